Background: an optimization exercise with open tools, aiming at small area, a short achievable clock period and few clock cycles per item. Do not read the settings as production practice. At most, simulation tests tie the RTL to the original design; equivalence was not proved. Runs are listed by start time; runs that overlapped did not see each other's results, and the first one shown may already differ from the original design. Not every run is shown, and edits may drop behaviour that the tests do not exercise. Only the layout flow was run in runs 2 to 12, 14 to 20, 29 and 30; the RTL was not checked for function there.

## flow/config.mk

```make
export PLATFORM = sky130hd
export DESIGN_NAME = decimal_digit_square_root
export DESIGN_NICKNAME = decimal_digit_square_root
export VERILOG_FILES = /design/flow/design.v
export SDC_FILE = /design/flow/constraint.sdc
export NUM_CORES = 4
export LEC_CHECK = 0
export CAP_MARGIN = 20
export CORE_MARGIN = 2
export CORE_UTILIZATION = 40
export PLACE_DENSITY = 0.6
export SLEW_MARGIN = 20
```

## flow/constraint.sdc

```tcl
create_clock -name core_clock -period 10.0 [get_ports {clk}]
set_input_delay 2.0000 -clock core_clock [delete_from_list [all_inputs] [get_ports {clk}]]
set_output_delay 2.0000 -clock core_clock [all_outputs]
set_load 0.01 [all_outputs]
```

## flow/design.v

```verilog
`default_nettype none
package dds_pkg;
	localparam int unsigned RAD_W  = 64;
	localparam int unsigned ROOT_W = 32;
	localparam int unsigned CAND_W = 34;
	localparam int unsigned POS_W  = 4;
	localparam logic [POS_W-1:0] TOP_POSITION = 4'd9;
	localparam logic [POS_W-1:0] DIGIT_MAX    = 4'd9;
	typedef struct packed {
		logic              vld;
		logic              ovf;
		logic [RAD_W-1:0]  sq;
	} sq_res_t;
	function automatic logic [ROOT_W-1:0] pow10(input logic [POS_W-1:0] p);
		case (p)
			4'd0:    pow10 = 32'd1;
			4'd1:    pow10 = 32'd10;
			4'd2:    pow10 = 32'd100;
			4'd3:    pow10 = 32'd1000;
			4'd4:    pow10 = 32'd10000;
			4'd5:    pow10 = 32'd100000;
			4'd6:    pow10 = 32'd1000000;
			4'd7:    pow10 = 32'd10000000;
			4'd8:    pow10 = 32'd100000000;
			4'd9:    pow10 = 32'd1000000000;
			default: pow10 = 32'd0;
		endcase
	endfunction
endpackage
`default_nettype wire
`default_nettype none
import dds_pkg::*;
module dds_square (
	input  wire logic              clk,
	input  wire logic              arst_n,
	input  wire logic              issue,
	input  wire logic [dds_pkg::CAND_W-1:0] operand,
	output dds_pkg::sq_res_t       res
);
	logic              vld_s1;
	logic              ovf_s1;
	logic [RAD_W-1:0]  sq_s1;
	always_ff @(posedge clk or negedge arst_n) begin
		if (!arst_n) begin
			vld_s1 <= 1'b0;
		end else begin
			vld_s1 <= issue;
		end
	end
	always_ff @(posedge clk) begin
		ovf_s1 <= |operand[CAND_W-1:ROOT_W];
		sq_s1  <= RAD_W'(operand[ROOT_W-1:0]) * RAD_W'(operand[ROOT_W-1:0]);
	end
	assign res.vld = vld_s1;
	assign res.ovf = ovf_s1;
	assign res.sq  = sq_s1;
endmodule
`default_nettype wire
`default_nettype none
import dds_pkg::*;
module decimal_digit_square_root #(
	parameter int unsigned MAX_DIGITS = 16
) (
	input  wire logic                    clk,
	input  wire logic                    arst_n,
	input  wire logic                    start,
	output logic                         busy,
	input  wire logic signed [dds_pkg::RAD_W-1:0] radicand,
	output logic                         done,
	output logic [dds_pkg::ROOT_W-1:0]   root,
	output logic                         negative_input
);
	localparam int unsigned TW = $clog2(MAX_DIGITS + 1);
	typedef enum logic [1:0] {IDLE, LEAD, SEED, TRY} state_t;
	state_t             state_q;
	logic [RAD_W-1:0]   raw_q;
	logic [ROOT_W-1:0]  root_q;
	logic [ROOT_W-1:0]  step_q;
	logic [CAND_W-1:0]  cand_q;
	logic [CAND_W-1:0]  cand_s1;
	logic [POS_W-1:0]   dig_q;
	logic [POS_W-1:0]   dig_s1;
	logic [POS_W-1:0]   iss_q;
	logic [POS_W-1:0]   pos_q;
	logic [TW-1:0]      tried_q;
	logic               issue_q;
	logic               done_q;
	logic               neg_q;
	dds_pkg::sq_res_t   sq_res;
	logic               fits;
	logic               exact;
	logic               end_pos;
	logic               finish;
	dds_square u_square (
		.clk     (clk),
		.arst_n  (arst_n),
		.issue   (issue_q),
		.operand (cand_q),
		.res     (sq_res)
	);
	assign fits    = !sq_res.ovf && (sq_res.sq <= raw_q);
	assign exact   = !sq_res.ovf && (sq_res.sq == raw_q);
	assign end_pos = !fits || exact || (dig_s1 == DIGIT_MAX);
	assign finish  = exact || (pos_q == '0) || (tried_q == TW'(MAX_DIGITS - 1));
	always_ff @(posedge clk) begin
		cand_s1 <= cand_q;
		dig_s1  <= dig_q;
	end
	always_ff @(posedge clk or negedge arst_n) begin
		if (!arst_n) begin
			state_q <= IDLE;
			issue_q <= 1'b0;
			done_q  <= 1'b0;
		end else begin
			done_q <= 1'b0;
			case (state_q)
				IDLE: begin
					issue_q <= 1'b0;
					if (start) begin
						raw_q   <= RAD_W'(radicand);
						root_q  <= '0;
						neg_q   <= radicand[RAD_W-1];
						pos_q   <= '0;
						tried_q <= '0;
						if (radicand[RAD_W-1] || (radicand == '0)) begin
							done_q <= 1'b1;
						end else begin
							iss_q   <= 4'd1;
							cand_q  <= CAND_W'(dds_pkg::pow10(4'd1));
							issue_q <= 1'b1;
							state_q <= LEAD;
						end
					end
				end
				LEAD: begin
					if (iss_q < TOP_POSITION) begin
						iss_q   <= iss_q + 4'd1;
						cand_q  <= CAND_W'(dds_pkg::pow10(iss_q + 4'd1));
						issue_q <= 1'b1;
					end else begin
						issue_q <= 1'b0;
					end
					if (sq_res.vld) begin
						if (fits) begin
							pos_q <= pos_q + 4'd1;
							if (pos_q + 4'd1 == TOP_POSITION) begin
								issue_q <= 1'b0;
								state_q <= SEED;
							end
						end else begin
							issue_q <= 1'b0;
							state_q <= SEED;
						end
					end
				end
				SEED: begin
					step_q  <= dds_pkg::pow10(pos_q);
					cand_q  <= CAND_W'(root_q) + CAND_W'(dds_pkg::pow10(pos_q));
					dig_q   <= 4'd1;
					issue_q <= 1'b1;
					state_q <= TRY;
				end
				TRY: begin
					if (dig_q < DIGIT_MAX) begin
						cand_q  <= cand_q + CAND_W'(step_q);
						dig_q   <= dig_q + 4'd1;
						issue_q <= 1'b1;
					end else begin
						issue_q <= 1'b0;
					end
					if (sq_res.vld) begin
						if (fits) begin
							root_q <= cand_s1[ROOT_W-1:0];
						end
						if (end_pos) begin
							issue_q <= 1'b0;
							if (finish) begin
								done_q  <= 1'b1;
								state_q <= IDLE;
							end else begin
								pos_q   <= pos_q - 4'd1;
								tried_q <= tried_q + TW'(1);
								state_q <= SEED;
							end
						end
					end
				end
				default: begin
					issue_q <= 1'b0;
					state_q <= IDLE;
				end
			endcase
		end
	end
	assign busy           = (state_q != IDLE);
	assign done           = done_q;
	assign root           = root_q;
	assign negative_input = neg_q;
endmodule
`default_nettype wire
```

## flow/run.sh

```bash
#!/bin/bash
# synth_recipe.tcl (not shown) runs the flow's synth.tcl, then flattens the netlist and writes it again
# the make line also repeats each setting of config.mk as NAME=value (left out here)
make -C /OpenROAD-flow-scripts/flow DESIGN_CONFIG=/design/flow/config.mk WORK_HOME=/design/flow/orfs CLKGATE_MAP_FILE= SYNTH_SCRIPT=/design/flow/synth_recipe.tcl finish
```

==> impl_metrics.yaml, run 1 <==
yosys:
  synth_edf_count: 170
  yosysSeqAreaShare_pct: 17.4
  ys_async_sr_fraction_pct: 1.68
  synth_top_area_share_pct: 36.1
  ys_ff_latch: 297
  post-synth-top-count-cell: "inv_1"
  synth_fp_nets: 5811
  synth_area_sq_um: 44000
  synth_top_flop_cell: "edfxtp_1"
  yosys-top-cells-count: "inv_1 (1,087), fa_1 (794), ha_1 (450)"
  syn_area_per_cell_sq_um: 9.79
  synth_cell_types: 80
  synth_cells: 4500
  synth_area_leader_cell: "fa_1"
  synth.area.top_cells: "fa_1 (36%), ha_1 (13%), edfxtp_1 (12%), inv_1 (9.3%), dfxtp_1 (5.5%)"
  ys_warn_count: 2
run:
  cap_violations: 0
critical_path:
  cpMostUsedCell: "fa_1"
  arrival_ns: 9.48
  r2r_setup_slack_ns: 0.95
  critPathMaxFanout: 12
  r2r-start: "cand_q[9]$_SDFFCE_PP0P_"
  crit_chain: "inv_1, nor2_1, fa_1, fa_1, inv_1, fa_1, fa_1, inv_1, fa_1, fa_1, fa_1, fa_1, ha_1, and2_1, nand3_1, or3_1, o211ai_1, nor2_1, o21a_1, o21ai_0, a21oi_1, nor2_1, nor2_1, xnor2_1"
  crit_type: "register to register"
  start_kind: "register"
  max_stage_delay_ns: 0.76
  cp-end-kind: "register"
  r2r_end: "u_square.sq_s1[45]$_DFF_P_"
  r2r_cells: 24
  required_ns: 10.43
  crit_slowest_cell: "edfxtp_1"
sta:
  min_period_ns: 9.05
  grt_setup_unrepaired: "no"
  fin_setup_tns_ns: 0
  slew_headroom_pct: 19.4
  period_share_pct: 90.5
  finalClockSkew_ns: 0.0277
  max_freq_mhz: 110
  hold_violations: 0
  slew_violations: 0
  worstMarginPinSlew_ns: 1.20
  setup_viol: 0
clocking:
  htreeDepth: 2
  insertion_delay_ns: 0.56
  root_buffer: "clkbuf_16"
  cts.path.max_buffers: 3
  ctsResizeCount: 0
  cts_made_buffers: 36
  post-cts-setup-buffer-count: 0
  clkSlewWorstSetupHoldPaths_ns: 0.06
  hold_buffers: 0
  cts_tree: "built"
  cts.sinks: 297
min_path:
  hold_path_depth: 0
  hold_start: "issue_q$_DFF_PN0_"
  min_path_type: "register to register"
  hold_path_end: "u_square.vld_s1$_DFF_PN0_"
layout:
  drive_above_1_share_pct: 4.05
  syn_to_final_growth_pct: 9.21
  nFillCells: 10500
  fin_util_pct: 44.1
  final_cell_count_no_fill: 6003
  fin_nets: 5873
die:
  ios: 102
  die_area_sq_um: 113000
  fp.coreArea_sq_um: 109000
  dieHeight_um: 336
  row_count: 121
  die_x_um: 336
  initial_core_util_pct: 40.4
drt:
  route.detailed.drc: 0
  dr.first_iter.drc_count: 2033
  postRouteAntennaNets: 0
  routed_wl_um: 123000
  route.vias.total: 30800
  avgRoutedWirePerCell_um: 20.5
  vias_per_cell: 5.13
  first_pass_iters: 5
global_route:
  overflow: 0
  grt_pass1_vias: 33000
  antenna_found_initial: 6
  grtUsageTotal_pct: 22.3
  grt_max_degree: 72
  grt_first_pass_wirelength_um: 191000
placement:
  placement.io_buffers: 101
  placedCellCount: 5937
  dpl.hpwl_um: 102000
  place_congestion: 0.936
run_status:
  status: "finished clean"
## how the worst max path moves through the flow
stage,startpoint,end,slack [ns],cells after the start
3_5_place_dp,cand_q[14]$_SDFFCE_PP0P_,u_square.sq_s1[63]$_DFF_P_,1.08,28
5_1_grt,cand_q[16]$_SDFFCE_PP0P_,u_square.sq_s1[45]$_DFF_P_,0.68,25
6_report,cand_q[9]$_SDFFCE_PP0P_,u_square.sq_s1[45]$_DFF_P_,0.95,24
4_1_cts,cand_q[14]$_SDFFCE_PP0P_,u_square.sq_s1[63]$_DFF_P_,1.05,28
3_3_place_gp,cand_q[2]$_SDFFCE_PP0P_,u_square.sq_s1[48]$_DFF_P_,1.05,26
2_1_floorplan,cand_q[14]$_SDFFCE_PP0P_,u_square.sq_s1[63]$_DFF_P_,2.22,29
## cell usage in the layout, fill, tap and decap left out, drive strengths merged, types with 15 or more instances in the layout
cell           Yosys  final
and2             279    279
nor4              22     22
clkdlybuf4s50      0    101
o21ai             89     89
inv             1087   1093
buf                5     78
o21a              19     19
clkbuf           150     45
xnor2             92     92
a221oi            15     15
nand3             44     44
a21o              95     95
a21oi            164    164
a31o              18     18
a211oi            16     16
nor2             122    122
nand4             33     33
nand2b            18     18
fa               794    794
xor2              76     76
ha               450    450
and3              18     18
edfxtp           170    170
nand2            364    364
dfxtp            122    122
or2               16     16
a31oi             24     24
o21bai            21     21
nor2b             20     20
nor3              21     21
## worst max-delay path: cells and delay by family (launching register included)
family / cells / cell delay (ns)
AOI/OAI and AO/OA: 4 / 1.57
xor gates and xnor gates: 1 / 0.12
adders and majority gates: 9 / 4.41
buffers and inverters: 3 / 0.54
DFF: 1 / 0.76
and+or+nand+nor: 7 / 1.52
## sequential cells by signal, summed over array words and instances (netlist names), 4 cells and up, named ones only
signal and flops:
tried_q 5, dig_q 4, u_square.sq_s1 63, step_q 23, cand_q 34, raw_q 64, dig_s1 4, root_q 32
pos_q 4, cand_s1 31, iss_q 4
## cell families (layout without fill, tap and decap cells)
| family | count (synthesis) | after routing | share of synthesized area, % |
|---|---|---|---|
| adder cells (fa/ha/maj) | 1244 | 1244 | 48.9 |
| XOR/XNOR | 168 | 168 | 3.34 |
| AND/OR/NAND/NOR | 987 | 987 | 11.2 |
| buffers and inverters | 1244 | 1332 | 10.6 |
| other | 0 | 1 | 0 |
| multiplexers | 10 | 10 | 0.301 |
| flip-flops | 297 | 297 | 17.4 |
| AO/OA/AOI/OAI | 550 | 550 | 8.23 |
## final cells by class
class / instances / area [sq um] / area share, %
Multi-Input combinational cell: 2959 / 31700 / 66.0
Sequential cell: 297 / 7670 / 16.0
Inverter: 1089 / 4090 / 8.50
Tap cell: 1414 / 1770 / 3.68
Timing Repair Buffer: 179 / 1630 / 3.39
Clock buffer: 45 / 955 / 1.98
Clock inverter: 19 / 259 / 0.538
Antenna cell: 1 / 2.50 / 0.00520
## stage by stage
stage	area, sq um	hold slack (ns)	setup slack [ns]
after floorplan	44000	0.331	2.22
after global placement	46900	0.343	1.05
after detailed placement	46900	0.347	1.08
after CTS	48100	0.351	1.05
after global routing	48100	0.353	0.676
final	48100	0.350	0.947
## per-layer routing
metal  vias to the layer above  part of all wire [%]  track usage, %
met1                     15600                    43            29.4
met3                       209                   5.7            3.47
met5                         -                 0.033               0
li1                      14100                     -               -
met4                         6                   3.7            7.33
met2                       858                    48            37.4
Testbench counts, summed over its fixed seeds: cycles 142,752, roots 2,400.
Power of run 1 is not shown: default switching activity piles up to over one toggle a cycle in this logic, so the estimate is an artifact.
==> run 2, diff against run 1 <==
==> flow/design.v (replaced) <==
`default_nettype none
package dds_pkg;
	localparam int unsigned RAD_W  = 64;
	localparam int unsigned ROOT_W = 32;
endpackage
`default_nettype wire
`default_nettype none
module dds_square (
	input  wire logic [30:0] rem,     
	input  wire logic [29:0] q,       
	input  wire logic [3:0]  bits,    
	output logic      [1:0]  digit,
	output logic      [30:0] rem_n    
);
	logic [35:0] r4;
	logic [35:0] t1;
	logic [35:0] t2;
	logic [35:0] t3;
	logic [35:0] a3;
	logic [35:0] b3;
	logic [35:0] s3;
	logic [35:0] c3;
	logic [36:0] t3w;
	assign r4 = {1'b0, rem, bits};
	assign t1 = r4 - {3'b000, q, 3'b001};
	assign t2 = r4 - {2'b00, q, 4'b0100};
	assign a3 = ~{2'b00, q, 4'b1000};
	assign b3 = ~{3'b000, q, 3'b001};
	assign s3 = r4 ^ a3 ^ b3;
	assign c3 = {(r4[34:0] & a3[34:0]) | (r4[34:0] & b3[34:0]) | (a3[34:0] & b3[34:0]), 1'b1};
	assign t3w = {s3, 1'b1} + {c3, 1'b1};
	assign t3 = t3w[36:1];
	always_comb begin
		if (!t3[35]) begin
			digit = 2'd3;
			rem_n = t3[30:0];
		end else if (!t2[35]) begin
			digit = 2'd2;
			rem_n = t2[30:0];
		end else if (!t1[35]) begin
			digit = 2'd1;
			rem_n = t1[30:0];
		end else begin
			digit = 2'd0;
			rem_n = r4[30:0];
		end
	end
endmodule
`default_nettype wire
`default_nettype none
module decimal_digit_square_root (
	input  wire logic                    clk,
	input  wire logic                    arst_n,
	input  wire logic                    start,
	output logic                         busy,
	input  wire logic signed [dds_pkg::RAD_W-1:0] radicand,
	output logic                         done,
	output logic [dds_pkg::ROOT_W-1:0]   root,
	output logic                         negative_input
);
	logic        busy_q;
	logic        first_q;
	logic        done_q;
	logic        neg_q;
	logic [63:0] x_q;       
	logic [30:0] rem_q;     
	logic [31:0] q_q;       
	logic [3:0]  cnt_q;     
	logic        hz;
	logic [3:0]  top4;
	logic [1:0]  d0;
	logic [2:0]  r0;
	logic [1:0]  digit;
	logic [30:0] rem_n;
	assign hz   = ~|x_q[63:32];
	assign top4 = hz ? x_q[31:28] : x_q[63:60];
	always_comb begin
		if (top4 >= 4'd9)      d0 = 2'd3;
		else if (top4 >= 4'd4) d0 = 2'd2;
		else if (top4 >= 4'd1) d0 = 2'd1;
		else                   d0 = 2'd0;
	end
	assign r0 = 3'(top4 - 4'(d0 * d0));
	dds_square u_step (
		.rem   (rem_q),
		.q     (q_q[29:0]),
		.bits  (x_q[63:60]),
		.digit (digit),
		.rem_n (rem_n)
	);
	always_ff @(posedge clk or negedge arst_n) begin
		if (!arst_n) begin
			busy_q  <= 1'b0;
			first_q <= 1'b0;
			done_q  <= 1'b0;
		end else begin
			done_q  <= 1'b0;
			first_q <= 1'b0;
			if (!busy_q) begin
				if (start) begin
					if (radicand[63]) begin
						done_q <= 1'b1;
					end else begin
						busy_q  <= 1'b1;
						first_q <= 1'b1;
					end
				end
			end else if (!first_q && cnt_q == 4'd0) begin
				busy_q <= 1'b0;
				done_q <= 1'b1;
			end
		end
	end
	always_ff @(posedge clk) begin
		x_q[3:0] <= radicand[3:0];
		if (!busy_q) begin
			x_q[63:4] <= radicand[63:4];
			neg_q     <= radicand[63];
			q_q       <= '0;
		end else if (first_q) begin
			x_q[63:4] <= hz ? {x_q[27:0], 32'd0} : x_q[59:0];
			rem_q     <= {28'd0, r0};
			q_q       <= {30'd0, d0};
			cnt_q     <= hz ? 4'd6 : 4'd14;
		end else begin
			x_q[63:4] <= x_q[59:0];
			rem_q     <= rem_n;
			q_q       <= {q_q[29:0], digit};
			cnt_q     <= cnt_q - 4'd1;
		end
	end
	assign busy           = busy_q;
	assign done           = done_q;
	assign root           = q_q;
	assign negative_input = neg_q;
endmodule
`default_nettype wire
==> impl_metrics.yaml, run 2 <==
layout:
  fin_nets: 1544
  final_cell_mix: "a21oi_1 (133), nand2_1 (112), ha_1 (101), clkdlybuf4s50_1 (101), dfxtp_1 (96)"
  syn_to_final_growth_pct: 16.4
  largest_reg_flops: 64
  final_cell_count_no_fill: 1701
  top_regs: "x_q x64, q_q x32, rem_q x31"
  drive_above_1_share_pct: 5.88
  regMostFlops: "x_q"
  final_common_cell: "a21oi_1"
  n_antenna_cell: 0
drt:
  avgRoutedWirePerCell_um: 20.7
  route.vias.total: 10100
  postRouteAntennaNets: 0
  routed_wl_um: 35200
  dr.first_iter.drc_count: 820
  route.detailed.drc: 0
  first_pass_iters: 5
  vias_per_cell: 5.92
die:
  dieHeight_um: 170
  row_count: 60
  ios: 102
  initial_core_util_pct: 40.8
  fp.coreArea_sq_um: 27000
  die_area_sq_um: 28800
  die_x_um: 170
yosys:
  ys_async_sr_fraction_pct: 2.22
  synth_fp_nets: 1476
  synth_cell_types: 84
  yosys-top-cells-count: "a21oi_1 (133), nand2_1 (112), ha_1 (101)"
  synth_area_leader_cell: "dfxtp_1"
  synth_top_area_share_pct: 17.5
  post-synth-top-count-cell: "a21oi_1"
  synth_edf_count: 36
  synth_top_flop_cell: "dfxtp_1"
  synth_cells: 1279
  yosysSeqAreaShare_pct: 28.0
  synth.area.top_cells: "dfxtp_1 (17%), ha_1 (11%), edfxtp_1 (9.8%), a21oi_1 (6.1%), fa_1 (5.3%)"
  synth_area_sq_um: 11000
  syn_area_per_cell_sq_um: 8.60
  ys_warn_count: 2
  ys_ff_latch: 135
clocking:
  insertion_delay_ns: 0.44
  htreeDepth: 4
  hold_buffers: 0
  root_buffer: "clkbuf_16"
  cts.sinks: 135
  cts_made_buffers: 17
  clkSlewWorstSetupHoldPaths_ns: 0.07
  cts.path.max_buffers: 2
  post-cts-setup-buffer-count: 0
  cts_tree: "built"
  ctsResizeCount: 0
run:
  cap_violations: 0
sta:
  holdWs_ns: 0.456
  fin_setup_tns_ns: 0
  max_freq_mhz: 201
  slew_violations: 0
  slew_headroom_pct: 31.8
  period_share_pct: 49.7
  finalClockSkew_ns: 0.0127
  finalWorstSetupSlack_ns: 5.03
  min_period_ns: 4.97
  worstMarginPinSlew_ns: 1.01
  setup_viol: 0
  hold_violations: 0
  grt_setup_unrepaired: "no"
global_route:
  grt_first_pass_wirelength_um: 55800
  grt_pass1_vias: 9793
  grtUsageTotal_pct: 24.7
  antenna_found_initial: 0
  grt_max_degree: 81
  overflow: 0
placement:
  placedCellCount: 1669
  pre_cts_slack_ns: 5.21
  place_congestion: 0.920
  dpl.hpwl_um: 26800
  placement.io_buffers: 101
critical_path:
  r2r-start: "rem_q[24]$_SDFFCE_PP0P_"
  crit_type: "register to register"
  required_ns: 10.15
  cp-end-kind: "register"
  arrival_ns: 5.12
  critPathLaunch: "rem_q[24]$_SDFFCE_PP0P_"
  critPathMaxFanout: 22
  start_kind: "register"
min_path:
  min_path_type: "register to register"
  hold_start: "x_q[4]$_DFF_P_"
run_status:
  status: "finished clean"
run 2: cell types whose count changed after synthesis, moves of 40 or more:
cell	change
a21o_1	-53
xnor2_1	-40
and2_1	-273
xor2_1	-47
edfxtp_1	-134
inv_1	-1023
clkbuf_1	-113
fa_1	-765
ha_1	-349
nand2_1	-252
run 2: critical path: stages, from the launching register on:
cell and delay [ns]:
edfxtp_1 0.43, inv_1 0.11, fa_1 0.49, inv_1 0.04, ha_1 0.37, a21o_1 0.20
a21o_1 0.18, a21o_1 0.17, a211oi_1 0.22, o21ai_0 0.25, nor3_4 0.89, nand2_1 0.55
o32ai_1 0.76
run 2: logic make-up after synthesis:
family                     after synthesis  share of synthesized area, %
xor gates and xnor gates                81                          6.45
DFF                                    135                          28.0
AOI/OAI and AO/OA                      413                          25.3
buffers and inverters                  122                          4.93
and+or+nand+nor                        379                          16.8
adders and majority gates              130                          16.8
muxes                                   19                          1.85
run 2: layer usage:
| layer | part of all wire, % | global-route usage [%] | vias to the layer above |
|---|---|---|---|
| li1 | - | - | 4850 |
| met1 | 47 | 35.2 | 4798 |
| met2 | 44 | 37.8 | 367 |
| met3 | 6.5 | 4.51 | 54 |
| met4 | 2.6 | 8.25 | 0 |
| met5 | 0 | 0 | - |
run 2: path summary, 6_finish.rpt:
kind,end,slack [ns],cells after the start
min in group asynchronous,done_q$_DFF_PN0_,1.74,1
min reg2reg,x_q[8]$_DFF_P_,0.46,2
max,rem_q[10]$_SDFFCE_PP0P_,5.03,12
max reg2reg,rem_q[10]$_SDFFCE_PP0P_,5.03,12
max in group asynchronous,busy_q$_DFF_PN0_,8.10,1
min,x_q[8]$_DFF_P_,0.46,2
run 2: metrics by stage:
stage	area, sq um	utilization (%)
after detailed placement	12200	45.2
after floorplan	11000	-
after global placement	12200	45.2
after global routing	12800	47.5
after CTS	12800	47.5
final	12800	47.5
run 2: cell type report:
type,count,area [sq um]
timing repair buffer,107,1060
fill,2608,14100
tap,341,427
sequential,135,3080
inverter,64,240
clock inverter,15,186
clock buffer,17,425
multi-input combinational,1022,7380
Power of run 2 is left out for the same reason.
==> run 3, diff against run 2 <==
--- a/flow/config.mk
+++ b/flow/config.mk
@@ -5,8 +5,10 @@
 export SDC_FILE = /design/flow/constraint.sdc
 export NUM_CORES = 4
 export LEC_CHECK = 0
+export ABC_CLOCK_PERIOD_IN_PS = 3000
 export CAP_MARGIN = 20
 export CORE_MARGIN = 2
 export CORE_UTILIZATION = 40
 export PLACE_DENSITY = 0.6
+export SETUP_SLACK_MARGIN = 5
 export SLEW_MARGIN = 20
==> impl_metrics.yaml, run 3 <==
run_status:
  status: "finished clean"
layout:
  fin_nets: 1545
  final_common_cell: "a21oi_1"
  largest_reg_flops: 64
  fin_util_pct: 47.5
  syn_to_final_growth_pct: 16.5
  regMostFlops: "x_q"
  n_antenna_cell: 0
  drive_above_1_share_pct: 5.95
  top_regs: "x_q x64, q_q x32, rem_q x31"
  final_cell_mix: "a21oi_1 (133), nand2_1 (112), ha_1 (101), clkdlybuf4s50_1 (101), dfxtp_1 (96)"
drt:
  routed_wl_um: 35400
  dr.first_iter.drc_count: 837
  postRouteAntennaNets: 0
  route.vias.total: 10100
  first_pass_iters: 5
  vias_per_cell: 5.91
  avgRoutedWirePerCell_um: 20.8
  route.detailed.drc: 0
yosys:
  post-synth-top-count-cell: "a21oi_1"
  ys_async_sr_fraction_pct: 2.22
  synth_top_area_share_pct: 17.5
  synth_area_sq_um: 11000
  ys_warn_count: 2
  yosys-top-cells-count: "a21oi_1 (133), nand2_1 (112), ha_1 (101)"
  synth_cells: 1279
  synth_cell_types: 84
  synth_edf_count: 36
  syn_area_per_cell_sq_um: 8.60
  synth_fp_nets: 1476
  synth.area.top_cells: "dfxtp_1 (17%), ha_1 (11%), edfxtp_1 (9.8%), a21oi_1 (6.1%), fa_1 (5.3%)"
  ys_ff_latch: 135
  synth_area_leader_cell: "dfxtp_1"
  synth_top_flop_cell: "dfxtp_1"
  yosysSeqAreaShare_pct: 28.0
die:
  die_area_sq_um: 28800
  row_count: 60
  dieHeight_um: 170
  die_x_um: 170
  initial_core_util_pct: 40.8
  ios: 102
  fp.coreArea_sq_um: 27000
sta:
  finalClockSkew_ns: 0.0127
  slew_headroom_pct: 36.6
  setup_viol: 0
  max_freq_mhz: 208
  period_share_pct: 48.1
  holdWs_ns: 0.455
  min_period_ns: 4.81
  hold_violations: 0
  fin_setup_tns_ns: 0
  worstMarginPinSlew_ns: 0.939
  grt_setup_unrepaired: "no"
  slew_violations: 0
clocking:
  hold_buffers: 0
  insertion_delay_ns: 0.44
  ctsResizeCount: 0
  root_buffer: "clkbuf_16"
  cts.path.max_buffers: 2
  cts_made_buffers: 17
  htreeDepth: 4
  cts.sinks: 135
  cts_tree: "built"
  post-cts-setup-buffer-count: 0
  clkSlewWorstSetupHoldPaths_ns: 0.08
min_path:
  hold_path_end: "x_q[17]$_DFF_P_"
  hold_start: "x_q[13]$_DFF_P_"
  min_path_type: "register to register"
  hold_path_depth: 2
global_route:
  grtUsageTotal_pct: 24.7
  antenna_found_initial: 0
  overflow: 0
  grt_pass1_vias: 9793
  grt_first_pass_wirelength_um: 55800
  grt_max_degree: 81
critical_path:
  r2r_setup_slack_ns: 5.19
  required_ns: 10.15
  r2r_end: "rem_q[10]$_SDFFCE_PP0P_"
  cp-end-kind: "register"
  crit_type: "register to register"
  arrival_ns: 4.96
  critPathMaxFanout: 11
  start_kind: "register"
  r2r-start: "rem_q[24]$_SDFFCE_PP0P_"
  r2r_cells: 12
placement:
  dpl.hpwl_um: 26800
  place_congestion: 0.920
  placement.io_buffers: 101
run:
  cap_violations: 0
run 3: metrics by stage:
stage / cells / worst slack (ns) / instance area, sq um
2_1_floorplan: 1279 / 6.55 / 11000
6_report: 1702 / 5.19 / 12800
5_1_grt: 1702 / 5.03 / 12800
4_1_cts: 1701 / 5.17 / 12800
3_5_place_dp: 1669 / 5.21 / 12200
3_3_place_gp: 1669 / 5.17 / 12200
run 3: final cells by class:
type	instances	area, sq um
multi-input cells	1023	7390
clock buffers	17	425
repair buffers	107	1060
flip-flops and latches	135	3080
well taps	341	427
clock inverters	15	186
inverters	64	240
fillers	2607	14100
run 3: routing by layer:
metal / part of all wire, % / track usage [%] / vias to the layer above
li1: - / - / 4855
met1: 47 / 35.2 / 4749
met2: 44 / 37.8 / 399
met3: 6.7 / 4.51 / 56
met4: 2.6 / 8.25 / 0
met5: 0 / 0 / -
run 3: worst max path at each step:
stage,from,slack (ns),cells past startpoint,end
6_report,rem_q[24]$_SDFFCE_PP0P_,5.19,12,rem_q[10]$_SDFFCE_PP0P_
3_3_place_gp,q_q[2]$_SDFF_PP0_,5.17,11,rem_q[10]$_SDFFCE_PP0P_
3_5_place_dp,q_q[2]$_SDFF_PP0_,5.21,11,rem_q[10]$_SDFFCE_PP0P_
2_1_floorplan,q_q[1]$_SDFF_PN0_,6.55,13,rem_q[25]$_SDFFCE_PP0P_
4_1_cts,q_q[2]$_SDFF_PP0_,5.17,11,rem_q[10]$_SDFFCE_PP0P_
5_1_grt,rem_q[24]$_SDFFCE_PP0P_,5.03,12,rem_q[10]$_SDFFCE_PP0P_
run 3: cell families (layout without fill, tap and decap cells):
| group | Yosys count | after routing | share of synthesized area (%) |
|---|---|---|---|
| AO/OA/AOI/OAI | 413 | 413 | 25.3 |
| AND/OR/NAND/NOR | 379 | 380 | 16.8 |
| flip-flops | 135 | 135 | 28.0 |
| adder cells (fa/ha/maj) | 130 | 130 | 16.8 |
| buffers and inverters | 122 | 203 | 4.93 |
| XOR/XNOR | 81 | 81 | 6.45 |
| multiplexers | 19 | 19 | 1.85 |
run 3: worst max-delay path, stage by stage (launching register included):
cell and delay, ns:
edfxtp_1 0.43, inv_1 0.11, fa_1 0.49, inv_1 0.04
ha_1 0.37, a21o_1 0.20, a21o_1 0.18, a21o_1 0.17
a211oi_1 0.22, o21ai_0 0.36, nor3_4 0.69, nand2_1 0.48
o32ai_1 0.77
Power of run 3 is left out for the same reason.
==> run 4, diff against run 3 <==
--- a/flow/config.mk
+++ b/flow/config.mk
@@ -5,7 +5,6 @@
 export SDC_FILE = /design/flow/constraint.sdc
 export NUM_CORES = 4
 export LEC_CHECK = 0
-export ABC_CLOCK_PERIOD_IN_PS = 3000
 export CAP_MARGIN = 20
 export CORE_MARGIN = 2
 export CORE_UTILIZATION = 40
==> impl_metrics.yaml, run 4 <==
global_route:
  grt_first_pass_wirelength_um: 55800
  grtUsageTotal_pct: 24.7
  grt_pass1_vias: 9793
  grt_max_degree: 81
  overflow: 0
  antenna_found_initial: 0
yosys:
  yosys-top-cells-count: "a21oi_1 (133), nand2_1 (112), ha_1 (101)"
  synth.area.top_cells: "dfxtp_1 (17%), ha_1 (11%), edfxtp_1 (9.8%), a21oi_1 (6.1%), fa_1 (5.3%)"
  ys_async_sr_fraction_pct: 2.22
  synth_area_sq_um: 11000
  synth_fp_nets: 1476
  synth_area_leader_cell: "dfxtp_1"
  synth_top_flop_cell: "dfxtp_1"
  ys_ff_latch: 135
  synth_cells: 1279
  ys_warn_count: 2
  yosysSeqAreaShare_pct: 28.0
  syn_area_per_cell_sq_um: 8.60
  synth_cell_types: 84
  post-synth-top-count-cell: "a21oi_1"
  synth_top_area_share_pct: 17.5
  synth_edf_count: 36
clocking:
  cts_tree: "built"
  cts.path.max_buffers: 2
  root_buffer: "clkbuf_16"
  cts_made_buffers: 17
  ctsResizeCount: 0
  hold_buffers: 0
  htreeDepth: 4
  cts.sinks: 135
  post-cts-setup-buffer-count: 0
  insertion_delay_ns: 0.44
  clkSlewWorstSetupHoldPaths_ns: 0.08
sta:
  slew_violations: 0
  min_period_ns: 4.81
  finalClockSkew_ns: 0.0127
  hold_violations: 0
  max_freq_mhz: 208
  slew_headroom_pct: 36.6
  grt_setup_unrepaired: "no"
  fin_setup_tns_ns: 0
  period_share_pct: 48.1
  setup_viol: 0
  worstMarginPinSlew_ns: 0.939
die:
  die_area_sq_um: 28800
  dieHeight_um: 170
  fp.coreArea_sq_um: 27000
  ios: 102
  row_count: 60
  initial_core_util_pct: 40.8
  die_x_um: 170
layout:
  fin_util_pct: 47.5
  largest_reg_flops: 64
  final_common_cell: "a21oi_1"
  fin_nets: 1545
  regMostFlops: "x_q"
  syn_to_final_growth_pct: 16.5
  final_cell_count_no_fill: 1702
  drive_above_1_share_pct: 5.95
  n_antenna_cell: 0
  top_regs: "x_q x64, q_q x32, rem_q x31"
  final_cell_mix: "a21oi_1 (133), nand2_1 (112), ha_1 (101), clkdlybuf4s50_1 (101), dfxtp_1 (96)"
min_path:
  hold_start: "x_q[13]$_DFF_P_"
  min_path_type: "register to register"
  hold_path_depth: 2
  hold_path_end: "x_q[17]$_DFF_P_"
drt:
  postRouteAntennaNets: 0
  first_pass_iters: 5
  avgRoutedWirePerCell_um: 20.8
  routed_wl_um: 35400
  route.vias.total: 10100
  vias_per_cell: 5.91
  route.detailed.drc: 0
  dr.first_iter.drc_count: 837
critical_path:
  start_kind: "register"
  critPathMaxFanout: 11
  r2r_end: "rem_q[10]$_SDFFCE_PP0P_"
  r2r_cells: 12
  cp_num_buf_inv: 2
  r2r_setup_slack_ns: 5.19
  critPathTopFamily: "compound AO/OA/AOI/OAI gates"
  cpMostUsedCell: "a21o_1"
  crit_type: "register to register"
  crit_slowest_cell: "o32ai_1"
  max_stage_delay_ns: 0.77
  crit_chain: "inv_1, fa_1, inv_1, ha_1, a21o_1, a21o_1, a21o_1, a211oi_1, o21ai_0, nor3_4, nand2_1, o32ai_1"
  arrival_ns: 4.96
  cp-end-kind: "register"
  required_ns: 10.15
  r2r-start: "rem_q[24]$_SDFFCE_PP0P_"
run:
  cap_violations: 0
placement:
  placedCellCount: 1669
  dpl.hpwl_um: 26800
  place_congestion: 0.920
  placement.io_buffers: 101
run_status:
  status: "finished clean"
-- run 4: cell counts after synthesis --
No cell type changed its count.
-- run 4: tightest hold or removal path: stages, from the launching register on --
cell,delay [ns]
dfxtp_1,0.31
nand2_1,0.06
o2bb2ai_1,0.05
-- run 4: layout make-up --
| cell class | count | area, sq um |
|---|---|---|
| tap | 341 | 427 |
| fill | 2607 | 14100 |
| clock buffer | 17 | 425 |
| multi-input combinational | 1023 | 7390 |
| timing repair buffer | 107 | 1060 |
| inverter | 64 | 240 |
| sequential | 135 | 3080 |
| clock inverter | 15 | 186 |
-- run 4: kinds of logic (layout without fill, tap and decap cells) --
family | after synthesis | after routing | synth area share (%)
flops | 135 | 135 | 28.0
mux | 19 | 19 | 1.85
compound gates | 413 | 413 | 25.3
simple gates | 379 | 380 | 16.8
fa+ha+maj | 130 | 130 | 16.8
xor+xnor | 81 | 81 | 6.45
buf+inv | 122 | 203 | 4.93
-- run 4: per-stage QoR --
step | instance area (sq um) | hold WS [ns] | worst slack (ns)
finish | 12800 | 0.455 | 5.19
floorplan | 11000 | 0.430 | 6.55
detailed placement | 12200 | 0.450 | 5.21
global route | 12800 | 0.479 | 5.03
global placement | 12200 | 0.443 | 5.17
CTS | 12800 | 0.460 | 5.17
-- run 4: how the worst max path moves through the flow --
stage | startpoint | end | slack [ns] | cells after the start
finish | rem_q[24]$_SDFFCE_PP0P_ | rem_q[10]$_SDFFCE_PP0P_ | 5.19 | 12
global route | rem_q[24]$_SDFFCE_PP0P_ | rem_q[10]$_SDFFCE_PP0P_ | 5.03 | 12
CTS | q_q[2]$_SDFF_PP0_ | rem_q[10]$_SDFFCE_PP0P_ | 5.17 | 11
detailed placement | q_q[2]$_SDFF_PP0_ | rem_q[10]$_SDFFCE_PP0P_ | 5.21 | 11
global placement | q_q[2]$_SDFF_PP0_ | rem_q[10]$_SDFFCE_PP0P_ | 5.17 | 11
floorplan | q_q[1]$_SDFF_PN0_ | rem_q[25]$_SDFFCE_PP0P_ | 6.55 | 13
-- run 4: per-layer routing --
metal | vias up | wire length [um] | global-route usage [%]
met1 | 4749 | 16500 | 35.2
met5 | - | 0 | 0
met2 | 399 | 15600 | 37.8
li1 | 4855 | - | -
met4 | 0 | 902 | 8.25
met3 | 56 | 2350 | 4.51
Power of run 4 is left out for the same reason.
==> run 5, diff against run 4 <==
--- a/flow/design.v
+++ b/flow/design.v
@@ -62,29 +62,40 @@
 	logic        first_q;
 	logic        done_q;
 	logic        neg_q;
-	logic [63:0] x_q;       
+	logic [59:0] x_q;       
 	logic [30:0] rem_q;     
 	logic [31:0] q_q;       
 	logic [3:0]  cnt_q;     
+	logic [2:0]  in3;
+	logic [1:0]  din;
+	logic [1:0]  rin;
 	logic        hz;
-	logic [3:0]  top4;
-	logic [1:0]  d0;
-	logic [2:0]  r0;
+	logic [3:0]  lo4;
+	logic [1:0]  dlo;
+	logic [2:0]  rlo;
 	logic [1:0]  digit;
 	logic [30:0] rem_n;
-	assign hz   = ~|x_q[63:32];
-	assign top4 = hz ? x_q[31:28] : x_q[63:60];
+	assign in3 = radicand[62:60];
 	always_comb begin
-		if (top4 >= 4'd9)      d0 = 2'd3;
-		else if (top4 >= 4'd4) d0 = 2'd2;
-		else if (top4 >= 4'd1) d0 = 2'd1;
-		else                   d0 = 2'd0;
+		if (radicand[63])      din = 2'd0;
+		else if (in3[2])       din = 2'd2;
+		else if (in3 != 3'd0)  din = 2'd1;
+		else                   din = 2'd0;
 	end
-	assign r0 = 3'(top4 - 4'(d0 * d0));
+	assign rin = 2'(in3 - 3'(din * din));
+	assign hz  = (q_q[1:0] == 2'd0) && (x_q[59:32] == 28'd0);
+	assign lo4 = x_q[31:28];
+	always_comb begin
+		if (lo4 >= 4'd9)      dlo = 2'd3;
+		else if (lo4 >= 4'd4) dlo = 2'd2;
+		else if (lo4 >= 4'd1) dlo = 2'd1;
+		else                  dlo = 2'd0;
+	end
+	assign rlo = 3'(lo4 - 4'(dlo * dlo));
 	dds_square u_step (
 		.rem   (rem_q),
 		.q     (q_q[29:0]),
-		.bits  (x_q[63:60]),
+		.bits  (x_q[59:56]),
 		.digit (digit),
 		.rem_n (rem_n)
 	);
@@ -114,19 +125,20 @@
 	always_ff @(posedge clk) begin
 		x_q[3:0] <= radicand[3:0];
 		if (!busy_q) begin
-			x_q[63:4] <= radicand[63:4];
+			x_q[59:4] <= radicand[59:4];
 			neg_q     <= radicand[63];
-			q_q       <= '0;
-		end else if (first_q) begin
-			x_q[63:4] <= hz ? {x_q[27:0], 32'd0} : x_q[59:0];
-			rem_q     <= {28'd0, r0};
-			q_q       <= {30'd0, d0};
-			cnt_q     <= hz ? 4'd6 : 4'd14;
+			rem_q     <= {29'd0, rin};
+			q_q       <= {30'd0, din};
+		end else if (first_q && hz) begin
+			x_q[59:32] <= x_q[27:0];
+			rem_q      <= {28'd0, rlo};
+			q_q        <= {30'd0, dlo};
+			cnt_q      <= 4'd6;
 		end else begin
-			x_q[63:4] <= x_q[59:0];
+			x_q[59:4] <= x_q[55:0];
 			rem_q     <= rem_n;
 			q_q       <= {q_q[29:0], digit};
-			cnt_q     <= cnt_q - 4'd1;
+			cnt_q     <= first_q ? 4'd13 : cnt_q - 4'd1;
 		end
 	end
 	assign busy           = busy_q;
==> flow/flow/run.sh (new file) <==
#!/bin/bash
set -euo pipefail
bash standard.sh finish SETUP_SLACK_MARGIN=7.5 > standard.log 2>&1
==> flow/standard.sh (new file) <==
#!/bin/bash
# synth_recipe.tcl (not shown) runs the flow's synth.tcl, then flattens the netlist and writes it again
# the make line also repeats each setting of config.mk as NAME=value (left out here)
make -C /OpenROAD-flow-scripts/flow DESIGN_CONFIG=/design/flow/config.mk WORK_HOME=/design/flow/orfs CLKGATE_MAP_FILE= SYNTH_SCRIPT=/design/flow/synth_recipe.tcl "${@:-finish}"
--- a/flow/config.mk
+++ b/flow/config.mk
@@ -9,5 +9,4 @@
 export CORE_MARGIN = 2
 export CORE_UTILIZATION = 40
 export PLACE_DENSITY = 0.6
-export SETUP_SLACK_MARGIN = 5
 export SLEW_MARGIN = 20
removed: flow/run.sh
==> impl_metrics.yaml, run 5 <==
sta:
  period_share_pct: 33.3
  holdWs_ns: 0.506
  slew_headroom_pct: 33.8
  worstMarginPinSlew_ns: 0.989
  grt_setup_unrepaired: "yes"
  finalClockSkew_ns: 0.0192
  slew_violations: 0
  fin_setup_tns_ns: 0
  setup_viol: 0
  min_period_ns: 3.33
  hold_violations: 0
  max_freq_mhz: 300
critical_path:
  crit_chain: "inv_4, fa_1, ha_4, a2111oi_4, nor3_2, or4b_4, o211ai_4, a21oi_2, or3_4, a21oi_2, xor2_1, o21ai_1"
  critPathTopFamily: "simple AND/OR/NAND/NOR gates"
  cp-end-kind: "register"
  start_kind: "register"
  crit_slowest_cell: "fa_1"
  max_stage_delay_ns: 0.57
  cpMostUsedCell: "a21oi_2"
  required_ns: 10.31
  cp_num_buf_inv: 1
  critPathMaxFanout: 4
  crit_type: "register to register"
  arrival_ns: 3.64
die:
  dieHeight_um: 165
  fp.coreArea_sq_um: 25300
  die_area_sq_um: 27200
  initial_core_util_pct: 41.0
  die_x_um: 165
  ios: 102
  row_count: 58
global_route:
  grt_first_pass_wirelength_um: 47800
  overflow: 0
  grt_max_degree: 71
  grt_pass1_vias: 9099
  grtUsageTotal_pct: 22.6
  antenna_found_initial: 0
yosys:
  ys_ff_latch: 131
  synth_edf_count: 33
  ys_warn_count: 2
  yosys-top-cells-count: "a21oi_1 (134), nor2_1 (134), ha_1 (106)"
  synth_top_flop_cell: "dfxtp_1"
  synth_area_sq_um: 10400
  synth.area.top_cells: "dfxtp_1 (18%), ha_1 (13%), edfxtp_1 (9.5%), a21oi_1 (6.5%), fa_1 (5.6%)"
  synth_cell_types: 77
  syn_area_per_cell_sq_um: 8.66
  ys_async_sr_fraction_pct: 2.29
  synth_cells: 1198
  synth_top_area_share_pct: 18.3
  synth_fp_nets: 1400
  synth_area_leader_cell: "dfxtp_1"
  yosysSeqAreaShare_pct: 28.6
clocking:
  cts.sinks: 131
  cts_made_buffers: 17
  htreeDepth: 4
  insertion_delay_ns: 0.44
  root_buffer: "clkbuf_16"
  cts.path.max_buffers: 2
  cts_tree: "built"
  clkSlewWorstSetupHoldPaths_ns: 0.07
placement:
  dpl_cell_area_sq_um: 11900
  placement.io_buffers: 101
  dpl.hpwl_um: 22200
  place_congestion: 0.889
layout:
  regMostFlops: "x_q"
  seq_area_sq_um: 3040
  syn_to_final_growth_pct: 29.9
  final_common_cell: "nor2_1"
  fin_util_pct: 53.2
  stdcell_area_sq_um: 13500
  multiInputGateArea_sq_um: 7630
  top_regs: "x_q x60, q_q x32, rem_q x31"
  largest_reg_flops: 60
  n_antenna_cell: 0
  final_cell_mix: "nor2_1 (130), a21oi_1 (125), ha_1 (81)"
  nFillCells: 2328
  fin_nets: 1524
  drive_above_1_share_pct: 23.4
drt:
  routed_wl_um: 30400
  first_pass_iters: 5
  vias_per_cell: 5.62
  avgRoutedWirePerCell_um: 18.3
  dr.first_iter.drc_count: 540
  route.detailed.drc: 0
  postRouteAntennaNets: 0
  route.vias.total: 9360
min_path:
  min_path_type: "register to register"
run_status:
  status: "finished clean"
run:
  cap_violations: 0
==> run 5: cell types whose count changed in the layout (fill, tap and decap cells not counted), moves of 30 or more <==
cell | previous run | this run
clkdlybuf4s50_1 | 101 | 57
dfxtp_2 | 0 | 30
o2bb2ai_1 | 34 | 3
nor2_1 | 93 | 130
buf_6 | 0 | 41
dfxtp_1 | 96 | 58
nand2_1 | 112 | 76
nor3_1 | 57 | 13
==> run 5: layer usage <==
layer  global-route usage [%]  part of all wire, %  vias up
met4                     6.84                  2.1        0
met2                     37.6                   48      234
met5                        0                    0        -
met3                     3.92                  4.1       42
li1                         -                    -     4584
met1                     29.9                   46     4500
==> run 5: timing repair <==
item                       CTS  global route
setup buffers               25            10
hold buffers                 0             0
gates resized for setup    254            80
pin swaps                   35            43
setup endpoints to repair  100           106
gates cloned                 2             0
==> run 5: per-stage QoR <==
stage                     setup WS [ns]  instances
after global placement             6.11       1596
after global routing               6.53       1665
final                              6.67       1665
after floorplan                    6.76       1198
after detailed placement           6.08       1596
after CTS                          6.64       1655
==> run 5: tightest hold or removal path, cell delays in order (launching register included) <==
cell and delay, ns:
dfxtp_2 0.34, inv_4 0.09, nor2_1 0.05
==> run 5: kinds of logic (layout without fill, tap and decap cells) <==
group	Yosys count	in the layout	synth area share [%]
compound gates	374	374	23.2
simple gates	315	315	13.7
fa+ha+maj	135	135	18.4
flops	131	131	28.6
buf+inv	117	254	4.61
xor+xnor	83	83	7.00
mux	43	43	4.52
==> run 5: final timing paths <==
path / from / endpoint / slack [ns] / cells past startpoint
min reg2reg: q_q[16]$_SDFF_PP0_ / q_q[18]$_SDFF_PP0_ / 0.51 / 2
min in group asynchronous: arst_n / busy_q$_DFF_PN0_ / 1.74 / 1
max reg2reg: q_q[0]$_DFF_P_ / rem_q[17]$_SDFF_PP0_ / 6.67 / 12
max: q_q[0]$_DFF_P_ / rem_q[17]$_SDFF_PP0_ / 6.67 / 12
min: q_q[16]$_SDFF_PP0_ / q_q[18]$_SDFF_PP0_ / 0.51 / 2
max in group asynchronous: arst_n / busy_q$_DFF_PN0_ / 8.10 / 1
==> run 5: cell type report <==
| type | count | area share, % |
|---|---|---|
| Clock inverter | 15 | 1.32 |
| Sequential cell | 131 | 22.5 |
| Clock buffer | 17 | 3.16 |
| Multi-Input combinational cell | 950 | 56.6 |
| Inverter | 79 | 2.44 |
| Tap cell | 330 | 3.06 |
| Timing Repair Buffer | 143 | 10.9 |
Power of run 5 is left out for the same reason.
==> run 6, diff against run 5 <==
==> flow/flow/run.sh (replaced) <==
#!/bin/bash
set -euo pipefail
bash standard.sh finish SETUP_SLACK_MARGIN=6.8 > standard.log 2>&1
==> impl_metrics.yaml, run 6 <==
drt:
  first_pass_iters: 5
  route.detailed.drc: 0
  route.vias.total: 9518
  routed_wl_um: 32900
  postRouteAntennaNets: 0
  dr.first_iter.drc_count: 623
  avgRoutedWirePerCell_um: 19.5
  vias_per_cell: 5.66
global_route:
  grt_max_degree: 50
  use_met2_pct: 38.8
  overflow: 0
  grt_pass1_vias: 9263
  grt_first_pass_wirelength_um: 50100
  antenna_found_initial: 1
  grt_use_met3_pct: 3.82
  grtUsageTotal_pct: 23.8
  use_met1_pct: 32.0
  grt.busiest_layer: "met2"
critical_path:
  arrival_ns: 3.69
  cp-end-kind: "register"
  critPathMaxFanout: 6
  cpMostUsedCell: "inv_1"
  crit_type: "register to register"
  critPathTopFamily: "compound AO/OA/AOI/OAI gates"
  start_kind: "register"
  max_stage_delay_ns: 0.50
  cp_num_buf_inv: 4
  crit_chain: "inv_1, fa_1, inv_1, ha_1, a21oi_1, o21ai_1, a31oi_1, nor2b_1, a311oi_2, a21bo_4, buf_6, buf_8, nor2_4, a22oi_1, o22ai_1"
  crit_slowest_cell: "fa_1"
  required_ns: 10.34
yosys:
  ys_async_sr_fraction_pct: 2.29
  syn_area_per_cell_sq_um: 8.66
  synth_area_leader_cell: "dfxtp_1"
  synth_edf_count: 33
  synth_cells: 1198
  synth_top_flop_cell: "dfxtp_1"
  yosys-top-cells-count: "a21oi_1 (134), nor2_1 (134), ha_1 (106)"
  ys_warn_count: 2
  synth_cell_types: 77
  synth_area_sq_um: 10400
  synth.area.top_cells: "dfxtp_1 (18%), ha_1 (13%), edfxtp_1 (9.5%), a21oi_1 (6.5%), fa_1 (5.6%)"
  ys_ff_latch: 131
  yosysSeqAreaShare_pct: 28.6
  synth_fp_nets: 1400
  synth_top_area_share_pct: 18.3
sta:
  worstMarginPinSlew_ns: 1.11
  min_period_ns: 3.35
  finalClockSkew_ns: 0.0130
  hold_violations: 0
  setup_viol: 0
  slew_headroom_pct: 25.9
  slew_violations: 0
  period_share_pct: 33.5
  fin_setup_tns_ns: 0
  max_freq_mhz: 299
  grt_setup_unrepaired: "yes"
placement:
  place_congestion: 0.920
  dpl.hpwl_um: 22400
  placement.io_buffers: 101
layout:
  n_antenna_cell: 0
  syn_to_final_growth_pct: 33.0
  fin_nets: 1542
  seq_area_sq_um: 3000
  regMostFlops: "x_q"
  final_cell_mix: "nor2_1 (127), a21oi_1 (125), ha_1 (78)"
  largest_reg_flops: 60
  fin_util_pct: 54.5
  drive_above_1_share_pct: 22.5
  multiInputGateArea_sq_um: 7920
  final_common_cell: "nor2_1"
  nFillCells: 2310
  top_regs: "x_q x60, q_q x32, rem_q x31"
die:
  row_count: 58
  dieHeight_um: 165
  ios: 102
  initial_core_util_pct: 41.0
  fp.coreArea_sq_um: 25300
  die_x_um: 165
  die_area_sq_um: 27200
clocking:
  root_buffer: "clkbuf_16"
  htreeDepth: 4
  insertion_delay_ns: 0.44
  cts.path.max_buffers: 2
  cts_tree: "built"
  cts.sinks: 131
  clkSlewWorstSetupHoldPaths_ns: 0.07
  cts_made_buffers: 17
run_status:
  status: "finished clean"
run:
  cap_violations: 0
min_path:
  min_path_type: "register to register"
## run 6: path summary, 6_finish.rpt
path                                       from  slack, ns                    to  cells after the start
setup / recovery           rem_q[24]$_SDFF_PP0_       6.65  rem_q[25]$_SDFF_PP0_                     15
hold / removal                q_q[4]$_SDFF_PP0_       0.51     q_q[6]$_SDFF_PP0_                      2
setup reg to reg           rem_q[24]$_SDFF_PP0_       6.65  rem_q[25]$_SDFF_PP0_                     15
hold reg to reg               q_q[4]$_SDFF_PP0_       0.51     q_q[6]$_SDFF_PP0_                      2
max in group asynchronous                arst_n       8.10      busy_q$_DFF_PN0_                      1
min in group asynchronous                arst_n       1.74      busy_q$_DFF_PN0_                      1
## run 6: tightest hold or removal path, stage by stage (launching register included)
cell,delay (ns)
dfxtp_2,0.33
inv_4,0.08
nor2_1,0.05
## run 6: layer usage
metal  share of wire [%]  routed length (um)
met5               0.040                  13
met4                 2.5                 829
met3                 5.0                1640
met2                  47               15500
met1                  45               14900
## run 6: area by class of cell
cell class | instances | area share [%]
Clock buffer | 17 | 3.08
Clock inverter | 15 | 1.09
Inverter | 79 | 2.24
Multi-Input combinational cell | 953 | 57.4
Sequential cell | 131 | 21.7
Tap cell | 330 | 2.99
Timing Repair Buffer | 158 | 11.5
## run 6: cell families (layout without fill, tap and decap cells)
logic type / Yosys count / in the layout / synth area share (%)
compound gates: 374 / 374 / 23.2
xor+xnor: 83 / 83 / 7.00
fa+ha+maj: 135 / 135 / 18.4
buf+inv: 117 / 269 / 4.61
flops: 131 / 131 / 28.6
mux: 43 / 43 / 4.52
simple gates: 315 / 318 / 13.7
## run 6: per-stage QoR
step	cell area [sq um]	cells	hold slack, ns	setup slack [ns]
5_1_grt	13800	1683	0.544	6.54
2_1_floorplan	10400	1198	0.490	6.76
3_3_place_gp	11700	1596	0.519	5.93
3_5_place_dp	11700	1596	0.513	5.90
4_1_cts	13100	1656	0.524	6.63
6_report	13800	1683	0.507	6.65
## run 6: what timing repair did
item	4_1_cts	5_1_grt
pin swaps	44	63
setup buffers	26	24
setup endpoints to repair	68	34
gates cloned	2	3
resized for setup	167	106
hold buffers	0	0
endpoints found under the hold margin	0	0
Power of run 6 is left out for the same reason.
==> run 7, diff against run 6 <==
==> flow/design.v (replaced) <==
`default_nettype none
package dds_pkg;
	localparam int unsigned RAD_W  = 64;
	localparam int unsigned ROOT_W = 32;
endpackage
`default_nettype wire
`default_nettype none
module dds_square (
	input  wire logic [31:0] rem,     
	input  wire logic [30:0] q,       
	input  wire logic [1:0]  bits,    
	output logic             digit,
	output logic      [31:0] rem_n    
);
	logic [34:0] r2;
	logic [34:0] t;
	assign r2 = {1'b0, rem, bits};
	assign t  = r2 - {2'b00, q, 2'b01};
	assign digit = !t[34];
	assign rem_n = t[34] ? r2[31:0] : t[31:0];
endmodule
`default_nettype wire
`default_nettype none
module decimal_digit_square_root (
	input  wire logic                    clk,
	input  wire logic                    arst_n,
	input  wire logic                    start,
	output logic                         busy,
	input  wire logic signed [dds_pkg::RAD_W-1:0] radicand,
	output logic                         done,
	output logic [dds_pkg::ROOT_W-1:0]   root,
	output logic                         negative_input
);
	logic        busy_q;
	logic        first_q;
	logic        done_q;
	logic        neg_q;
	logic [61:0] x_q;       
	logic [31:0] rem_q;     
	logic [31:0] q_q;       
	logic [4:0]  cnt_q;     
	logic        hz;
	logic [1:0]  lo2;
	logic        digit;
	logic [31:0] rem_n;
	assign hz  = !q_q[0] && (x_q[61:32] == 30'd0);
	assign lo2 = x_q[31:30];
	dds_square u_step (
		.rem   (rem_q),
		.q     (q_q[30:0]),
		.bits  (x_q[61:60]),
		.digit (digit),
		.rem_n (rem_n)
	);
	always_ff @(posedge clk or negedge arst_n) begin
		if (!arst_n) begin
			busy_q  <= 1'b0;
			first_q <= 1'b0;
			done_q  <= 1'b0;
		end else begin
			done_q  <= 1'b0;
			first_q <= 1'b0;
			if (!busy_q) begin
				if (start) begin
					if (radicand[63]) begin
						done_q <= 1'b1;
					end else begin
						busy_q  <= 1'b1;
						first_q <= 1'b1;
					end
				end
			end else if (!first_q && cnt_q == 5'd0) begin
				busy_q <= 1'b0;
				done_q <= 1'b1;
			end
		end
	end
	always_ff @(posedge clk) begin
		x_q[1:0] <= radicand[1:0];
		if (!busy_q) begin
			x_q[61:2] <= radicand[61:2];
			neg_q     <= radicand[63];
			rem_q     <= '0;
			q_q       <= {31'd0, radicand[62] & !radicand[63]};
		end else if (first_q && hz) begin
			x_q[61:32] <= x_q[29:0];
			rem_q      <= {30'd0, lo2[1] & lo2[0], lo2[1] & !lo2[0]};
			q_q        <= {31'd0, lo2 != 2'd0};
			cnt_q      <= 5'd14;
		end else begin
			x_q[61:2] <= x_q[59:0];
			rem_q     <= rem_n;
			q_q       <= {q_q[30:0], digit};
			cnt_q     <= first_q ? 5'd29 : cnt_q - 5'd1;
		end
	end
	assign busy           = busy_q;
	assign done           = done_q;
	assign root           = q_q;
	assign negative_input = neg_q;
endmodule
`default_nettype wire
==> flow/flow/run.sh (replaced) <==
#!/bin/bash
set -euo pipefail
bash standard.sh finish SETUP_SLACK_MARGIN=7.5 > standard.log 2>&1
==> impl_metrics.yaml, run 7 <==
placement:
  dpl.hpwl_um: 10900
  place_congestion: 0.862
  placement.io_buffers: 101
drt:
  dr.first_iter.drc_count: 246
  first_pass_iters: 4
  avgRoutedWirePerCell_um: 16.0
  vias_per_cell: 5.17
  routed_wl_um: 16600
  route.vias.total: 5349
  postRouteAntennaNets: 0
  route.detailed.drc: 0
critical_path:
  crit_type: "register to output port"
  cp_num_buf_inv: 1
  critPathTopFamily: "flip-flops"
  r2r_setup_slack_ns: 7.37
  r2r_end: "rem_q[23]$_SDFF_PP0_"
  crit_chain: "buf_6"
  r2r-start: "q_q[4]$_SDFF_PP0_"
  max_stage_delay_ns: 0.47
  required_ns: 8.00
  cp.depth: 1
  critPathMaxFanout: 2
  r2r_cells: 12
  arrival_ns: 1.01
  crit_slowest_cell: "dfrtp_4"
  start_kind: "register"
  cp-end-kind: "output port"
yosys:
  ys_ff_latch: 135
  synth_cell_types: 57
  synthXorXnorAreaFrac_pct: 4.37
  synth_comb_area_leader: "compound AO/OA/AOI/OAI gates"
  synth_compound_area_share_pct: 17.6
  yosys-top-cells-count: "nor2_1 (100), dfxtp_1 (96), a21oi_1 (89)"
  synth_cells: 679
  synth_area_leader_cell: "dfxtp_1"
  synth_mux_area_share_pct: 8.29
  yosys.area_share.simple_pct: 11.9
  synth_fp_nets: 781
  synth.area.top_cells: "dfxtp_1 (29%), edfxtp_1 (16%), a21oi_1 (6.7%), ha_1 (6.6%), nor2_1 (5.7%)"
  synth_top_flop_cell: "dfxtp_1"
  synth_edf_count: 36
  syn_area_per_cell_sq_um: 9.73
  synthAdderAreaFrac_pct: 6.63
  synth_area_sq_um: 6610
  synth_top_area_share_pct: 29.1
  ys_async_sr_fraction_pct: 2.22
  post-synth-top-count-cell: "nor2_1"
  yosysSeqAreaShare_pct: 46.6
  ys_warn_count: 1
global_route:
  use_met1_pct: 22.2
  grt_use_met3_pct: 5.63
  antenna_found_initial: 0
  overflow: 0
  grt_pass1_vias: 5369
  grtUsageTotal_pct: 18.5
  grt_max_degree: 60
  use_met2_pct: 31.8
  grt.busiest_layer: "met2"
  grt_first_pass_wirelength_um: 26000
sta:
  slew_violations: 0
  max_freq_mhz: 332
  setup_viol: 0
  min_period_ns: 3.01
  fin_setup_tns_ns: 0
  holdWs_ns: 0.471
  finalClockSkew_ns: 0.0104
  worstMarginPinSlew_ns: 0.638
  hold_violations: 0
  slew_headroom_pct: 57.5
  period_share_pct: 30.1
  grt_setup_unrepaired: "yes"
layout:
  regMostFlops: "x_q"
  fin_util_pct: 58.5
  final_common_cell: "nor2_1"
  fin_nets: 909
  final_cell_mix: "nor2_1 (92), a21oi_1 (77), dfxtp_1 (63)"
  largest_reg_flops: 62
  n_antenna_cell: 0
  top_regs: "x_q x62, q_q x32, rem_q x32"
  nFillCells: 1366
  drive_above_1_share_pct: 30.9
  syn_to_final_growth_pct: 41.6
min_path:
  hold_path_depth: 2
  hold_start: "q_q[10]$_SDFF_PP0_"
  min_path_type: "register to register"
  hold_path_end: "q_q[11]$_SDFF_PP0_"
run_status:
  status: "finished clean"
die:
  die_x_um: 133
  initial_core_util_pct: 41.3
  row_count: 46
  die_area_sq_um: 17600
  dieHeight_um: 133
  fp.coreArea_sq_um: 16000
  ios: 102
clocking:
  cts_tree: "built"
  hold_buffers: 0
  cts.path.max_buffers: 2
  clkSlewWorstSetupHoldPaths_ns: 0.06
  root_buffer: "clkbuf_16"
  cts_made_buffers: 17
  cts.sinks: 135
  htreeDepth: 4
  insertion_delay_ns: 0.42
run:
  cap_violations: 0
==> run 7: cell count changes in the layout (fill, tap and decap cells not counted), moves of 15 or more <==
cell,delta
ha_1,-62
nand2_1,-50
dlygate4sd2_1,-31
buf_6,+28
o21ai_1,-25
o21ai_0,-27
inv_2,-19
xnor2_1,-27
xor2_1,-22
nor2_1,-35
dfxtp_2,+15
a21oi_1,-48
fa_1,-28
==> run 7: worst reg2reg max path, delay by kind of cell, from the launching register on <==
kind | cells | cell delay (ns)
xor gates and xnor gates | 1 | 0.17
DFF | 1 | 0.35
AOI/OAI and AO/OA | 5 | 0.88
and+or+nand+nor | 3 | 0.75
buffers and inverters | 2 | 0.13
adders and majority gates | 1 | 0.23
==> run 7: layout make-up <==
class / instances / area, sq um / share of cell area (%)
well taps: 216 / 270 / 2.89
repair buffers: 141 / 1490 / 15.9
multi-input cells: 470 / 3680 / 39.4
clock buffers: 18 / 429 / 4.59
flip-flops and latches: 135 / 3130 / 33.4
clock inverters: 13 / 195 / 2.09
inverters: 42 / 163 / 1.74
==> run 7: per-stage QoR <==
step                area [sq um]  instances  worst slack, ns
finish                      9350       1035             6.99
floorplan                   6630        679             7.49
global route                9350       1035             6.95
detailed placement          7810        968             6.56
CTS                         8900       1016             6.96
global placement            7810        968             6.63
==> run 7: worst max path at each step <==
stage | startpoint | to | slack (ns)
2_1_floorplan | q_q[2]$_SDFF_PP0_ | rem_q[23]$_SDFF_PP0_ | 7.49
3_3_place_gp | busy_q$_DFF_PN0_ | busy | 6.63
3_5_place_dp | q_q[0]$_DFF_P_ | rem_q[28]$_SDFF_PP0_ | 6.56
4_1_cts | busy_q$_DFF_PN0_ | busy | 6.96
5_1_grt | busy_q$_DFF_PN0_ | busy | 6.95
6_report | busy_q$_DFF_PN0_ | busy | 6.99
==> run 7: per-layer routing <==
metal / vias up / part of all wire, %
met5: - / 0
met4: 0 / 1.5
met3: 21 / 5.0
met1: 2558 / 44
li1: 2650 / -
met2: 120 / 50
==> run 7: kinds of logic after synthesis <==
| family | count (synthesis) |
|---|---|
| muxes | 51 |
| and+or+nand+nor | 175 |
| buffers and inverters | 74 |
| xor gates and xnor gates | 33 |
| adders and majority gates | 35 |
| DFF | 135 |
| AOI/OAI and AO/OA | 176 |
==> run 7: what timing repair did <==
action	CTS	global route
setup endpoints to repair	101	103
gates resized for setup	258	58
pin swaps	25	34
gates cloned	1	3
setup buffers	16	16
Power of run 7 is not shown: the default activity estimate is doubtful for this run.
==> run 8, diff against run 7 <==
==> flow/design.v (replaced) <==
`default_nettype none
package dds_pkg;
	localparam int unsigned RAD_W  = 64;
	localparam int unsigned ROOT_W = 32;
	function automatic logic [8:0] isqrt8(input logic [7:0] v);
		logic [3:0] q;
		logic [4:0] r;
		logic [6:0] r4;
		logic [6:0] t;
		q = 4'd0;
		r = 5'd0;
		for (int i = 3; i >= 0; i--) begin
			r4 = {r, v[2*i+1 -: 2]};
			t  = r4 - {1'b0, q, 2'b01};
			if (!t[6] && ({1'b0, q, 2'b01} <= r4)) begin
				r = t[4:0];
				q = {q[2:0], 1'b1};
			end else begin
				r = r4[4:0];
				q = {q[2:0], 1'b0};
			end
		end
		isqrt8 = {r, q};
	endfunction
endpackage
`default_nettype wire
`default_nettype none
module dds_square (
	input  wire logic [30:0] rem,     
	input  wire logic [29:0] q,       
	input  wire logic [3:0]  bits,    
	output logic      [1:0]  digit,
	output logic      [30:0] rem_n    
);
	logic [35:0] r4;
	logic [35:0] t1;
	logic [35:0] t2;
	logic [35:0] t3;
	logic [35:0] a3;
	logic [35:0] b3;
	logic [35:0] s3;
	logic [35:0] c3;
	logic [36:0] t3w;
	assign r4 = {1'b0, rem, bits};
	assign t1 = r4 - {3'b000, q, 3'b001};
	assign t2 = r4 - {2'b00, q, 4'b0100};
	assign a3 = ~{2'b00, q, 4'b1000};
	assign b3 = ~{3'b000, q, 3'b001};
	assign s3 = r4 ^ a3 ^ b3;
	assign c3 = {(r4[34:0] & a3[34:0]) | (r4[34:0] & b3[34:0]) | (a3[34:0] & b3[34:0]), 1'b1};
	assign t3w = {s3, 1'b1} + {c3, 1'b1};
	assign t3 = t3w[36:1];
	always_comb begin
		if (!t3[35]) begin
			digit = 2'd3;
			rem_n = t3[30:0];
		end else if (!t2[35]) begin
			digit = 2'd2;
			rem_n = t2[30:0];
		end else if (!t1[35]) begin
			digit = 2'd1;
			rem_n = t1[30:0];
		end else begin
			digit = 2'd0;
			rem_n = r4[30:0];
		end
	end
endmodule
`default_nettype wire
`default_nettype none
import dds_pkg::*;
module decimal_digit_square_root (
	input  wire logic                    clk,
	input  wire logic                    arst_n,
	input  wire logic                    start,
	output logic                         busy,
	input  wire logic signed [dds_pkg::RAD_W-1:0] radicand,
	output logic                         done,
	output logic [dds_pkg::ROOT_W-1:0]   root,
	output logic                         negative_input
);
	logic        busy_q;
	logic        first_q;
	logic        done_q;
	logic        neg_q;
	logic [55:0] x_q;       
	logic [30:0] rem_q;     
	logic [31:0] q_q;       
	logic [3:0]  cnt_q;     
	logic [8:0]  lead;
	logic        hz;
	logic [8:0]  low;
	logic [1:0]  digit;
	logic [30:0] rem_n;
	assign lead = dds_pkg::isqrt8({1'b0, radicand[62:56]});
	assign hz  = (q_q[3:0] == 4'd0) && (x_q[55:32] == 24'd0);
	assign low = dds_pkg::isqrt8(x_q[31:24]);
	dds_square u_step (
		.rem   (rem_q),
		.q     (q_q[29:0]),
		.bits  (x_q[55:52]),
		.digit (digit),
		.rem_n (rem_n)
	);
	always_ff @(posedge clk or negedge arst_n) begin
		if (!arst_n) begin
			busy_q  <= 1'b0;
			first_q <= 1'b0;
			done_q  <= 1'b0;
		end else begin
			done_q  <= 1'b0;
			first_q <= 1'b0;
			if (!busy_q) begin
				if (start) begin
					if (radicand[63]) begin
						done_q <= 1'b1;
					end else begin
						busy_q  <= 1'b1;
						first_q <= 1'b1;
					end
				end
			end else if (!first_q && cnt_q == 4'd0) begin
				busy_q <= 1'b0;
				done_q <= 1'b1;
			end
		end
	end
	always_ff @(posedge clk) begin
		x_q[3:0] <= radicand[3:0];
		if (!busy_q) begin
			x_q[55:4] <= radicand[55:4];
			neg_q     <= radicand[63];
			rem_q     <= {26'd0, lead[8:4]};
			q_q       <= {28'd0, radicand[63] ? 4'd0 : lead[3:0]};
		end else if (first_q && hz) begin
			x_q[55:32] <= x_q[23:0];
			rem_q      <= {26'd0, low[8:4]};
			q_q        <= {28'd0, low[3:0]};
			cnt_q      <= 4'd5;
		end else begin
			x_q[55:4] <= x_q[51:0];
			rem_q     <= rem_n;
			q_q       <= {q_q[29:0], digit};
			cnt_q     <= first_q ? 4'd12 : cnt_q - 4'd1;
		end
	end
	assign busy           = busy_q;
	assign done           = done_q;
	assign root           = q_q;
	assign negative_input = neg_q;
endmodule
`default_nettype wire
==> impl_metrics.yaml, run 8 <==
run_status:
  status: "finished clean"
critical_path:
  r2r-start: "x_q[28]$_DFFE_PP_"
  cp-end-kind: "register"
  r2r_end: "rem_q[2]$_DFF_P_"
  r2r_cells: 20
  start_kind: "primary input"
  critPathMaxFanout: 7
  crit_type: "primary input to register"
  r2r_setup_slack_ns: 4.97
  required_ns: 10.38
  arrival_ns: 5.87
layout:
  regMostFlops: "x_q"
  syn_to_final_growth_pct: 37.8
  fin_nets: 1735
  n_antenna_cell: 0
  drive_above_1_share_pct: 26.7
  top_regs: "x_q x56, q_q x32, rem_q x31"
  final_cell_count_no_fill: 1908
  final_cell_mix: "a21oi_1 (140), nor2_1 (117), ha_1 (100)"
  largest_reg_flops: 56
  final_common_cell: "a21oi_1"
  nFillCells: 2466
  fin_util_pct: 55.9
yosys:
  synth_edf_count: 33
  syn_area_per_cell_sq_um: 8.47
  synth.area.top_cells: "dfxtp_1 (16%), ha_1 (14%), edfxtp_1 (8.8%), a21oi_1 (6.9%), fa_1 (5.2%)"
  ys_async_sr_fraction_pct: 2.36
  post-synth-top-count-cell: "a21oi_1"
  synth_fp_nets: 1544
  synth_top_area_share_pct: 16.2
  ys_ff_latch: 127
  synth_area_leader_cell: "dfxtp_1"
  yosys-top-cells-count: "a21oi_1 (156), nor2_1 (125), ha_1 (122)"
  synth_top_flop_cell: "dfxtp_1"
  ys_warn_count: 2
  synth_cells: 1326
  synth_area_sq_um: 11200
  synth_cell_types: 81
  yosysSeqAreaShare_pct: 25.7
min_path:
  hold_path_end: "x_q[45]$_DFF_P_"
  hold_start: "x_q[41]$_DFF_P_"
  min_path_type: "register to register"
  hold_path_depth: 2
placement:
  dpl.hpwl_um: 24400
  placedCellCount: 1772
  place_congestion: 0.876
  placement.io_buffers: 101
die:
  die_area_sq_um: 29400
  row_count: 61
  ios: 102
  dieHeight_um: 172
  die_x_um: 172
  initial_core_util_pct: 40.6
  fp.coreArea_sq_um: 27700
run:
  cap_violations: 0
clocking:
  insertion_delay_ns: 0.43
  cts.sinks: 127
  htreeDepth: 4
  cts_tree: "built"
  root_buffer: "clkbuf_16"
  cts.path.max_buffers: 2
  clkSlewWorstSetupHoldPaths_ns: 0.07
  cts_made_buffers: 17
sta:
  max_freq_mhz: 182
  min_period_ns: 5.50
  grt_setup_unrepaired: "yes"
  slew_headroom_pct: 49.2
  worstMarginPinSlew_ns: 0.762
  finalClockSkew_ns: 0.0174
  setup_viol: 0
  period_share_pct: 55.0
  fin_setup_tns_ns: 0
  slew_violations: 0
  hold_violations: 0
global_route:
  grtUsageTotal_pct: 24.5
  overflow: 0
  grt_pass1_vias: 10500
  grt_first_pass_wirelength_um: 56300
  grt_max_degree: 72
  antenna_found_initial: 0
drt:
  route.vias.total: 10700
  avgRoutedWirePerCell_um: 19.0
  first_pass_iters: 5
  postRouteAntennaNets: 0
  dr.first_iter.drc_count: 697
  vias_per_cell: 5.61
  route.detailed.drc: 0
  routed_wl_um: 36300
-- run 8: cell types whose count changed after synthesis, sizes merged, moves of 14 or more --
cell	change
a21o	+14
a21oi	+67
fa	+29
ha	+87
inv	+42
nand2	+55
nand2b	+19
nor2	+27
nor2b	+14
nor3	+22
o21ai	+60
xnor2	+34
xor2	+20
-- run 8: what timing repair did --
| item | in CTS | in global routing |
|---|---|---|
| resized for setup | 338 | 57 |
| endpoints found under the setup margin | 105 | 132 |
| pin swaps | 48 | 31 |
| hold buffers | 0 | 0 |
| cloned | 9 | 0 |
| setup buffers | 66 | 29 |
-- run 8: metal layers --
layer / wire, um / global-route usage [%]
met5: 0 / 0
met4: 846 / 6.48
met3: 1720 / 3.18
met2: 17500 / 41.9
met1: 16200 / 32.5
-- run 8: worst max path at each step --
stage	endpoint	startpoint	cells after the start	slack (ns)
6_report	rem_q[2]$_DFF_P_	radicand[60]	24	4.50
5_1_grt	rem_q[2]$_DFF_P_	radicand[60]	24	4.35
4_1_cts	rem_q[2]$_DFF_P_	radicand[60]	24	4.64
3_5_place_dp	rem_q[2]$_DFF_P_	radicand[60]	23	2.93
3_3_place_gp	rem_q[2]$_DFF_P_	radicand[60]	23	3.09
2_1_floorplan	rem_q[2]$_DFF_P_	radicand[61]	24	4.27
-- run 8: worst max-delay path, cell delays in order --
cell	delay, ns
buf_12	0.09
inv_8	0.03
ha_4	0.14
inv_2	0.06
ha_4	0.14
nor2b_4	0.16
o21ai_2	0.06
a22o_1	0.23
inv_2	0.09
ha_4	0.20
nor2b_4	0.12
o21ai_2	0.07
a22oi_2	0.11
or2_4	0.33
buf_6	0.13
a21oi_4	0.19
ha_4	0.25
nand2_4	0.06
o41ai_4	0.08
a2111o_1	0.47
a22oi_4	0.21
mux2_4	0.31
o211ai_1	0.17
a311o_1	0.14
-- run 8: cell type report --
| class | instances | area [sq um] | area share, % |
|---|---|---|---|
| multi-input combinational | 1073 | 8860 | 57.2 |
| sequential | 127 | 2950 | 19.0 |
| timing repair buffer | 213 | 2240 | 14.4 |
| tap | 378 | 473 | 3.05 |
| clock buffer | 18 | 429 | 2.77 |
| inverter | 85 | 360 | 2.33 |
| clock inverter | 14 | 180 | 1.16 |
-- run 8: cell families (layout without fill, tap and decap cells) --
logic type / after synthesis / in the layout / share of synthesized area, %
AOI/OAI and AO/OA: 421 / 421 / 23.9
xor gates and xnor gates: 87 / 87 / 6.78
adders and majority gates: 151 / 151 / 18.8
buffers and inverters: 126 / 330 / 4.39
DFF: 127 / 127 / 25.7
muxes: 48 / 48 / 4.86
and+or+nand+nor: 366 / 366 / 15.6
-- run 8: through the flow --
step	cell area, sq um	setup WS, ns	hold slack, ns
final	15500	4.50	0.526
after CTS	15000	4.64	0.530
after global placement	13000	3.09	0.511
after detailed placement	13000	2.93	0.511
after global routing	15500	4.35	0.558
after floorplan	11700	4.27	0.490
Power of run 8 is left out: the tool's default activity adds up to more than one toggle a clock period on the data nets, which glitch-free logic cannot reach.
==> run 9, diff against run 8 <==
==> flow/flow/run.sh (replaced) <==
#!/bin/bash
set -euo pipefail
bash standard.sh finish SETUP_SLACK_MARGIN=6.8 \
	"BUFFER_PORTS_ARGS=-buffer_cell sky130_fd_sc_hd__buf_1" > standard.log 2>&1
--- a/flow/config.mk
+++ b/flow/config.mk
@@ -8,5 +8,6 @@
 export CAP_MARGIN = 20
 export CORE_MARGIN = 2
 export CORE_UTILIZATION = 40
+export CTS_BUF_LIST = sky130_fd_sc_hd__clkbuf_4 sky130_fd_sc_hd__clkbuf_8
 export PLACE_DENSITY = 0.6
 export SLEW_MARGIN = 20
==> impl_metrics.yaml, run 9 <==
placement:
  placement.io_buffers: 101
  dpl_cell_area_sq_um: 12300
  place_congestion: 0.876
  dpl.hpwl_um: 24000
layout:
  stdcell_area_sq_um: 14100
  regMostFlops: "x_q"
  n_antenna_cell: 0
  final_common_cell: "a21oi_1"
  syn_to_final_growth_pct: 25.1
  top_regs: "x_q x56, q_q x32, rem_q x31"
  nFillCells: 2600
  final_cell_mix: "a21oi_1 (148), nor2_1 (118), ha_1 (104)"
  largest_reg_flops: 56
  drive_above_1_share_pct: 19.4
  fin_nets: 1712
die:
  die_x_um: 172
  fp.coreArea_sq_um: 27700
  dieHeight_um: 172
  row_count: 61
  die_area_sq_um: 29400
  initial_core_util_pct: 40.6
  ios: 102
yosys:
  ys_ff_latch: 127
  synth_cells: 1326
  synth.area.top_cells: "dfxtp_1 (16%), ha_1 (14%), edfxtp_1 (8.8%), a21oi_1 (6.9%), fa_1 (5.2%)"
  post-synth-top-count-cell: "a21oi_1"
  yosys-top-cells-count: "a21oi_1 (156), nor2_1 (125), ha_1 (122)"
  synth_cell_types: 81
  synth_top_area_share_pct: 16.2
  synth_area_sq_um: 11200
  synth_area_leader_cell: "dfxtp_1"
  synth_top_flop_cell: "dfxtp_1"
  synth_fp_nets: 1544
  ys_async_sr_fraction_pct: 2.36
  ys_warn_count: 2
  syn_area_per_cell_sq_um: 8.47
  yosysSeqAreaShare_pct: 25.7
  synth_edf_count: 33
clocking:
  clkSlewWorstSetupHoldPaths_ns: 0.09
  htreeDepth: 4
  cts_made_buffers: 17
  cts.sinks: 127
  root_buffer: "clkbuf_8"
  insertion_delay_ns: 0.48
  cts_tree: "built"
  cts.path.max_buffers: 2
  hold_buffers: 0
sta:
  min_period_ns: 5.35
  max_freq_mhz: 187
  holdWs_ns: 0.530
  slew_headroom_pct: 51.6
  grt_setup_unrepaired: "yes"
  setup_viol: 0
  hold_violations: 0
  period_share_pct: 53.5
  slew_violations: 0
  worstMarginPinSlew_ns: 0.727
  finalClockSkew_ns: 0.0211
  fin_setup_tns_ns: 0
drt:
  route.detailed.drc: 0
  routed_wl_um: 35000
  route.vias.total: 10600
  vias_per_cell: 5.62
  avgRoutedWirePerCell_um: 18.6
  dr.first_iter.drc_count: 791
  first_pass_iters: 5
  postRouteAntennaNets: 0
global_route:
  grtUsageTotal_pct: 23.9
  antenna_found_initial: 0
  overflow: 0
  grt_pass1_vias: 10200
  grt_first_pass_wirelength_um: 54600
  grt_max_degree: 74
min_path:
  min_path_type: "register to register"
run:
  cap_violations: 0
critical_path:
  cp-end-kind: "register"
  required_ns: 10.36
  arrival_ns: 5.71
  critPathMaxFanout: 6
  crit_type: "primary input to register"
  start_kind: "primary input"
run_status:
  status: "finished clean"
[run 9: cell counts after synthesis]
Identical to the previous run, type by type.
[run 9: final timing paths]
check | startpoint | end | slack [ns] | cells after the start
worst min-delay path | x_q[46]$_DFF_P_ | x_q[50]$_DFF_P_ | 0.53 | 2
worst max-delay path | radicand[60] | rem_q[2]$_DFF_P_ | 4.65 | 24
max in group asynchronous | arst_n | busy_q$_DFF_PN0_ | 8.52 | 1
worst min register to register | x_q[46]$_DFF_P_ | x_q[50]$_DFF_P_ | 0.53 | 2
min in group asynchronous | arst_n | busy_q$_DFF_PN0_ | 1.31 | 1
worst max register to register | x_q[29]$_DFFE_PP_ | rem_q[2]$_DFF_P_ | 4.92 | 21
[run 9: logic make-up (layout without fill, tap and decap cells)]
group,count (synthesis),count (layout),synth area share [%]
adders and majority gates,151,151,18.8
AOI/OAI and AO/OA,421,421,23.9
xor gates and xnor gates,87,87,6.78
buffers and inverters,126,307,4.39
and+or+nand+nor,366,366,15.6
DFF,127,127,25.7
muxes,48,48,4.86
[run 9: cell type report]
class	instances	area [sq um]	area share, %
multi-input cells	1073	8600	61.2
flip-flops and latches	127	2910	20.7
repair buffers	190	1360	9.67
well taps	378	473	3.37
inverters	85	347	2.47
clock buffers	17	234	1.66
clock inverters	15	138	0.979
[run 9: layer usage]
metal / global-route usage, % / vias up / part of all wire [%]
li1: - / 5181 / -
met1: 31.9 / 5057 / 45
met2: 40.0 / 290 / 48
met3: 3.29 / 58 / 4.5
met4: 7.30 / 0 / 2.1
met5: 0 / - / 0
[run 9: critical path: stages]
cell and delay (ns):
buf_12 0.11, inv_8 0.05, ha_4 0.13, inv_4 0.03
ha_4 0.15, nor2b_4 0.13, o21ai_2 0.05, a22o_1 0.18
inv_2 0.06, ha_4 0.28, nor2b_4 0.14, o21ai_2 0.07
a22oi_2 0.19, or2_4 0.22, nor2_2 0.06, a21oi_2 0.18
ha_4 0.24, inv_1 0.09, o41ai_4 0.08, a2111o_1 0.48
a22oi_4 0.21, mux2_4 0.17, o211ai_1 0.07, a311o_1 0.32
[run 9: timing repair]
action | CTS | global route
resized for setup | 102 | 41
endpoints found under the setup margin | 34 | 54
pin swaps | 29 | 10
gates cloned | 8 | 0
setup buffers | 57 | 15
[run 9: stage by stage]
stage          util, %  cells  setup WS (ns)
2_1_floorplan        -   1326           4.27
3_3_place_gp      44.3   1773           3.50
3_5_place_dp      44.3   1773           3.37
4_1_cts           49.8   1870           4.73
5_1_grt           50.7   1885           4.52
6_report          50.7   1885           4.65
Power of run 9 is left out for the same reason.
==> run 10, diff against run 9 <==
==> flow/design.v (replaced) <==
`default_nettype none
package dds_pkg;
	localparam int unsigned RAD_W  = 64;
	localparam int unsigned ROOT_W = 32;
endpackage
`default_nettype wire
`default_nettype none
module dds_square (
	input  wire logic [30:0] rem,     
	input  wire logic [29:0] q,       
	input  wire logic [3:0]  bits,    
	output logic      [1:0]  digit,
	output logic      [30:0] rem_n    
);
	logic [35:0] r4;
	logic [35:0] t1;
	logic [35:0] t2;
	logic [35:0] t3;
	logic [35:0] a3;
	logic [35:0] b3;
	logic [35:0] s3;
	logic [35:0] c3;
	logic [36:0] t3w;
	assign r4 = {1'b0, rem, bits};
	assign t1 = r4 - {3'b000, q, 3'b001};
	assign t2 = r4 - {2'b00, q, 4'b0100};
	assign a3 = ~{2'b00, q, 4'b1000};
	assign b3 = ~{3'b000, q, 3'b001};
	assign s3 = r4 ^ a3 ^ b3;
	assign c3 = {(r4[34:0] & a3[34:0]) | (r4[34:0] & b3[34:0]) | (a3[34:0] & b3[34:0]), 1'b1};
	assign t3w = {s3, 1'b1} + {c3, 1'b1};
	assign t3 = t3w[36:1];
	always_comb begin
		if (!t3[35]) begin
			digit = 2'd3;
			rem_n = t3[30:0];
		end else if (!t2[35]) begin
			digit = 2'd2;
			rem_n = t2[30:0];
		end else if (!t1[35]) begin
			digit = 2'd1;
			rem_n = t1[30:0];
		end else begin
			digit = 2'd0;
			rem_n = r4[30:0];
		end
	end
endmodule
`default_nettype wire
`default_nettype none
module decimal_digit_square_root (
	input  wire logic                    clk,
	input  wire logic                    arst_n,
	input  wire logic                    start,
	output logic                         busy,
	input  wire logic signed [dds_pkg::RAD_W-1:0] radicand,
	output logic                         done,
	output logic [dds_pkg::ROOT_W-1:0]   root,
	output logic                         negative_input
);
	logic        busy_q;
	logic        done_q;
	logic        neg_q;
	logic [59:0] x_q;       
	logic [30:0] rem_q;     
	logic [31:0] q_q;       
	logic [3:0]  cnt_q;     
	logic        hz;
	logic [1:0]  d_hi;
	logic [1:0]  r_hi;
	logic [1:0]  d_lo;
	logic [2:0]  r_lo;
	logic [1:0]  digit;
	logic [30:0] rem_n;
	assign hz = (radicand[63:32] == 32'd0);
	always_comb begin
		if (radicand[62])            d_hi = 2'd2;
		else if (radicand[61:60] != 2'd0) d_hi = 2'd1;
		else                         d_hi = 2'd0;
		if (radicand[31:28] >= 4'd9)      d_lo = 2'd3;
		else if (radicand[31:28] >= 4'd4) d_lo = 2'd2;
		else if (radicand[31:28] >= 4'd1) d_lo = 2'd1;
		else                              d_lo = 2'd0;
	end
	assign r_hi = 2'({1'b0, radicand[62:60]} - 4'(d_hi * d_hi));
	assign r_lo = 3'(radicand[31:28] - 4'(d_lo * d_lo));
	dds_square u_step (
		.rem   (rem_q),
		.q     (q_q[29:0]),
		.bits  (x_q[59:56]),
		.digit (digit),
		.rem_n (rem_n)
	);
	always_ff @(posedge clk or negedge arst_n) begin
		if (!arst_n) begin
			busy_q <= 1'b0;
			done_q <= 1'b0;
		end else begin
			done_q <= 1'b0;
			if (!busy_q) begin
				if (start) begin
					if (radicand[63]) begin
						done_q <= 1'b1;
					end else begin
						busy_q <= 1'b1;
					end
				end
			end else if (cnt_q == 4'd0) begin
				busy_q <= 1'b0;
				done_q <= 1'b1;
			end
		end
	end
	always_ff @(posedge clk) begin
		if (!busy_q) begin
			x_q[59:32] <= hz ? radicand[27:0] : radicand[59:32];
			x_q[31:0]  <= radicand[31:0];
			neg_q      <= radicand[63];
			rem_q      <= {28'd0, hz ? r_lo : {1'b0, r_hi}};
			q_q        <= {30'd0, radicand[63] ? 2'd0 : (hz ? d_lo : d_hi)};
			cnt_q      <= hz ? 4'd6 : 4'd14;
		end else begin
			x_q[59:4]  <= x_q[55:0];
			x_q[3:0]   <= radicand[3:0];
			rem_q      <= rem_n;
			q_q        <= {q_q[29:0], digit};
			cnt_q      <= cnt_q - 4'd1;
		end
	end
	assign busy           = busy_q;
	assign done           = done_q;
	assign root           = q_q;
	assign negative_input = neg_q;
endmodule
`default_nettype wire
==> flow/flow/run.sh (replaced) <==
#!/bin/bash
set -euo pipefail
bash standard.sh finish SETUP_SLACK_MARGIN=6.3 \
	"BUFFER_PORTS_ARGS=-buffer_cell sky130_fd_sc_hd__buf_1" > standard.log 2>&1
==> impl_metrics.yaml, run 10 <==
run_status:
  status: "finished clean"
critical_path:
  r2r_end: "rem_q[27]$_SDFF_PN0_"
  endpoint: "rem_q[27]$_SDFF_PN0_"
  cp-end-kind: "register"
  start_kind: "register"
  arrival_ns: 4.10
  required_ns: 10.42
  r2r_setup_slack_ns: 6.32
  r2r-start: "rem_q[2]$_DFF_P_"
  crit_type: "register to register"
  critPathLaunch: "rem_q[2]$_DFF_P_"
  critPathMaxFanout: 6
  r2r_cells: 13
sta:
  max_freq_mhz: 272
  finalClockSkew_ns: 0.0178
  setup_viol: 0
  min_period_ns: 3.68
  hold_violations: 0
  slew_violations: 0
  grt_setup_unrepaired: "yes"
  slew_headroom_pct: 33.2
  period_share_pct: 36.8
  worstMarginPinSlew_ns: 1.00
  fin_setup_tns_ns: 0
layout:
  fin_nets: 1535
  n_antenna_cell: 0
  regMostFlops: "x_q"
  top_regs: "x_q x60, q_q x32, rem_q x31"
  final_common_cell: "dfxtp_1"
  syn_to_final_growth_pct: 14.3
  final_cell_mix: "dfxtp_1 (125), a21oi_1 (119), nor2_1 (107)"
  largest_reg_flops: 60
  drive_above_1_share_pct: 10.9
yosys:
  synth_edf_count: 1
  synth_mux_area_share_pct: 3.23
  ys_async_sr_fraction_pct: 1.54
  synth_top_area_share_pct: 24.8
  ys_ff_latch: 130
  syn_area_per_cell_sq_um: 8.22
  synthXorXnorAreaFrac_pct: 6.66
  synth_compound_area_share_pct: 26.2
  synthAdderAreaFrac_pct: 17.7
  synth_cell_types: 79
  yosys-top-cells-count: "dfxtp_1 (127), a21oi_1 (120), nor2_1 (109)"
  post-synth-top-count-cell: "dfxtp_1"
  synth_top_flop_cell: "dfxtp_1"
  synth_area_sq_um: 10300
  synth_comb_area_leader: "compound AO/OA/AOI/OAI gates"
  synth_cells: 1248
  synth.area.top_cells: "dfxtp_1 (25%), ha_1 (12%), a21oi_1 (5.9%), fa_1 (5.7%), o21ai_0 (4.2%)"
  synth_area_leader_cell: "dfxtp_1"
  synth_fp_nets: 1443
  ys_warn_count: 2
  yosysSeqAreaShare_pct: 25.6
  yosys.area_share.simple_pct: 15.9
clocking:
  hold_buffers: 0
  cts_tree: "built"
  cts.sinks: 130
  insertion_delay_ns: 0.47
  root_buffer: "clkbuf_8"
  cts_made_buffers: 17
  htreeDepth: 4
  clkSlewWorstSetupHoldPaths_ns: 0.10
  cts.path.max_buffers: 2
global_route:
  grt_max_degree: 107
  grtUsageTotal_pct: 23.7
  grt_pass1_vias: 9289
  grt_first_pass_wirelength_um: 49700
  overflow: 0
  antenna_found_initial: 0
die:
  initial_core_util_pct: 40.7
  die_area_sq_um: 26900
  fp.coreArea_sq_um: 25200
  dieHeight_um: 164
  ios: 102
  die_x_um: 164
  row_count: 58
min_path:
  hold_start: "x_q[34]$_DFF_P_"
  min_path_type: "register to register"
placement:
  placement.io_buffers: 101
  dpl.hpwl_um: 23300
  place_congestion: 0.933
drt:
  routed_wl_um: 31800
  route.vias.total: 9694
  route.detailed.drc: 0
  dr.first_iter.drc_count: 691
  avgRoutedWirePerCell_um: 18.9
  first_pass_iters: 6
  postRouteAntennaNets: 0
  vias_per_cell: 5.76
run:
  cap_violations: 0
==> run 10: changes by cell type in the layout (fill, tap and decap cells not counted), moves of 9 or more <==
cell,previous run,this run
buf_4,67,15
dfxtp_1,84,125
edfxtp_1,33,1
a21oi_1,148,119
nand2_1,79,106
o21ai_0,60,82
a211oi_1,7,23
ha_1,104,91
nand2b_1,17,5
inv_1,65,54
nor2_1,118,107
xnor2_1,53,43
mux2i_1,14,5
o211ai_1,14,23
==> run 10: area by class of cell <==
class | count | area (sq um)
Inverter | 68 | 262
Timing Repair Buffer | 123 | 616
Sequential cell | 130 | 2630
Tap cell | 330 | 413
Multi-Input combinational cell | 1000 | 7410
Fill cell | 2513 | 13500
Clock buffer | 17 | 234
Clock inverter | 15 | 155
==> run 10: how the worst min path moves through the flow <==
stage | slack (ns) | cells past startpoint | endpoint
global route | 0.45 | 2 | x_q[37]$_DFF_P_
CTS | 0.43 | 2 | x_q[38]$_DFF_P_
finish | 0.43 | 2 | x_q[38]$_DFF_P_
floorplan | 0.41 | 2 | x_q[28]$_DFF_P_
global placement | 0.41 | 2 | x_q[52]$_DFF_P_
detailed placement | 0.42 | 2 | x_q[37]$_DFF_P_
==> run 10: worst max-delay path, stage by stage, from the launching register on <==
cell and delay [ns]:
dfxtp_1 0.48, fa_1 0.47, ha_1 0.26, a21o_1 0.23, a2111oi_4 0.30, a21boi_4 0.33, o311ai_4 0.14, a211o_4 0.41
a31oi_4 0.20, buf_6 0.14, buf_12 0.11, nor2_2 0.05, a2111oi_4 0.31, o31a_1 0.18
==> run 10: repair_timing <==
| item | in CTS | in global routing |
|---|---|---|
| setup buffers | 11 | 3 |
| gates resized for setup | 40 | 29 |
| gates cloned | 4 | 0 |
| pin swaps | 8 | 14 |
| endpoints found under the setup margin | 33 | 40 |
==> run 10: per-stage QoR <==
stage               utilization (%)  instances  hold WS, ns  setup WS, ns  cell area (sq um)
finish                         46.5       1683        0.433          6.32              11700
global route                   46.5       1683        0.454          6.24              11700
global placement               43.2       1633        0.410          5.80              10900
detailed placement             43.2       1633        0.417          5.83              10900
CTS                            46.1       1680        0.433          6.29              11600
floorplan                         -       1248        0.406          6.46              10300
==> run 10: metal layers <==
layer	vias up	global-route usage [%]	part of all wire, %
li1	4736	-	-
met1	4598	31.8	46
met2	312	39.6	47
met3	48	3.91	5.7
met4	0	5.54	1.8
met5	-	0	0
==> run 10: cells by family after synthesis <==
family / Yosys count
buffers and inverters: 120
and+or+nand+nor: 349
xor gates and xnor gates: 78
DFF: 130
AOI/OAI and AO/OA: 413
adders and majority gates: 128
muxes: 30
Power of run 10 is left out for the same reason.
==> run 11, diff against run 10 <==
==> flow/flow/run.sh (replaced) <==
#!/bin/bash
set -euo pipefail
bash standard.sh finish SETUP_SLACK_MARGIN=6.7 \
	"BUFFER_PORTS_ARGS=-buffer_cell sky130_fd_sc_hd__buf_1" > standard.log 2>&1
==> impl_metrics.yaml, run 11 <==
run_status:
  status: "finished clean"
critical_path:
  start_kind: "register"
  required_ns: 10.37
  crit_type: "register to register"
  arrival_ns: 3.99
  cp-end-kind: "register"
  critPathMaxFanout: 5
global_route:
  grt.busiest_layer: "met2"
  grtUsageTotal_pct: 24.3
  grt_max_degree: 107
  use_met2_pct: 39.9
  use_met1_pct: 31.5
  grt_use_met3_pct: 5.00
  antenna_found_initial: 0
  grt_first_pass_wirelength_um: 50900
  overflow: 0
  grt_pass1_vias: 9622
clocking:
  htreeDepth: 4
  cts_tree: "built"
  clkSlewWorstSetupHoldPaths_ns: 0.11
  cts_made_buffers: 17
  insertion_delay_ns: 0.50
  root_buffer: "clkbuf_8"
  cts.sinks: 130
  cts.path.max_buffers: 2
  hold_buffers: 0
die:
  fp.coreArea_sq_um: 25200
  row_count: 58
  initial_core_util_pct: 40.7
  die_area_sq_um: 26900
  dieHeight_um: 164
  ios: 102
  die_x_um: 164
sta:
  setup_viol: 0
  slew_headroom_pct: 32.1
  slew_violations: 0
  finalClockSkew_ns: 0.0224
  period_share_pct: 36.1
  worstMarginPinSlew_ns: 1.02
  fin_setup_tns_ns: 0
  hold_violations: 0
  finalWorstSetupSlack_ns: 6.39
  grt_setup_unrepaired: "yes"
  max_freq_mhz: 277
  min_period_ns: 3.61
drt:
  dr.first_iter.drc_count: 745
  postRouteAntennaNets: 0
  routed_wl_um: 32500
  vias_per_cell: 5.80
  route.detailed.drc: 0
  avgRoutedWirePerCell_um: 19.1
  route.vias.total: 9866
  first_pass_iters: 7
layout:
  n_antenna_cell: 0
  top_regs: "x_q x60, q_q x32, rem_q x31"
  stdcell_area_sq_um: 12200
  syn_to_final_growth_pct: 18.8
  final_cell_mix: "dfxtp_1 (116), a21oi_1 (112), nor2_1 (104)"
  fin_util_pct: 48.4
  drive_above_1_share_pct: 15.2
  largest_reg_flops: 60
  fin_nets: 1554
  final_common_cell: "dfxtp_1"
  regMostFlops: "x_q"
yosys:
  yosysSeqAreaShare_pct: 25.6
  synth_edf_count: 1
  yosys.area_share.simple_pct: 15.9
  synth_area_leader_cell: "dfxtp_1"
  synthXorXnorAreaFrac_pct: 6.66
  syn_area_per_cell_sq_um: 8.22
  synth_top_flop_cell: "dfxtp_1"
  synth_comb_area_leader: "compound AO/OA/AOI/OAI gates"
  synth_fp_nets: 1443
  ys_warn_count: 2
  synth_cell_types: 79
  synth_mux_area_share_pct: 3.23
  synth_cells: 1248
  ys_ff_latch: 130
  synth_area_sq_um: 10300
  post-synth-top-count-cell: "dfxtp_1"
  synth_top_area_share_pct: 24.8
  ys_async_sr_fraction_pct: 1.54
  synth.area.top_cells: "dfxtp_1 (25%), ha_1 (12%), a21oi_1 (5.9%), fa_1 (5.7%), o21ai_0 (4.2%)"
  yosys-top-cells-count: "dfxtp_1 (127), a21oi_1 (120), nor2_1 (109)"
  synth_compound_area_share_pct: 26.2
  synthAdderAreaFrac_pct: 17.7
run:
  cap_violations: 0
placement:
  place_congestion: 0.939
  dpl.hpwl_um: 23000
  placement.io_buffers: 101
  pre_cts_slack_ns: 5.94
  dpl_cell_area_sq_um: 11000
min_path:
  min_path_type: "register to register"
[run 11: cell count changes in the layout (fill, tap and decap cells not counted), moves of 4 or more]
cell	delta
a21oi_1	-7
a21oi_2	+6
buf_12	+4
buf_4	+10
buf_6	+4
dfxtp_1	-9
dfxtp_2	+8
o21ai_0	-4
[run 11: final cells by class]
type / instances / area [sq um]
fill: 2463 / 13000
tap: 330 / 413
timing repair buffer: 141 / 816
multi-input combinational: 1001 / 7660
clock inverter: 15 / 156
inverter: 68 / 270
clock buffer: 17 / 234
sequential: 130 / 2640
[run 11: path summary, 6_finish.rpt]
| check | startpoint | to | cells past startpoint | slack (ns) |
|---|---|---|---|---|
| worst max register to register | q_q[4]$_SDFF_PN0_ | rem_q[28]$_SDFF_PN0_ | 12 | 6.39 |
| worst min-delay path | x_q[38]$_DFF_P_ | x_q[42]$_DFF_P_ | 2 | 0.43 |
| worst min register to register | x_q[38]$_DFF_P_ | x_q[42]$_DFF_P_ | 2 | 0.43 |
| worst max-delay path | q_q[4]$_SDFF_PN0_ | rem_q[28]$_SDFF_PN0_ | 12 | 6.39 |
| max in group asynchronous | arst_n | busy_q$_DFF_PN0_ | 1 | 8.58 |
| min in group asynchronous | arst_n | busy_q$_DFF_PN0_ | 1 | 1.29 |
[run 11: timing repair]
item / in CTS / in global routing
gates cloned: 4 / 1
setup buffers: 24 / 8
endpoints found under the setup margin: 61 / 35
resized for setup: 66 / 45
pin swaps: 24 / 14
[run 11: worst max-delay path: stages (launching register included)]
cell	delay, ns
dfxtp_4	0.38
inv_6	0.04
fa_1	0.59
ha_4	0.22
a21o_1	0.18
a2111oi_2	0.29
a21boi_4	0.34
o311ai_4	0.15
a211o_4	0.39
buf_4	0.16
a31o_2	0.31
o41ai_2	0.37
a21oi_1	0.08
[run 11: logic make-up after synthesis]
group	count (synthesis)
AOI/OAI and AO/OA	413
xor gates and xnor gates	78
adders and majority gates	128
buffers and inverters	120
DFF	130
muxes	30
and+or+nand+nor	349
[run 11: per-stage QoR]
step / hold slack [ns] / cells
after floorplan: 0.406 / 1248
after global placement: 0.413 / 1633
after detailed placement: 0.420 / 1633
after CTS: 0.437 / 1693
after global routing: 0.467 / 1702
final: 0.425 / 1702
[run 11: per-layer routing]
layer  vias to the layer above  routed length [um]
li1                       4778                   -
met1                      4681               14300
met2                       340               15100
met3                        67                2140
met4                         0                 961
met5                         -                   0
Power of run 11 is left out for the same reason.
==> run 12, diff against run 11 <==
==> flow/flow/run.sh (replaced) <==
#!/bin/bash
set -euo pipefail
bash standard.sh finish SETUP_SLACK_MARGIN=6.5 \
	"BUFFER_PORTS_ARGS=-buffer_cell sky130_fd_sc_hd__buf_1" > standard.log 2>&1
--- a/flow/config.mk
+++ b/flow/config.mk
@@ -5,6 +5,7 @@
 export SDC_FILE = /design/flow/constraint.sdc
 export NUM_CORES = 4
 export LEC_CHECK = 0
+export ABC_AREA = 1
 export CAP_MARGIN = 20
 export CORE_MARGIN = 2
 export CORE_UTILIZATION = 40
==> impl_metrics.yaml, run 12 <==
run_status:
  status: "finished clean"
drt:
  postRouteAntennaNets: 0
  routed_wl_um: 39000
  route.detailed.drc: 0
  dr.first_iter.drc_count: 882
  route.vias.total: 11900
  avgRoutedWirePerCell_um: 17.0
  vias_per_cell: 5.19
  first_pass_iters: 5
die:
  dieHeight_um: 174
  ios: 102
  die_area_sq_um: 30300
  die_x_um: 174
  initial_core_util_pct: 40.5
  fp.coreArea_sq_um: 28600
  row_count: 62
critical_path:
  r2r_end: "rem_q[30]$_SDFF_PN0_"
  cp-end-kind: "register"
  cpMostUsedCell: "nand2_1"
  crit_type: "register to register"
  r2r_cells: 15
  r2r-start: "q_q[14]$_SDFF_PN0_"
  required_ns: 10.39
  max_stage_delay_ns: 0.69
  r2r_setup_slack_ns: 6.64
  critPathMaxFanout: 34
  crit_slowest_cell: "nor2_4"
  crit_chain: "inv_1, ha_1, a21oi_1, nand2_1, a21oi_2, nand2_1, nand2_2, nand2_2, nor2_4, nand2_1, inv_1, nand2_1, nand2_1, nand2_1, a21oi_1"
  start_kind: "register"
  arrival_ns: 3.75
run:
  cap_violations: 0
global_route:
  grt_pass1_vias: 11600
  overflow: 0
  grt_max_degree: 104
  grt_first_pass_wirelength_um: 60700
  antenna_found_initial: 0
  grtUsageTotal_pct: 25.9
clocking:
  cts.path.max_buffers: 2
  htreeDepth: 4
  cts_made_buffers: 17
  insertion_delay_ns: 0.48
  hold_buffers: 0
  root_buffer: "clkbuf_8"
  cts.sinks: 130
  cts_tree: "built"
  clkSlewWorstSetupHoldPaths_ns: 0.09
yosys:
  yosysSeqAreaShare_pct: 22.6
  ys_ff_latch: 130
  synth.area.top_cells: "dfxtp_1 (22%), nand2_1 (19%), ha_1 (11%), inv_1 (7.8%), a21oi_1 (7.0%)"
  post-synth-top-count-cell: "nand2_1"
  synth_top_flop_cell: "dfxtp_1"
  synth_cells: 1807
  synth_cell_types: 49
  syn_area_per_cell_sq_um: 6.41
  synth_fp_nets: 2002
  yosys-top-cells-count: "nand2_1 (581), inv_1 (241), a21oi_1 (163)"
  synth_edf_count: 1
  ys_async_sr_fraction_pct: 1.54
  ys_warn_count: 2
  synth_area_leader_cell: "dfxtp_1"
  synth_area_sq_um: 11600
  synth_top_area_share_pct: 22.0
min_path:
  hold_path_end: "cnt_q[0]$_SDFF_PN0_"
  min_path_type: "register to register"
  hold_path_depth: 1
  hold_start: "cnt_q[0]$_SDFF_PN0_"
layout:
  drive_above_1_share_pct: 4.09
  final_cell_mix: "nand2_1 (581), inv_1 (241), a21oi_1 (163)"
  fin_nets: 2090
  nFillCells: 3088
  final_common_cell: "nand2_1"
  syn_to_final_growth_pct: 9.49
  top_regs: "x_q x60, q_q x32, rem_q x31"
  regMostFlops: "x_q"
  n_antenna_cell: 0
  largest_reg_flops: 60
sta:
  grt_setup_unrepaired: "yes"
  period_share_pct: 33.6
  fin_setup_tns_ns: 0
  min_period_ns: 3.36
  setup_viol: 0
  slew_violations: 0
  finalClockSkew_ns: 0.0244
  hold_violations: 0
  slew_headroom_pct: 39.3
  worstMarginPinSlew_ns: 0.908
  max_freq_mhz: 297
placement:
  dpl.hpwl_um: 32100
  place_congestion: 0.951
  placement.io_buffers: 101
[run 12: final cells by class]
class	count	area [sq um]	area share [%]
inverter	245	920	7.25
clock buffer	18	241	1.90
tap	384	480	3.79
timing repair buffer	107	450	3.55
clock inverter	14	131	1.04
multi-input combinational	1394	7830	61.8
sequential	130	2630	20.7
[run 12: per-layer routing]
layer	vias up	wire [um]	track usage, %
met5	-	0	0
met4	0	1380	10.7
met3	72	2370	3.11
met2	431	17900	43.5
met1	5389	17400	33.9
li1	6011	-	-
[run 12: worst max path at each step]
stage / slack [ns] / depth (start not counted) / to / start
global placement: 6.30 / 7 / x_q[52]$_DFF_P_ / radicand[63]
finish: 6.64 / 15 / rem_q[30]$_SDFF_PN0_ / q_q[14]$_SDFF_PN0_
floorplan: 6.73 / 7 / rem_q[2]$_DFF_P_ / radicand[60]
detailed placement: 6.24 / 7 / x_q[56]$_DFF_P_ / radicand[63]
CTS: 6.62 / 15 / rem_q[2]$_DFF_P_ / q_q[16]$_SDFF_PN0_
global route: 6.44 / 12 / rem_q[11]$_SDFF_PN0_ / q_q[11]$_SDFF_PN0_
[run 12: timing repair]
action | 4_1_cts | 5_1_grt
gates resized for setup | 0 | 3
endpoints found under the setup margin | 1 | 10
pin swaps | 0 | 1
setup buffers | 1 | 1
[run 12: per-stage QoR]
| stage | instance area [sq um] | hold slack [ns] | worst slack (ns) | instances | util [%] |
|---|---|---|---|---|---|
| 2_1_floorplan | 11600 | 0.393 | 6.73 | 1807 | - |
| 3_3_place_gp | 12300 | 0.404 | 6.30 | 2258 | 42.8 |
| 6_report | 12700 | 0.421 | 6.64 | 2292 | 44.3 |
| 4_1_cts | 12700 | 0.424 | 6.62 | 2291 | 44.2 |
| 5_1_grt | 12700 | 0.454 | 6.44 | 2292 | 44.3 |
| 3_5_place_dp | 12300 | 0.404 | 6.24 | 2258 | 42.8 |
[run 12: cell families after synthesis]
group           after synthesis  share of synthesized area, %
simple gates                892                          32.4
compound gates              316                          15.1
buf+inv                     283                          9.79
flops                       130                          22.6
fa+ha+maj                   128                          15.7
xor+xnor                     58                          4.39
[run 12: critical path: cells and delay by family, from the launching register on]
kind / cells / cell delay (ns)
buffers and inverters: 2 / 0.28
adders and majority gates: 1 / 0.42
AOI/OAI and AO/OA: 3 / 0.60
and+or+nand+nor: 9 / 1.50
DFF: 1 / 0.45
Power of run 12 is left out for the same reason.
==> run 13, diff against run 12 <==
--- a/flow/design.v
+++ b/flow/design.v
@@ -6,44 +6,79 @@
 `default_nettype wire
 `default_nettype none
 module dds_square (
-	input  wire logic [30:0] rem,     
-	input  wire logic [29:0] q,       
-	input  wire logic [3:0]  bits,    
+	input  wire logic [30:0] rem,
+	input  wire logic [29:0] q,
+	input  wire logic [3:0]  bits,
 	output logic      [1:0]  digit,
-	output logic      [30:0] rem_n    
+	output logic      [30:0] rem_n
 );
-	logic [35:0] r4;
-	logic [35:0] t1;
-	logic [35:0] t2;
-	logic [35:0] t3;
-	logic [35:0] a3;
-	logic [35:0] b3;
-	logic [35:0] s3;
-	logic [35:0] c3;
-	logic [36:0] t3w;
+	logic [35:0] r4, t1, t2, t3, a3, b3, s3, c3;
 	assign r4 = {1'b0, rem, bits};
-	assign t1 = r4 - {3'b000, q, 3'b001};
-	assign t2 = r4 - {2'b00, q, 4'b0100};
+	dds_pfx_add #(36, 0) u1 (.a(r4), .b(~{3'b000, q, 3'b001}), .cin(1'b1), .s(t1));
+	dds_pfx_add #(36, 0) u2 (.a(r4), .b(~{2'b00, q, 4'b0100}), .cin(1'b1), .s(t2));
 	assign a3 = ~{2'b00, q, 4'b1000};
 	assign b3 = ~{3'b000, q, 3'b001};
 	assign s3 = r4 ^ a3 ^ b3;
 	assign c3 = {(r4[34:0] & a3[34:0]) | (r4[34:0] & b3[34:0]) | (a3[34:0] & b3[34:0]), 1'b1};
-	assign t3w = {s3, 1'b1} + {c3, 1'b1};
-	assign t3 = t3w[36:1];
+	dds_pfx_add #(36, 0) u3 (.a(s3), .b(c3), .cin(1'b1), .s(t3));
 	always_comb begin
-		if (!t3[35]) begin
-			digit = 2'd3;
-			rem_n = t3[30:0];
-		end else if (!t2[35]) begin
-			digit = 2'd2;
-			rem_n = t2[30:0];
-		end else if (!t1[35]) begin
-			digit = 2'd1;
-			rem_n = t1[30:0];
+		if (!t3[35]) begin digit = 2'd3; rem_n = t3[30:0]; end
+		else if (!t2[35]) begin digit = 2'd2; rem_n = t2[30:0]; end
+		else if (!t1[35]) begin digit = 2'd1; rem_n = t1[30:0]; end
+		else begin digit = 2'd0; rem_n = r4[30:0]; end
+	end
+endmodule
+`default_nettype wire
+`default_nettype none
+module dds_pfx_add #(
+	parameter int W    = 36,
+	parameter int KIND = 0
+) (
+	input  wire logic [W-1:0] a,
+	input  wire logic [W-1:0] b,
+	input  wire logic         cin,
+	output logic      [W-1:0] s
+);
+	localparam int N = W + 1;
+	logic [N-1:0] g;
+	logic [N-1:0] p;
+	logic [N-1:0] gg;
+	logic [N-1:0] pp;
+	always_comb begin
+		g = {a & b, cin};
+		p = {a ^ b, 1'b0};
+		gg = g;
+		pp = p;
+		if (KIND == 0) begin
+			for (int l = 0; (1 << l) < N; l++) begin
+				for (int i = N - 1; i >= 0; i--) begin
+					if (((i >> l) & 1) == 1) begin
+						int j;
+						j = ((i >> l) << l) - 1;
+						gg[i] = gg[i] | (pp[i] & gg[j]);
+						pp[i] = pp[i] & pp[j];
+					end
+				end
+			end
+		end else if (KIND == 1) begin
+			for (int l = 0; (1 << l) < N; l++) begin
+				for (int i = (2 << l) - 1; i < N; i += (2 << l)) begin
+					gg[i] = gg[i] | (pp[i] & gg[i - (1 << l)]);
+					pp[i] = pp[i] & pp[i - (1 << l)];
+				end
+			end
+			for (int l = 5; l >= 0; l--) begin
+				for (int i = 3 * (1 << l) - 1; i < N; i += (2 << l)) begin
+					gg[i] = gg[i] | (pp[i] & gg[i - (1 << l)]);
+					pp[i] = pp[i] & pp[i - (1 << l)];
+				end
+			end
 		end else begin
-			digit = 2'd0;
-			rem_n = r4[30:0];
+			for (int i = 1; i < N; i++) begin
+				gg[i] = gg[i] | (pp[i] & gg[i - 1]);
+			end
 		end
+		for (int i = 0; i < W; i++) s[i] = p[i + 1] ^ gg[i];
 	end
 endmodule
 `default_nettype wire
--- a/flow/config.mk
+++ b/flow/config.mk
@@ -5,7 +5,6 @@
 export SDC_FILE = /design/flow/constraint.sdc
 export NUM_CORES = 4
 export LEC_CHECK = 0
-export ABC_AREA = 1
 export CAP_MARGIN = 20
 export CORE_MARGIN = 2
 export CORE_UTILIZATION = 40
==> impl_metrics.yaml, run 13 <==
clocking:
  cts.sinks: 130
  cts.path.max_buffers: 2
  cts_made_buffers: 17
  cts_tree: "built"
  hold_buffers: 0
  htreeDepth: 4
  clkSlewWorstSetupHoldPaths_ns: 0.10
  insertion_delay_ns: 0.45
  root_buffer: "clkbuf_8"
sta:
  worstMarginPinSlew_ns: 0.819
  setup_viol: 0
  finalClockSkew_ns: 0.0183
  fin_setup_tns_ns: 0
  max_freq_mhz: 292
  slew_headroom_pct: 45.4
  holdWs_ns: 0.423
  grt_setup_unrepaired: "yes"
  min_period_ns: 3.43
  hold_violations: 0
  slew_violations: 0
  period_share_pct: 34.3
yosys:
  yosysSeqAreaShare_pct: 27.5
  synth_cells: 1114
  yosys-top-cells-count: "dfxtp_1 (127), nand2_1 (110), a21oi_1 (101)"
  synth_fp_nets: 1317
  synth_top_flop_cell: "dfxtp_1"
  synth_area_leader_cell: "dfxtp_1"
  syn_area_per_cell_sq_um: 8.57
  synth_edf_count: 1
  ys_async_sr_fraction_pct: 1.54
  synth_compound_area_share_pct: 21.2
  synth_area_sq_um: 9550
  yosys.area_share.simple_pct: 15.6
  synth_mux_area_share_pct: 4.57
  synthAdderAreaFrac_pct: 20.6
  synth_comb_area_leader: "compound AO/OA/AOI/OAI gates"
  synthXorXnorAreaFrac_pct: 5.04
  ys_warn_count: 3
  synth_cell_types: 83
  synth_top_area_share_pct: 26.6
  synth.area.top_cells: "dfxtp_1 (27%), ha_1 (13%), fa_1 (7.5%), a21oi_1 (5.3%), nand2_1 (4.3%)"
  ys_ff_latch: 130
  post-synth-top-count-cell: "dfxtp_1"
drt:
  dr.first_iter.drc_count: 496
  routed_wl_um: 27900
  postRouteAntennaNets: 0
  avgRoutedWirePerCell_um: 17.6
  route.detailed.drc: 0
  vias_per_cell: 5.45
  first_pass_iters: 5
  route.vias.total: 8605
critical_path:
  crit_type: "register to register"
  cp-end-kind: "register"
  required_ns: 10.36
  critPathMaxFanout: 8
  start_kind: "register"
  arrival_ns: 3.79
layout:
  top_regs: "x_q x60, q_q x32, rem_q x31"
  final_cell_mix: "nand2_1 (107), dfxtp_1 (103), buf_1 (101)"
  final_common_cell: "nand2_1"
  nFillCells: 2319
  fin_util_pct: 48.9
  regMostFlops: "x_q"
  n_antenna_cell: 0
  fin_nets: 1451
  largest_reg_flops: 60
  drive_above_1_share_pct: 17.6
  syn_to_final_growth_pct: 20.2
placement:
  place_congestion: 0.875
  dpl.hpwl_um: 20700
  placement.io_buffers: 101
global_route:
  grtUsageTotal_pct: 22.2
  antenna_found_initial: 0
  grt_pass1_vias: 8274
  grt_max_degree: 92
  overflow: 0
  grt_first_pass_wirelength_um: 43200
run:
  cap_violations: 0
die:
  row_count: 56
  fp.coreArea_sq_um: 23500
  die_area_sq_um: 25100
  initial_core_util_pct: 40.7
  die_x_um: 159
  ios: 102
  dieHeight_um: 159
min_path:
  min_path_type: "register to register"
run_status:
  status: "finished clean"
-- run 13: worst max-delay path, cell delays in order, from the launching register on --
cell       delay (ns)
dfxtp_4          0.38
inv_4            0.05
fa_1             0.56
ha_4             0.23
a21o_1           0.18
a21o_1           0.16
a2111o_1         0.41
o21a_1           0.25
o2111ai_4        0.33
and2_4           0.26
buf_12           0.14
buf_4            0.11
o21ai_1          0.06
a31oi_1          0.21
-- run 13: metrics by stage --
stage	area [sq um]	instances	setup slack [ns]
global placement	10200	1508	5.67
global route	11500	1580	6.43
detailed placement	10200	1508	5.69
CTS	11000	1546	6.47
finish	11500	1580	6.57
floorplan	9550	1114	6.62
-- run 13: timing repair --
| item | in CTS | in global routing |
|---|---|---|
| pin swaps | 8 | 37 |
| resized for setup | 69 | 63 |
| endpoints found under the setup margin | 58 | 36 |
| setup buffers | 5 | 33 |
| gates cloned | 1 | 1 |
| endpoints found under the hold margin | 0 | 0 |
-- run 13: logic make-up (layout without fill, tap and decap cells) --
kind of cell,after synthesis,in the layout
xor+xnor,55,55
mux,40,40
fa+ha+maj,136,136
flops,130,130
simple gates,313,313
buf+inv,129,275
compound gates,311,312
-- run 13: final timing paths --
kind	startpoint	to	slack [ns]	cells past startpoint
worst max-delay path	q_q[16]$_SDFF_PN0_	rem_q[23]$_SDFF_PN0_	6.57	13
worst min-delay path	x_q[45]$_DFF_P_	x_q[49]$_DFF_P_	0.42	2
worst max register to register	q_q[16]$_SDFF_PN0_	rem_q[23]$_SDFF_PN0_	6.57	13
worst min register to register	x_q[45]$_DFF_P_	x_q[49]$_DFF_P_	0.42	2
max in group asynchronous	arst_n	busy_q$_DFF_PN0_	8.55	1
min in group asynchronous	arst_n	busy_q$_DFF_PN0_	1.32	1
-- run 13: cell type report --
cell class              instances  area [sq um]  share of cell area [%]
flip-flops and latches        130          2680                    23.3
well taps                     319           399                    3.48
repair buffers                149           781                    6.80
multi-input cells             856          6850                    59.7
clock inverters                15           159                    1.38
clock buffers                  17           234                    2.04
inverters                      94           375                    3.27
-- run 13: per-layer routing --
layer  track usage (%)  part of all wire (%)  up-vias  routed length [um]
li1                  -                     -     4255                   -
met1              29.2                    45     4048               12500
met2              37.0                    47      258               13100
met3              3.97                   5.5       44                1540
met4              7.29                   2.9        0                 799
met5                 0                     0        -                   0
Testbench counts for the RTL of run 13, summed over its fixed seeds: cycles 31,206, roots 2,400.
Power of run 13 is left out for the same reason.
==> run 14, diff against run 13 <==
--- a/flow/design.v
+++ b/flow/design.v
@@ -14,13 +14,13 @@
 );
 	logic [35:0] r4, t1, t2, t3, a3, b3, s3, c3;
 	assign r4 = {1'b0, rem, bits};
-	dds_pfx_add #(36, 0) u1 (.a(r4), .b(~{3'b000, q, 3'b001}), .cin(1'b1), .s(t1));
-	dds_pfx_add #(36, 0) u2 (.a(r4), .b(~{2'b00, q, 4'b0100}), .cin(1'b1), .s(t2));
+	dds_pfx_add #(36, 1) u1 (.a(r4), .b(~{3'b000, q, 3'b001}), .cin(1'b1), .s(t1));
+	dds_pfx_add #(36, 1) u2 (.a(r4), .b(~{2'b00, q, 4'b0100}), .cin(1'b1), .s(t2));
 	assign a3 = ~{2'b00, q, 4'b1000};
 	assign b3 = ~{3'b000, q, 3'b001};
 	assign s3 = r4 ^ a3 ^ b3;
 	assign c3 = {(r4[34:0] & a3[34:0]) | (r4[34:0] & b3[34:0]) | (a3[34:0] & b3[34:0]), 1'b1};
-	dds_pfx_add #(36, 0) u3 (.a(s3), .b(c3), .cin(1'b1), .s(t3));
+	dds_pfx_add #(36, 1) u3 (.a(s3), .b(c3), .cin(1'b1), .s(t3));
 	always_comb begin
 		if (!t3[35]) begin digit = 2'd3; rem_n = t3[30:0]; end
 		else if (!t2[35]) begin digit = 2'd2; rem_n = t2[30:0]; end
==> impl_metrics.yaml, run 14 <==
clocking:
  root_buffer: "clkbuf_8"
  cts.sinks: 130
  htreeDepth: 4
  hold_buffers: 0
  cts.path.max_buffers: 2
  insertion_delay_ns: 0.48
  cts_made_buffers: 17
  clkSlewWorstSetupHoldPaths_ns: 0.11
  cts_tree: "built"
drt:
  postRouteAntennaNets: 0
  dr.first_iter.drc_count: 426
  avgRoutedWirePerCell_um: 18.3
  first_pass_iters: 7
  route.vias.total: 7561
  routed_wl_um: 25500
  route.detailed.drc: 0
  vias_per_cell: 5.41
layout:
  syn_to_final_growth_pct: 19.7
  n_antenna_cell: 0
  final_cell_mix: "dfxtp_1 (101), buf_1 (101), nand2_1 (85)"
  final_cell_count_no_fill: 1397
  regMostFlops: "x_q"
  top_regs: "x_q x60, q_q x32, rem_q x31"
  nFillCells: 2183
  largest_reg_flops: 60
  drive_above_1_share_pct: 18.9
  fin_nets: 1335
placement:
  place_congestion: 0.837
  placedCellCount: 1343
  placement.io_buffers: 101
  dpl.hpwl_um: 18300
critical_path:
  r2r_setup_slack_ns: 6.61
  r2r_cells: 16
  cp-end-kind: "register"
  arrival_ns: 3.75
  start_kind: "register"
  required_ns: 10.36
  crit_type: "register to register"
  critPathMaxFanout: 4
die:
  dieHeight_um: 156
  row_count: 55
  initial_core_util_pct: 40.8
  ios: 102
  fp.coreArea_sq_um: 22700
  die_x_um: 156
  die_area_sq_um: 24400
min_path:
  hold_path_depth: 2
  min_path_type: "register to register"
sta:
  hold_violations: 0
  slew_headroom_pct: 41.4
  slew_violations: 0
  worstMarginPinSlew_ns: 0.878
  period_share_pct: 33.9
  setup_viol: 0
  holdWs_ns: 0.420
  finalClockSkew_ns: 0.0266
  min_period_ns: 3.39
  max_freq_mhz: 295
  fin_setup_tns_ns: 0
  grt_setup_unrepaired: "yes"
yosys:
  synth.area.top_cells: "dfxtp_1 (27%), fa_1 (15%), ha_1 (14%), a21oi_1 (4.7%), nand2_1 (3.5%)"
  synth_top_area_share_pct: 27.4
  post-synth-top-count-cell: "dfxtp_1"
  ys_async_sr_fraction_pct: 1.54
  yosysSeqAreaShare_pct: 28.3
  syn_area_per_cell_sq_um: 9.39
  synth_edf_count: 1
  synth_cells: 987
  synth_cell_types: 66
  ys_warn_count: 3
  synth_area_sq_um: 9260
  yosys-top-cells-count: "dfxtp_1 (127), ha_1 (100), a21oi_1 (87), nand2_1 (87), inv_1 (84)"
  synth_fp_nets: 1223
  synth_area_leader_cell: "dfxtp_1"
  synth_top_flop_cell: "dfxtp_1"
  ys_ff_latch: 130
global_route:
  grt_first_pass_wirelength_um: 40000
  overflow: 0
  grtUsageTotal_pct: 21.2
  antenna_found_initial: 0
  grt_pass1_vias: 7545
  grt_max_degree: 98
run:
  cap_violations: 0
run_status:
  status: "finished clean"
run 14: worst max-delay path, stage by stage (launching register included):
cell     delay (ns)
dfxtp_4        0.41
inv_8          0.05
ha_4           0.29
nand2_4        0.05
or3_4          0.38
o311a_4        0.38
nor3_4         0.27
buf_4          0.16
buf_6          0.10
a21oi_2        0.04
nor2b_1        0.10
nor2_1         0.07
fa_2           0.41
xnor2_2        0.15
mux2i_1        0.14
nand2_1        0.07
a32o_1         0.21
run 14: kinds of logic after synthesis:
group | share of synthesized area (%)
xor+xnor | 4.44
simple gates | 10.3
flops | 28.3
fa+ha+maj | 28.4
mux | 4.44
buf+inv | 5.35
compound gates | 18.8
run 14: worst paths after layout:
kind | from | endpoint
max in group asynchronous | arst_n | busy_q$_DFF_PN0_
min | x_q[40]$_DFF_P_ | x_q[44]$_DFF_P_
max | q_q[11]$_SDFF_PN0_ | rem_q[22]$_SDFF_PN0_
max reg2reg | q_q[11]$_SDFF_PN0_ | rem_q[22]$_SDFF_PN0_
min in group asynchronous | arst_n | busy_q$_DFF_PN0_
min reg2reg | x_q[40]$_DFF_P_ | x_q[44]$_DFF_P_
run 14: routing by layer:
| metal | share of wire, % | track usage, % |
|---|---|---|
| met5 | 0 | 0 |
| met4 | 1.6 | 6.16 |
| met3 | 4.8 | 4.33 |
| met2 | 47 | 34.0 |
| met1 | 46 | 29.0 |
run 14: metrics by stage:
stage	util (%)	setup WS, ns	cell area [sq um]
after global routing	48.8	6.44	11100
after CTS	46.1	6.43	10500
after detailed placement	43.4	5.62	9870
final	48.8	6.61	11100
after global placement	43.4	5.60	9870
after floorplan	-	6.54	9260
run 14: timing repair:
| item | in CTS | in global routing |
|---|---|---|
| gates cloned | 1 | 0 |
| setup endpoints to repair | 52 | 25 |
| hold endpoints to repair | 0 | 0 |
| gates resized for setup | 62 | 100 |
| pin swaps | 6 | 42 |
| setup buffers | 3 | 18 |
run 14: final cells by class:
cell class / instances / area [sq um] / share of cell area, %
inverters: 84 / 355 / 3.20
well taps: 285 / 357 / 3.21
flip-flops and latches: 130 / 2690 / 24.2
repair buffers: 127 / 591 / 5.32
clock inverters: 15 / 154 / 1.39
clock buffers: 17 / 234 / 2.11
multi-input cells: 739 / 6720 / 60.5
Power of run 14 is left out for the same reason.
==> run 15, diff against run 14 <==
==> flow/flow/run.sh (replaced) <==
#!/bin/bash
set -euo pipefail
bash standard.sh finish SETUP_SLACK_MARGIN=6.8 \
	"BUFFER_PORTS_ARGS=-buffer_cell sky130_fd_sc_hd__buf_1" > standard.log 2>&1
==> impl_metrics.yaml, run 15 <==
run_status:
  status: "finished clean"
clocking:
  cts_made_buffers: 17
  insertion_delay_ns: 0.47
  htreeDepth: 4
  root_buffer: "clkbuf_8"
  cts.path.max_buffers: 2
  cts.sinks: 130
  cts_tree: "built"
  hold_buffers: 0
  clkSlewWorstSetupHoldPaths_ns: 0.10
yosys:
  synth_cell_types: 66
  synth_top_area_share_pct: 27.4
  synth_edf_count: 1
  yosysSeqAreaShare_pct: 28.3
  synth_top_flop_cell: "dfxtp_1"
  synth_area_leader_cell: "dfxtp_1"
  ys_warn_count: 3
  post-synth-top-count-cell: "dfxtp_1"
  ys_ff_latch: 130
  synth.area.top_cells: "dfxtp_1 (27%), fa_1 (15%), ha_1 (14%), a21oi_1 (4.7%), nand2_1 (3.5%)"
  syn_area_per_cell_sq_um: 9.39
  synth_area_sq_um: 9260
  synth_cells: 987
  yosys-top-cells-count: "dfxtp_1 (127), ha_1 (100), a21oi_1 (87), nand2_1 (87), inv_1 (84)"
  synth_fp_nets: 1223
  ys_async_sr_fraction_pct: 1.54
sta:
  slew_headroom_pct: 38.9
  period_share_pct: 33.2
  grt_setup_unrepaired: "yes"
  setup_viol: 0
  finalClockSkew_ns: 0.0174
  fin_setup_tns_ns: 0
  max_freq_mhz: 301
  min_period_ns: 3.32
  hold_violations: 0
  worstMarginPinSlew_ns: 0.916
  slew_violations: 0
drt:
  avgRoutedWirePerCell_um: 18.5
  route.vias.total: 7886
  routed_wl_um: 26800
  postRouteAntennaNets: 0
  vias_per_cell: 5.45
  first_pass_iters: 7
  route.detailed.drc: 0
  dr.first_iter.drc_count: 434
critical_path:
  critPathLaunch: "q_q[14]$_SDFF_PN0_"
  crit_chain: "inv_8, fa_2, ha_4, a21oi_2, o21ai_2, a221oi_2, o211a_1, a21oi_4, a21o_1, a21o_1, fa_1, o221a_2"
  crit_type: "register to register"
  cp_num_buf_inv: 1
  required_ns: 10.37
  r2r_cells: 12
  r2r-start: "q_q[14]$_SDFF_PN0_"
  cp-end-kind: "register"
  cpMostUsedCell: "a21o_1"
  cp.depth: 12
  critPathMaxFanout: 5
  endpoint: "rem_q[29]$_SDFF_PN0_"
  max_stage_delay_ns: 0.59
  r2r_setup_slack_ns: 6.68
  start_kind: "register"
  critPathTopFamily: "compound AO/OA/AOI/OAI gates"
  crit_slowest_cell: "fa_2"
  arrival_ns: 3.68
  r2r_end: "rem_q[29]$_SDFF_PN0_"
layout:
  syn_to_final_growth_pct: 27.8
  fin_nets: 1384
  final_cell_mix: "buf_1 (101), dfxtp_1 (93), nand2_1 (84)"
  top_regs: "x_q x60, q_q x32, rem_q x31"
  largest_reg_flops: 60
  regMostFlops: "x_q"
  n_antenna_cell: 0
  drive_above_1_share_pct: 27.3
  final_common_cell: "buf_1"
global_route:
  grt_first_pass_wirelength_um: 41600
  antenna_found_initial: 0
  grt_pass1_vias: 7849
  grt_max_degree: 101
  grtUsageTotal_pct: 21.9
  overflow: 0
run:
  cap_violations: 0
min_path:
  hold_path_depth: 2
  min_path_type: "register to register"
  hold_start: "x_q[28]$_DFF_P_"
die:
  dieHeight_um: 156
  initial_core_util_pct: 40.8
  die_x_um: 156
  die_area_sq_um: 24400
  ios: 102
  fp.coreArea_sq_um: 22700
  row_count: 55
placement:
  place_congestion: 0.828
  dpl.hpwl_um: 18000
  placement.io_buffers: 101
run 15: cell types whose count changed in the layout (fill, tap and decap cells not counted), sizes merged:
cell / change
buf: +45
inv: -1
a22o: +1
clkbuf: +1
nand2: +1
clkinvlp: -1
nor2: +1
clkinv: +2
run 15: area by class of cell:
| cell class | instances | area (sq um) |
|---|---|---|
| flip-flops and latches | 130 | 2700 |
| inverters | 84 | 370 |
| clock buffers | 17 | 234 |
| fillers | 2058 | 10900 |
| repair buffers | 173 | 1020 |
| clock inverters | 15 | 180 |
| multi-input cells | 742 | 6980 |
| well taps | 285 | 357 |
run 15: metal layers:
metal  global-route usage [%]  routed length [um]
met1                     30.4               12300
met2                     35.3               12500
met3                     3.61                1420
met4                     5.94                 568
met5                        0                   0
run 15: worst min-delay path by stage:
| stage | to | slack (ns) |
|---|---|---|
| final | x_q[32]$_DFF_P_ | 0.44 |
| after floorplan | x_q[28]$_DFF_P_ | 0.41 |
| after global routing | x_q[32]$_DFF_P_ | 0.45 |
| after global placement | x_q[43]$_DFF_P_ | 0.41 |
| after detailed placement | x_q[47]$_DFF_P_ | 0.42 |
| after CTS | x_q[44]$_DFF_P_ | 0.44 |
run 15: metrics by stage:
step	setup WS [ns]	std cells	hold slack (ns)	area [sq um]	utilization, %
after global routing	6.57	1446	0.454	11800	52.1
after detailed placement	5.76	1342	0.416	9980	43.9
after floorplan	6.79	987	0.406	9390	-
after global placement	5.73	1342	0.411	9980	43.9
after CTS	6.69	1423	0.441	11300	49.8
final	6.68	1446	0.437	11800	52.1
run 15: kinds of logic (layout without fill, tap and decap cells):
family / Yosys count / after routing / share of synthesized area [%]
AOI/OAI and AO/OA: 272 / 274 / 18.8
buffers and inverters: 119 / 289 / 5.35
muxes: 38 / 38 / 4.44
xor gates and xnor gates: 47 / 47 / 4.44
and+or+nand+nor: 212 / 214 / 10.3
DFF: 130 / 130 / 28.3
adders and majority gates: 169 / 169 / 28.4
run 15: timing repair:
item                                    CTS  global route
endpoints found under the setup margin   62            44
gates cloned                              3             2
endpoints found under the hold margin     0             0
pin swaps                                61            43
setup buffers                            46            21
resized for setup                       119            85
run 15: tightest hold or removal path: stages (launching register included):
cell,delay [ns]
dfxtp_1,0.32
nand2_1,0.04
o21ai_0,0.05
Power of run 15 is left out for the same reason.
==> run 16, diff against run 15 <==
==> flow/flow/run.sh (replaced) <==
#!/bin/bash
set -euo pipefail
bash standard.sh finish SETUP_SLACK_MARGIN=6.5 \
	"BUFFER_PORTS_ARGS=-buffer_cell sky130_fd_sc_hd__buf_1" > standard.log 2>&1
--- a/flow/config.mk
+++ b/flow/config.mk
@@ -7,7 +7,7 @@
 export LEC_CHECK = 0
 export CAP_MARGIN = 20
 export CORE_MARGIN = 2
-export CORE_UTILIZATION = 40
+export CORE_UTILIZATION = 55
 export CTS_BUF_LIST = sky130_fd_sc_hd__clkbuf_4 sky130_fd_sc_hd__clkbuf_8
-export PLACE_DENSITY = 0.6
+export PLACE_DENSITY = 0.75
 export SLEW_MARGIN = 20
==> impl_metrics.yaml, run 16 <==
run:
  cap_violations: 0
critical_path:
  r2r_cells: 15
  r2r-start: "q_q[0]$_DFF_P_"
  arrival_ns: 3.84
  r2r_setup_slack_ns: 6.54
  critPathMaxFanout: 4
  start_kind: "register"
  cp-end-kind: "register"
  required_ns: 10.38
  crit_type: "register to register"
  r2r_end: "rem_q[30]$_SDFF_PN0_"
die:
  die_area_sq_um: 17900
  die_x_um: 134
  ios: 102
  fp.coreArea_sq_um: 16500
  row_count: 47
  initial_core_util_pct: 56.1
  dieHeight_um: 134
placement:
  dpl.hpwl_um: 17300
  place_congestion: 0.864
  placement.io_buffers: 101
sta:
  fin_setup_tns_ns: 0
  slew_headroom_pct: 38.9
  period_share_pct: 34.6
  setup_viol: 0
  hold_violations: 0
  slew_violations: 0
  min_period_ns: 3.46
  finalClockSkew_ns: 0.0139
  max_freq_mhz: 289
  worstMarginPinSlew_ns: 0.917
  grt_setup_unrepaired: "yes"
min_path:
  hold_path_depth: 2
  hold_start: "x_q[44]$_DFF_P_"
  min_path_type: "register to register"
  hold_path_end: "x_q[48]$_DFF_P_"
yosys:
  post-synth-top-count-cell: "dfxtp_1"
  synth_area_sq_um: 9260
  synth_top_area_share_pct: 27.4
  ys_async_sr_fraction_pct: 1.54
  synth_cell_types: 66
  ys_warn_count: 3
  synth_top_flop_cell: "dfxtp_1"
  synth_fp_nets: 1223
  synth_area_leader_cell: "dfxtp_1"
  synth_edf_count: 1
  synth_cells: 987
  ys_ff_latch: 130
  syn_area_per_cell_sq_um: 9.39
  yosysSeqAreaShare_pct: 28.3
  yosys-top-cells-count: "dfxtp_1 (127), ha_1 (100), a21oi_1 (87), nand2_1 (87), inv_1 (84)"
  synth.area.top_cells: "dfxtp_1 (27%), fa_1 (15%), ha_1 (14%), a21oi_1 (4.7%), nand2_1 (3.5%)"
global_route:
  overflow: 0
  antenna_found_initial: 0
  grtUsageTotal_pct: 27.3
  grt_pass1_vias: 7784
  grt_max_degree: 101
  grt_first_pass_wirelength_um: 38400
clocking:
  root_buffer: "clkbuf_8"
  clkSlewWorstSetupHoldPaths_ns: 0.09
  hold_buffers: 0
  cts_made_buffers: 17
  cts_tree: "built"
  htreeDepth: 4
  insertion_delay_ns: 0.46
  cts.sinks: 130
  cts.path.max_buffers: 2
drt:
  avgRoutedWirePerCell_um: 18.8
  route.detailed.drc: 0
  postRouteAntennaNets: 0
  route.vias.total: 7885
  first_pass_iters: 5
  vias_per_cell: 5.89
  dr.first_iter.drc_count: 582
  routed_wl_um: 25200
layout:
  syn_to_final_growth_pct: 18.9
  final_cell_mix: "dfxtp_1 (106), buf_1 (101), nand2_1 (84)"
  drive_above_1_share_pct: 18.6
  seq_area_sq_um: 2680
  top_regs: "x_q x60, q_q x32, rem_q x31"
  nFillCells: 1310
  final_common_cell: "dfxtp_1"
  fin_nets: 1341
  n_antenna_cell: 0
  regMostFlops: "x_q"
  multiInputGateArea_sq_um: 6680
  largest_reg_flops: 60
run_status:
  status: "finished clean"
-- run 16: cell count changes in the layout (fill, tap and decap cells not counted), sizes merged --
cell / change
buf: -40
inv: -3
a22o: -1
clkbuf: +1
clkinvlp: +1
nand2: -1
-- run 16: timing repair --
action,4_1_cts,5_1_grt
cloned,2,0
endpoints found under the setup margin,35,42
gates resized for setup,51,94
setup buffers,5,21
pin swaps,8,28
-- run 16: final cells by class --
| cell class | instances | area share [%] |
|---|---|---|
| timing repair buffer | 132 | 6.03 |
| clock buffer | 19 | 2.32 |
| inverter | 84 | 3.15 |
| multi-input combinational | 740 | 60.6 |
| clock inverter | 13 | 1.06 |
| sequential | 130 | 24.3 |
| tap | 220 | 2.50 |
-- run 16: worst max-delay path by stage --
stage                  startpoint                    to  depth (start not counted)
2_1_floorplan  q_q[11]$_SDFF_PN0_  rem_q[30]$_SDFF_PN0_                         14
3_3_place_gp         radicand[48]        q_q[1]$_DFF_P_                          8
3_5_place_dp         radicand[48]        q_q[1]$_DFF_P_                          8
4_1_cts              radicand[48]       x_q[53]$_DFF_P_                          6
5_1_grt            q_q[0]$_DFF_P_  rem_q[18]$_SDFF_PN0_                         17
6_report           q_q[0]$_DFF_P_  rem_q[30]$_SDFF_PN0_                         15
-- run 16: worst max-delay path: stages, from the launching register on --
cell and delay [ns]:
dfxtp_2 0.36, clkinvlp_4 0.14, ha_4 0.32, o311ai_4 0.12, nand3_2 0.10, o2111ai_4 0.16, o311a_4 0.36, nor3_4 0.34
a21boi_2 0.13, o21ai_2 0.20, a31oi_2 0.12, fa_2 0.39, xnor2_2 0.17, mux2i_1 0.10, a211o_1 0.29, o21ai_1 0.07
-- run 16: cell families (layout without fill, tap and decap cells) --
group                      count (synthesis)  count (layout)  share of synthesized area (%)
AOI/OAI and AO/OA                        272             273                           18.8
DFF                                      130             130                           28.3
muxes                                     38              38                           4.44
adders and majority gates                169             169                           28.4
xor gates and xnor gates                  47              47                           4.44
buffers and inverters                    119             248                           5.35
and+or+nand+nor                          212             213                           10.3
-- run 16: per-layer routing --
metal	up-vias	part of all wire (%)	global-route usage [%]
li1	3726	-	-
met1	3805	43	36.5
met2	299	48	44.3
met3	55	5.8	4.80
met4	0	2.7	10.4
met5	-	0	0
-- run 16: stage by stage --
stage | std cells | area, sq um | hold slack [ns] | utilization, % | setup WS, ns
after global placement | 1276 | 9770 | 0.411 | 59.1 | 5.32
final | 1338 | 11000 | 0.438 | 66.6 | 6.54
after CTS | 1317 | 10400 | 0.437 | 62.9 | 6.47
after global routing | 1338 | 11000 | 0.456 | 66.6 | 6.43
after floorplan | 987 | 9260 | 0.406 | - | 6.54
after detailed placement | 1278 | 9800 | 0.417 | 59.3 | 5.79
Power of run 16 is left out for the same reason.
==> run 17, diff against run 16 <==
==> flow/flow/run.sh (replaced) <==
#!/bin/bash
set -euo pipefail
bash standard.sh finish SETUP_SLACK_MARGIN=6.2 \
	"BUFFER_PORTS_ARGS=-buffer_cell sky130_fd_sc_hd__buf_1" > standard.log 2>&1
--- a/flow/config.mk
+++ b/flow/config.mk
@@ -7,7 +7,7 @@
 export LEC_CHECK = 0
 export CAP_MARGIN = 20
 export CORE_MARGIN = 2
-export CORE_UTILIZATION = 55
+export CORE_UTILIZATION = 40
 export CTS_BUF_LIST = sky130_fd_sc_hd__clkbuf_4 sky130_fd_sc_hd__clkbuf_8
-export PLACE_DENSITY = 0.75
+export PLACE_DENSITY = 0.6
 export SLEW_MARGIN = 20
==> impl_metrics.yaml, run 17 <==
clocking:
  cts_made_buffers: 17
  clkSlewWorstSetupHoldPaths_ns: 0.10
  hold_buffers: 0
  insertion_delay_ns: 0.47
  root_buffer: "clkbuf_8"
  cts.path.max_buffers: 2
  cts.sinks: 130
  cts_tree: "built"
  htreeDepth: 4
critical_path:
  critPathLaunch: "q_q[11]$_SDFF_PN0_"
  arrival_ns: 4.09
  cp-end-kind: "register"
  cp_num_buf_inv: 1
  critPathMaxFanout: 5
  start_kind: "register"
  r2r_setup_slack_ns: 6.32
  max_stage_delay_ns: 0.41
  critPathTopFamily: "compound AO/OA/AOI/OAI gates"
  required_ns: 10.41
  crit_type: "register to register"
  crit_chain: "inv_1, ha_1, nand2_1, or3_1, o311a_1, nor3_4, a21boi_1, o21ai_2, a31oi_1, fa_1, xnor2_1, mux2i_1, a211o_1, o21ai_1"
  crit_slowest_cell: "o311a_1"
  r2r-start: "q_q[11]$_SDFF_PN0_"
placement:
  dpl.hpwl_um: 18200
  placement.io_buffers: 101
  pre_cts_slack_ns: 5.79
  place_congestion: 0.854
die:
  die_x_um: 156
  fp.coreArea_sq_um: 22700
  ios: 102
  row_count: 55
  die_area_sq_um: 24400
  dieHeight_um: 156
  initial_core_util_pct: 40.8
yosys:
  synth.area.top_cells: "dfxtp_1 (27%), fa_1 (15%), ha_1 (14%), a21oi_1 (4.7%), nand2_1 (3.5%)"
  synth_cell_types: 66
  synth_top_area_share_pct: 27.4
  synth_area_sq_um: 9260
  ys_async_sr_fraction_pct: 1.54
  post-synth-top-count-cell: "dfxtp_1"
  ys_warn_count: 3
  yosys-top-cells-count: "dfxtp_1 (127), ha_1 (100), a21oi_1 (87), nand2_1 (87), inv_1 (84)"
  ys_ff_latch: 130
  yosysSeqAreaShare_pct: 28.3
  syn_area_per_cell_sq_um: 9.39
  synth_top_flop_cell: "dfxtp_1"
  synth_edf_count: 1
  synth_area_leader_cell: "dfxtp_1"
  synth_cells: 987
  synth_fp_nets: 1223
global_route:
  grt_first_pass_wirelength_um: 39300
  grt_max_degree: 103
  grtUsageTotal_pct: 20.8
  antenna_found_initial: 0
  overflow: 0
  grt_pass1_vias: 7493
drt:
  avgRoutedWirePerCell_um: 17.6
  route.detailed.drc: 0
  routed_wl_um: 24300
  first_pass_iters: 5
  vias_per_cell: 5.34
  postRouteAntennaNets: 0
  route.vias.total: 7368
  dr.first_iter.drc_count: 480
sta:
  fin_setup_tns_ns: 0
  period_share_pct: 36.8
  hold_violations: 0
  min_period_ns: 3.68
  slew_violations: 0
  max_freq_mhz: 272
  setup_viol: 0
  grt_setup_unrepaired: "yes"
  finalClockSkew_ns: 0.0141
  slew_headroom_pct: 37.9
  finalWorstSetupSlack_ns: 6.32
  worstMarginPinSlew_ns: 0.931
layout:
  final_common_cell: "dfxtp_1"
  top_regs: "x_q x60, q_q x32, rem_q x31"
  final_cell_mix: "dfxtp_1 (124), buf_1 (101), ha_1 (99)"
  regMostFlops: "x_q"
  fin_nets: 1319
  n_antenna_cell: 0
  largest_reg_flops: 60
  nFillCells: 2260
  drive_above_1_share_pct: 10.1
  syn_to_final_growth_pct: 12.6
min_path:
  min_path_type: "register to register"
  hold_start: "x_q[44]$_DFF_P_"
run_status:
  status: "finished clean"
run:
  cap_violations: 0
run 17: cell counts after synthesis:
Identical to the previous run, type by type.
run 17: repair_timing:
action,4_1_cts,5_1_grt
gates resized for setup,8,26
setup buffers,2,4
endpoints found under the setup margin,27,23
gates cloned,1,0
pin swaps,1,3
run 17: worst paths after layout:
path,to,depth (start not counted)
max reg2reg,rem_q[30]$_SDFF_PN0_,14
min reg2reg,x_q[48]$_DFF_P_,2
min in group asynchronous,busy_q$_DFF_PN0_,1
max,rem_q[30]$_SDFF_PN0_,14
max in group asynchronous,busy_q$_DFF_PN0_,1
min,x_q[48]$_DFF_P_,2
run 17: layer usage:
layer | GRT usage, % | part of all wire [%]
met1 | 29.3 | 49
met2 | 33.0 | 46
met3 | 3.47 | 3.6
met4 | 5.85 | 1.6
met5 | 0 | 0
run 17: through the flow:
step                hold WS, ns  util (%)  std cells  instance area, sq um
floorplan                 0.406         -        987                  9260
global placement          0.409      43.4       1342                  9860
detailed placement        0.414      43.4       1342                  9860
CTS                       0.436      45.5       1377                 10300
global route              0.463      45.9       1381                 10400
finish                    0.436      45.9       1381                 10400
run 17: cell families (layout without fill, tap and decap cells):
family / count (synthesis) / count (layout) / synth area share [%]
multiplexers: 38 / 38 / 4.44
flip-flops: 130 / 130 / 28.3
buffers and inverters: 119 / 227 / 5.35
adder cells (fa/ha/maj): 169 / 169 / 28.4
AND/OR/NAND/NOR: 212 / 212 / 10.3
XOR/XNOR: 47 / 47 / 4.44
AO/OA/AOI/OAI: 272 / 273 / 18.8
run 17: cell type report:
| cell class | count | area, sq um | share of cell area [%] |
|---|---|---|---|
| clock buffers | 17 | 234 | 2.24 |
| clock inverters | 15 | 185 | 1.78 |
| inverters | 84 | 319 | 3.06 |
| multi-input cells | 739 | 6250 | 59.9 |
| flip-flops and latches | 130 | 2630 | 25.2 |
| well taps | 285 | 357 | 3.42 |
| repair buffers | 111 | 454 | 4.36 |
run 17: tightest hold or removal path: stages (launching register included):
cell and delay (ns):
dfxtp_1 0.32, nand2_1 0.04, o21ai_0 0.05
Power of run 17 is left out for the same reason.
==> run 18, diff against run 17 <==
==> flow/flow/run.sh (replaced) <==
#!/bin/bash
set -euo pipefail
bash standard.sh finish SETUP_SLACK_MARGIN=6.0 \
	"BUFFER_PORTS_ARGS=-buffer_cell sky130_fd_sc_hd__buf_1" > standard.log 2>&1
==> impl_metrics.yaml, run 18 <==
yosys:
  ys_warn_count: 3
  synth.area.top_cells: "dfxtp_1 (27%), fa_1 (15%), ha_1 (14%), a21oi_1 (4.7%), nand2_1 (3.5%)"
  yosys-top-cells-count: "dfxtp_1 (127), ha_1 (100), a21oi_1 (87), nand2_1 (87), inv_1 (84)"
  yosysSeqAreaShare_pct: 28.3
  ys_ff_latch: 130
  syn_area_per_cell_sq_um: 9.39
  post-synth-top-count-cell: "dfxtp_1"
  synth_edf_count: 1
  synth_cell_types: 66
  synth_area_leader_cell: "dfxtp_1"
  synth_fp_nets: 1223
  synth_top_area_share_pct: 27.4
  ys_async_sr_fraction_pct: 1.54
  synth_top_flop_cell: "dfxtp_1"
  synth_area_sq_um: 9260
  synth_cells: 987
clocking:
  insertion_delay_ns: 0.47
  root_buffer: "clkbuf_8"
  cts_tree: "built"
  cts.path.max_buffers: 2
  hold_buffers: 0
  cts.sinks: 130
  cts_made_buffers: 17
  clkSlewWorstSetupHoldPaths_ns: 0.10
  htreeDepth: 4
min_path:
  hold_path_end: "x_q[48]$_DFF_P_"
  min_path_type: "register to register"
  hold_path_depth: 2
  hold_start: "x_q[44]$_DFF_P_"
sta:
  finalClockSkew_ns: 0.0123
  holdWs_ns: 0.435
  max_freq_mhz: 263
  hold_violations: 0
  slew_headroom_pct: 37.6
  fin_setup_tns_ns: 0
  slew_violations: 0
  min_period_ns: 3.80
  period_share_pct: 38.0
  setup_viol: 0
  grt_setup_unrepaired: "yes"
  worstMarginPinSlew_ns: 0.936
drt:
  avgRoutedWirePerCell_um: 17.5
  postRouteAntennaNets: 0
  route.detailed.drc: 0
  vias_per_cell: 5.33
  routed_wl_um: 24200
  route.vias.total: 7339
  first_pass_iters: 5
  dr.first_iter.drc_count: 509
die:
  fp.coreArea_sq_um: 22700
  initial_core_util_pct: 40.8
  die_x_um: 156
  row_count: 55
  ios: 102
  dieHeight_um: 156
  die_area_sq_um: 24400
critical_path:
  crit_slowest_cell: "o311a_1"
  critPathMaxFanout: 5
  cpMostUsedCell: "o21ai_1"
  r2r_setup_slack_ns: 6.20
  r2r_end: "rem_q[30]$_SDFF_PN0_"
  r2r_cells: 15
  arrival_ns: 4.21
  cp-end-kind: "register"
  required_ns: 10.40
  crit_chain: "inv_1, ha_1, o311ai_0, nand3_1, o2111ai_1, o311a_1, nor3_4, a21boi_1, o21ai_1, a31oi_1, fa_1, xnor2_1, mux2i_1, a211o_1, o21ai_1"
  crit_type: "register to register"
  r2r-start: "q_q[1]$_DFF_P_"
  start_kind: "register"
  max_stage_delay_ns: 0.41
layout:
  drive_above_1_share_pct: 8.33
  fin_nets: 1315
  nFillCells: 2265
  multiInputGateArea_sq_um: 6210
  regMostFlops: "x_q"
  top_regs: "x_q x60, q_q x32, rem_q x31"
  final_cell_mix: "dfxtp_1 (126), buf_1 (101), ha_1 (100)"
  syn_to_final_growth_pct: 11.8
  largest_reg_flops: 60
  final_common_cell: "dfxtp_1"
  seq_area_sq_um: 2630
  n_antenna_cell: 0
global_route:
  antenna_found_initial: 0
  use_met1_pct: 29.2
  grtUsageTotal_pct: 20.8
  grt_first_pass_wirelength_um: 39400
  overflow: 0
  grt_pass1_vias: 7509
  grt_use_met3_pct: 3.53
  use_met2_pct: 33.1
  grt_max_degree: 103
  grt.busiest_layer: "met2"
placement:
  placement.io_buffers: 101
  place_congestion: 0.854
  dpl.hpwl_um: 18200
run:
  cap_violations: 0
run_status:
  status: "finished clean"
## run 18: per-layer routing
metal	wire length (um)	part of all wire [%]	vias up
li1	-	-	3652
met1	11700	49	3514
met2	11100	46	154
met3	934	3.9	19
met4	394	1.6	0
met5	0	0	-
## run 18: logic make-up (layout without fill, tap and decap cells)
group	Yosys count	in the layout	share of synthesized area [%]
simple gates	212	212	10.3
fa+ha+maj	169	169	28.4
xor+xnor	47	47	4.44
compound gates	272	273	18.8
mux	38	38	4.44
flops	130	130	28.3
buf+inv	119	223	5.35
## run 18: area by class of cell
class	instances	share of cell area [%]
Inverter	84	3.04
Sequential cell	130	25.4
Clock buffer	17	2.26
Timing Repair Buffer	107	4.10
Clock inverter	15	1.79
Multi-Input combinational cell	739	60.0
Tap cell	285	3.44
## run 18: how the worst max path moves through the flow
stage / startpoint / end / slack (ns)
3_5_place_dp: q_q[8]$_SDFF_PN0_ / rem_q[30]$_SDFF_PN0_ / 5.79
4_1_cts: q_q[8]$_SDFF_PN0_ / rem_q[30]$_SDFF_PN0_ / 5.99
3_3_place_gp: q_q[8]$_SDFF_PN0_ / rem_q[30]$_SDFF_PN0_ / 5.75
6_report: q_q[1]$_DFF_P_ / rem_q[30]$_SDFF_PN0_ / 6.20
2_1_floorplan: q_q[11]$_SDFF_PN0_ / rem_q[30]$_SDFF_PN0_ / 6.49
5_1_grt: q_q[1]$_DFF_P_ / rem_q[30]$_SDFF_PN0_ / 5.97
## run 18: worst max-delay path, delay by kind of cell, from the launching register on
family | cells | cell delay [ns]
flip-flops | 1 | 0.38
XOR/XNOR | 1 | 0.17
adder cells (fa/ha/maj) | 2 | 0.76
AO/OA/AOI/OAI | 8 | 1.80
AND/OR/NAND/NOR | 2 | 0.39
buffers and inverters | 1 | 0.16
multiplexers | 1 | 0.10
## run 18: metrics by stage
step	cells	setup WS (ns)	util (%)	area [sq um]
2_1_floorplan	987	6.49	-	9260
3_3_place_gp	1342	5.75	43.4	9860
3_5_place_dp	1342	5.79	43.4	9860
4_1_cts	1375	5.99	45.4	10300
5_1_grt	1377	5.97	45.6	10400
6_report	1377	6.20	45.6	10400
## run 18: repair_timing
item | in CTS | in global routing
pin swaps | 1 | 2
setup buffers | 0 | 2
cloned | 1 | 0
endpoints found under the setup margin | 16 | 30
gates resized for setup | 3 | 9
Power of run 18 is left out for the same reason.
==> run 19, diff against run 18 <==
--- a/flow/design.v
+++ b/flow/design.v
@@ -14,13 +14,13 @@
 );
 	logic [35:0] r4, t1, t2, t3, a3, b3, s3, c3;
 	assign r4 = {1'b0, rem, bits};
-	dds_pfx_add #(36, 1) u1 (.a(r4), .b(~{3'b000, q, 3'b001}), .cin(1'b1), .s(t1));
-	dds_pfx_add #(36, 1) u2 (.a(r4), .b(~{2'b00, q, 4'b0100}), .cin(1'b1), .s(t2));
+	dds_pfx_add #(36, 3) u1 (.a(r4), .b(~{3'b000, q, 3'b001}), .cin(1'b1), .s(t1));
+	dds_pfx_add #(36, 3) u2 (.a(r4), .b(~{2'b00, q, 4'b0100}), .cin(1'b1), .s(t2));
 	assign a3 = ~{2'b00, q, 4'b1000};
 	assign b3 = ~{3'b000, q, 3'b001};
 	assign s3 = r4 ^ a3 ^ b3;
 	assign c3 = {(r4[34:0] & a3[34:0]) | (r4[34:0] & b3[34:0]) | (a3[34:0] & b3[34:0]), 1'b1};
-	dds_pfx_add #(36, 1) u3 (.a(s3), .b(c3), .cin(1'b1), .s(t3));
+	dds_pfx_add #(36, 3) u3 (.a(s3), .b(c3), .cin(1'b1), .s(t3));
 	always_comb begin
 		if (!t3[35]) begin digit = 2'd3; rem_n = t3[30:0]; end
 		else if (!t2[35]) begin digit = 2'd2; rem_n = t2[30:0]; end
@@ -72,6 +72,23 @@
 					gg[i] = gg[i] | (pp[i] & gg[i - (1 << l)]);
 					pp[i] = pp[i] & pp[i - (1 << l)];
 				end
+			end
+		end else if (KIND == 3) begin
+			for (int i = 1; i < N; i += 2) begin
+				gg[i] = gg[i] | (pp[i] & gg[i - 1]);
+				pp[i] = pp[i] & pp[i - 1];
+			end
+			for (int l = 1; (1 << l) < N; l++) begin
+				for (int i = N - 1; i >= 0; i--) begin
+					if ((i % 2) == 1 && i - (1 << l) >= 0) begin
+						gg[i] = gg[i] | (pp[i] & gg[i - (1 << l)]);
+						pp[i] = pp[i] & pp[i - (1 << l)];
+					end
+				end
+			end
+			for (int i = 2; i < N; i += 2) begin
+				gg[i] = gg[i] | (pp[i] & gg[i - 1]);
+				pp[i] = pp[i] & pp[i - 1];
 			end
 		end else begin
 			for (int i = 1; i < N; i++) begin
==> flow/flow/run.sh (replaced) <==
#!/bin/bash
set -euo pipefail
bash standard.sh finish SETUP_SLACK_MARGIN=6.5 \
	"BUFFER_PORTS_ARGS=-buffer_cell sky130_fd_sc_hd__buf_1" > standard.log 2>&1
==> impl_metrics.yaml, run 19 <==
yosys:
  synth.area.top_cells: "dfxtp_1 (27%), fa_1 (15%), ha_1 (13%), a21oi_1 (4.2%), inv_1 (4.0%)"
  synth_top_area_share_pct: 27.4
  synth_area_leader_cell: "dfxtp_1"
  post-synth-top-count-cell: "dfxtp_1"
  synth_cell_types: 61
  synth_edf_count: 1
  synth_cells: 981
  yosys-top-cells-count: "dfxtp_1 (127), ha_1 (100), inv_1 (98)"
  yosysSeqAreaShare_pct: 28.3
  ys_warn_count: 3
  synth_area_sq_um: 9270
  synth_top_flop_cell: "dfxtp_1"
  syn_area_per_cell_sq_um: 9.45
  synth_fp_nets: 1217
  ys_async_sr_fraction_pct: 1.54
  ys_ff_latch: 130
drt:
  avgRoutedWirePerCell_um: 17.8
  postRouteAntennaNets: 0
  vias_per_cell: 5.35
  routed_wl_um: 25000
  first_pass_iters: 4
  dr.first_iter.drc_count: 426
  route.detailed.drc: 0
  route.vias.total: 7518
layout:
  n_antenna_cell: 0
  final_common_cell: "dfxtp_1"
  fin_nets: 1343
  final_cell_count_no_fill: 1405
  top_regs: "x_q x60, q_q x32, rem_q x31"
  syn_to_final_growth_pct: 18.7
  largest_reg_flops: 60
  multiInputGateArea_sq_um: 6550
  nFillCells: 2165
  final_cell_mix: "dfxtp_1 (104), buf_1 (101), ha_1 (89)"
  drive_above_1_share_pct: 17.7
  seq_area_sq_um: 2660
  regMostFlops: "x_q"
die:
  die_x_um: 156
  ios: 102
  die_area_sq_um: 24400
  row_count: 55
  initial_core_util_pct: 40.8
  fp.coreArea_sq_um: 22700
  dieHeight_um: 156
critical_path:
  crit_slowest_cell: "fa_1"
  cp_num_buf_inv: 2
  crit_type: "register to register"
  cp-end-kind: "register"
  max_stage_delay_ns: 0.60
  crit_chain: "inv_6, fa_1, ha_4, nor3_4, a211oi_2, buf_4, a21o_1, a21o_1, a31oi_4, o21a_1, nor2_4, a311oi_2, fa_2, o22a_1, o21ai_1"
  required_ns: 10.40
  start_kind: "register"
  cpMostUsedCell: "a21o_1"
  critPathTopFamily: "compound AO/OA/AOI/OAI gates"
  arrival_ns: 3.88
  critPathMaxFanout: 4
clocking:
  hold_buffers: 0
  cts.sinks: 130
  root_buffer: "clkbuf_8"
  insertion_delay_ns: 0.47
  htreeDepth: 4
  clkSlewWorstSetupHoldPaths_ns: 0.10
  cts.path.max_buffers: 2
  cts_tree: "built"
  cts_made_buffers: 17
sta:
  slew_violations: 0
  max_freq_mhz: 288
  finalClockSkew_ns: 0.0189
  fin_setup_tns_ns: 0
  setup_viol: 0
  period_share_pct: 34.8
  slew_headroom_pct: 32.1
  hold_violations: 0
  worstMarginPinSlew_ns: 1.02
  min_period_ns: 3.48
  grt_setup_unrepaired: "yes"
min_path:
  min_path_type: "register to register"
placement:
  placedCellCount: 1344
  placement.io_buffers: 101
  place_congestion: 0.845
  dpl.hpwl_um: 18300
global_route:
  grt_first_pass_wirelength_um: 39600
  antenna_found_initial: 0
  grtUsageTotal_pct: 20.7
  grt_pass1_vias: 7553
  grt_max_degree: 102
  overflow: 0
run:
  cap_violations: 0
run_status:
  status: "finished clean"
==> run 19: path summary, 6_finish.rpt <==
| path | from | end | slack (ns) | cells after the start |
|---|---|---|---|---|
| setup reg to reg | q_q[1]$_DFF_P_ | rem_q[17]$_SDFF_PN0_ | 6.52 | 15 |
| hold reg to reg | x_q[39]$_DFF_P_ | x_q[43]$_DFF_P_ | 0.44 | 2 |
| min in group asynchronous | arst_n | done_q$_DFF_PN0_ | 1.31 | 1 |
| hold / removal | x_q[39]$_DFF_P_ | x_q[43]$_DFF_P_ | 0.44 | 2 |
| max in group asynchronous | arst_n | busy_q$_DFF_PN0_ | 8.54 | 1 |
| setup / recovery | q_q[1]$_DFF_P_ | rem_q[17]$_SDFF_PN0_ | 6.52 | 15 |
==> run 19: logic make-up after synthesis <==
family / after synthesis / share of synthesized area, %
fa+ha+maj: 169 / 28.4
simple gates: 209 / 10.4
buf+inv: 128 / 5.49
flops: 130 / 28.3
compound gates: 249 / 17.4
xor+xnor: 46 / 4.34
mux: 50 / 5.73
==> run 19: metrics by stage <==
step	worst slack (ns)	util, %	instance area (sq um)	hold WS [ns]
floorplan	6.52	-	9270	0.406
global placement	5.77	43.7	9930	0.409
detailed placement	5.77	43.7	9930	0.415
CTS	6.43	46.7	10600	0.439
global route	6.41	48.5	11000	0.448
finish	6.52	48.5	11000	0.435
==> run 19: per-layer routing <==
metal  track usage, %  part of all wire (%)
met2             33.4                    47
met5                0                     0
met1             29.6                    48
met3             2.94                   3.9
met4             4.50                   1.1
==> run 19: what timing repair did <==
action | 4_1_cts | 5_1_grt
gates cloned | 1 | 1
setup buffers | 9 | 18
resized for setup | 50 | 68
pin swaps | 14 | 21
setup endpoints to repair | 54 | 50
==> run 19: worst reg2reg max path, cell delays in order, from the launching register on <==
cell	delay [ns]
dfxtp_4	0.38
inv_6	0.04
fa_1	0.60
ha_4	0.23
nor3_4	0.11
a211oi_2	0.05
buf_4	0.16
a21o_1	0.18
a21o_1	0.18
a31oi_4	0.18
o21a_1	0.20
nor2_4	0.07
a311oi_2	0.25
fa_2	0.49
o22a_1	0.21
o21ai_1	0.07
==> run 19: area by class of cell <==
class / instances / share of cell area, %
multi-input cells: 725 / 59.5
repair buffers: 134 / 5.84
clock buffers: 17 / 2.13
well taps: 285 / 3.24
clock inverters: 15 / 1.65
flip-flops and latches: 130 / 24.2
inverters: 99 / 3.47
Power of run 19 is left out for the same reason.
==> run 20, diff against run 19 <==
--- a/flow/design.v
+++ b/flow/design.v
@@ -14,13 +14,13 @@
 );
 	logic [35:0] r4, t1, t2, t3, a3, b3, s3, c3;
 	assign r4 = {1'b0, rem, bits};
-	dds_pfx_add #(36, 3) u1 (.a(r4), .b(~{3'b000, q, 3'b001}), .cin(1'b1), .s(t1));
-	dds_pfx_add #(36, 3) u2 (.a(r4), .b(~{2'b00, q, 4'b0100}), .cin(1'b1), .s(t2));
+	dds_pfx_add #(36, 1) u1 (.a(r4), .b(~{3'b000, q, 3'b001}), .cin(1'b1), .s(t1));
+	dds_pfx_add #(36, 1) u2 (.a(r4), .b(~{2'b00, q, 4'b0100}), .cin(1'b1), .s(t2));
 	assign a3 = ~{2'b00, q, 4'b1000};
 	assign b3 = ~{3'b000, q, 3'b001};
 	assign s3 = r4 ^ a3 ^ b3;
 	assign c3 = {(r4[34:0] & a3[34:0]) | (r4[34:0] & b3[34:0]) | (a3[34:0] & b3[34:0]), 1'b1};
-	dds_pfx_add #(36, 3) u3 (.a(s3), .b(c3), .cin(1'b1), .s(t3));
+	dds_pfx_add #(36, 1) u3 (.a(s3), .b(c3), .cin(1'b1), .s(t3));
 	always_comb begin
 		if (!t3[35]) begin digit = 2'd3; rem_n = t3[30:0]; end
 		else if (!t2[35]) begin digit = 2'd2; rem_n = t2[30:0]; end
@@ -72,23 +72,6 @@
 					gg[i] = gg[i] | (pp[i] & gg[i - (1 << l)]);
 					pp[i] = pp[i] & pp[i - (1 << l)];
 				end
-			end
-		end else if (KIND == 3) begin
-			for (int i = 1; i < N; i += 2) begin
-				gg[i] = gg[i] | (pp[i] & gg[i - 1]);
-				pp[i] = pp[i] & pp[i - 1];
-			end
-			for (int l = 1; (1 << l) < N; l++) begin
-				for (int i = N - 1; i >= 0; i--) begin
-					if ((i % 2) == 1 && i - (1 << l) >= 0) begin
-						gg[i] = gg[i] | (pp[i] & gg[i - (1 << l)]);
-						pp[i] = pp[i] & pp[i - (1 << l)];
-					end
-				end
-			end
-			for (int i = 2; i < N; i += 2) begin
-				gg[i] = gg[i] | (pp[i] & gg[i - 1]);
-				pp[i] = pp[i] & pp[i - 1];
 			end
 		end else begin
 			for (int i = 1; i < N; i++) begin
--- a/flow/config.mk
+++ b/flow/config.mk
@@ -8,6 +8,8 @@
 export CAP_MARGIN = 20
 export CORE_MARGIN = 2
 export CORE_UTILIZATION = 40
-export CTS_BUF_LIST = sky130_fd_sc_hd__clkbuf_4 sky130_fd_sc_hd__clkbuf_8
+export CTS_BUF_LIST = sky130_fd_sc_hd__clkbuf_8
+export CTS_CLUSTER_DIAMETER = 80
+export CTS_CLUSTER_SIZE = 30
 export PLACE_DENSITY = 0.6
 export SLEW_MARGIN = 20
==> impl_metrics.yaml, run 20 <==
global_route:
  overflow: 0
  grt_pass1_vias: 7545
  grtUsageTotal_pct: 21.2
  grt_first_pass_wirelength_um: 40000
  grt_max_degree: 98
  antenna_found_initial: 0
yosys:
  yosys-top-cells-count: "dfxtp_1 (127), ha_1 (100), a21oi_1 (87), nand2_1 (87), inv_1 (84)"
  synth_cell_types: 66
  synth_top_area_share_pct: 27.4
  yosysSeqAreaShare_pct: 28.3
  post-synth-top-count-cell: "dfxtp_1"
  ys_async_sr_fraction_pct: 1.54
  synth_edf_count: 1
  synth_fp_nets: 1223
  synth_area_leader_cell: "dfxtp_1"
  synth_top_flop_cell: "dfxtp_1"
  synth_cells: 987
  synth.area.top_cells: "dfxtp_1 (27%), fa_1 (15%), ha_1 (14%), a21oi_1 (4.7%), nand2_1 (3.5%)"
  ys_warn_count: 3
  syn_area_per_cell_sq_um: 9.39
  ys_ff_latch: 130
  synth_area_sq_um: 9260
clocking:
  insertion_delay_ns: 0.48
  cts.path.max_buffers: 2
  cts.sinks: 130
  hold_buffers: 0
  cts_tree: "built"
  htreeDepth: 4
  clkSlewWorstSetupHoldPaths_ns: 0.11
  cts_made_buffers: 17
  root_buffer: "clkbuf_8"
placement:
  placedCellCount: 1343
  dpl.hpwl_um: 18300
  place_congestion: 0.837
  placement.io_buffers: 101
drt:
  dr.first_iter.drc_count: 426
  route.vias.total: 7561
  route.detailed.drc: 0
  postRouteAntennaNets: 0
  first_pass_iters: 7
  vias_per_cell: 5.41
  routed_wl_um: 25500
  avgRoutedWirePerCell_um: 18.3
layout:
  largest_reg_flops: 60
  seq_area_sq_um: 2690
  fin_nets: 1335
  syn_to_final_growth_pct: 19.7
  top_regs: "x_q x60, q_q x32, rem_q x31"
  drive_above_1_share_pct: 18.9
  final_cell_count_no_fill: 1397
  final_cell_mix: "dfxtp_1 (101), buf_1 (101), nand2_1 (85)"
  n_antenna_cell: 0
  regMostFlops: "x_q"
  multiInputGateArea_sq_um: 6720
  nFillCells: 2183
die:
  fp.coreArea_sq_um: 22700
  die_x_um: 156
  ios: 102
  row_count: 55
  initial_core_util_pct: 40.8
  die_area_sq_um: 24400
  dieHeight_um: 156
min_path:
  hold_start: "x_q[40]$_DFF_P_"
  min_path_type: "register to register"
sta:
  min_period_ns: 3.39
  finalClockSkew_ns: 0.0266
  period_share_pct: 33.9
  fin_setup_tns_ns: 0
  slew_violations: 0
  slew_headroom_pct: 41.4
  worstMarginPinSlew_ns: 0.878
  hold_violations: 0
  grt_setup_unrepaired: "yes"
  setup_viol: 0
  max_freq_mhz: 295
critical_path:
  r2r-start: "q_q[11]$_SDFF_PN0_"
  max_stage_delay_ns: 0.41
  critPathMaxFanout: 4
  arrival_ns: 3.75
  required_ns: 10.36
  crit_type: "register to register"
  cp-end-kind: "register"
  critPathLaunch: "q_q[11]$_SDFF_PN0_"
  crit_slowest_cell: "dfxtp_4"
  start_kind: "register"
  crit_chain: "inv_8, ha_4, nand2_4, or3_4, o311a_4, nor3_4, buf_4, buf_6, a21oi_2, nor2b_1, nor2_1, fa_2, xnor2_2, mux2i_1, nand2_1, a32o_1"
run:
  cap_violations: 0
run_status:
  status: "finished clean"
[run 20: changes by cell type in the layout (fill, tap and decap cells not counted), moves of 10 or more]
cell / before / now
o221ai_1: 14 / 1
nand2_1: 72 / 85
xor2_1: 25 / 11
o21ai_1: 23 / 6
ha_1: 89 / 79
o22a_1: 13 / 0
mux2i_1: 25 / 13
xnor2_1: 20 / 35
inv_2: 22 / 8
o211ai_1: 5 / 15
inv_1: 74 / 63
[run 20: final cells by class]
cell class / instances / share of cell area, %
sequential: 130 / 24.2
clock inverter: 15 / 1.39
multi-input combinational: 739 / 60.5
inverter: 84 / 3.20
clock buffer: 17 / 2.11
tap: 285 / 3.21
timing repair buffer: 127 / 5.32
[run 20: stage by stage]
stage               util [%]  cell area, sq um  hold WS, ns  setup slack, ns
global placement        43.4              9870        0.410             5.60
finish                  48.8             11100        0.420             6.61
floorplan                  -              9260        0.406             6.54
global route            48.8             11100        0.452             6.44
detailed placement      43.4              9870        0.417             5.62
CTS                     46.1             10500        0.426             6.43
[run 20: what timing repair did]
item / CTS / global route
setup endpoints to repair: 52 / 25
pin swaps: 6 / 42
setup buffers: 3 / 18
gates cloned: 1 / 0
gates resized for setup: 62 / 100
[run 20: final timing paths]
path	end	slack, ns	cells past startpoint
worst max-delay path	rem_q[22]$_SDFF_PN0_	6.61	16
worst min-delay path	x_q[44]$_DFF_P_	0.42	2
worst max register to register	rem_q[22]$_SDFF_PN0_	6.61	16
worst min register to register	x_q[44]$_DFF_P_	0.42	2
max in group asynchronous	busy_q$_DFF_PN0_	8.55	1
min in group asynchronous	busy_q$_DFF_PN0_	1.31	1
[run 20: critical path, delay by kind of cell (launching register included)]
family,cells,cell delay (ns)
compound gates,3,0.63
buf+inv,3,0.31
xor+xnor,1,0.15
mux,1,0.14
flops,1,0.41
fa+ha+maj,2,0.70
simple gates,6,0.94
[run 20: cell families after synthesis]
kind of cell | count (synthesis) | share of synthesized area [%]
AOI/OAI and AO/OA | 272 | 18.8
and+or+nand+nor | 212 | 10.3
adders and majority gates | 169 | 28.4
DFF | 130 | 28.3
buffers and inverters | 119 | 5.35
xor gates and xnor gates | 47 | 4.44
muxes | 38 | 4.44
[run 20: metal layers]
| layer | vias up | share of wire [%] | GRT usage, % |
|---|---|---|---|
| li1 | 3725 | - | - |
| met1 | 3625 | 46 | 29.0 |
| met2 | 179 | 47 | 34.0 |
| met3 | 32 | 4.8 | 4.33 |
| met4 | 0 | 1.6 | 6.16 |
| met5 | - | 0 | 0 |
Power of run 20 is left out for the same reason.
==> run 21, diff against run 20 <==
--- a/flow/design.v
+++ b/flow/design.v
@@ -6,80 +6,86 @@
 `default_nettype wire
 `default_nettype none
 module dds_square (
-	input  wire logic [30:0] rem,
-	input  wire logic [29:0] q,
-	input  wire logic [3:0]  bits,
+	input  wire logic [30:0] rem,     
+	input  wire logic [29:0] q,       
+	input  wire logic [3:0]  bits,    
 	output logic      [1:0]  digit,
-	output logic      [30:0] rem_n
+	output logic      [30:0] rem_n    
 );
-	logic [35:0] r4, t1, t2, t3, a3, b3, s3, c3;
+	logic [35:0] r4;
+	logic [35:0] a3;
+	logic [35:0] b3;
+	logic [35:0] s3;
+	logic [35:0] c3;
+	logic [35:0] p1, p2, p3;    
+	logic [35:0] k1, k2, k3;    
+	logic        n1, n2, n3;    
+	logic [30:0] pm;
+	logic [30:0] km;
 	assign r4 = {1'b0, rem, bits};
-	dds_pfx_add #(36, 1) u1 (.a(r4), .b(~{3'b000, q, 3'b001}), .cin(1'b1), .s(t1));
-	dds_pfx_add #(36, 1) u2 (.a(r4), .b(~{2'b00, q, 4'b0100}), .cin(1'b1), .s(t2));
+	dds_pfx_add #(36) u1 (.a(r4), .b(~{3'b000, q, 3'b001}), .cin(1'b1), .p(p1), .c(k1));
+	dds_pfx_add #(36) u2 (.a(r4), .b(~{2'b00, q, 4'b0100}), .cin(1'b1), .p(p2), .c(k2));
 	assign a3 = ~{2'b00, q, 4'b1000};
 	assign b3 = ~{3'b000, q, 3'b001};
 	assign s3 = r4 ^ a3 ^ b3;
 	assign c3 = {(r4[34:0] & a3[34:0]) | (r4[34:0] & b3[34:0]) | (a3[34:0] & b3[34:0]), 1'b1};
-	dds_pfx_add #(36, 1) u3 (.a(s3), .b(c3), .cin(1'b1), .s(t3));
+	dds_pfx_add #(36) u3 (.a(s3), .b(c3), .cin(1'b1), .p(p3), .c(k3));
+	assign n1 = p1[35] ^ k1[35];
+	assign n2 = p2[35] ^ k2[35];
+	assign n3 = p3[35] ^ k3[35];
 	always_comb begin
-		if (!t3[35]) begin digit = 2'd3; rem_n = t3[30:0]; end
-		else if (!t2[35]) begin digit = 2'd2; rem_n = t2[30:0]; end
-		else if (!t1[35]) begin digit = 2'd1; rem_n = t1[30:0]; end
-		else begin digit = 2'd0; rem_n = r4[30:0]; end
+		if (!n3) begin
+			digit = 2'd3;
+			pm    = p3[30:0];
+			km    = k3[30:0];
+		end else if (!n2) begin
+			digit = 2'd2;
+			pm    = p2[30:0];
+			km    = k2[30:0];
+		end else if (!n1) begin
+			digit = 2'd1;
+			pm    = p1[30:0];
+			km    = k1[30:0];
+		end else begin
+			digit = 2'd0;
+			pm    = r4[30:0];
+			km    = '0;
+		end
 	end
+	assign rem_n = pm ^ km;
 endmodule
 `default_nettype wire
 `default_nettype none
 module dds_pfx_add #(
-	parameter int W    = 36,
-	parameter int KIND = 0
+	parameter int W = 36
 ) (
 	input  wire logic [W-1:0] a,
 	input  wire logic [W-1:0] b,
 	input  wire logic         cin,
-	output logic      [W-1:0] s
+	output logic      [W-1:0] p,
+	output logic      [W-1:0] c
 );
 	localparam int N = W + 1;
-	logic [N-1:0] g;
-	logic [N-1:0] p;
 	logic [N-1:0] gg;
 	logic [N-1:0] pp;
 	always_comb begin
-		g = {a & b, cin};
-		p = {a ^ b, 1'b0};
-		gg = g;
-		pp = p;
-		if (KIND == 0) begin
-			for (int l = 0; (1 << l) < N; l++) begin
-				for (int i = N - 1; i >= 0; i--) begin
-					if (((i >> l) & 1) == 1) begin
-						int j;
-						j = ((i >> l) << l) - 1;
-						gg[i] = gg[i] | (pp[i] & gg[j]);
-						pp[i] = pp[i] & pp[j];
-					end
-				end
-			end
-		end else if (KIND == 1) begin
-			for (int l = 0; (1 << l) < N; l++) begin
-				for (int i = (2 << l) - 1; i < N; i += (2 << l)) begin
-					gg[i] = gg[i] | (pp[i] & gg[i - (1 << l)]);
-					pp[i] = pp[i] & pp[i - (1 << l)];
-				end
-			end
-			for (int l = 5; l >= 0; l--) begin
-				for (int i = 3 * (1 << l) - 1; i < N; i += (2 << l)) begin
-					gg[i] = gg[i] | (pp[i] & gg[i - (1 << l)]);
-					pp[i] = pp[i] & pp[i - (1 << l)];
-				end
-			end
-		end else begin
-			for (int i = 1; i < N; i++) begin
-				gg[i] = gg[i] | (pp[i] & gg[i - 1]);
+		gg = {a & b, cin};
+		pp = {a ^ b, 1'b0};
+		for (int l = 0; (1 << l) < N; l++) begin
+			for (int i = (2 << l) - 1; i < N; i += (2 << l)) begin
+				gg[i] = gg[i] | (pp[i] & gg[i - (1 << l)]);
+				pp[i] = pp[i] & pp[i - (1 << l)];
 			end
 		end
-		for (int i = 0; i < W; i++) s[i] = p[i + 1] ^ gg[i];
+		for (int l = 5; l >= 0; l--) begin
+			for (int i = 3 * (1 << l) - 1; i < N; i += (2 << l)) begin
+				gg[i] = gg[i] | (pp[i] & gg[i - (1 << l)]);
+				pp[i] = pp[i] & pp[i - (1 << l)];
+			end
+		end
 	end
+	assign p = a ^ b;
+	assign c = gg[W-1:0];
 endmodule
 `default_nettype wire
 `default_nettype none
==> flow/flow/run.sh (replaced) <==
#!/bin/bash
set -euo pipefail
bash standard.sh finish SETUP_SLACK_MARGIN=6.8 \
	"BUFFER_PORTS_ARGS=-buffer_cell sky130_fd_sc_hd__buf_1" > standard.log 2>&1
--- a/flow/config.mk
+++ b/flow/config.mk
@@ -8,8 +8,6 @@
 export CAP_MARGIN = 20
 export CORE_MARGIN = 2
 export CORE_UTILIZATION = 40
-export CTS_BUF_LIST = sky130_fd_sc_hd__clkbuf_8
-export CTS_CLUSTER_DIAMETER = 80
-export CTS_CLUSTER_SIZE = 30
+export CTS_BUF_LIST = sky130_fd_sc_hd__clkbuf_4 sky130_fd_sc_hd__clkbuf_8
 export PLACE_DENSITY = 0.6
 export SLEW_MARGIN = 20
==> impl_metrics.yaml, run 21 <==
yosys:
  synth_edf_count: 1
  post-synth-top-count-cell: "dfxtp_1"
  synth.area.top_cells: "dfxtp_1 (28%), ha_1 (14%), fa_1 (6.4%), a21oi_1 (5.5%), o21ai_0 (4.5%)"
  syn_area_per_cell_sq_um: 8.78
  synth_cell_types: 73
  yosys-top-cells-count: "dfxtp_1 (127), a21oi_1 (99), ha_1 (98)"
  synth_cells: 1028
  synth_area_leader_cell: "dfxtp_1"
  synth_fp_nets: 1222
  synth_top_flop_cell: "dfxtp_1"
  ys_ff_latch: 130
  ys_async_sr_fraction_pct: 1.54
  ys_warn_count: 3
  synth_area_sq_um: 9020
  yosysSeqAreaShare_pct: 29.1
  synth_top_area_share_pct: 28.2
critical_path:
  critPathMaxFanout: 6
  required_ns: 10.36
  start_kind: "register"
  cp-end-kind: "register"
  crit_type: "register to register"
  arrival_ns: 3.66
drt:
  routed_wl_um: 25800
  route.detailed.drc: 0
  wl_met2_um: 12300
  dr_wl_met3_um: 1100
  first_pass_iters: 5
  vias_per_cell: 5.48
  dr.first_iter.drc_count: 461
  postRouteAntennaNets: 0
  avgRoutedWirePerCell_um: 17.6
  dr.max_layer_used: "met4"
  route.vias.total: 8031
  wl_met1_um: 11800
sta:
  finalClockSkew_ns: 0.0138
  setup_viol: 0
  min_period_ns: 3.30
  holdWs_ns: 0.431
  max_freq_mhz: 303
  worstMarginPinSlew_ns: 1.09
  slew_violations: 0
  hold_violations: 0
  fin_setup_tns_ns: 0
  slew_headroom_pct: 27.4
  grt_setup_unrepaired: "yes"
  period_share_pct: 33.0
clocking:
  cts.sinks: 130
  cts_tree: "built"
  root_buffer: "clkbuf_8"
  insertion_delay_ns: 0.47
  cts_made_buffers: 17
  clkSlewWorstSetupHoldPaths_ns: 0.10
  cts.path.max_buffers: 2
  hold_buffers: 0
  htreeDepth: 4
global_route:
  grt_max_degree: 63
  grt_pass1_vias: 7821
  grt_first_pass_wirelength_um: 41100
  overflow: 0
  grtUsageTotal_pct: 21.8
  antenna_found_initial: 0
layout:
  drive_above_1_share_pct: 23.8
  n_antenna_cell: 0
  largest_reg_flops: 60
  fin_nets: 1367
  top_regs: "x_q x60, q_q x32, rem_q x31"
  final_cell_mix: "buf_1 (101), dfxtp_1 (95), a21oi_1 (89)"
  final_cell_count_no_fill: 1466
  syn_to_final_growth_pct: 27.7
  final_common_cell: "buf_1"
  regMostFlops: "x_q"
  nFillCells: 2031
  fin_util_pct: 52.5
placement:
  placement.io_buffers: 101
  dpl.hpwl_um: 17700
  place_congestion: 0.871
  placedCellCount: 1378
die:
  row_count: 54
  initial_core_util_pct: 41.1
  die_x_um: 154
  die_area_sq_um: 23800
  dieHeight_um: 154
  fp.coreArea_sq_um: 22000
  ios: 102
run:
  cap_violations: 0
run_status:
  status: "finished clean"
min_path:
  min_path_type: "register to register"
==> run 21: area by class of cell <==
type	instances	area [sq um]	area share [%]
clock buffers	17	234	2.03
repair buffers	161	1050	9.07
flip-flops and latches	130	2670	23.2
well taps	280	350	3.04
multi-input cells	798	6790	58.9
clock inverters	15	163	1.41
inverters	65	277	2.40
==> run 21: per-stage QoR <==
| stage | area (sq um) | worst slack, ns |
|---|---|---|
| floorplan | 9070 | 6.79 |
| global placement | 9670 | 5.92 |
| detailed placement | 9670 | 5.93 |
| CTS | 11100 | 6.73 |
| global route | 11500 | 6.60 |
| finish | 11500 | 6.70 |
==> run 21: cell families (layout without fill, tap and decap cells) <==
kind of cell	count (synthesis)	after routing	synth area share, %
AOI/OAI and AO/OA	312	312	21.8
xor gates and xnor gates	77	77	7.47
adders and majority gates	127	127	20.0
buffers and inverters	100	258	4.55
DFF	130	130	29.1
muxes	37	37	4.45
and+or+nand+nor	245	245	12.6
==> run 21: metal layers <==
layer	global-route usage, %	up-vias
li1	-	3953
met3	4.03	44
met2	36.0	180
met1	28.7	3854
met5	0	-
met4	7.83	0
==> run 21: final timing paths <==
path	start	cells after the start	slack, ns	to
max	q_q[21]$_SDFF_PN0_	13	6.70	rem_q[25]$_SDFF_PN0_
min	x_q[47]$_DFF_P_	2	0.43	x_q[51]$_DFF_P_
min in group asynchronous	arst_n	1	1.31	busy_q$_DFF_PN0_
max in group asynchronous	arst_n	1	8.55	busy_q$_DFF_PN0_
min reg2reg	x_q[47]$_DFF_P_	2	0.43	x_q[51]$_DFF_P_
max reg2reg	q_q[21]$_SDFF_PN0_	13	6.70	rem_q[25]$_SDFF_PN0_
==> run 21: worst max-delay path: stages, from the launching register on <==
cell	delay, ns
dfxtp_2	0.36
inv_4	0.06
fa_1	0.59
ha_4	0.23
a21oi_4	0.14
nor2_2	0.06
a211oi_2	0.26
or3b_4	0.41
a21o_4	0.20
nand3_4	0.13
and2_4	0.26
nor2_4	0.07
a32o_1	0.25
a31o_1	0.18
==> run 21: repair_timing <==
item                       in CTS  in global routing
setup buffers                  35                 17
setup endpoints to repair      56                 53
gates cloned                    4                  0
pin swaps                      50                 40
gates resized for setup       132                 63
Testbench counts for the RTL of run 21, summed over its fixed seeds: cycles 31,206, roots 2,400.
Power of run 21 is left out for the same reason.
==> run 22, diff against run 21 <==
==> flow/flow/run.sh (replaced) <==
#!/bin/bash
set -euo pipefail
bash standard.sh finish SETUP_SLACK_MARGIN=6.5 \
	"BUFFER_PORTS_ARGS=-buffer_cell sky130_fd_sc_hd__buf_1" > standard.log 2>&1
==> impl_metrics.yaml, run 22 <==
run_status:
  status: "finished clean"
global_route:
  grtUsageTotal_pct: 20.6
  antenna_found_initial: 0
  grt_pass1_vias: 7554
  grt_max_degree: 89
  overflow: 0
  grt_first_pass_wirelength_um: 38800
clocking:
  cts.sinks: 130
  cts.path.max_buffers: 2
  htreeDepth: 4
  insertion_delay_ns: 0.47
  clkSlewWorstSetupHoldPaths_ns: 0.09
  hold_buffers: 0
  cts_made_buffers: 17
  root_buffer: "clkbuf_8"
  cts_tree: "built"
min_path:
  min_path_type: "register to register"
  hold_path_depth: 2
  hold_start: "x_q[49]$_DFF_P_"
layout:
  final_cell_mix: "dfxtp_1 (116), buf_1 (101), a21oi_1 (96)"
  n_antenna_cell: 0
  top_regs: "x_q x60, q_q x32, rem_q x31"
  syn_to_final_growth_pct: 18.4
  largest_reg_flops: 60
  nFillCells: 2182
  drive_above_1_share_pct: 15.7
  final_common_cell: "dfxtp_1"
  regMostFlops: "x_q"
  stdcell_area_sq_um: 10700
  fin_nets: 1338
yosys:
  synth_top_area_share_pct: 28.2
  ys_warn_count: 3
  syn_area_per_cell_sq_um: 8.78
  synth.area.top_cells: "dfxtp_1 (28%), ha_1 (14%), fa_1 (6.4%), a21oi_1 (5.5%), o21ai_0 (4.5%)"
  ys_async_sr_fraction_pct: 1.54
  synth_cell_types: 73
  yosysSeqAreaShare_pct: 29.1
  yosys-top-cells-count: "dfxtp_1 (127), a21oi_1 (99), ha_1 (98)"
  ys_ff_latch: 130
  synth_area_sq_um: 9020
  synth_cells: 1028
  synth_fp_nets: 1222
  post-synth-top-count-cell: "dfxtp_1"
  synth_edf_count: 1
  synth_area_leader_cell: "dfxtp_1"
  synth_top_flop_cell: "dfxtp_1"
sta:
  grt_setup_unrepaired: "no"
  max_freq_mhz: 295
  worstMarginPinSlew_ns: 0.802
  fin_setup_tns_ns: 0
  hold_violations: 0
  period_share_pct: 33.9
  slew_violations: 0
  slew_headroom_pct: 46.5
  min_period_ns: 3.39
  finalClockSkew_ns: 0.0125
  setup_viol: 0
critical_path:
  max_stage_delay_ns: 0.58
  arrival_ns: 3.75
  cp_num_buf_inv: 1
  required_ns: 10.37
  crit_type: "register to register"
  r2r-start: "x_q[56]$_DFF_P_"
  start_kind: "register"
  crit_slowest_cell: "or4_4"
  critPathLaunch: "x_q[56]$_DFF_P_"
  r2r_cells: 12
  critPathMaxFanout: 7
  critPathTopFamily: "compound AO/OA/AOI/OAI gates"
  cp.depth: 12
  crit_chain: "inv_1, ha_1, or4_4, a31o_4, a21oi_4, o211ai_4, a211o_1, a21oi_2, o21bai_2, xor2_1, a32o_1, a31o_1"
  cp-end-kind: "register"
die:
  die_area_sq_um: 23800
  die_x_um: 154
  ios: 102
  fp.coreArea_sq_um: 22000
  row_count: 54
  initial_core_util_pct: 41.1
  dieHeight_um: 154
placement:
  dpl.hpwl_um: 17700
  placement.io_buffers: 101
  place_congestion: 0.863
  dpl_cell_area_sq_um: 9640
drt:
  route.detailed.drc: 0
  route.vias.total: 7882
  routed_wl_um: 25300
  postRouteAntennaNets: 0
  vias_per_cell: 5.49
  first_pass_iters: 4
  dr.first_iter.drc_count: 521
  avgRoutedWirePerCell_um: 17.6
run:
  cap_violations: 0
==> run 22: cell counts after synthesis <==
No cell type changed its count.
==> run 22: cells by family (layout without fill, tap and decap cells) <==
group / count (synthesis) / count (layout) / synth area share (%)
flops: 130 / 130 / 29.1
buf+inv: 100 / 229 / 4.55
xor+xnor: 77 / 77 / 7.47
compound gates: 312 / 312 / 21.8
fa+ha+maj: 127 / 127 / 20.0
simple gates: 245 / 245 / 12.6
mux: 37 / 37 / 4.45
==> run 22: layer usage <==
layer	GRT usage, %	share of wire, %
met1	28.0	47
met2	33.7	47
met3	3.70	4.7
met4	6.10	1.8
met5	0	0
==> run 22: layout make-up <==
cell class	instances	area, sq um	share of cell area [%]
clock buffers	17	234	2.19
clock inverters	15	161	1.51
inverters	65	248	2.32
multi-input cells	798	6350	59.4
flip-flops and latches	130	2640	24.7
well taps	280	350	3.28
repair buffers	132	702	6.57
==> run 22: final timing paths <==
| path | end | slack, ns |
|---|---|---|
| worst max-delay path | rem_q[25]$_SDFF_PN0_ | 6.61 |
| worst min-delay path | x_q[53]$_DFF_P_ | 0.43 |
| worst max register to register | rem_q[25]$_SDFF_PN0_ | 6.61 |
| worst min register to register | x_q[53]$_DFF_P_ | 0.43 |
| max in group asynchronous | busy_q$_DFF_PN0_ | 8.56 |
| min in group asynchronous | done_q$_DFF_PN0_ | 1.30 |
==> run 22: worst register-to-register path: stages, from the launching register on <==
cell      delay [ns]
dfxtp_2         0.46
inv_1           0.07
ha_1            0.33
or4_4           0.58
a31o_4          0.29
a21oi_4         0.19
o211ai_4        0.16
a211o_1         0.38
a21oi_2         0.20
o21bai_2        0.09
xor2_1          0.15
a32o_1          0.20
a31o_1          0.18
==> run 22: repair_timing <==
action                                  4_1_cts  5_1_grt
setup buffers                                 7       16
pin swaps                                     5       23
endpoints found under the setup margin       50       50
cloned                                        0        3
gates resized for setup                      31       64
==> run 22: metrics by stage <==
stage	setup WS [ns]	utilization, %	hold slack [ns]	std cells
final	6.61	48.7	0.434	1437
after global routing	6.46	48.7	0.462	1437
after CTS	6.50	46.5	0.436	1418
after detailed placement	5.81	43.9	0.420	1379
after global placement	5.81	43.9	0.411	1379
after floorplan	6.61	-	0.406	1028
Power of run 22 is left out for the same reason.
==> run 23, diff against run 22 <==
==> flow/flow/run.sh (replaced) <==
#!/bin/bash
set -euo pipefail
bash standard.sh finish SETUP_SLACK_MARGIN=6.6 \
	"BUFFER_PORTS_ARGS=-buffer_cell sky130_fd_sc_hd__buf_1" > standard.log 2>&1
==> impl_metrics.yaml, run 23 <==
yosys:
  synth_area_sq_um: 9020
  synth.area.top_cells: "dfxtp_1 (28%), ha_1 (14%), fa_1 (6.4%), a21oi_1 (5.5%), o21ai_0 (4.5%)"
  yosys-top-cells-count: "dfxtp_1 (127), a21oi_1 (99), ha_1 (98)"
  ys_async_sr_fraction_pct: 1.54
  synth_top_area_share_pct: 28.2
  syn_area_per_cell_sq_um: 8.78
  synth_edf_count: 1
  synth_area_leader_cell: "dfxtp_1"
  synth_cell_types: 73
  post-synth-top-count-cell: "dfxtp_1"
  ys_ff_latch: 130
  synth_top_flop_cell: "dfxtp_1"
  synth_cells: 1028
  ys_warn_count: 3
  yosysSeqAreaShare_pct: 29.1
  synth_fp_nets: 1222
placement:
  dpl.hpwl_um: 17700
  place_congestion: 0.863
  placement.io_buffers: 101
  placedCellCount: 1379
layout:
  regMostFlops: "x_q"
  drive_above_1_share_pct: 17.6
  final_cell_count_no_fill: 1446
  syn_to_final_growth_pct: 20.6
  fin_nets: 1347
  largest_reg_flops: 60
  top_regs: "x_q x60, q_q x32, rem_q x31"
  n_antenna_cell: 0
  final_common_cell: "dfxtp_1"
  final_cell_mix: "dfxtp_1 (117), buf_1 (101), a21oi_1 (94)"
  fin_util_pct: 49.6
clocking:
  cts.sinks: 130
  cts_tree: "built"
  htreeDepth: 4
  hold_buffers: 0
  clkSlewWorstSetupHoldPaths_ns: 0.10
  root_buffer: "clkbuf_8"
  cts_made_buffers: 17
  cts.path.max_buffers: 2
  insertion_delay_ns: 0.47
global_route:
  grtUsageTotal_pct: 20.8
  grt_first_pass_wirelength_um: 39100
  antenna_found_initial: 0
  grt_max_degree: 89
  grt_pass1_vias: 7606
  overflow: 0
die:
  die_x_um: 154
  ios: 102
  initial_core_util_pct: 41.1
  dieHeight_um: 154
  fp.coreArea_sq_um: 22000
  row_count: 54
  die_area_sq_um: 23800
min_path:
  min_path_type: "register to register"
critical_path:
  cp-end-kind: "output port"
  start_kind: "register"
  max_stage_delay_ns: 0.64
  crit_type: "register to output port"
  arrival_ns: 1.30
  crit_chain: "buf_1"
  critPathTopFamily: "flip-flops"
  required_ns: 8.00
  cp_num_buf_inv: 1
  critPathMaxFanout: 20
  crit_slowest_cell: "dfrtp_4"
drt:
  postRouteAntennaNets: 0
  route.vias.total: 7902
  dr.first_iter.drc_count: 561
  routed_wl_um: 25200
  first_pass_iters: 5
  avgRoutedWirePerCell_um: 17.5
  route.detailed.drc: 0
  vias_per_cell: 5.46
sta:
  slew_headroom_pct: 46.6
  grt_setup_unrepaired: "yes"
  max_freq_mhz: 303
  finalClockSkew_ns: 0.0121
  fin_setup_tns_ns: 0
  worstMarginPinSlew_ns: 0.801
  hold_violations: 0
  setup_viol: 0
  period_share_pct: 33.0
  slew_violations: 0
  min_period_ns: 3.30
run_status:
  status: "finished clean"
run:
  cap_violations: 0
==> run 23: per-stage QoR <==
stage | hold slack (ns) | setup WS [ns] | cell area (sq um)
6_report | 0.433 | 6.70 | 10900
5_1_grt | 0.462 | 6.55 | 10900
4_1_cts | 0.436 | 6.57 | 10400
3_5_place_dp | 0.420 | 5.81 | 9640
3_3_place_gp | 0.411 | 5.81 | 9640
2_1_floorplan | 0.406 | 6.61 | 9020
==> run 23: worst min-delay path: stages, from the launching register on <==
cell and delay [ns]:
dfxtp_1 0.31, nand2_1 0.04, o21ai_0 0.05
==> run 23: layout make-up <==
cell class | count | area (sq um)
inverters | 65 | 255
fillers | 2163 | 11100
well taps | 280 | 350
repair buffers | 141 | 772
flip-flops and latches | 130 | 2640
clock inverters | 15 | 161
clock buffers | 17 | 234
multi-input cells | 798 | 6470
==> run 23: timing repair <==
action / 4_1_cts / 5_1_grt
gates resized for setup: 59 / 65
endpoints found under the setup margin: 53 / 49
gates cloned: 0 / 2
setup buffers: 14 / 19
pin swaps: 10 / 29
==> run 23: cell families (layout without fill, tap and decap cells) <==
family / Yosys count / in the layout / share of synthesized area (%)
simple gates: 245 / 245 / 12.6
mux: 37 / 37 / 4.45
xor+xnor: 77 / 77 / 7.47
buf+inv: 100 / 238 / 4.55
flops: 130 / 130 / 29.1
fa+ha+maj: 127 / 127 / 20.0
compound gates: 312 / 312 / 21.8
==> run 23: layer usage <==
layer / vias to the layer above / share of wire, % / track usage [%]
met5: - / 0 / 0
met4: 0 / 1.8 / 5.70
met3: 37 / 4.9 / 3.53
met2: 205 / 47 / 34.0
met1: 3730 / 46 / 28.4
li1: 3930 / - / -
==> run 23: final timing paths <==
kind | slack [ns] | startpoint | endpoint | cells after the start
setup / recovery | 6.70 | busy_q$_DFF_PN0_ | busy | 1
hold / removal | 0.43 | x_q[49]$_DFF_P_ | x_q[53]$_DFF_P_ | 2
setup reg to reg | 6.71 | q_q[0]$_DFF_P_ | rem_q[25]$_SDFF_PN0_ | 12
hold reg to reg | 0.43 | x_q[49]$_DFF_P_ | x_q[53]$_DFF_P_ | 2
max in group asynchronous | 8.56 | arst_n | busy_q$_DFF_PN0_ | 1
min in group asynchronous | 1.30 | arst_n | done_q$_DFF_PN0_ | 1
Power of run 23 is left out for the same reason.
==> run 24, diff against run 23 <==
==> flow/flow/run.sh (replaced) <==
#!/bin/bash
set -euo pipefail
bash standard.sh finish SETUP_SLACK_MARGIN=6.5 \
	"BUFFER_PORTS_ARGS=-buffer_cell sky130_fd_sc_hd__buf_1" > standard.log 2>&1
--- a/flow/config.mk
+++ b/flow/config.mk
@@ -5,6 +5,7 @@
 export SDC_FILE = /design/flow/constraint.sdc
 export NUM_CORES = 4
 export LEC_CHECK = 0
+export ABC_AREA = 1
 export CAP_MARGIN = 20
 export CORE_MARGIN = 2
 export CORE_UTILIZATION = 40
==> impl_metrics.yaml, run 24 <==
layout:
  regMostFlops: "x_q"
  top_regs: "x_q x60, q_q x32, rem_q x31"
  drive_above_1_share_pct: 5.94
  n_antenna_cell: 0
  fin_nets: 1746
  largest_reg_flops: 60
  final_common_cell: "nand2_1"
  syn_to_final_growth_pct: 12.2
  final_cell_mix: "nand2_1 (434), inv_1 (208), dfxtp_1 (121)"
yosys:
  synth_cells: 1464
  post-synth-top-count-cell: "nand2_1"
  synth_edf_count: 1
  synthAdderAreaFrac_pct: 18.5
  synth_area_leader_cell: "dfxtp_1"
  synth_area_sq_um: 9790
  synthXorXnorAreaFrac_pct: 0.447
  synth_fp_nets: 1658
  synth.area.top_cells: "dfxtp_1 (26%), nand2_1 (17%), ha_1 (13%), inv_1 (8.0%), a21oi_1 (6.3%)"
  syn_area_per_cell_sq_um: 6.69
  ys_async_sr_fraction_pct: 1.54
  synth_top_area_share_pct: 26.0
  yosys.area_share.simple_pct: 27.1
  synth_comb_area_leader: "simple AND/OR/NAND/NOR gates"
  ys_warn_count: 3
  synth_top_flop_cell: "dfxtp_1"
  synth_mux_area_share_pct: 0.307
  synth_cell_types: 47
  yosys-top-cells-count: "nand2_1 (436), inv_1 (209), dfxtp_1 (127)"
  ys_ff_latch: 130
  yosysSeqAreaShare_pct: 26.8
  synth_compound_area_share_pct: 16.0
sta:
  hold_violations: 0
  grt_setup_unrepaired: "no"
  min_period_ns: 3.35
  fin_setup_tns_ns: 0
  max_freq_mhz: 299
  worstMarginPinSlew_ns: 0.988
  setup_viol: 0
  period_share_pct: 33.5
  slew_headroom_pct: 34.2
  finalClockSkew_ns: 0.0240
  slew_violations: 0
die:
  ios: 102
  row_count: 57
  initial_core_util_pct: 40.5
  fp.coreArea_sq_um: 24200
  die_x_um: 160
  dieHeight_um: 160
  die_area_sq_um: 25700
critical_path:
  start_kind: "register"
  critPathMaxFanout: 40
  cp-end-kind: "output port"
  crit_chain: "buf_1"
  max_stage_delay_ns: 0.70
  critPathLaunch: "busy_q$_DFF_PN0_"
  r2r_setup_slack_ns: 6.74
  r2r-start: "q_q[28]$_SDFF_PN0_"
  critPathTopFamily: "flip-flops"
  arrival_ns: 1.35
  crit_type: "register to output port"
  required_ns: 8.00
  cp_num_buf_inv: 1
  crit_slowest_cell: "dfrtp_4"
global_route:
  grt_pass1_vias: 8840
  overflow: 0
  grt_first_pass_wirelength_um: 44800
  grt_max_degree: 94
  antenna_found_initial: 0
  grtUsageTotal_pct: 21.7
drt:
  route.vias.total: 9537
  routed_wl_um: 28800
  first_pass_iters: 5
  route.detailed.drc: 0
  dr.first_iter.drc_count: 628
  vias_per_cell: 5.05
  postRouteAntennaNets: 0
  avgRoutedWirePerCell_um: 15.2
placement:
  dpl.hpwl_um: 20100
  placement.io_buffers: 101
  place_congestion: 0.866
clocking:
  cts_tree: "built"
  cts.sinks: 130
  cts_made_buffers: 17
  clkSlewWorstSetupHoldPaths_ns: 0.08
  insertion_delay_ns: 0.46
  htreeDepth: 4
  cts.path.max_buffers: 2
  root_buffer: "clkbuf_8"
run:
  cap_violations: 0
run_status:
  status: "finished clean"
min_path:
  min_path_type: "register to register"
  hold_start: "cnt_q[0]$_SDFF_PN0_"
run 24: cell count changes in the layout (fill, tap and decap cells not counted), moves of 16 or more:
cell,previous run,this run
nand2_1,85,434
inv_1,43,208
nand3_1,10,55
xnor2_1,43,2
nor2_1,71,111
xor2_1,33,3
o21ai_0,72,101
a21oi_1,94,120
buf_4,32,7
mux2_2,25,0
a21o_1,28,7
inv_2,18,1
o21ai_1,7,23
run 24: worst reg2reg max path, delay by kind of cell (launching register included):
family          cells  cell delay (ns)
buf+inv             2             0.48
simple gates        8             1.46
flops               1             0.37
fa+ha+maj           1             0.34
compound gates      2             0.50
run 24: repair_timing:
action	in CTS	in global routing
gates cloned	1	4
pin swaps	3	5
hold buffers	0	0
setup buffers	6	2
endpoints found under the setup margin	47	30
gates resized for setup	9	24
run 24: layer usage:
metal | vias up | track usage [%] | share of wire, %
met5 | - | 0 | 0
met4 | 0 | 7.29 | 2.2
met3 | 42 | 3.43 | 6.6
met2 | 336 | 35.3 | 45
met1 | 4299 | 29.5 | 47
li1 | 4860 | - | -
run 24: area by class of cell:
type / count / area, sq um
repair buffers: 114 / 553
flip-flops and latches: 130 / 2640
multi-input cells: 1078 / 6180
repair inverters: 1 / 11.3
clock inverters: 14 / 141
fillers: 2616 / 13200
clock buffers: 18 / 248
well taps: 324 / 405
inverters: 210 / 801
run 24: path summary, 6_finish.rpt:
kind | end | cells after the start
max | busy | 1
min | cnt_q[0]$_SDFF_PN0_ | 1
max reg2reg | rem_q[3]$_SDFF_PN0_ | 13
min reg2reg | cnt_q[0]$_SDFF_PN0_ | 1
max in group asynchronous | busy_q$_DFF_PN0_ | 1
min in group asynchronous | busy_q$_DFF_PN0_ | 1
run 24: kinds of logic (layout without fill, tap and decap cells):
logic type	Yosys count	in the layout
buffers and inverters	258	357
AO/OA/AOI/OAI	288	288
adder cells (fa/ha/maj)	127	127
XOR/XNOR	5	5
flip-flops	130	130
AND/OR/NAND/NOR	653	655
multiplexers	3	3
run 24: metrics by stage:
stage               worst slack, ns  instances  cell area (sq um)  hold slack, ns  utilization, %
detailed placement             5.80       1844              10300           0.409            42.7
global route                   6.48       1889              11000           0.437            45.4
floorplan                      6.75       1464               9790           0.393               -
CTS                            6.52       1883              10800           0.422            44.7
global placement               5.81       1844              10300           0.408            42.7
finish                         6.65       1889              11000           0.417            45.4
Power of run 24 is left out for the same reason.
==> run 25, diff against run 24 <==
--- a/flow/config.mk
+++ b/flow/config.mk
@@ -5,10 +5,10 @@
 export SDC_FILE = /design/flow/constraint.sdc
 export NUM_CORES = 4
 export LEC_CHECK = 0
-export ABC_AREA = 1
 export CAP_MARGIN = 20
 export CORE_MARGIN = 2
 export CORE_UTILIZATION = 40
 export CTS_BUF_LIST = sky130_fd_sc_hd__clkbuf_4 sky130_fd_sc_hd__clkbuf_8
 export PLACE_DENSITY = 0.6
 export SLEW_MARGIN = 20
+export TNS_END_PERCENT = 5
==> impl_metrics.yaml, run 25 <==
placement:
  placement.io_buffers: 101
  place_congestion: 0.863
  dpl.hpwl_um: 17700
  dpl_cell_area_sq_um: 9640
drt:
  first_pass_iters: 4
  route.vias.total: 7825
  route.detailed.drc: 0
  dr.first_iter.drc_count: 478
  routed_wl_um: 25300
  vias_per_cell: 5.45
  avgRoutedWirePerCell_um: 17.6
  postRouteAntennaNets: 0
sta:
  hold_violations: 0
  fin_setup_tns_ns: 0
  min_period_ns: 3.40
  period_share_pct: 34.0
  slew_headroom_pct: 46.5
  max_freq_mhz: 294
  setup_viol: 0
  worstMarginPinSlew_ns: 0.802
  grt_setup_unrepaired: "yes"
  slew_violations: 0
  finalClockSkew_ns: 0.0108
global_route:
  overflow: 0
  grt_first_pass_wirelength_um: 38800
  grt_pass1_vias: 7533
  grtUsageTotal_pct: 20.6
  antenna_found_initial: 0
  grt_max_degree: 89
critical_path:
  arrival_ns: 3.80
  r2r_cells: 12
  start_kind: "primary input"
  crit_slowest_cell: "nor4_1"
  max_stage_delay_ns: 0.52
  critPathMaxFanout: 10
  crit_type: "primary input to register"
  crit_chain: "buf_1, nor4_1, nand4_1, nor2_4, nor2_1, a211oi_1, a31oi_1, o21ai_0"
  required_ns: 10.40
  cp-end-kind: "register"
layout:
  final_cell_mix: "dfxtp_1 (116), buf_1 (101), a21oi_1 (95)"
  regMostFlops: "x_q"
  top_regs: "x_q x60, q_q x32, rem_q x31"
  drive_above_1_share_pct: 15.7
  syn_to_final_growth_pct: 18.4
  stdcell_area_sq_um: 10700
  final_common_cell: "dfxtp_1"
  largest_reg_flops: 60
  fin_util_pct: 48.7
  n_antenna_cell: 0
  fin_nets: 1337
die:
  fp.coreArea_sq_um: 22000
  die_area_sq_um: 23800
  ios: 102
  dieHeight_um: 154
  row_count: 54
  initial_core_util_pct: 41.1
  die_x_um: 154
yosys:
  yosysSeqAreaShare_pct: 29.1
  synth_cells: 1028
  synth_area_sq_um: 9020
  ys_ff_latch: 130
  synth_cell_types: 73
  post-synth-top-count-cell: "dfxtp_1"
  synth_top_area_share_pct: 28.2
  yosys.area_share.simple_pct: 12.6
  ys_async_sr_fraction_pct: 1.54
  synth.area.top_cells: "dfxtp_1 (28%), ha_1 (14%), fa_1 (6.4%), a21oi_1 (5.5%), o21ai_0 (4.5%)"
  synthXorXnorAreaFrac_pct: 7.47
  synthAdderAreaFrac_pct: 20.0
  syn_area_per_cell_sq_um: 8.78
  synth_top_flop_cell: "dfxtp_1"
  synth_area_leader_cell: "dfxtp_1"
  synth_fp_nets: 1222
  synth_compound_area_share_pct: 21.8
  synth_edf_count: 1
  synth_mux_area_share_pct: 4.45
  ys_warn_count: 3
  yosys-top-cells-count: "dfxtp_1 (127), a21oi_1 (99), ha_1 (98)"
  synth_comb_area_leader: "compound AO/OA/AOI/OAI gates"
clocking:
  cts.path.max_buffers: 2
  cts_made_buffers: 17
  htreeDepth: 4
  cts.sinks: 130
  clkSlewWorstSetupHoldPaths_ns: 0.10
  cts_tree: "built"
  root_buffer: "clkbuf_8"
  insertion_delay_ns: 0.47
run:
  cap_violations: 0
min_path:
  hold_path_depth: 2
  min_path_type: "register to register"
run_status:
  status: "finished clean"
-- run 25: kinds of logic after synthesis --
kind of cell / count (synthesis)
buf+inv: 100
flops: 130
compound gates: 312
fa+ha+maj: 127
xor+xnor: 77
mux: 37
simple gates: 245
-- run 25: through the flow --
stage | hold WS (ns) | std cells | setup WS [ns]
floorplan | 0.406 | 1028 | 6.61
global placement | 0.411 | 1379 | 5.81
detailed placement | 0.420 | 1379 | 5.81
CTS | 0.436 | 1418 | 6.47
global route | 0.462 | 1436 | 6.44
finish | 0.435 | 1436 | 6.60
-- run 25: timing repair --
item,in CTS,in global routing
setup endpoints to repair,50,50
endpoints found under the hold margin,0,0
cloned,0,3
setup buffers,7,15
resized for setup,26,70
hold buffers,0,0
pin swaps,3,21
-- run 25: final cells by class --
class                      instances  area (sq um)
clock buffer                      17           234
tap                              280           350
inverter                          65           248
fill                            2174         11300
timing repair buffer             131           694
clock inverter                    15           161
sequential                       130          2640
multi-input combinational        798          6360
-- run 25: final timing paths --
kind / startpoint / to / slack, ns
max in group asynchronous: arst_n / busy_q$_DFF_PN0_ / 8.56
min: x_q[49]$_DFF_P_ / x_q[53]$_DFF_P_ / 0.44
max reg2reg: x_q[56]$_DFF_P_ / rem_q[25]$_SDFF_PN0_ / 6.61
min in group asynchronous: arst_n / done_q$_DFF_PN0_ / 1.30
min reg2reg: x_q[49]$_DFF_P_ / x_q[53]$_DFF_P_ / 0.44
max: radicand[48] / rem_q[1]$_DFF_P_ / 6.60
-- run 25: critical path, delay by kind of cell --
family | cells | cell delay [ns]
and+or+nand+nor | 4 | 1.19
AOI/OAI and AO/OA | 3 | 0.51
buffers and inverters | 1 | 0.10
-- run 25: metal layers --
| layer | track usage [%] | part of all wire, % |
|---|---|---|
| met4 | 6.10 | 1.8 |
| met3 | 3.70 | 4.5 |
| met2 | 33.6 | 47 |
| met5 | 0 | 0 |
| met1 | 28.0 | 47 |
Power of run 25 is left out for the same reason.
==> run 26, diff against run 25 <==
--- a/flow/config.mk
+++ b/flow/config.mk
@@ -11,4 +11,4 @@
 export CTS_BUF_LIST = sky130_fd_sc_hd__clkbuf_4 sky130_fd_sc_hd__clkbuf_8
 export PLACE_DENSITY = 0.6
 export SLEW_MARGIN = 20
-export TNS_END_PERCENT = 5
+export TNS_END_PERCENT = 30
==> impl_metrics.yaml, run 26 <==
run_status:
  status: "finished clean"
placement:
  placement.io_buffers: 101
  place_congestion: 0.863
  dpl.hpwl_um: 17700
die:
  fp.coreArea_sq_um: 22000
  die_area_sq_um: 23800
  dieHeight_um: 154
  die_x_um: 154
  ios: 102
  row_count: 54
  initial_core_util_pct: 41.1
yosys:
  post-synth-top-count-cell: "dfxtp_1"
  ys_warn_count: 3
  synth_cells: 1028
  synthXorXnorAreaFrac_pct: 7.47
  synth_area_leader_cell: "dfxtp_1"
  synth.area.top_cells: "dfxtp_1 (28%), ha_1 (14%), fa_1 (6.4%), a21oi_1 (5.5%), o21ai_0 (4.5%)"
  synth_mux_area_share_pct: 4.45
  ys_async_sr_fraction_pct: 1.54
  synth_top_area_share_pct: 28.2
  syn_area_per_cell_sq_um: 8.78
  yosys.area_share.simple_pct: 12.6
  yosysSeqAreaShare_pct: 29.1
  yosys-top-cells-count: "dfxtp_1 (127), a21oi_1 (99), ha_1 (98)"
  synth_comb_area_leader: "compound AO/OA/AOI/OAI gates"
  synth_compound_area_share_pct: 21.8
  synth_cell_types: 73
  synthAdderAreaFrac_pct: 20.0
  synth_top_flop_cell: "dfxtp_1"
  synth_area_sq_um: 9020
  synth_fp_nets: 1222
  synth_edf_count: 1
  ys_ff_latch: 130
drt:
  avgRoutedWirePerCell_um: 17.6
  routed_wl_um: 25300
  route.vias.total: 7882
  dr.first_iter.drc_count: 521
  route.detailed.drc: 0
  first_pass_iters: 4
  postRouteAntennaNets: 0
  vias_per_cell: 5.49
layout:
  fin_nets: 1338
  final_cell_mix: "dfxtp_1 (116), buf_1 (101), a21oi_1 (96)"
  largest_reg_flops: 60
  top_regs: "x_q x60, q_q x32, rem_q x31"
  nFillCells: 2182
  regMostFlops: "x_q"
  drive_above_1_share_pct: 15.7
  syn_to_final_growth_pct: 18.4
  final_common_cell: "dfxtp_1"
  n_antenna_cell: 0
sta:
  slew_violations: 0
  fin_setup_tns_ns: 0
  slew_headroom_pct: 46.5
  period_share_pct: 33.9
  finalClockSkew_ns: 0.0125
  max_freq_mhz: 295
  grt_setup_unrepaired: "no"
  worstMarginPinSlew_ns: 0.802
  holdWs_ns: 0.434
  setup_viol: 0
  min_period_ns: 3.39
  hold_violations: 0
clocking:
  insertion_delay_ns: 0.47
  hold_buffers: 0
  cts.sinks: 130
  cts_made_buffers: 17
  cts.path.max_buffers: 2
  cts_tree: "built"
  clkSlewWorstSetupHoldPaths_ns: 0.09
  htreeDepth: 4
  root_buffer: "clkbuf_8"
global_route:
  grt_pass1_vias: 7554
  antenna_found_initial: 0
  overflow: 0
  grt_max_degree: 89
  grtUsageTotal_pct: 20.6
  grt_first_pass_wirelength_um: 38800
critical_path:
  crit_slowest_cell: "or4_4"
  required_ns: 10.37
  crit_chain: "inv_1, ha_1, or4_4, a31o_4, a21oi_4, o211ai_4, a211o_1, a21oi_2, o21bai_2, xor2_1, a32o_1, a31o_1"
  r2r-start: "x_q[56]$_DFF_P_"
  critPathTopFamily: "compound AO/OA/AOI/OAI gates"
  max_stage_delay_ns: 0.58
  crit_type: "register to register"
  critPathLaunch: "x_q[56]$_DFF_P_"
  cp_num_buf_inv: 1
  start_kind: "register"
  critPathMaxFanout: 7
  cp-end-kind: "register"
  arrival_ns: 3.75
min_path:
  min_path_type: "register to register"
  hold_start: "x_q[49]$_DFF_P_"
run:
  cap_violations: 0
==> run 26: cell counts after synthesis <==
Identical to the previous run, type by type.
==> run 26: final timing paths <==
check / end / slack (ns) / cells after the start
setup / recovery: rem_q[25]$_SDFF_PN0_ / 6.61 / 12
hold / removal: x_q[53]$_DFF_P_ / 0.43 / 2
setup reg to reg: rem_q[25]$_SDFF_PN0_ / 6.61 / 12
hold reg to reg: x_q[53]$_DFF_P_ / 0.43 / 2
max in group asynchronous: busy_q$_DFF_PN0_ / 8.56 / 1
min in group asynchronous: done_q$_DFF_PN0_ / 1.30 / 1
==> run 26: cell families (layout without fill, tap and decap cells) <==
kind of cell               Yosys count  after routing
AOI/OAI and AO/OA                  312            312
xor gates and xnor gates            77             77
buffers and inverters              100            229
muxes                               37             37
adders and majority gates          127            127
and+or+nand+nor                    245            245
DFF                                130            130
==> run 26: metrics by stage <==
| stage | utilization, % | setup slack (ns) | cell area [sq um] | cells |
|---|---|---|---|---|
| detailed placement | 43.9 | 5.81 | 9640 | 1379 |
| global placement | 43.9 | 5.81 | 9640 | 1379 |
| floorplan | - | 6.61 | 9020 | 1028 |
| finish | 48.7 | 6.61 | 10700 | 1437 |
| CTS | 46.5 | 6.50 | 10200 | 1418 |
| global route | 48.7 | 6.46 | 10700 | 1437 |
==> run 26: routing by layer <==
layer  vias up  track usage, %  routed length (um)
li1       3908               -                   -
met1      3726            28.0               11700
met2       211            33.7               11900
met3        37            3.70                1190
met4         0            6.10                 448
met5         -               0                   0
==> run 26: final cells by class <==
type,instances,area (sq um),share of cell area (%)
Multi-Input combinational cell,798,6350,59.4
Sequential cell,130,2640,24.7
Timing Repair Buffer,132,702,6.57
Tap cell,280,350,3.28
Inverter,65,248,2.32
Clock buffer,17,234,2.19
Clock inverter,15,161,1.51
==> run 26: what timing repair did <==
item,in CTS,in global routing
pin swaps,5,23
cloned,0,3
gates resized for setup,31,64
setup buffers,7,16
endpoints found under the setup margin,50,50
==> run 26: tightest hold or removal path, cell delays in order, from the launching register on <==
cell and delay, ns:
dfxtp_1 0.31, nand2_1 0.04, o21ai_0 0.05
Power of run 26 is left out for the same reason.
==> run 27, diff against run 26 <==
--- a/flow/config.mk
+++ b/flow/config.mk
@@ -9,6 +9,6 @@
 export CORE_MARGIN = 2
 export CORE_UTILIZATION = 40
 export CTS_BUF_LIST = sky130_fd_sc_hd__clkbuf_4 sky130_fd_sc_hd__clkbuf_8
-export PLACE_DENSITY = 0.6
+export GPL_ROUTABILITY_DRIVEN = 0
+export PLACE_DENSITY = 0.7
 export SLEW_MARGIN = 20
-export TNS_END_PERCENT = 30
==> impl_metrics.yaml, run 27 <==
critical_path:
  cp-end-kind: "register"
  required_ns: 10.32
  critPathMaxFanout: 7
  crit_type: "register to register"
  arrival_ns: 3.72
  start_kind: "register"
yosys:
  synth_cell_types: 73
  post-synth-top-count-cell: "dfxtp_1"
  synth.area.top_cells: "dfxtp_1 (28%), ha_1 (14%), fa_1 (6.4%), a21oi_1 (5.5%), o21ai_0 (4.5%)"
  synth_area_sq_um: 9020
  synth_cells: 1028
  syn_area_per_cell_sq_um: 8.78
  ys_warn_count: 3
  yosys-top-cells-count: "dfxtp_1 (127), a21oi_1 (99), ha_1 (98)"
  yosysSeqAreaShare_pct: 29.1
  synth_top_area_share_pct: 28.2
  ys_ff_latch: 130
  ys_async_sr_fraction_pct: 1.54
  synth_top_flop_cell: "dfxtp_1"
  synth_edf_count: 1
  synth_area_leader_cell: "dfxtp_1"
  synth_fp_nets: 1222
global_route:
  antenna_found_initial: 0
  overflow: 0
  grt_max_degree: 92
  grtUsageTotal_pct: 20.9
  grt_pass1_vias: 7919
  grt_first_pass_wirelength_um: 39700
clocking:
  insertion_delay_ns: 0.46
  cts_made_buffers: 17
  cts.path.max_buffers: 2
  hold_buffers: 0
  cts_tree: "built"
  root_buffer: "clkbuf_8"
  cts.sinks: 130
  clkSlewWorstSetupHoldPaths_ns: 0.09
  htreeDepth: 4
sta:
  fin_setup_tns_ns: 0
  max_freq_mhz: 294
  grt_setup_unrepaired: "no"
  slew_headroom_pct: 42.3
  worstMarginPinSlew_ns: 0.865
  hold_violations: 0
  slew_violations: 0
  finalWorstSetupSlack_ns: 6.60
  period_share_pct: 34.0
  setup_viol: 0
  finalClockSkew_ns: 0.0104
  min_period_ns: 3.40
layout:
  seq_area_sq_um: 2650
  largest_reg_flops: 60
  multiInputGateArea_sq_um: 6360
  final_common_cell: "dfxtp_1"
  top_regs: "x_q x60, q_q x32, rem_q x31"
  regMostFlops: "x_q"
  drive_above_1_share_pct: 15.8
  n_antenna_cell: 0
  final_cell_mix: "dfxtp_1 (111), buf_1 (101), a21oi_1 (94)"
  nFillCells: 2041
  fin_nets: 1334
  syn_to_final_growth_pct: 18.4
  fin_util_pct: 48.7
die:
  row_count: 54
  initial_core_util_pct: 41.1
  die_area_sq_um: 23800
  die_x_um: 154
  dieHeight_um: 154
  fp.coreArea_sq_um: 22000
  ios: 102
run_status:
  status: "finished clean"
drt:
  routed_wl_um: 25200
  first_pass_iters: 5
  postRouteAntennaNets: 0
  avgRoutedWirePerCell_um: 17.6
  vias_per_cell: 5.60
  route.detailed.drc: 0
  route.vias.total: 8020
  dr.first_iter.drc_count: 444
placement:
  dpl.hpwl_um: 17900
  placement.io_buffers: 101
  pre_cts_slack_ns: 5.59
run:
  cap_violations: 0
min_path:
  min_path_type: "register to register"
[run 27: changes by cell type in the layout (fill, tap and decap cells not counted), moves of 3 or more]
cell,before,now
buf_4,25,22
clkinv_8,2,5
dfxtp_1,116,111
dfxtp_2,11,16
o21ai_1,4,7
[run 27: cells by family after synthesis]
kind of cell             share of synthesized area (%)
adder cells (fa/ha/maj)                           20.0
flip-flops                                        29.1
multiplexers                                      4.45
AO/OA/AOI/OAI                                     21.8
AND/OR/NAND/NOR                                   12.6
buffers and inverters                             4.55
XOR/XNOR                                          7.47
[run 27: final timing paths]
check                                     start          endpoint  slack [ns]  depth (start not counted)
worst max-delay path            x_q[59]$_DFF_P_  rem_q[2]$_DFF_P_        6.60                         12
worst min-delay path            x_q[28]$_DFF_P_   x_q[32]$_DFF_P_        0.44                          2
worst max register to register  x_q[59]$_DFF_P_  rem_q[2]$_DFF_P_        6.60                         12
worst min register to register  x_q[28]$_DFF_P_   x_q[32]$_DFF_P_        0.44                          2
max in group asynchronous                arst_n  busy_q$_DFF_PN0_        8.56                          1
min in group asynchronous                arst_n  busy_q$_DFF_PN0_        1.30                          1
[run 27: final cells by class]
class,instances,area share [%]
clock buffer,17,2.19
clock inverter,15,1.71
inverter,65,2.34
multi-input combinational,798,59.5
sequential,130,24.8
tap,280,3.28
timing repair buffer,128,6.19
[run 27: critical path: stages, from the launching register on]
cell and delay [ns]:
dfxtp_1 0.49, ha_2 0.40, or4_4 0.55, a31o_4 0.29, a21oi_4 0.21, o211ai_4 0.16
a21o_1 0.24, nand3_4 0.12, and2_4 0.24, buf_12 0.14, a22oi_1 0.09, xnor2_1 0.23
o21ai_1 0.10
[run 27: stage by stage]
| step | instance area [sq um] | hold slack [ns] | std cells |
|---|---|---|---|
| 6_report | 10700 | 0.439 | 1433 |
| 5_1_grt | 10700 | 0.466 | 1433 |
| 4_1_cts | 10300 | 0.441 | 1422 |
| 3_5_place_dp | 9640 | 0.416 | 1379 |
| 3_3_place_gp | 9640 | 0.413 | 1379 |
| 2_1_floorplan | 9020 | 0.406 | 1028 |
[run 27: metal layers]
| layer | up-vias | share of wire [%] | track usage [%] |
|---|---|---|---|
| li1 | 3897 | - | - |
| met1 | 3800 | 43 | 26.7 |
| met2 | 278 | 48 | 35.1 |
| met3 | 45 | 6.6 | 4.26 |
| met4 | 0 | 2.5 | 7.57 |
| met5 | - | 0 | 0 |
[run 27: what timing repair did]
item / CTS / global route
pin swaps: 6 / 19
endpoints found under the setup margin: 46 / 32
gates cloned: 1 / 1
gates resized for setup: 31 / 71
setup buffers: 10 / 10
Power of run 27 is left out for the same reason.
==> run 28, diff against run 27 <==
==> flow/flow/run.sh (replaced) <==
#!/bin/bash
set -euo pipefail
bash standard.sh synth floorplan > standard_floorplan.log 2>&1
bash standard.sh finish SETUP_SLACK_MARGIN=6.5 \
	"BUFFER_PORTS_ARGS=-buffer_cell sky130_fd_sc_hd__buf_1" > standard.log 2>&1
--- a/flow/config.mk
+++ b/flow/config.mk
@@ -9,6 +9,5 @@
 export CORE_MARGIN = 2
 export CORE_UTILIZATION = 40
 export CTS_BUF_LIST = sky130_fd_sc_hd__clkbuf_4 sky130_fd_sc_hd__clkbuf_8
-export GPL_ROUTABILITY_DRIVEN = 0
-export PLACE_DENSITY = 0.7
+export PLACE_DENSITY = 0.6
 export SLEW_MARGIN = 20
==> impl_metrics.yaml, run 28 <==
drt:
  routed_wl_um: 25300
  first_pass_iters: 4
  dr.first_iter.drc_count: 521
  route.vias.total: 7882
  route.detailed.drc: 0
  avgRoutedWirePerCell_um: 17.6
  postRouteAntennaNets: 0
  vias_per_cell: 5.49
critical_path:
  endpoint: "rem_q[25]$_SDFF_PN0_"
  crit_chain: "inv_1, ha_1, or4_4, a31o_4, a21oi_4, o211ai_4, a211o_1, a21oi_2, o21bai_2, xor2_1, a32o_1, a31o_1"
  critPathMaxFanout: 7
  r2r-start: "x_q[56]$_DFF_P_"
  start_kind: "register"
  arrival_ns: 3.75
  critPathLaunch: "x_q[56]$_DFF_P_"
  crit_type: "register to register"
  max_stage_delay_ns: 0.58
  r2r_cells: 12
  crit_slowest_cell: "or4_4"
  required_ns: 10.37
  r2r_setup_slack_ns: 6.61
  r2r_end: "rem_q[25]$_SDFF_PN0_"
  cp-end-kind: "register"
sta:
  slew_violations: 0
  grt_setup_unrepaired: "no"
  worstMarginPinSlew_ns: 0.802
  finalClockSkew_ns: 0.0125
  holdWs_ns: 0.434
  fin_setup_tns_ns: 0
  max_freq_mhz: 295
  slew_headroom_pct: 46.5
  setup_viol: 0
  period_share_pct: 33.9
  hold_violations: 0
  min_period_ns: 3.39
yosys:
  syn_area_per_cell_sq_um: 8.78
  ys_ff_latch: 130
  synth_top_area_share_pct: 28.2
  yosys-top-cells-count: "dfxtp_1 (127), a21oi_1 (99), ha_1 (98)"
  ys_warn_count: 3
  synth_top_flop_cell: "dfxtp_1"
  synth_cells: 1028
  ys_async_sr_fraction_pct: 1.54
  synth_edf_count: 1
  synth.area.top_cells: "dfxtp_1 (28%), ha_1 (14%), fa_1 (6.4%), a21oi_1 (5.5%), o21ai_0 (4.5%)"
  synth_fp_nets: 1222
  synth_area_leader_cell: "dfxtp_1"
  post-synth-top-count-cell: "dfxtp_1"
  synth_area_sq_um: 9020
  synth_cell_types: 73
  yosysSeqAreaShare_pct: 29.1
global_route:
  grt_max_degree: 89
  antenna_found_initial: 0
  grt_pass1_vias: 7554
  overflow: 0
  grtUsageTotal_pct: 20.6
  grt_first_pass_wirelength_um: 38800
layout:
  fin_nets: 1338
  seq_area_sq_um: 2640
  syn_to_final_growth_pct: 18.4
  regMostFlops: "x_q"
  final_cell_mix: "dfxtp_1 (116), buf_1 (101), a21oi_1 (96)"
  drive_above_1_share_pct: 15.7
  nFillCells: 2182
  multiInputGateArea_sq_um: 6350
  top_regs: "x_q x60, q_q x32, rem_q x31"
  final_common_cell: "dfxtp_1"
  largest_reg_flops: 60
  n_antenna_cell: 0
  final_cell_count_no_fill: 1437
  stdcell_area_sq_um: 10700
clocking:
  cts.sinks: 130
  root_buffer: "clkbuf_8"
  cts_tree: "built"
  insertion_delay_ns: 0.47
  cts.path.max_buffers: 2
  htreeDepth: 4
  clkSlewWorstSetupHoldPaths_ns: 0.09
  cts_made_buffers: 17
  hold_buffers: 0
placement:
  placedCellCount: 1379
  place_congestion: 0.863
  placement.io_buffers: 101
  dpl.hpwl_um: 17700
  dpl_cell_area_sq_um: 9640
die:
  dieHeight_um: 154
  die_x_um: 154
  ios: 102
  fp.coreArea_sq_um: 22000
  die_area_sq_um: 23800
  row_count: 54
  initial_core_util_pct: 41.1
min_path:
  min_path_type: "register to register"
run:
  cap_violations: 0
run_status:
  status: "finished clean"
[run 28: area by class of cell]
cell class | instances | share of cell area (%)
multi-input cells | 798 | 59.4
flip-flops and latches | 130 | 24.7
well taps | 280 | 3.28
clock buffers | 17 | 2.19
repair buffers | 132 | 6.57
clock inverters | 15 | 1.51
inverters | 65 | 2.32
[run 28: what timing repair did]
action / in CTS / in global routing
hold endpoints to repair: 0 / 0
endpoints found under the setup margin: 50 / 50
resized for setup: 31 / 64
pin swaps: 5 / 23
setup buffers: 7 / 16
cloned: 0 / 3
[run 28: per-stage QoR]
| step | util, % | worst slack (ns) |
|---|---|---|
| 3_5_place_dp | 43.9 | 5.81 |
| 4_1_cts | 46.5 | 6.50 |
| 5_1_grt | 48.7 | 6.46 |
| 3_3_place_gp | 43.9 | 5.81 |
| 6_report | 48.7 | 6.61 |
| 2_1_floorplan | - | 6.61 |
[run 28: cells by family after synthesis]
| group | Yosys count | synth area share, % |
|---|---|---|
| and+or+nand+nor | 245 | 12.6 |
| adders and majority gates | 127 | 20.0 |
| DFF | 130 | 29.1 |
| xor gates and xnor gates | 77 | 7.47 |
| buffers and inverters | 100 | 4.55 |
| muxes | 37 | 4.45 |
| AOI/OAI and AO/OA | 312 | 21.8 |
[run 28: worst max-delay path: cells and delay by family (launching register included)]
kind,cells,cell delay (ns)
flip-flops,1,0.46
AO/OA/AOI/OAI,8,1.69
adder cells (fa/ha/maj),1,0.33
AND/OR/NAND/NOR,1,0.58
buffers and inverters,1,0.07
XOR/XNOR,1,0.15
[run 28: how the worst min path moves through the flow]
stage,startpoint,slack (ns),cells past startpoint,end
global placement,x_q[46]$_DFF_P_,0.41,2,x_q[50]$_DFF_P_
finish,x_q[49]$_DFF_P_,0.43,2,x_q[53]$_DFF_P_
CTS,x_q[41]$_DFF_P_,0.44,2,x_q[45]$_DFF_P_
global route,x_q[43]$_DFF_P_,0.46,2,x_q[47]$_DFF_P_
detailed placement,x_q[49]$_DFF_P_,0.42,2,x_q[53]$_DFF_P_
floorplan,x_q[24]$_DFF_P_,0.41,2,x_q[28]$_DFF_P_
[run 28: routing by layer]
| layer | wire [um] | global-route usage, % |
|---|---|---|
| met2 | 11900 | 33.7 |
| met1 | 11700 | 28.0 |
| met5 | 0 | 0 |
| met4 | 448 | 6.10 |
| met3 | 1190 | 3.70 |
Power of run 28 is left out for the same reason.
==> run 29, diff against run 28 <==
--- a/flow/design.v
+++ b/flow/design.v
@@ -72,15 +72,11 @@
 		gg = {a & b, cin};
 		pp = {a ^ b, 1'b0};
 		for (int l = 0; (1 << l) < N; l++) begin
-			for (int i = (2 << l) - 1; i < N; i += (2 << l)) begin
-				gg[i] = gg[i] | (pp[i] & gg[i - (1 << l)]);
-				pp[i] = pp[i] & pp[i - (1 << l)];
-			end
-		end
-		for (int l = 5; l >= 0; l--) begin
-			for (int i = 3 * (1 << l) - 1; i < N; i += (2 << l)) begin
-				gg[i] = gg[i] | (pp[i] & gg[i - (1 << l)]);
-				pp[i] = pp[i] & pp[i - (1 << l)];
+			for (int i = N - 1; i >= 0; i--) begin
+				if (((i >> l) & 1) == 1) begin
+					gg[i] = gg[i] | (pp[i] & gg[((i >> l) << l) - 1]);
+					pp[i] = pp[i] & pp[((i >> l) << l) - 1];
+				end
 			end
 		end
 	end
==> flow/flow/run.sh (replaced) <==
#!/bin/bash
set -euo pipefail
bash standard.sh finish SETUP_SLACK_MARGIN=6.5 \
	"BUFFER_PORTS_ARGS=-buffer_cell sky130_fd_sc_hd__buf_1" > standard.log 2>&1
==> impl_metrics.yaml, run 29 <==
drt:
  route.vias.total: 7944
  routed_wl_um: 25500
  route.detailed.drc: 0
  first_pass_iters: 5
  vias_per_cell: 5.48
  postRouteAntennaNets: 0
  avgRoutedWirePerCell_um: 17.6
  dr.first_iter.drc_count: 471
sta:
  hold_violations: 0
  finalClockSkew_ns: 0.0202
  max_freq_mhz: 288
  period_share_pct: 34.7
  setup_viol: 0
  fin_setup_tns_ns: 0
  slew_headroom_pct: 28.0
  grt_setup_unrepaired: "yes"
  worstMarginPinSlew_ns: 1.08
  min_period_ns: 3.47
  slew_violations: 0
  finalWorstSetupSlack_ns: 6.53
critical_path:
  cp-end-kind: "register"
  endpoint: "rem_q[2]$_DFF_P_"
  critPathMaxFanout: 8
  crit_chain: "fa_1, ha_4, o21a_1, o2bb2ai_4, or4_4, a21oi_4, o31ai_4, o31a_4, nand2b_1, a21boi_2, xor2_1, o21ai_0"
  critPathLaunch: "rem_q[9]$_SDFF_PN0_"
  r2r_setup_slack_ns: 6.53
  crit_type: "register to register"
  max_stage_delay_ns: 0.50
  r2r_end: "rem_q[2]$_DFF_P_"
  start_kind: "register"
  r2r_cells: 12
  r2r-start: "rem_q[9]$_SDFF_PN0_"
  arrival_ns: 3.77
  crit_slowest_cell: "or4_4"
  required_ns: 10.30
layout:
  largest_reg_flops: 60
  final_common_cell: "dfxtp_1"
  drive_above_1_share_pct: 16.5
  n_antenna_cell: 0
  fin_util_pct: 48.1
  syn_to_final_growth_pct: 18.9
  final_cell_mix: "dfxtp_1 (108), buf_1 (101), a21oi_1 (98)"
  fin_nets: 1346
  regMostFlops: "x_q"
  top_regs: "x_q x60, q_q x32, rem_q x31"
run_status:
  status: "finished clean"
yosys:
  synth_top_area_share_pct: 28.0
  yosysSeqAreaShare_pct: 28.8
  yosys-top-cells-count: "dfxtp_1 (127), a21oi_1 (103), ha_1 (98)"
  ys_warn_count: 3
  post-synth-top-count-cell: "dfxtp_1"
  synth_fp_nets: 1232
  synth_cells: 1038
  ys_async_sr_fraction_pct: 1.54
  synth_area_sq_um: 9100
  synth_top_flop_cell: "dfxtp_1"
  synth.area.top_cells: "dfxtp_1 (28%), ha_1 (13%), fa_1 (6.4%), a21oi_1 (5.7%), xnor2_1 (3.9%)"
  synth_edf_count: 1
  synth_cell_types: 72
  ys_ff_latch: 130
  synth_area_leader_cell: "dfxtp_1"
  syn_area_per_cell_sq_um: 8.76
min_path:
  min_path_type: "register to register"
die:
  ios: 102
  die_area_sq_um: 24000
  dieHeight_um: 155
  row_count: 55
  initial_core_util_pct: 40.4
  fp.coreArea_sq_um: 22500
  die_x_um: 155
placement:
  pre_cts_slack_ns: 5.80
  dpl.hpwl_um: 18400
  place_congestion: 0.827
  placement.io_buffers: 101
clocking:
  insertion_delay_ns: 0.47
  cts_tree: "built"
  htreeDepth: 4
  root_buffer: "clkbuf_8"
  clkSlewWorstSetupHoldPaths_ns: 0.10
  cts.sinks: 130
  hold_buffers: 0
  cts.path.max_buffers: 2
  cts_made_buffers: 17
global_route:
  grt_max_degree: 81
  grtUsageTotal_pct: 21.3
  grt_pass1_vias: 7718
  grt_first_pass_wirelength_um: 40300
  overflow: 0
  antenna_found_initial: 0
run:
  cap_violations: 0
run 29: changes by cell type in the layout (fill, tap and decap cells not counted), moves of 5 or more:
cell,change
o21ai_0,-19
o211ai_1,+12
inv_1,+9
dfxtp_1,-8
mux2i_1,-8
nor3_1,+7
a211oi_1,-6
a21o_1,+6
a221o_1,+5
nand2_1,+5
run 29: layer usage:
layer  vias up  wire length (um)  track usage (%)
li1       3941                 -                -
met1      3748             11800             28.9
met2       216             12100             35.2
met3        39              1170             3.45
met4         0               457             6.08
met5         -                 0                0
run 29: timing repair:
item / in CTS / in global routing
gates cloned: 3 / 0
setup endpoints to repair: 33 / 47
setup buffers: 13 / 10
gates resized for setup: 46 / 63
pin swaps: 15 / 21
run 29: cell families (layout without fill, tap and decap cells):
family / after synthesis / in the layout / synth area share, %
simple gates: 261 / 261 / 13.6
xor+xnor: 76 / 76 / 7.32
fa+ha+maj: 127 / 127 / 19.9
compound gates: 307 / 308 / 22.2
mux: 29 / 29 / 3.55
flops: 130 / 130 / 28.8
buf+inv: 108 / 234 / 4.70
run 29: final cells by class:
| type | count | area [sq um] |
|---|---|---|
| clock inverter | 15 | 178 |
| multi-input combinational | 801 | 6440 |
| timing repair buffer | 130 | 674 |
| inverter | 72 | 270 |
| sequential | 130 | 2660 |
| clock buffer | 17 | 234 |
| tap | 285 | 357 |
| fill | 2179 | 11700 |
run 29: worst max-delay path, delay by kind of cell, from the launching register on:
family	cells	cell delay, ns
AO/OA/AOI/OAI	7	1.21
XOR/XNOR	1	0.21
adder cells (fa/ha/maj)	2	0.80
flip-flops	1	0.45
AND/OR/NAND/NOR	2	0.63
run 29: how the worst min path moves through the flow:
stage	cells after the start	slack, ns	from	endpoint
after global routing	2	0.47	x_q[42]$_DFF_P_	x_q[46]$_DFF_P_
after global placement	2	0.41	x_q[48]$_DFF_P_	x_q[52]$_DFF_P_
after detailed placement	2	0.42	x_q[41]$_DFF_P_	x_q[45]$_DFF_P_
final	2	0.43	x_q[42]$_DFF_P_	x_q[46]$_DFF_P_
after CTS	2	0.43	x_q[42]$_DFF_P_	x_q[46]$_DFF_P_
after floorplan	2	0.41	x_q[24]$_DFF_P_	x_q[28]$_DFF_P_
run 29: stage by stage:
| stage | cell area, sq um | std cells | hold WS (ns) |
|---|---|---|---|
| floorplan | 9100 | 1038 | 0.406 |
| global placement | 9720 | 1392 | 0.412 |
| detailed placement | 9720 | 1392 | 0.415 |
| CTS | 10500 | 1440 | 0.430 |
| global route | 10800 | 1450 | 0.466 |
| finish | 10800 | 1450 | 0.432 |
Power of run 29 is left out for the same reason.
==> run 30, diff against run 29 <==
--- a/flow/design.v
+++ b/flow/design.v
@@ -71,13 +71,21 @@
 	always_comb begin
 		gg = {a & b, cin};
 		pp = {a ^ b, 1'b0};
-		for (int l = 0; (1 << l) < N; l++) begin
+		for (int i = 1; i < N; i += 2) begin
+			gg[i] = gg[i] | (pp[i] & gg[i - 1]);
+			pp[i] = pp[i] & pp[i - 1];
+		end
+		for (int l = 1; (1 << l) < N; l++) begin
 			for (int i = N - 1; i >= 0; i--) begin
-				if (((i >> l) & 1) == 1) begin
-					gg[i] = gg[i] | (pp[i] & gg[((i >> l) << l) - 1]);
-					pp[i] = pp[i] & pp[((i >> l) << l) - 1];
+				if ((i % 2) == 1 && i - (1 << l) >= 0) begin
+					gg[i] = gg[i] | (pp[i] & gg[i - (1 << l)]);
+					pp[i] = pp[i] & pp[i - (1 << l)];
 				end
 			end
+		end
+		for (int i = 2; i < N; i += 2) begin
+			gg[i] = gg[i] | (pp[i] & gg[i - 1]);
+			pp[i] = pp[i] & pp[i - 1];
 		end
 	end
 	assign p = a ^ b;
==> impl_metrics.yaml, run 30 <==
yosys:
  synth_top_flop_cell: "dfxtp_1"
  ys_async_sr_fraction_pct: 1.54
  ys_warn_count: 3
  yosys-top-cells-count: "dfxtp_1 (127), a21oi_1 (102), ha_1 (98)"
  post-synth-top-count-cell: "dfxtp_1"
  synth_area_leader_cell: "dfxtp_1"
  synth.area.top_cells: "dfxtp_1 (27%), ha_1 (13%), fa_1 (6.1%), a21oi_1 (5.4%), o21ai_0 (4.1%)"
  synth_cell_types: 84
  syn_area_per_cell_sq_um: 8.50
  synth_area_sq_um: 9530
  ys_ff_latch: 130
  synth_edf_count: 1
  yosysSeqAreaShare_pct: 27.5
  synth_cells: 1121
  synth_fp_nets: 1315
  synth_top_area_share_pct: 26.7
sta:
  slew_headroom_pct: 42.5
  fin_setup_tns_ns: 0
  worstMarginPinSlew_ns: 0.863
  min_period_ns: 3.47
  hold_violations: 0
  setup_viol: 0
  period_share_pct: 34.7
  holdWs_ns: 0.427
  slew_violations: 0
  finalClockSkew_ns: 0.0220
  grt_setup_unrepaired: "yes"
  max_freq_mhz: 288
critical_path:
  r2r-start: "rem_q[11]$_SDFF_PN0_"
  critPathMaxFanout: 5
  arrival_ns: 3.82
  r2r_cells: 13
  crit_type: "register to register"
  cp-end-kind: "register"
  critPathLaunch: "rem_q[11]$_SDFF_PN0_"
  required_ns: 10.35
  start_kind: "register"
die:
  fp.coreArea_sq_um: 23400
  dieHeight_um: 158
  row_count: 56
  ios: 102
  initial_core_util_pct: 40.7
  die_x_um: 158
  die_area_sq_um: 25100
clocking:
  clkSlewWorstSetupHoldPaths_ns: 0.10
  cts.path.max_buffers: 2
  root_buffer: "clkbuf_8"
  cts_tree: "built"
  insertion_delay_ns: 0.48
  cts.sinks: 130
  htreeDepth: 4
  cts_made_buffers: 17
run_status:
  status: "finished clean"
drt:
  route.vias.total: 8945
  postRouteAntennaNets: 0
  first_pass_iters: 6
  dr.first_iter.drc_count: 690
  vias_per_cell: 5.66
  route.detailed.drc: 0
  routed_wl_um: 29500
  avgRoutedWirePerCell_um: 18.7
global_route:
  grt_first_pass_wirelength_um: 45600
  grt.busiest_layer: "met2"
  grtUsageTotal_pct: 23.4
  use_met1_pct: 32.3
  grt_max_degree: 96
  grt_pass1_vias: 8678
  antenna_found_initial: 0
  grt_use_met3_pct: 4.44
  overflow: 0
  use_met2_pct: 36.3
layout:
  drive_above_1_share_pct: 18.1
  syn_to_final_growth_pct: 20.2
  largest_reg_flops: 60
  regMostFlops: "x_q"
  nFillCells: 2323
  final_common_cell: "dfxtp_1"
  n_antenna_cell: 0
  fin_nets: 1443
  top_regs: "x_q x60, q_q x32, rem_q x31"
  final_cell_mix: "dfxtp_1 (104), buf_1 (101), a21oi_1 (96)"
placement:
  placement.io_buffers: 101
  place_congestion: 0.915
  dpl.hpwl_um: 21400
min_path:
  hold_start: "x_q[53]$_DFF_P_"
  hold_path_depth: 2
  min_path_type: "register to register"
run:
  cap_violations: 0
[run 30: final cells by class]
cell class              instances  area [sq um]  area share [%]
clock buffers                  17           234            2.04
multi-input cells             872          6890            60.1
flip-flops and latches        130          2660            23.2
clock inverters                15           180            1.57
inverters                      81           307            2.68
well taps                     319           399            3.48
repair buffers                147           787            6.87
[run 30: path summary, 6_finish.rpt]
path | slack (ns) | endpoint
max | 6.53 | rem_q[3]$_SDFF_PN0_
min | 0.43 | x_q[57]$_DFF_P_
max reg2reg | 6.53 | rem_q[3]$_SDFF_PN0_
min reg2reg | 0.43 | x_q[57]$_DFF_P_
max in group asynchronous | 8.56 | busy_q$_DFF_PN0_
min in group asynchronous | 1.29 | done_q$_DFF_PN0_
[run 30: kinds of logic (layout without fill, tap and decap cells)]
| family | Yosys count | in the layout | synth area share, % |
|---|---|---|---|
| compound gates | 348 | 348 | 24.3 |
| simple gates | 313 | 314 | 15.5 |
| flops | 130 | 130 | 27.5 |
| fa+ha+maj | 127 | 127 | 19.0 |
| buf+inv | 120 | 260 | 5.31 |
| xor+xnor | 52 | 52 | 4.78 |
| mux | 31 | 31 | 3.61 |
[run 30: repair_timing]
item                                    CTS  global route
hold endpoints to repair                  0             0
gates cloned                              1             1
setup buffers                            24            12
gates resized for setup                  63            85
pin swaps                                15            28
endpoints found under the setup margin   37            35
hold buffers                              0             0
[run 30: layer usage]
metal  up-vias  part of all wire, %
li1       4342                    -
met1      4186                   45
met2       342                   45
met3        75                  6.3
met4         0                  3.2
met5         -                    0
[run 30: critical path, cell delays in order (launching register included)]
cell and delay (ns):
dfxtp_1 0.46, fa_1 0.50, ha_4 0.31, and4_4 0.22, nor2b_4 0.16, nand2_2 0.09, nor4b_4 0.25, buf_4 0.18
o211ai_4 0.13, buf_6 0.16, o211a_1 0.12, a2111o_1 0.44, a2bb2oi_2 0.17, o211a_1 0.16
[run 30: through the flow]
stage / cells / area, sq um / setup slack [ns] / util [%]
finish: 1581 / 11500 / 6.53 / 49.0
global route: 1581 / 11500 / 6.44 / 49.0
CTS: 1568 / 11100 / 6.50 / 47.3
detailed placement: 1511 / 10200 / 5.56 / 43.5
global placement: 1511 / 10200 / 5.65 / 43.5
floorplan: 1121 / 9530 / 6.61 / -
Power of run 30 is left out for the same reason.
==> run 31, diff against run 30 <==
--- a/flow/design.v
+++ b/flow/design.v
@@ -71,21 +71,17 @@
 	always_comb begin
 		gg = {a & b, cin};
 		pp = {a ^ b, 1'b0};
-		for (int i = 1; i < N; i += 2) begin
-			gg[i] = gg[i] | (pp[i] & gg[i - 1]);
-			pp[i] = pp[i] & pp[i - 1];
-		end
-		for (int l = 1; (1 << l) < N; l++) begin
-			for (int i = N - 1; i >= 0; i--) begin
-				if ((i % 2) == 1 && i - (1 << l) >= 0) begin
-					gg[i] = gg[i] | (pp[i] & gg[i - (1 << l)]);
-					pp[i] = pp[i] & pp[i - (1 << l)];
-				end
+		for (int l = 0; (1 << l) < N; l++) begin
+			for (int i = (2 << l) - 1; i < N; i += (2 << l)) begin
+				gg[i] = gg[i] | (pp[i] & gg[i - (1 << l)]);
+				pp[i] = pp[i] & pp[i - (1 << l)];
 			end
 		end
-		for (int i = 2; i < N; i += 2) begin
-			gg[i] = gg[i] | (pp[i] & gg[i - 1]);
-			pp[i] = pp[i] & pp[i - 1];
+		for (int l = 5; l >= 0; l--) begin
+			for (int i = 3 * (1 << l) - 1; i < N; i += (2 << l)) begin
+				gg[i] = gg[i] | (pp[i] & gg[i - (1 << l)]);
+				pp[i] = pp[i] & pp[i - (1 << l)];
+			end
 		end
 	end
 	assign p = a ^ b;
--- a/flow/config.mk
+++ b/flow/config.mk
@@ -7,7 +7,7 @@
 export LEC_CHECK = 0
 export CAP_MARGIN = 20
 export CORE_MARGIN = 2
-export CORE_UTILIZATION = 40
+export CORE_UTILIZATION = 30
 export CTS_BUF_LIST = sky130_fd_sc_hd__clkbuf_4 sky130_fd_sc_hd__clkbuf_8
 export PLACE_DENSITY = 0.6
 export SLEW_MARGIN = 20
==> impl_metrics.yaml, run 31 <==
run_status:
  status: "finished clean"
placement:
  placement.io_buffers: 101
  dpl.hpwl_um: 19200
  place_congestion: 0.871
  pre_cts_slack_ns: 5.75
critical_path:
  crit_slowest_cell: "fa_1"
  cp-end-kind: "register"
  max_stage_delay_ns: 0.48
  critPathTopFamily: "simple AND/OR/NAND/NOR gates"
  r2r-start: "rem_q[13]$_SDFF_PN0_"
  r2r_cells: 14
  cp_num_buf_inv: 2
  required_ns: 10.36
  cpMostUsedCell: "inv_1"
  start_kind: "register"
  r2r_setup_slack_ns: 6.59
  critPathMaxFanout: 7
  crit_chain: "inv_1, fa_1, inv_1, ha_1, nand4_1, nor2_1, o2bb2ai_1, or3b_2, a21o_1, nand3_4, and2_4, nor2_2, a32o_1, a31o_1"
  critPathLaunch: "rem_q[13]$_SDFF_PN0_"
  arrival_ns: 3.76
  r2r_end: "rem_q[25]$_SDFF_PN0_"
  crit_type: "register to register"
layout:
  top_regs: "x_q x60, q_q x32, rem_q x31"
  regMostFlops: "x_q"
  fin_util_pct: 36.4
  drive_above_1_share_pct: 14.9
  fin_nets: 1338
  syn_to_final_growth_pct: 19.5
  final_common_cell: "dfxtp_1"
  largest_reg_flops: 60
  nFillCells: 3103
  final_cell_mix: "dfxtp_1 (117), buf_1 (101), a21oi_1 (96)"
yosys:
  ys_async_sr_fraction_pct: 1.54
  ys_warn_count: 3
  post-synth-top-count-cell: "dfxtp_1"
  yosys-top-cells-count: "dfxtp_1 (127), a21oi_1 (99), ha_1 (98)"
  synthXorXnorAreaFrac_pct: 7.47
  ys_ff_latch: 130
  synth_compound_area_share_pct: 21.8
  synth_mux_area_share_pct: 4.45
  synth_top_area_share_pct: 28.2
  synth_top_flop_cell: "dfxtp_1"
  synth_edf_count: 1
  synth_comb_area_leader: "compound AO/OA/AOI/OAI gates"
  synth_cells: 1028
  syn_area_per_cell_sq_um: 8.78
  synth_fp_nets: 1222
  yosys.area_share.simple_pct: 12.6
  synth_area_sq_um: 9020
  synth_area_leader_cell: "dfxtp_1"
  synth_cell_types: 73
  synth.area.top_cells: "dfxtp_1 (28%), ha_1 (14%), fa_1 (6.4%), a21oi_1 (5.5%), o21ai_0 (4.5%)"
  synthAdderAreaFrac_pct: 20.0
  yosysSeqAreaShare_pct: 29.1
global_route:
  grtUsageTotal_pct: 16.6
  grt_pass1_vias: 7750
  antenna_found_initial: 1
  grt_max_degree: 100
  grt_first_pass_wirelength_um: 41000
  overflow: 0
die:
  die_x_um: 177
  ios: 102
  die_area_sq_um: 31500
  row_count: 63
  initial_core_util_pct: 30.5
  fp.coreArea_sq_um: 29600
  dieHeight_um: 177
sta:
  worstMarginPinSlew_ns: 0.914
  slew_violations: 0
  fin_setup_tns_ns: 0
  hold_violations: 0
  min_period_ns: 3.41
  finalWorstSetupSlack_ns: 6.59
  period_share_pct: 34.1
  setup_viol: 0
  slew_headroom_pct: 39.1
  max_freq_mhz: 293
  grt_setup_unrepaired: "yes"
  finalClockSkew_ns: 0.0197
min_path:
  hold_start: "x_q[48]$_DFF_P_"
  hold_path_end: "x_q[52]$_DFF_P_"
  min_path_type: "register to register"
  hold_path_depth: 2
drt:
  routed_wl_um: 26000
  first_pass_iters: 5
  avgRoutedWirePerCell_um: 16.8
  dr.first_iter.drc_count: 416
  route.detailed.drc: 0
  vias_per_cell: 5.03
  postRouteAntennaNets: 0
  route.vias.total: 7793
clocking:
  hold_buffers: 0
  root_buffer: "clkbuf_8"
  clkSlewWorstSetupHoldPaths_ns: 0.09
  cts_made_buffers: 17
  cts.path.max_buffers: 2
  htreeDepth: 4
  cts_tree: "built"
  cts.sinks: 130
  insertion_delay_ns: 0.46
run:
  cap_violations: 0
-- run 31: final cells by class --
| class | instances | area [sq um] | share of cell area (%) |
|---|---|---|---|
| Sequential cell | 130 | 2640 | 24.5 |
| Inverter | 65 | 248 | 2.30 |
| Tap cell | 390 | 488 | 4.53 |
| Multi-Input combinational cell | 798 | 6320 | 58.6 |
| Antenna cell | 1 | 2.50 | 0.0232 |
| Timing Repair Buffer | 132 | 691 | 6.41 |
| Clock buffer | 17 | 234 | 2.17 |
| Clock inverter | 15 | 163 | 1.51 |
-- run 31: worst max-delay path by stage --
stage	end	slack, ns	depth (start not counted)
floorplan	rem_q[0]$_DFF_P_	6.61	7
global placement	rem_q[3]$_SDFF_PN0_	5.74	13
detailed placement	rem_q[3]$_SDFF_PN0_	5.75	13
CTS	rem_q[14]$_SDFF_PN0_	6.48	13
global route	rem_q[0]$_DFF_P_	6.44	13
finish	rem_q[25]$_SDFF_PN0_	6.59	14
-- run 31: cell families (layout without fill, tap and decap cells) --
family / after synthesis / after routing
AOI/OAI and AO/OA: 312 / 312
xor gates and xnor gates: 77 / 77
adders and majority gates: 127 / 127
buffers and inverters: 100 / 229
DFF: 130 / 130
muxes: 37 / 37
other: 0 / 1
and+or+nand+nor: 245 / 245
-- run 31: per-stage QoR --
step | hold slack [ns] | instance area [sq um] | instances
3_3_place_gp | 0.412 | 9780 | 1489
6_report | 0.437 | 10800 | 1548
5_1_grt | 0.457 | 10800 | 1547
2_1_floorplan | 0.406 | 9020 | 1028
4_1_cts | 0.434 | 10500 | 1534
3_5_place_dp | 0.417 | 9780 | 1489
-- run 31: tightest hold or removal path: stages (launching register included) --
cell,delay [ns]
dfxtp_1,0.32
nand2_1,0.05
o21ai_0,0.05
-- run 31: timing repair --
item	4_1_cts	5_1_grt
hold endpoints to repair	0	0
pin swaps	4	14
setup buffers	13	12
cloned	0	1
gates resized for setup	40	49
setup endpoints to repair	33	28
-- run 31: per-layer routing --
metal | track usage, % | vias up | part of all wire [%]
met5 | 0 | - | 0
met3 | 3.19 | 30 | 4.8
met4 | 4.30 | 0 | 1.7
li1 | - | 3900 | -
met1 | 21.8 | 3658 | 46
met2 | 27.8 | 205 | 47
Testbench counts for the RTL of run 31, summed over its fixed seeds: cycles 31,206, roots 2,400.
Power of run 31 is left out for the same reason.
==> run 32, diff against run 31 <==
==> flow/run.sh (new file) <==
#!/bin/bash
# synth_recipe.tcl (not shown) runs the flow's synth.tcl, then flattens the netlist and writes it again
# the make line also repeats each setting of config.mk as NAME=value (left out here)
make -C /OpenROAD-flow-scripts/flow DESIGN_CONFIG=/design/flow/config.mk WORK_HOME=/design/flow/orfs CLKGATE_MAP_FILE= SYNTH_SCRIPT=/design/flow/synth_recipe.tcl finish
--- a/flow/config.mk
+++ b/flow/config.mk
@@ -7,7 +7,8 @@
 export LEC_CHECK = 0
 export CAP_MARGIN = 20
 export CORE_MARGIN = 2
-export CORE_UTILIZATION = 30
+export CORE_UTILIZATION = 40
 export CTS_BUF_LIST = sky130_fd_sc_hd__clkbuf_4 sky130_fd_sc_hd__clkbuf_8
 export PLACE_DENSITY = 0.6
+export SETUP_SLACK_MARGIN = 5
 export SLEW_MARGIN = 20
removed: flow/flow/run.sh
removed: flow/standard.sh
==> impl_metrics.yaml, run 32 <==
run_status:
  status: "finished clean"
sta:
  max_freq_mhz: 243
  slew_headroom_pct: 46.9
  slew_violations: 0
  setup_viol: 0
  min_period_ns: 4.11
  worstMarginPinSlew_ns: 0.796
  fin_setup_tns_ns: 0
  grt_setup_unrepaired: "no"
  period_share_pct: 41.1
  finalClockSkew_ns: 0.0129
  hold_violations: 0
clocking:
  clkSlewWorstSetupHoldPaths_ns: 0.09
  ctsResizeCount: 0
  cts_tree: "built"
  hold_buffers: 0
  insertion_delay_ns: 0.47
  post-cts-setup-buffer-count: 0
  root_buffer: "clkbuf_8"
  htreeDepth: 4
  cts_made_buffers: 17
  cts.path.max_buffers: 2
  cts.sinks: 130
layout:
  largest_reg_flops: 60
  drive_above_1_share_pct: 7.69
  final_cell_mix: "dfxtp_1 (127), clkdlybuf4s50_1 (101), a21oi_1 (99)"
  final_common_cell: "dfxtp_1"
  regMostFlops: "x_q"
  n_antenna_cell: 0
  syn_to_final_growth_pct: 18.1
  top_regs: "x_q x60, q_q x32, rem_q x31"
  fin_nets: 1312
critical_path:
  r2r_setup_slack_ns: 5.89
  critPathMaxFanout: 16
  start_kind: "register"
  arrival_ns: 4.49
  cp-end-kind: "register"
  required_ns: 10.37
  crit_type: "register to register"
die:
  die_x_um: 154
  initial_core_util_pct: 41.1
  dieHeight_um: 154
  row_count: 54
  die_area_sq_um: 23800
  ios: 102
  fp.coreArea_sq_um: 22000
yosys:
  synth.area.top_cells: "dfxtp_1 (28%), ha_1 (14%), fa_1 (6.4%), a21oi_1 (5.5%), o21ai_0 (4.5%)"
  synth_cell_types: 73
  synth_cells: 1028
  post-synth-top-count-cell: "dfxtp_1"
  syn_area_per_cell_sq_um: 8.78
  ys_ff_latch: 130
  synth_area_sq_um: 9020
  synth_area_leader_cell: "dfxtp_1"
  yosysSeqAreaShare_pct: 29.1
  ys_async_sr_fraction_pct: 1.54
  synth_fp_nets: 1222
  synth_edf_count: 1
  synth_top_area_share_pct: 28.2
  ys_warn_count: 3
  synth_top_flop_cell: "dfxtp_1"
  yosys-top-cells-count: "dfxtp_1 (127), a21oi_1 (99), ha_1 (98)"
placement:
  dpl.hpwl_um: 18200
  placement.io_buffers: 101
  place_congestion: 0.868
global_route:
  overflow: 0
  antenna_found_initial: 0
  grt_pass1_vias: 7718
  grt_max_degree: 83
  grt_first_pass_wirelength_um: 39100
  grtUsageTotal_pct: 20.7
drt:
  avgRoutedWirePerCell_um: 16.9
  route.vias.total: 7560
  postRouteAntennaNets: 0
  dr.first_iter.drc_count: 374
  first_pass_iters: 5
  routed_wl_um: 23800
  route.detailed.drc: 0
  vias_per_cell: 5.36
run:
  cap_violations: 0
min_path:
  min_path_type: "register to register"
run 32: cell count changes in the layout (fill, tap and decap cells not counted), moves of 6 or more:
cell	before	now
buf_1	101	0
buf_4	24	5
clkdlybuf4s50_1	0	101
dfxtp_1	117	127
dfxtp_2	10	0
ha_1	88	98
ha_4	9	0
inv_1	46	64
inv_2	18	1
o21ai_0	75	81
run 32: layout make-up:
cell class | count | area, sq um
fillers | 2108 | 11300
flip-flops and latches | 130 | 2630
multi-input cells | 798 | 6010
clock inverters | 15 | 151
inverters | 65 | 244
repair buffers | 106 | 1050
well taps | 280 | 350
clock buffers | 17 | 234
run 32: layer usage:
layer | track usage, % | up-vias | share of wire, %
met5 | 0 | - | 0
met1 | 27.5 | 3521 | 49
met2 | 34.2 | 160 | 46
met4 | 6.14 | 0 | 1.8
li1 | - | 3846 | -
met3 | 3.95 | 33 | 3.7
run 32: cells by family (layout without fill, tap and decap cells):
family                     Yosys count  in the layout  share of synthesized area [%]
AOI/OAI and AO/OA                  312            312                           21.8
and+or+nand+nor                    245            245                           12.6
xor gates and xnor gates            77             77                           7.47
DFF                                130            130                           29.1
muxes                               37             37                           4.45
adders and majority gates          127            127                           20.0
buffers and inverters              100            203                           4.55
run 32: final timing paths:
path,start,endpoint,depth (start not counted)
min in group asynchronous,arst_n,done_q$_DFF_PN0_,1
worst min register to register,x_q[48]$_DFF_P_,x_q[52]$_DFF_P_,2
worst min-delay path,x_q[48]$_DFF_P_,x_q[52]$_DFF_P_,2
worst max-delay path,q_q[21]$_SDFF_PN0_,rem_q[22]$_SDFF_PN0_,13
worst max register to register,q_q[21]$_SDFF_PN0_,rem_q[22]$_SDFF_PN0_,13
max in group asynchronous,arst_n,busy_q$_DFF_PN0_,1
run 32: per-stage QoR:
stage	util (%)	worst slack [ns]	hold slack [ns]	area, sq um	cells
final	48.5	5.89	0.435	10700	1411
after global placement	46.8	5.59	0.412	10300	1379
after detailed placement	46.8	5.60	0.420	10300	1379
after global routing	48.5	5.52	0.450	10700	1411
after floorplan	-	6.61	0.406	9020	1028
after CTS	48.5	5.86	0.441	10700	1411
run 32: worst max-delay path, cell delays in order, from the launching register on:
cell,delay [ns]
dfxtp_1,0.32
inv_1,0.20
fa_1,0.47
ha_1,0.36
a21oi_1,0.16
nor2_1,0.06
a211oi_1,0.33
or3b_2,0.47
a21o_1,0.19
nand3_2,0.12
and2_1,0.54
nand2_2,0.37
a211o_1,0.35
o311ai_0,0.07
Power of run 32 is left out for the same reason.

==> static timing again, ports no longer ideal <==
How much do the figures lean on ideal ports? The routed layouts below were timed once more, with nothing changed but the port constraints. Step 1: set_driving_cell puts a clkbuf_16 on clk and a buf_2 on each other input, an assumption about the parent block. Step 2 adds t to the input delays and takes it off the output delays; t is the mean of the earliest and latest rising clock arrival at the registers after step 1. Input paths then give back, and output paths get back, about the clock's delay inside the block. Slacks: ideal / step 1 / step 2; pairs: ideal / step 1.
run | t (ns) | setup slack, ns | worst setup path after step 2 | cell pins on the clock port's net
run 1 | 0.602 | 0.947 / 0.947 / 0.947 | register to register | 1
run 2 | 0.484 | 5.032 / 5.032 / 5.032 | register to register | 1
run 3 | 0.484 | 5.189 / 5.189 / 5.189 | register to register | 1
run 4 | 0.484 | 5.189 / 5.189 / 5.189 | register to register | 1
run 5 | 0.479 | 6.668 / 6.668 / 6.374 | input to register | 1
run 6 | 0.485 | 6.651 / 6.651 / 6.320 | input to register | 1
run 7 | 0.461 | 6.986 / 6.942 / 7.051 | input to register | 1
run 8 | 0.474 | 4.503 / 4.491 / 4.017 | input to register | 1
run 9 | 0.518 | 4.650 / 4.638 / 4.121 | input to register | 1
run 10 | 0.506 | 6.322 / 6.322 / 6.029 | input to register | 1
run 11 | 0.528 | 6.386 / 6.386 / 6.233 | input to register | 1
run 12 | 0.510 | 6.638 / 6.638 / 6.268 | input to register | 1
run 13 | 0.493 | 6.573 / 6.573 / 6.141 | input to register | 1
run 14 | 0.506 | 6.612 / 6.612 / 6.168 | input to register | 1
run 15 | 0.497 | 6.682 / 6.682 / 6.397 | input to register | 1
run 16 | 0.493 | 6.543 / 6.543 / 6.067 | input to register | 1
run 17 | 0.506 | 6.318 / 6.318 / 5.962 | input to register | 1
run 18 | 0.507 | 6.195 / 6.195 / 6.022 | input to register | 1
run 19 | 0.504 | 6.523 / 6.523 / 6.286 | input to register | 1
run 20 | 0.506 | 6.612 / 6.612 / 6.168 | input to register | 1
run 21 | 0.512 | 6.695 / 6.695 / 6.356 | input to register | 1
run 22 | 0.507 | 6.613 / 6.613 / 6.149 | input to register | 1
run 23 | 0.501 | 6.704 / 6.664 / 6.284 | input to register | 1
run 24 | 0.493 | 6.653 / 6.611 / 6.260 | input to register | 1
run 25 | 0.504 | 6.598 / 6.609 / 6.112 | input to register | 1
run 26 | 0.507 | 6.613 / 6.613 / 6.149 | input to register | 1
run 27 | 0.501 | 6.602 / 6.602 / 6.166 | input to register | 1
run 28 | 0.507 | 6.613 / 6.613 / 6.149 | input to register | 1
run 29 | 0.506 | 6.526 / 6.526 / 6.294 | input to register | 1
run 30 | 0.515 | 6.528 / 6.528 / 6.237 | input to register | 1
run 31 | 0.492 | 6.593 / 6.593 / 6.211 | input to register | 1
run 32 | 0.506 | 5.888 / 5.888 / 5.605 | input to register | 1
After both steps every run listed still meets setup and hold. For run 9, which loses most, drivers alone change the setup slack by -0.012 ns; drivers and shift together by -0.529 ns.
